Background: an optimization exercise with open tools, aiming at small area. Do not read the settings as production practice. Function was checked by simulation only, so behaviour that the tests miss may differ from the original. The runs stand in the order in which they began. Some may have run side by side, so a run need not build on the results above it, and the first need not be the original design. The series may have gaps, and a smaller design here may also do less where the tests do not look. The flow treats the clock pin as an ideal source, which a real chip does not have.

## design/flow/design.v

```verilog
module msu_out_collector #(
    parameter int AXI_LEN        = 32,
    parameter int T_LEN          = 64,
    parameter int SQ_OUT_BITS    = 1024,
    parameter int TIMEOUT_CYCLES = 256
) (
    input  logic                   clk,
    input  logic                   reset,
    input  logic                   start_xfer,
    input  logic                   s_axis_tvalid,
    output logic                   s_axis_tready,
    input  logic [AXI_LEN-1:0]     s_axis_tdata,
    input  logic [AXI_LEN/8-1:0]   s_axis_tkeep,
    output logic                   res_valid,
    input  logic                   res_ready,
    output logic [T_LEN-1:0]       res_t,
    output logic [SQ_OUT_BITS-1:0] res_sq,
    output logic                   res_err,
    output logic                   res_timeout,
    output logic                   busy,
    output logic [31:0]            result_count
);
    localparam int T_WORDS   = T_LEN / AXI_LEN;
    localparam int SQ_WORDS  = SQ_OUT_BITS / AXI_LEN;
    localparam int OUT_COUNT = T_WORDS + SQ_WORDS;
    localparam int BUF_W     = T_LEN + SQ_OUT_BITS;
    localparam int CNT_W     = $clog2(OUT_COUNT + 1);
    typedef enum logic [1:0] {
        IDLE    = 2'd0,
        COLLECT = 2'd1,
        HOLD    = 2'd2
    } state_t;
    state_t             state_reg;
    logic [BUF_W-1:0]   shift_reg;
    logic [CNT_W-1:0]   word_cnt_reg;
    logic               start_pending_reg;
    logic               tready_reg;
    logic               res_valid_reg;
    logic               res_err_reg;
    logic               busy_reg;
    logic [31:0]        result_count_reg;
    logic               accept;
    logic               keep_ok;
    logic               last_word;
    localparam int STALL_W = $clog2(TIMEOUT_CYCLES + 1);
    logic [STALL_W-1:0] stall_cnt_reg;
    logic               res_timeout_reg;
    assign accept    = tready_reg && s_axis_tvalid;
    assign keep_ok   = &s_axis_tkeep;
    assign last_word = (word_cnt_reg == CNT_W'(OUT_COUNT - 1));
    always_ff @(posedge clk or negedge reset) begin
        if (!reset) begin
            state_reg         <= IDLE;
            shift_reg         <= '0;
            word_cnt_reg      <= '0;
            start_pending_reg <= 1'b0;
            tready_reg        <= 1'b0;
            res_valid_reg     <= 1'b0;
            res_err_reg       <= 1'b0;
            busy_reg          <= 1'b0;
            result_count_reg  <= '0;
            stall_cnt_reg     <= '0;
            res_timeout_reg   <= 1'b0;
        end else begin
            case (state_reg)
                IDLE: begin
                    if (start_xfer) begin
                        state_reg         <= COLLECT;
                        tready_reg        <= 1'b1;
                        busy_reg          <= 1'b1;
                        word_cnt_reg      <= '0;
                        res_err_reg       <= 1'b0;
                        start_pending_reg <= 1'b0;
                        stall_cnt_reg     <= '0;
                        res_timeout_reg   <= 1'b0;
                    end
                end
                COLLECT: begin
                    if (start_xfer) begin
                        start_pending_reg <= 1'b1;
                    end
                    if (accept) begin
                        shift_reg    <= {s_axis_tdata, shift_reg[BUF_W-1:AXI_LEN]};
                        word_cnt_reg <= word_cnt_reg + CNT_W'(1);
                        if (!keep_ok) begin
                            res_err_reg <= 1'b1;
                        end
                        if (last_word) begin
                            state_reg     <= HOLD;
                            tready_reg    <= 1'b0;
                            res_valid_reg <= 1'b1;
                        end
                        stall_cnt_reg <= '0;
                    end
                    else if (stall_cnt_reg == STALL_W'(TIMEOUT_CYCLES - 1)) begin
                        state_reg       <= HOLD;
                        tready_reg      <= 1'b0;
                        res_valid_reg   <= 1'b1;
                        res_err_reg     <= 1'b1;
                        res_timeout_reg <= 1'b1;
                    end else begin
                        stall_cnt_reg <= stall_cnt_reg + STALL_W'(1);
                    end
                end
                HOLD: begin
                    if (start_xfer) begin
                        start_pending_reg <= 1'b1;
                    end
                    if (res_ready) begin
                        result_count_reg <= result_count_reg + 32'd1;
                        res_valid_reg    <= 1'b0;
                        if (start_pending_reg || start_xfer) begin
                            state_reg         <= COLLECT;
                            tready_reg        <= 1'b1;
                            word_cnt_reg      <= '0;
                            res_err_reg       <= 1'b0;
                            start_pending_reg <= 1'b0;
                            stall_cnt_reg     <= '0;
                            res_timeout_reg   <= 1'b0;
                        end else begin
                            state_reg <= IDLE;
                            busy_reg  <= 1'b0;
                        end
                    end
                end
                default: begin
                    state_reg     <= IDLE;
                    tready_reg    <= 1'b0;
                    res_valid_reg <= 1'b0;
                    busy_reg      <= 1'b0;
                end
            endcase
        end
    end
    assign s_axis_tready = tready_reg;
    assign res_valid     = res_valid_reg;
    assign res_err       = res_err_reg;
    assign res_t         = shift_reg[T_LEN-1:0];
    assign busy              = busy_reg;
    assign result_count      = result_count_reg;
    genvar gi;
    generate
        for (gi = 0; gi < SQ_WORDS; gi++) begin : g_sq_word
            assign res_sq[gi*AXI_LEN +: AXI_LEN] = shift_reg[T_LEN + gi*AXI_LEN +: AXI_LEN];
        end
    endgenerate
    assign res_timeout = res_timeout_reg;
    generate
        if ((T_LEN % AXI_LEN) != 0 || (SQ_OUT_BITS % AXI_LEN) != 0 ||
            TIMEOUT_CYCLES < 1) begin : g_invalid_config
        end
    endgenerate
endmodule
```

## design/flow/run.sh

```bash
#!/bin/bash
# synth_recipe.tcl (not shown) runs the flow's synth.tcl, then flattens the netlist and writes it again
# the make line also repeats each setting of config.mk as NAME=value (left out here)
make -C /OpenROAD-flow-scripts/flow DESIGN_CONFIG=/design/flow/config.mk WORK_HOME=/design/flow/orfs CLKGATE_MAP_FILE= SYNTH_SCRIPT=/design/flow/synth_recipe.tcl finish
```

## design/flow/config.mk

```make
export PLATFORM = sky130hd
export DESIGN_NAME = msu_out_collector
export DESIGN_NICKNAME = msu_out_collector
export VERILOG_FILES = /design/flow/design.v
export SDC_FILE = /design/flow/constraint.sdc
export NUM_CORES = 4
export LEC_CHECK = 0
export CAP_MARGIN = 20
export CORE_AREA = 10 10 410 410
export DIE_AREA = 0 0 420 420
export SLEW_MARGIN = 20
```

## design/flow/constraint.sdc

```tcl
create_clock -name core_clock -period 4.0 [get_ports {clk}]
set_input_delay 0.8000 -clock core_clock [delete_from_list [all_inputs] [get_ports {clk}]]
set_output_delay 0.8000 -clock core_clock [all_outputs]
set_load 0.01 [all_outputs]
```

==> results of run 1 <==
layer usage:
layer,wire length (µm),vias to the layer above,part of all wire (%)
li1,-,11641,-
met1,53100,13780,36
met2,77900,857,52
met3,13500,218,9.1
met4,4470,0,3.0
met5,0,-,0
cell families (layout without fill, tap and decap cells):
group,count (synthesis),count (layout)
compound gates,26,26
flops,1143,1143
buf+inv,135,1484
other cells,0,1
simple gates,115,115
mux,1091,1091
xor+xnor,39,39
fa+ha+maj,9,9
timing repair:
item                                   4_1_cts  5_1_grt
setup endpoints to repair                    0        0
endpoints found under the hold margin        4        0
hold buffers                                 1        0
per-stage QoR:
step	utilization (%)	cell area (µm²)	hold slack [ns]
after CTS	38.8	61700	0.475
after global placement	36.1	57300	0.468
final	38.8	61700	0.476
after global routing	38.8	61700	0.503
after detailed placement	36.1	57300	0.467
after floorplan	-	42700	0.450
placed cells by master (no fill, tap or decap), types with 12 or more instances in the layout:
master and count:
sky130_fd_sc_hd__buf_12 26, sky130_fd_sc_hd__buf_4 50, sky130_fd_sc_hd__clkbuf_1 31, sky130_fd_sc_hd__mux2_2 1091
sky130_fd_sc_hd__dfrtp_1 1143, sky130_fd_sc_hd__nand2_1 25, sky130_fd_sc_hd__inv_1 12, sky130_fd_sc_hd__nor2_1 31
sky130_fd_sc_hd__clkdlybuf4s50_1 1164, sky130_fd_sc_hd__clkinv_2 17, sky130_fd_sc_hd__xnor2_1 24, sky130_fd_sc_hd__clkbuf_8 29
sky130_fd_sc_hd__clkbuf_16 130, sky130_fd_sc_hd__nand3_1 14, sky130_fd_sc_hd__xor2_1 15
layout make-up:
| type | count | area share (%) |
|---|---|---|
| well taps | 2072 | 4.20 |
| multi-input cells | 1280 | 21.9 |
| clock inverters | 40 | 0.899 |
| clock buffers | 190 | 6.11 |
| repair buffers | 1242 | 20.4 |
| diodes | 1 | 0.00406 |
| inverters | 12 | 0.0731 |
| flip-flops and latches | 1143 | 46.4 |
synth_stat cells (3+ instances only):
| library cell | number |
|---|---|
| sky130_fd_sc_hd__a21oi_1 | 6 |
| sky130_fd_sc_hd__and3_1 | 9 |
| sky130_fd_sc_hd__and4_1 | 3 |
| sky130_fd_sc_hd__buf_2 | 102 |
| sky130_fd_sc_hd__clkbuf_1 | 21 |
| sky130_fd_sc_hd__dfrtp_1 | 1143 |
| sky130_fd_sc_hd__ha_1 | 9 |
| sky130_fd_sc_hd__inv_1 | 12 |
| sky130_fd_sc_hd__mux2_2 | 1091 |
| sky130_fd_sc_hd__nand2_1 | 25 |
| sky130_fd_sc_hd__nand3_1 | 15 |
| sky130_fd_sc_hd__nand4_1 | 9 |
| sky130_fd_sc_hd__nor2_1 | 31 |
| sky130_fd_sc_hd__nor3_1 | 6 |
| sky130_fd_sc_hd__o21ai_0 | 9 |
| sky130_fd_sc_hd__xnor2_1 | 24 |
| sky130_fd_sc_hd__xor2_1 | 15 |
path summary, 6_finish.rpt:
kind                                      start              endpoint  slack (ns)  cells past startpoint
max in group asynchronous                 reset        shift_reg[624]        2.08                      4
max                                  tready_reg         s_axis_tready        1.20                      1
max reg2reg                        state_reg[1]          state_reg[1]        1.49                      6
min                        result_count_reg[31]  result_count_reg[31]        0.48                      1
min reg2reg                result_count_reg[31]  result_count_reg[31]        0.48                      1
min in group asynchronous                 reset        shift_reg[110]        0.67                      2
==> summary.md, run 1 <==
| Metric | Value |
|---|---|
| Fin nets | `3859` |
| Total of flip-flops plus latches after synthesis | `1143` |
| Count of unique library cells instantiated by Yosys | `39` |
| Synth top area share | `66.9%` |
| Fraction of layout cells with a size suffix above 1 | `35.2%` |
| Kind of start point of the critical path | `flop` |
| Router iterations before antenna repair | `5` |
| Clock insertion delay at the later pin of the skew report | `0.77 ns` |
| Simple-gate portion of the synthesized area | `1.41%` |
| Post-synthesis cell count | `2558` |
| Number of top-level design ports | `1166` |
| Die height | `420 µm` |
| Number of vias after detailed routing | `26496` |
| Accumulated negative setup slack | `0 ns` |
| Worst endpoint required time | `3.20 ns` |
| CTS HTree Levels | `4` |
| Remaining max-slew budget at the tightest pin | `47.3%` |
| Routability Congestion | `0.841` |
| Gates resized, CTS repair | `0` |
| Buffer cell driving the clock tree root | `sky130_fd_sc_hd__clkbuf_16` |
| Worst-path cell chain | `clkdlybuf4s50_1` |
| Worst path bufs/invs | `1` |
| Multiplexer area fraction after synthesis | `28.7%` |
| Clock transition at the register clock pins on the worst setup and hold paths after CTS | `0.06 ns` |
| Multi-input gate area | `13500 µm²` |
| Final setup skew | `0.0433 ns` |
| Grt peak-use layer | `met2` |
| HPWL reported at the end of detailed placement | `117000 µm` |
| Yosys warning count | `1` |
| Count of flip-flops with a built-in enable after synthesis | `0` |
| Maximum buffer depth of the clock tree | `3` |
| Share of the clock period used by the worst path after layout | `69.9%` |
| Area contributors post-synth | `sky130_fd_sc_hd__dfrtp_1 67%, sky130_fd_sc_hd__mux2_2 29%, sky130_fd_sc_hd__buf_2 1.2%` |
| Largest family of logic cells by synthesized area | `multiplexers` |
| Max Cap Viol | `0` |
| Final routed wire length divided by cell count | `24.9 µm` |
| Wire length of the first global-routing pass | `211000 µm` |
| Worst path arrival time | `2.00 ns` |
| Number of buffers added on ports | `1165` |
| Via/cell ratio | `4.43` |
| P&R area growth vs syn | `44.2%` |
| Outcome | `no timing/DRC/antenna violations` |
| X dimension of the die | `420 µm` |
| Total standard cell area after synthesis | `42700 µm²` |
| GR Layer Usage met3 | `6.45%` |
| XOR/XNOR share of the synthesized area | `0.799%` |
| Number of CTS-inserted buffers | `130` |
| Met2 Resource Use GR | `29.2%` |
| Predominant post-synthesis flop cell | `sky130_fd_sc_hd__dfrtp_1` |
| Worst Path Class, Setup | `reg2out` |
| Number of design-rule violations left by the first detailed-router iteration | `1458` |
| Sequential cell area fraction in the yosys report | `66.9%` |
| Library cell with the largest summed area after synthesis | `sky130_fd_sc_hd__dfrtp_1` |
| Worst setup margin | `1.20 ns` |
| Total global routing overflow | `0` |
| Largest register FFs | `1088` |
| Die area | `176000 µm²` |
| Setup crit end kind | `output pin` |
| Combined flip-flop and latch cell area | `28600 µm²` |
| Number of routed nets with antenna violations | `0` |
| Area inside the core boundary | `159000 µm²` |
| Largest net degree at the start of global routing | `116` |
| Class of the tightest hold or removal check | `reg2reg` |
| Number of remaining DRC errors | `0` |
| Non-filler instance count after layout | `5980` |
| Number of antenna violations at the first check in global routing | `5` |
| Filler cells | `14890` |
| Number of global-route vias before repair | `27994` |
| Final worst path period need | `2.80 ns` |
| Transition time at the pin with the least slew margin | `0.789 ns` |
| Post-synthesis compound-gate area fraction | `0.392%` |
| Number of clock sinks | `1143` |
| # placed instances | `5748` |
| Wire length after detailed routing | `149000 µm` |
| Adder-cell area share of the yosys netlist | `0.263%` |
| CP peak stage delay | `0.77 ns` |
| Number of hold violations in the final report | `0` |
| CTS tree | `built` |
| Slowest cell on crit path | `sky130_fd_sc_hd__clkdlybuf4s50_1` |
| Worst Setup Slack post-DPL | `1.01 ns` |
| Top achievable clock speed | `358 MHz` |
| Post-CTS repair timing setup buffer count | `0` |
| Count of standard-cell rows | `146` |
| Largest delay contributor family on the critical path | `buffers and inverters` |
| Syn_area_per_cell | `16.7 µm²` |
| Global routing usage summed across all routing layers | `16.2%` |
| Fraction of synthesis flops using an asynchronous set or reset pin | `100%` |
| RSZ-0062 raised after global routing | `no` |
| GRT met1 Usage | `17.3%` |
| Syn_nets | `2608` |
| Worst Path Max Fanout | `5` |
| # setup viols final | `0` |
| Max-slew violation count | `0` |
| Starting Density | `26.9%` |
Power of run 1 is not shown: the default activity estimate is doubtful for this run.
==> run 2, diff against run 1 <==
==> design/flow/design.v (replaced) <==
module msu_out_collector #(
    parameter int AXI_LEN        = 32,
    parameter int T_LEN          = 64,
    parameter int SQ_OUT_BITS    = 1024,
    parameter int TIMEOUT_CYCLES = 256
) (
    input  logic                   clk,
    input  logic                   reset,
    input  logic                   start_xfer,
    input  logic                   s_axis_tvalid,
    output logic                   s_axis_tready,
    input  logic [AXI_LEN-1:0]     s_axis_tdata,
    input  logic [AXI_LEN/8-1:0]   s_axis_tkeep,
    output logic                   res_valid,
    input  logic                   res_ready,
    output logic [T_LEN-1:0]       res_t,
    output logic [SQ_OUT_BITS-1:0] res_sq,
    output logic                   res_err,
    output logic                   res_timeout,
    output logic                   busy,
    output logic [31:0]            result_count
);
    localparam int T_WORDS   = T_LEN / AXI_LEN;
    localparam int SQ_WORDS  = SQ_OUT_BITS / AXI_LEN;
    localparam int OUT_COUNT = T_WORDS + SQ_WORDS;
    localparam int BUF_W     = T_LEN + SQ_OUT_BITS;
    localparam int CNT_W     = $clog2(OUT_COUNT);
    logic [BUF_W-1:0]   shift_reg;
    logic [CNT_W-1:0]   word_cnt_reg;
    logic               start_pending_reg;
    logic               tready_reg;
    logic               res_valid_reg;
    logic               res_err_reg;
    logic               busy_reg;
    logic [31:0]        result_count_reg;
    logic               accept;
    logic               last_word;
    logic               take;
    logic               begin_collect;
    logic               end_collect;
    localparam int STALL_W = $clog2(TIMEOUT_CYCLES);
    logic [STALL_W-1:0] stall_cnt_reg;
    logic               res_timeout_reg;
    logic               stall_end;
    assign stall_end = tready_reg && !s_axis_tvalid &&
                       (stall_cnt_reg == STALL_W'(TIMEOUT_CYCLES - 1));
    assign accept        = tready_reg && s_axis_tvalid;
    assign last_word     = (word_cnt_reg == CNT_W'(OUT_COUNT - 1));
    assign take          = res_valid_reg && res_ready;
    assign begin_collect = (!busy_reg && start_xfer) ||
                           (take && (start_pending_reg || start_xfer));
    assign end_collect   = (accept && last_word) || stall_end;
    always_ff @(posedge clk) begin
        if (accept)
            shift_reg <= {s_axis_tdata, shift_reg[BUF_W-1:AXI_LEN]};
    end
    always_ff @(posedge clk) begin
        if (begin_collect)
            word_cnt_reg <= '0;
        else if (accept)
            word_cnt_reg <= word_cnt_reg + CNT_W'(1);
    end
    always_ff @(posedge clk) begin
        if (begin_collect || accept)
            stall_cnt_reg <= '0;
        else
            stall_cnt_reg <= stall_cnt_reg + STALL_W'(1);
    end
    always_ff @(posedge clk or negedge reset) begin
        if (!reset) begin
            start_pending_reg <= 1'b0;
            tready_reg        <= 1'b0;
            res_valid_reg     <= 1'b0;
            res_err_reg       <= 1'b0;
            busy_reg          <= 1'b0;
            result_count_reg  <= '0;
            res_timeout_reg   <= 1'b0;
        end else begin
            if (begin_collect)
                start_pending_reg <= 1'b0;
            else if (busy_reg && start_xfer)
                start_pending_reg <= 1'b1;
            if (begin_collect)
                tready_reg <= 1'b1;
            else if (end_collect)
                tready_reg <= 1'b0;
            if (end_collect)
                res_valid_reg <= 1'b1;
            else if (take)
                res_valid_reg <= 1'b0;
            if (begin_collect)
                busy_reg <= 1'b1;
            else if (take)
                busy_reg <= 1'b0;
            if (begin_collect)
                res_err_reg <= 1'b0;
            else if ((accept && !(&s_axis_tkeep)) || stall_end)
                res_err_reg <= 1'b1;
            if (begin_collect)
                res_timeout_reg <= 1'b0;
            else if (stall_end)
                res_timeout_reg <= 1'b1;
            if (take)
                result_count_reg <= result_count_reg + 32'd1;
        end
    end
    assign s_axis_tready = tready_reg;
    assign res_valid     = res_valid_reg;
    assign res_err       = res_err_reg;
    assign busy          = busy_reg;
    assign result_count  = result_count_reg;
    assign res_t         = shift_reg[T_LEN-1:0];
    assign res_sq        = shift_reg[BUF_W-1:T_LEN];
    assign res_timeout = res_timeout_reg;
endmodule
==> summary.md, run 2 <==
| Metric | Value |
|---|---|
| Max-slew violation count | `0 (unchanged)` |
| Syn_nets | `1347 (was 2608)` |
| Total global routing overflow | `0 (unchanged)` |
| Predominant post-synthesis flop cell | `sky130_fd_sc_hd__edfxtp_1 (was sky130_fd_sc_hd__dfrtp_1)` |
| Number of vias after detailed routing | `18286 (was 26496)` |
| Fin nets | `2660 (was 3859)` |
| Fraction of synthesis flops using an asynchronous set or reset pin | `3.33% (was 100%)` |
| X dimension of the die | `420 µm (unchanged)` |
| Post-synthesis cell count | `1302 (was 2558)` |
| Number of remaining DRC errors | `0 (unchanged)` |
| Number of antenna violations at the first check in global routing | `3 (was 5)` |
| Accumulated negative setup slack | `0 ns (unchanged)` |
| Largest delay contributor family on the critical path | `flip-flops (was buffers and inverters)` |
| Most common cell after layout, fill and taps aside | `sky130_fd_sc_hd__clkdlybuf4s50_1 (unchanged)` |
| Number of top-level design ports | `1166 (unchanged)` |
| Number of cells on the critical path | `1 (unchanged)` |
| P&R area growth vs syn | `52.9% (was 44.2%)` |
| Count of unique library cells instantiated by Yosys | `29 (was 39)` |
| CTS HTree Levels | `3 (was 4)` |
| Kind of start point of the critical path | `flop (unchanged)` |
| Setup crit end kind | `output pin (unchanged)` |
| Number of routed nets with antenna violations | `0 (unchanged)` |
| Worst-path cell chain | `clkdlybuf4s50_1 (unchanged)` |
| Wire length of the first global-routing pass | `157000 µm (was 211000 µm)` |
| Largest net degree at the start of global routing | `152 (was 116)` |
| CTS tree | `built (unchanged)` |
| Commonest cells post-synth | `1088 x sky130_fd_sc_hd__edfxtp_1, 38 x sky130_fd_sc_hd__dfrtp_1, 30 x sky130_fd_sc_hd__xnor2_1 (was 1143 x sky130_fd_sc_hd__dfrtp_1, 1091 x sky130_fd_sc_hd__mux2_2, 102 x sky130_fd_sc_hd__buf_2)` |
| Share of the clock period used by the worst path after layout | `71.6% (was 69.9%)` |
| Number of CTS-inserted buffers | `118 (was 130)` |
| Worst setup margin | `1.14 ns (was 1.20 ns)` |
| Clock transition at the register clock pins on the worst setup and hold paths after CTS | `0.06 ns (about the same)` |
| Outcome | `no timing/DRC/antenna violations (unchanged)` |
| Worst Setup Slack post-DPL | `1.09 ns (was 1.01 ns)` |
| Final routed wire length divided by cell count | `25.2 µm (was 24.9 µm)` |
| Total of flip-flops plus latches after synthesis | `1140 (was 1143)` |
| HPWL reported at the end of detailed placement | `95200 µm (was 117000 µm)` |
| Die area | `176000 µm² (unchanged)` |
| Library cell with the highest instance count after synthesis | `sky130_fd_sc_hd__edfxtp_1 (was sky130_fd_sc_hd__dfrtp_1)` |
| Area contributors post-synth | `sky130_fd_sc_hd__edfxtp_1 94%, sky130_fd_sc_hd__dfrtp_1 2.7%, sky130_fd_sc_hd__dfxtp_1 0.80% (was sky130_fd_sc_hd__dfrtp_1 67%, sky130_fd_sc_hd__mux2_2 29%, sky130_fd_sc_hd__buf_2 1.2%)` |
| Worst path bufs/invs | `1 (unchanged)` |
| Final setup skew | `0.0578 ns (was 0.0433 ns)` |
| Top achievable clock speed | `349 MHz (was 358 MHz)` |
| Total standard cell area after synthesis | `34900 µm² (was 42700 µm²)` |
| Die height | `420 µm (unchanged)` |
| Worst Path Max Fanout | `2 (was 5)` |
| CP peak stage delay | `0.68 ns (was 0.77 ns)` |
| Crit Reg-Reg Startpoint | `result_count_reg[0] (was state_reg[1])` |
| Router iterations before antenna repair | `5 (unchanged)` |
| Worst endpoint required time | `3.20 ns (about the same)` |
| Number of hold violations in the final report | `0 (unchanged)` |
| Syn_area_per_cell | `26.8 µm² (was 16.7 µm²)` |
| Yosys warning count | `1 (unchanged)` |
| Library cell with the largest summed area after synthesis | `sky130_fd_sc_hd__edfxtp_1 (was sky130_fd_sc_hd__dfrtp_1)` |
| Class of the tightest hold or removal check | `in2async (was reg2reg)` |
| Worst Path Class, Setup | `reg2out (unchanged)` |
| Count of standard-cell rows | `146 (unchanged)` |
| Routability Congestion | `0.854 (was 0.841)` |
| RSZ-0062 raised after global routing | `no (unchanged)` |
| Number of design-rule violations left by the first detailed-router iteration | `1798 (was 1458)` |
| Fraction of layout cells with a size suffix above 1 | `7.81% (was 35.2%)` |
| Combined flip-flop and latch cell area | `33900 µm² (was 28600 µm²)` |
| Post-CTS repair timing setup buffer count | `0 (unchanged)` |
| Filler cells | `15002 (was 14890)` |
| Multi-input gate area | `1000 µm² (was 13500 µm²)` |
| Worst path arrival time | `2.06 ns (was 2.00 ns)` |
| Wire length after detailed routing | `121000 µm (was 149000 µm)` |
| Area inside the core boundary | `159000 µm² (unchanged)` |
| Critical path launch point | `shift_reg[634] (was tready_reg)` |
| Sequential cell area fraction in the yosys report | `97.1% (was 66.9%)` |
| Number of buffers added to fix hold violations after cts | `0 (was 1)` |
| Count of flip-flops with a built-in enable after synthesis | `1088 (was 0)` |
| Starting Density | `22.0% (was 26.9%)` |
| Synth top area share | `93.5% (was 66.9%)` |
| Buffer cell driving the clock tree root | `sky130_fd_sc_hd__clkbuf_16 (unchanged)` |
| # setup viols final | `0 (unchanged)` |
| Number of clock sinks | `1140 (was 1143)` |
| Final worst path period need | `2.86 ns (was 2.80 ns)` |
| Number of buffers added on ports | `1165 (unchanged)` |
| Via/cell ratio | `3.82 (was 4.43)` |
| Number of global-route vias before repair | `18545 (was 27994)` |
| Non-filler instance count after layout | `4790 (was 5980)` |
| Gates resized, CTS repair | `0 (unchanged)` |
| Remaining max-slew budget at the tightest pin | `39.1% (was 47.3%)` |
| Commonest cells after routing, fill and taps aside | `1164 x sky130_fd_sc_hd__clkdlybuf4s50_1, 1088 x sky130_fd_sc_hd__edfxtp_1, 118 x sky130_fd_sc_hd__clkbuf_16, 38 x sky130_fd_sc_hd__dfrtp_1, 30 x sky130_fd_sc_hd__xnor2_1 (was 1164 x sky130_fd_sc_hd__clkdlybuf4s50_1, 1143 x sky130_fd_sc_hd__dfrtp_1, 1091 x sky130_fd_sc_hd__mux2_2, 130 x sky130_fd_sc_hd__clkbuf_16, 50 x sky130_fd_sc_hd__buf_4)` |
| Slowest cell on crit path | `sky130_fd_sc_hd__edfxtp_1 (was sky130_fd_sc_hd__clkdlybuf4s50_1)` |
| Clock insertion delay at the later pin of the skew report | `0.75 ns (was 0.77 ns)` |
| Largest register FFs | `1088 (unchanged)` |
| Maximum buffer depth of the clock tree | `3 (unchanged)` |
| Transition time at the pin with the least slew margin | `0.913 ns (was 0.789 ns)` |
| # placed instances | `4567 (was 5748)` |
| Max Cap Viol | `0 (unchanged)` |
| Global routing usage summed across all routing layers | `12.8% (was 16.2%)` |
| Worst-case reg-to-reg path depth | `6 (unchanged)` |
==> run 2: kinds of logic after synthesis <==
group | Yosys count | synth area share [%]
adders and majority gates | 4 | 0.143
and+or+nand+nor | 97 | 1.45
buffers and inverters | 11 | 0.125
muxes | 1 | 0.0287
AOI/OAI and AO/OA | 7 | 0.147
xor gates and xnor gates | 42 | 1.05
DFF | 1140 | 97.1
==> run 2: worst register-to-register path, stage by stage (launching register included) <==
cell	delay, ns
sky130_fd_sc_hd__dfrtp_1	0.45
sky130_fd_sc_hd__ha_1	0.20
sky130_fd_sc_hd__nand3_1	0.14
sky130_fd_sc_hd__nor4_2	0.30
sky130_fd_sc_hd__buf_4	0.23
sky130_fd_sc_hd__or4b_1	0.47
sky130_fd_sc_hd__xnor2_1	0.14
==> run 2: routing by layer <==
layer  global-route usage [%]  routed length (µm)
met1                     12.5               38500
met2                     23.2               64500
met3                     5.65               13300
met4                     5.42                4480
met5                        0                  11
==> run 2: final timing paths <==
check	slack (ns)	end
max	1.14	res_sq[570]
min in group core_clock	0.40	shift_reg[512]
min	0.18	result_count_reg[23]
max in group asynchronous	3.26	result_count_reg[20]
max reg2reg	1.95	result_count_reg[22]
min reg2reg	0.40	shift_reg[512]
==> run 2: per-stage QoR <==
step	util (%)	cell area, µm²	hold WS (ns)
floorplan	-	35000	0.426
detailed placement	31.2	49500	0.430
global placement	31.2	49500	0.427
global route	33.6	53400	0.189
finish	33.6	53400	0.177
CTS	33.6	53400	0.125
==> run 2: area by class of cell <==
type	instances	area share, %
clock buffers	149	5.80
well taps	2072	4.85
repair buffers	1198	22.5
flip-flops and latches	1140	63.5
clock inverters	71	1.43
diodes	3	0.0141
multi-input cells	151	1.87
inverters	6	0.0422
Power of run 2 is not shown: the default activity estimate is doubtful for this run.
==> run 3, diff against run 2 <==
==> design/flow/flow/run.sh (new file) <==
#!/bin/bash
# Standard ORFS layout, with the port buffers made of the smallest buffer cell.
set -euo pipefail
bash standard.sh 'BUFFER_PORTS_ARGS=-buffer_cell sky130_fd_sc_hd__buf_1' finish > std_flow.log 2>&1
==> design/flow/standard.sh (new file) <==
#!/bin/bash
# synth_recipe.tcl (not shown) runs the flow's synth.tcl, then flattens the netlist and writes it again
# the make line also repeats each setting of config.mk as NAME=value (left out here)
make -C /OpenROAD-flow-scripts/flow DESIGN_CONFIG=/design/flow/config.mk WORK_HOME=/design/flow/orfs CLKGATE_MAP_FILE= SYNTH_SCRIPT=/design/flow/synth_recipe.tcl "${@:-finish}"
--- a/design/flow/config.mk
+++ b/design/flow/config.mk
@@ -8,4 +8,4 @@
 export CAP_MARGIN = 20
-export CORE_AREA = 10 10 410 410
-export DIE_AREA = 0 0 420 420
+export CORE_MARGIN = 2
+export CORE_UTILIZATION = 55
 export SLEW_MARGIN = 20
removed: design/flow/run.sh
==> summary.md, run 3 <==
| Metric | Value |
|---|---|
| Fraction of synthesis flops using an asynchronous set or reset pin | `3.33% (unchanged)` |
| Multiplexer area fraction after synthesis | `0.0287% (unchanged)` |
| Library cell with the highest instance count after synthesis | `sky130_fd_sc_hd__edfxtp_1 (unchanged)` |
| Yosys warning count | `1 (unchanged)` |
| Count of standard-cell rows | `92 (was 146)` |
| Synth top area share | `93.5% (unchanged)` |
| Count of unique library cells instantiated by Yosys | `29 (unchanged)` |
| Adder-cell area share of the yosys netlist | `0.143% (unchanged)` |
| Syn_area_per_cell | `26.8 µm² (unchanged)` |
| Outcome | `stopped before the end (was no timing/DRC/antenna violations)` |
| Die height | `256 µm (was 420 µm)` |
| Last stage reached | `I/O pin placement (3_2_place_iop)` |
| Area contributors post-synth | `sky130_fd_sc_hd__edfxtp_1 94%, sky130_fd_sc_hd__dfrtp_1 2.7%, sky130_fd_sc_hd__dfxtp_1 0.80% (unchanged)` |
| Post-synthesis compound-gate area fraction | `0.147% (unchanged)` |
| Predominant post-synthesis flop cell | `sky130_fd_sc_hd__edfxtp_1 (unchanged)` |
| First error message | `[ERROR PPL-0024] Number of IO pins (1166) exceeds maximum number of available positions (920). Increase the die perimeter from 1024.08um to 1585.76um.` |
| Syn_nets | `1347 (unchanged)` |
| X dimension of the die | `256 µm (was 420 µm)` |
| Post-synthesis cell count | `1302 (unchanged)` |
| Largest family of logic cells by synthesized area | `simple AND/OR/NAND/NOR gates (unchanged)` |
| Commonest cells post-synth | `1088 x sky130_fd_sc_hd__edfxtp_1, 38 x sky130_fd_sc_hd__dfrtp_1, 30 x sky130_fd_sc_hd__xnor2_1 (unchanged)` |
| Starting Density | `55.5% (was 22.0%)` |
| XOR/XNOR share of the synthesized area | `1.05% (unchanged)` |
| Library cell with the largest summed area after synthesis | `sky130_fd_sc_hd__edfxtp_1 (unchanged)` |
| Total of flip-flops plus latches after synthesis | `1140 (unchanged)` |
| Count of flip-flops with a built-in enable after synthesis | `1088 (unchanged)` |
| Total standard cell area after synthesis | `34900 µm² (unchanged)` |
| Simple-gate portion of the synthesized area | `1.45% (unchanged)` |
| Sequential cell area fraction in the yosys report | `97.1% (unchanged)` |
[run 3: cell counts after synthesis]
Identical to the previous run, type by type.
[run 3: cell families after synthesis]
logic type,Yosys count
flops,1140
simple gates,97
xor+xnor,42
buf+inv,11
compound gates,7
fa+ha+maj,4
mux,1
==> run 4, diff against run 3 <==
==> design/flow/run.sh (new file) <==
#!/bin/bash
# synth_recipe.tcl (not shown) runs the flow's synth.tcl, then flattens the netlist and writes it again
# the make line also repeats each setting of config.mk as NAME=value (left out here)
make -C /OpenROAD-flow-scripts/flow DESIGN_CONFIG=/design/flow/config.mk WORK_HOME=/design/flow/orfs CLKGATE_MAP_FILE= SYNTH_SCRIPT=/design/flow/synth_recipe.tcl finish
--- a/design/flow/config.mk
+++ b/design/flow/config.mk
@@ -8,4 +8,5 @@
 export CAP_MARGIN = 20
-export CORE_MARGIN = 2
-export CORE_UTILIZATION = 55
+export CORE_AREA = 10 10 410 410
+export CTS_BUF_LIST = sky130_fd_sc_hd__clkbuf_4 sky130_fd_sc_hd__clkbuf_8
+export DIE_AREA = 0 0 420 420
 export SLEW_MARGIN = 20
removed: design/flow/flow/run.sh
removed: design/flow/standard.sh
==> summary.md, run 4 <==
| Metric | Value |
|---|---|
| HPWL reported at the end of detailed placement | `95200 µm` |
| Largest net degree at the start of global routing | `152` |
| Number of CTS-inserted buffers | `186` |
| Number of top-level design ports | `1166` |
| Number of global-route vias before repair | `19133` |
| Number of hold violations in the final report | `0` |
| CTS tree | `built` |
| Library cell with the largest summed area after synthesis | `sky130_fd_sc_hd__edfxtp_1 (unchanged)` |
| Clock transition at the register clock pins on the worst setup and hold paths after CTS | `0.06 ns` |
| Worst Path Max Fanout | `2` |
| Total standard cell area after synthesis | `34900 µm² (unchanged)` |
| Routability Congestion | `0.854` |
| Share of the clock period used by the worst path after layout | `76.5%` |
| Fraction of layout cells with a size suffix above 1 | `12.2%` |
| Number of instances on the worst hold path | `0` |
| Worst path arrival time | `2.26 ns` |
| Hold wc startpoint | `shift_reg[590]` |
| CP peak stage delay | `0.70 ns` |
| Max Cap Viol | `0` |
| CTS HTree Levels | `4` |
| Number of buffers added to fix hold violations after cts | `1` |
| Largest register FFs | `1088` |
| Setup crit end kind | `output pin` |
| Hold Path Sink | `shift_reg[558]` |
| Number of clock sinks | `1140` |
| Number of buffers added on ports | `1165` |
| Via/cell ratio | `3.81` |
| Synth top area share | `93.5% (unchanged)` |
| Filler cells | `15076` |
| Buffer cell driving the clock tree root | `sky130_fd_sc_hd__clkbuf_8` |
| X dimension of the die | `420 µm (was 256 µm)` |
| RSZ-0062 raised after global routing | `no` |
| Syn_area_per_cell | `26.8 µm² (unchanged)` |
| Max-slew violation count | `0` |
| Fin nets | `2729` |
| Largest delay contributor family on the critical path | `flip-flops` |
| Min Hold Slack | `0.399 ns` |
| Worst-path cell chain | `clkdlybuf4s50_1` |
| Gates resized, CTS repair | `0` |
| Library cell with the highest instance count after synthesis | `sky130_fd_sc_hd__edfxtp_1 (unchanged)` |
| Count of standard-cell rows | `146 (was 92)` |
| Remaining max-slew budget at the tightest pin | `38.6%` |
| Clock insertion delay at the later pin of the skew report | `0.93 ns` |
| Worst endpoint required time | `3.20 ns` |
| Number of antenna violations at the first check in global routing | `3` |
| Number of design-rule violations left by the first detailed-router iteration | `1713` |
| Maximum buffer depth of the clock tree | `3` |
| Yosys warning count | `1 (unchanged)` |
| Predominant post-synthesis flop cell | `sky130_fd_sc_hd__edfxtp_1 (unchanged)` |
| Area inside the core boundary | `159000 µm²` |
| Global routing usage summed across all routing layers | `12.9%` |
| Number of vias after detailed routing | `18726` |
| Syn_nets | `1347 (unchanged)` |
| Post-synthesis cell count | `1302 (unchanged)` |
| Final routed wire length divided by cell count | `24.8 µm` |
| Die area | `176000 µm²` |
| Worst path bufs/invs | `1` |
| Kind of start point of the critical path | `flop` |
| Wire length after detailed routing | `122000 µm` |
| Crit Reg-Reg Startpoint | `result_count_reg[0]` |
| Number of remaining DRC errors | `0` |
| Count of flip-flops with a built-in enable after synthesis | `1088 (unchanged)` |
| Commonest cells after routing, fill and taps aside | `1164 x sky130_fd_sc_hd__clkdlybuf4s50_1, 1088 x sky130_fd_sc_hd__edfxtp_1, 188 x sky130_fd_sc_hd__clkbuf_8, 76 x sky130_fd_sc_hd__clkbuf_4, 38 x sky130_fd_sc_hd__dfrtp_1` |
| Final setup skew | `0.0621 ns` |
| Slowest cell on crit path | `sky130_fd_sc_hd__edfxtp_1` |
| Die height | `420 µm (was 256 µm)` |
| Count of unique library cells instantiated by Yosys | `29 (unchanged)` |
| Fraction of synthesis flops using an asynchronous set or reset pin | `3.33% (unchanged)` |
| Worst reg2reg path endpoint | `result_count_reg[22]` |
| Starting Density | `22.0% (was 55.5%)` |
| Transition time at the pin with the least slew margin | `0.921 ns` |
| Class of the tightest hold or removal check | `reg2reg` |
| Wire length of the first global-routing pass | `159000 µm` |
| Router iterations before antenna repair | `5` |
| Reg2Reg Setup Slack | `1.99 ns` |
| Total of flip-flops plus latches after synthesis | `1140 (unchanged)` |
| Post-CTS repair timing setup buffer count | `0` |
| Worst Path Class, Setup | `reg2out` |
| Commonest cells post-synth | `1088 x sky130_fd_sc_hd__edfxtp_1, 38 x sky130_fd_sc_hd__dfrtp_1, 30 x sky130_fd_sc_hd__xnor2_1 (unchanged)` |
| Sequential cell area fraction in the yosys report | `97.1% (unchanged)` |
| Most common cell after layout, fill and taps aside | `sky130_fd_sc_hd__clkdlybuf4s50_1` |
| Total global routing overflow | `0` |
| Final worst path period need | `3.06 ns` |
| Top achievable clock speed | `327 MHz` |
| P&R area growth vs syn | `52.5%` |
| Worst-case reg-to-reg path depth | `6` |
| Number of routed nets with antenna violations | `0` |
| # setup viols final | `0` |
| Area contributors post-synth | `sky130_fd_sc_hd__edfxtp_1 94%, sky130_fd_sc_hd__dfrtp_1 2.7%, sky130_fd_sc_hd__dfxtp_1 0.80% (unchanged)` |
| Outcome | `no timing/DRC/antenna violations (was stopped before the end)` |
-- run 4: logic make-up after synthesis --
kind of cell,after synthesis,synth area share (%)
AOI/OAI and AO/OA,7,0.147
xor gates and xnor gates,42,1.05
adders and majority gates,4,0.143
buffers and inverters,11,0.125
DFF,1140,97.1
muxes,1,0.0287
and+or+nand+nor,97,1.45
-- run 4: area by class of cell --
class	count	area, µm²	share of cell area, %
multi-input combinational	151	1000	1.88
tap	2072	2590	4.86
clock inverter	74	568	1.07
sequential	1140	33900	63.6
inverter	6	22.5	0.0423
antenna	7	17.5	0.0329
timing repair buffer	1199	12000	22.6
clock buffer	264	3160	5.93
-- run 4: metrics by stage --
step,TNS (ns),worst slack [ns],utilization (%),std cells,area [µm²]
5_1_grt,0,0.728,33.6,4911,53300
3_5_place_dp,0,1.09,31.2,4567,49500
4_1_cts,0,0.657,33.6,4906,53300
3_3_place_gp,0,1.07,31.2,4567,49500
2_1_floorplan,-56.84,-0.389,-,1302,35000
6_report,0,0.939,33.6,4913,53300
-- run 4: metal layers --
layer	part of all wire, %	vias up	wire (µm)	track usage, %
met2	54	959	65400	23.4
met5	0	-	0	0
met3	11	197	13200	6.14
met1	32	9528	39100	12.5
li1	-	8042	-	-
met4	3.3	0	4060	5.28
-- run 4: worst max path at each step --
stage,endpoint,from,depth (start not counted)
after floorplan,tready_reg,s_axis_tvalid,4
after global placement,shift_reg[379],s_axis_tvalid,5
after detailed placement,shift_reg[379],s_axis_tvalid,5
after CTS,res_sq[570],shift_reg[634],1
after global routing,res_sq[570],shift_reg[634],1
final,res_sq[570],shift_reg[634],1
Power of run 4 is not shown: the default activity estimate is doubtful for this run.
==> run 5, diff against run 4 <==
==> design/flow/flow/run.sh (new file) <==
#!/bin/bash
# Standard ORFS layout with: the port buffers made of the smallest buffer
# cell, IO pins one track apart (so a smaller die fits all 1166 ports), and a
# clock tree of small buffers with larger sink clusters and no dummy loads.
set -euo pipefail
bash standard.sh \
  'BUFFER_PORTS_ARGS=-buffer_cell sky130_fd_sc_hd__buf_1' \
  'PLACE_PINS_ARGS=-min_distance 1 -min_distance_in_tracks' \
  'CTS_ARGS=-sink_clustering_enable -repair_clock_nets -dont_use_dummy_load -sink_clustering_size 20 -sink_clustering_max_diameter 40 -buf_list {sky130_fd_sc_hd__clkbuf_4 sky130_fd_sc_hd__clkbuf_8}' \
  finish > std_flow.log 2>&1
==> design/flow/standard.sh (new file) <==
#!/bin/bash
# synth_recipe.tcl (not shown) runs the flow's synth.tcl, then flattens the netlist and writes it again
# the make line also repeats each setting of config.mk as NAME=value (left out here)
make -C /OpenROAD-flow-scripts/flow DESIGN_CONFIG=/design/flow/config.mk WORK_HOME=/design/flow/orfs CLKGATE_MAP_FILE= SYNTH_SCRIPT=/design/flow/synth_recipe.tcl "${@:-finish}"
--- a/design/flow/config.mk
+++ b/design/flow/config.mk
@@ -8,5 +8,4 @@
 export CAP_MARGIN = 20
-export CORE_AREA = 10 10 410 410
-export CTS_BUF_LIST = sky130_fd_sc_hd__clkbuf_4 sky130_fd_sc_hd__clkbuf_8
-export DIE_AREA = 0 0 420 420
+export CORE_AREA = 5 5 265 265
+export DIE_AREA = 0 0 270 270
 export SLEW_MARGIN = 20
removed: design/flow/run.sh
==> summary.md, run 5 <==
| Metric | Value |
|---|---|
| Routability Congestion | `0.969 (was 0.854)` |
| Top achievable clock speed | `424 MHz (was 327 MHz)` |
| Maximum buffer depth of the clock tree | `3 (unchanged)` |
| Number of clock sinks | `1140 (unchanged)` |
| Sequential cell area fraction in the yosys report | `97.1% (unchanged)` |
| Reg2Reg Setup Slack | `1.94 ns (was 1.99 ns)` |
| Outcome | `no timing/DRC/antenna violations (unchanged)` |
| Number of vias after detailed routing | `18949 (was 18726)` |
| Buffer cell driving the clock tree root | `sky130_fd_sc_hd__clkbuf_8 (unchanged)` |
| Gates resized, CTS repair | `0 (unchanged)` |
| Number of routed nets with antenna violations | `0 (unchanged)` |
| Final worst path period need | `2.36 ns (was 3.06 ns)` |
| Max-slew violation count | `0 (unchanged)` |
| Number of CTS-inserted buffers | `137 (was 186)` |
| Number of remaining DRC errors | `0 (unchanged)` |
| Die height | `270 µm (was 420 µm)` |
| Global routing usage summed across all routing layers | `26.0% (was 12.9%)` |
| Largest register FFs | `1088 (unchanged)` |
| Total global routing overflow | `0 (unchanged)` |
| Syn_area_per_cell | `26.8 µm² (unchanged)` |
| Post-synthesis cell count | `1302 (unchanged)` |
| Kind of start point of the critical path | `flop (unchanged)` |
| Class of the tightest hold or removal check | `in2async (was reg2reg)` |
| Largest delay contributor family on the critical path | `buffers and inverters (was flip-flops)` |
| Max Cap Viol | `0 (unchanged)` |
| Post-CTS repair timing setup buffer count | `0 (unchanged)` |
| Fraction of synthesis flops using an asynchronous set or reset pin | `3.33% (unchanged)` |
| Worst Path Class, Setup | `reg2out (unchanged)` |
| Number of global-route vias before repair | `19017 (was 19133)` |
| Min Hold Slack | `0.167 ns (was 0.399 ns)` |
| Die area | `72900 µm² (was 176000 µm²)` |
| Final setup skew | `0.0649 ns (was 0.0621 ns)` |
| Starting Density | `52.0% (was 22.0%)` |
| Area inside the core boundary | `67200 µm² (was 159000 µm²)` |
| Remaining max-slew budget at the tightest pin | `43.4% (was 38.6%)` |
| Number of hold violations in the final report | `0 (unchanged)` |
| P&R area growth vs syn | `22.0% (was 52.5%)` |
| CTS tree | `built (unchanged)` |
| Fin nets | `2672 (was 2729)` |
| Setup crit end kind | `output pin (unchanged)` |
| # setup viols final | `0 (unchanged)` |
| Number of antenna violations at the first check in global routing | `1 (was 3)` |
| Count of standard-cell rows | `95 (was 146)` |
| Synth top area share | `93.5% (unchanged)` |
| Number of top-level design ports | `1166 (unchanged)` |
| Worst-case reg-to-reg path depth | `2 (was 6)` |
| Worst path arrival time | `1.56 ns (was 2.26 ns)` |
| Worst endpoint required time | `3.20 ns (about the same)` |
| Wire length after detailed routing | `98700 µm (was 122000 µm)` |
| RSZ-0062 raised after global routing | `no (unchanged)` |
| Area contributors post-synth | `sky130_fd_sc_hd__edfxtp_1 94%, sky130_fd_sc_hd__dfrtp_1 2.7%, sky130_fd_sc_hd__dfxtp_1 0.80% (unchanged)` |
| Router iterations before antenna repair | `6 (was 5)` |
| Clock insertion delay at the later pin of the skew report | `0.77 ns (was 0.93 ns)` |
| Via/cell ratio | `5.42 (was 3.81)` |
| Largest net degree at the start of global routing | `88 (was 152)` |
| Library cell with the largest summed area after synthesis | `sky130_fd_sc_hd__edfxtp_1 (unchanged)` |
| Number of buffers added to fix hold violations after cts | `0 (was 1)` |
| CTS HTree Levels | `4 (unchanged)` |
| Worst reg2reg path endpoint | `shift_reg[295] (was result_count_reg[22])` |
| Count of unique library cells instantiated by Yosys | `29 (unchanged)` |
| Syn_nets | `1347 (unchanged)` |
| Commonest cells after routing, fill and taps aside | `1164 x sky130_fd_sc_hd__buf_1, 1088 x sky130_fd_sc_hd__edfxtp_1, 137 x sky130_fd_sc_hd__clkbuf_8, 38 x sky130_fd_sc_hd__dfrtp_1, 30 x sky130_fd_sc_hd__xnor2_1 (was 1164 x sky130_fd_sc_hd__clkdlybuf4s50_1, 1088 x sky130_fd_sc_hd__edfxtp_1, 188 x sky130_fd_sc_hd__clkbuf_8, 76 x sky130_fd_sc_hd__clkbuf_4, 38 x sky130_fd_sc_hd__dfrtp_1)` |
| X dimension of the die | `270 µm (was 420 µm)` |
| HPWL reported at the end of detailed placement | `75100 µm (was 95200 µm)` |
| Worst Path Max Fanout | `2 (unchanged)` |
| Clock transition at the register clock pins on the worst setup and hold paths after CTS | `0.07 ns (was 0.06 ns)` |
| Critical path launch point | `shift_reg[607] (was shift_reg[634])` |
| Count of flip-flops with a built-in enable after synthesis | `1088 (unchanged)` |
| Predominant post-synthesis flop cell | `sky130_fd_sc_hd__edfxtp_1 (unchanged)` |
| Total standard cell area after synthesis | `34900 µm² (unchanged)` |
| Most common cell after layout, fill and taps aside | `sky130_fd_sc_hd__buf_1 (was sky130_fd_sc_hd__clkdlybuf4s50_1)` |
| Transition time at the pin with the least slew margin | `0.849 ns (was 0.921 ns)` |
| Yosys warning count | `1 (unchanged)` |
| Worst-path cell chain | `buf_1 (was clkdlybuf4s50_1)` |
| Library cell with the highest instance count after synthesis | `sky130_fd_sc_hd__edfxtp_1 (unchanged)` |
| CP peak stage delay | `0.45 ns (was 0.70 ns)` |
| Number of buffers added on ports | `1165 (unchanged)` |
| Wire length of the first global-routing pass | `136000 µm (was 159000 µm)` |
| Share of the clock period used by the worst path after layout | `59.0% (was 76.5%)` |
| Number of design-rule violations left by the first detailed-router iteration | `1781 (was 1713)` |
| Total of flip-flops plus latches after synthesis | `1140 (unchanged)` |
| Commonest cells post-synth | `1088 x sky130_fd_sc_hd__edfxtp_1, 38 x sky130_fd_sc_hd__dfrtp_1, 30 x sky130_fd_sc_hd__xnor2_1 (unchanged)` |
| Worst path bufs/invs | `1 (unchanged)` |
| Fraction of layout cells with a size suffix above 1 | `6.44% (was 12.2%)` |
| Slowest cell on crit path | `sky130_fd_sc_hd__buf_1 (was sky130_fd_sc_hd__edfxtp_1)` |
| Crit Reg-Reg Startpoint | `tready_reg (was result_count_reg[0])` |
| Final routed wire length divided by cell count | `28.2 µm (was 24.8 µm)` |
run 5: area by class of cell:
type	count	area [µm²]
Inverter	6	22.5
Timing Repair Buffer	1191	4720
Fill cell	4782	24500
Antenna cell	1	2.50
Clock buffer	137	1890
Sequential cell	1140	33900
Multi-Input combinational cell	151	988
Tap cell	873	1090
run 5: worst max-delay path by stage:
| stage | cells past startpoint | slack (ns) | to |
|---|---|---|---|
| 6_report | 1 | 1.64 | res_sq[543] |
| 5_1_grt | 1 | 1.56 | res_sq[488] |
| 4_1_cts | 1 | 1.62 | res_sq[642] |
| 3_5_place_dp | 3 | 1.38 | shift_reg[167] |
| 3_3_place_gp | 3 | 1.41 | shift_reg[167] |
| 2_1_floorplan | 4 | -0.39 | tready_reg |
run 5: routing by layer:
layer  global-route usage [%]  up-vias  routed length [µm]  part of all wire (%)
met2                     35.2     1472               41000                    42
met3                     17.6      349               16600                    17
met4                     20.2        0                8590                   8.7
li1                         -     7746                   -                     -
met1                     28.6     9382               32500                    33
met5                        0        -                   0                     0
run 5: stage by stage:
| step | utilization, % | setup WS, ns | TNS, ns | cell area [µm²] | instances |
|---|---|---|---|---|---|
| after floorplan | - | -0.389 | -56.84 | 35000 | 1302 |
| after global placement | 60.6 | 1.41 | 0 | 40700 | 3361 |
| after detailed placement | 60.6 | 1.38 | 0 | 40700 | 3361 |
| after CTS | 63.4 | 1.62 | 0 | 42600 | 3498 |
| after global routing | 63.5 | 1.56 | 0 | 42600 | 3499 |
| final | 63.5 | 1.64 | 0 | 42600 | 3499 |
run 5: kinds of logic after synthesis:
group	synth area share (%)
flops	97.1
simple gates	1.45
xor+xnor	1.05
buf+inv	0.125
compound gates	0.147
fa+ha+maj	0.143
mux	0.0287
Power of run 5 is not shown: the default activity estimate is doubtful for this run.
==> run 6, diff against run 5 <==
--- a/design/flow/flow/run.sh
+++ b/design/flow/flow/run.sh
@@ -8,3 +8,3 @@
   'PLACE_PINS_ARGS=-min_distance 1 -min_distance_in_tracks' \
-  'CTS_ARGS=-sink_clustering_enable -repair_clock_nets -dont_use_dummy_load -sink_clustering_size 20 -sink_clustering_max_diameter 40 -buf_list {sky130_fd_sc_hd__clkbuf_4 sky130_fd_sc_hd__clkbuf_8}' \
+  'CTS_ARGS=-sink_clustering_enable -repair_clock_nets -dont_use_dummy_load -sink_clustering_size 30 -sink_clustering_max_diameter 50 -buf_list {sky130_fd_sc_hd__clkbuf_8 sky130_fd_sc_hd__clkbuf_16}' \
   finish > std_flow.log 2>&1
==> summary.md, run 6 <==
| Metric | Value |
|---|---|
| Fraction of layout cells with a size suffix above 1 | `4.92% (was 6.44%)` |
| Syn_nets | `1347 (unchanged)` |
| Remaining max-slew budget at the tightest pin | `43.7% (was 43.4%)` |
| Wire length of the first global-routing pass | `135000 µm (was 136000 µm)` |
| Number of CTS-inserted buffers | `95 (was 137)` |
| Synth top area share | `93.5% (unchanged)` |
| Transition time at the pin with the least slew margin | `0.845 ns (was 0.849 ns)` |
| Fin nets | `2630 (was 2672)` |
| Number of vias after detailed routing | `18665 (was 18949)` |
| Number of clock sinks | `1140 (unchanged)` |
| Number of remaining DRC errors | `0 (unchanged)` |
| Kind of start point of the critical path | `flop (unchanged)` |
| Worst-path cell chain | `buf_1 (unchanged)` |
| Router iterations before antenna repair | `6 (unchanged)` |
| Max-slew violation count | `0 (unchanged)` |
| Yosys warning count | `1 (unchanged)` |
| Die height | `270 µm (unchanged)` |
| Wire length after detailed routing | `97800 µm (was 98700 µm)` |
| Clock transition at the register clock pins on the worst setup and hold paths after CTS | `0.05 ns (was 0.07 ns)` |
| Min Hold Slack | `0.294 ns (was 0.167 ns)` |
| Total global routing overflow | `0 (unchanged)` |
| Largest delay contributor family on the critical path | `buffers and inverters (unchanged)` |
| Final worst path period need | `2.19 ns (was 2.36 ns)` |
| # setup viols final | `0 (unchanged)` |
| Worst path arrival time | `1.39 ns (was 1.56 ns)` |
| Clock insertion delay at the later pin of the skew report | `0.65 ns (was 0.77 ns)` |
| Share of the clock period used by the worst path after layout | `54.8% (was 59.0%)` |
| Area contributors post-synth | `sky130_fd_sc_hd__edfxtp_1 94%, sky130_fd_sc_hd__dfrtp_1 2.7%, sky130_fd_sc_hd__dfxtp_1 0.80% (unchanged)` |
| Starting Density | `52.0% (unchanged)` |
| Area inside the core boundary | `67200 µm² (unchanged)` |
| Number of routed nets with antenna violations | `0 (unchanged)` |
| Library cell with the largest summed area after synthesis | `sky130_fd_sc_hd__edfxtp_1 (unchanged)` |
| CTS HTree Levels | `3 (was 4)` |
| P&R area growth vs syn | `23.4% (was 22.0%)` |
| Largest register FFs | `1088 (unchanged)` |
| Sequential cell area fraction in the yosys report | `97.1% (unchanged)` |
| Outcome | `no timing/DRC/antenna violations (unchanged)` |
| Count of standard-cell rows | `95 (unchanged)` |
| Worst Setup Slack post-DPL | `1.38 ns (unchanged)` |
| Post-synthesis cell count | `1302 (unchanged)` |
| Syn_area_per_cell | `26.8 µm² (unchanged)` |
| Class of the tightest hold or removal check | `in2async (unchanged)` |
| Count of flip-flops with a built-in enable after synthesis | `1088 (unchanged)` |
| Accumulated negative setup slack | `0 ns (unchanged)` |
| Commonest cells after routing, fill and taps aside | `1164 x sky130_fd_sc_hd__buf_1, 1088 x sky130_fd_sc_hd__edfxtp_1, 95 x sky130_fd_sc_hd__clkbuf_16, 38 x sky130_fd_sc_hd__dfrtp_1, 30 x sky130_fd_sc_hd__xnor2_1 (was 1164 x sky130_fd_sc_hd__buf_1, 1088 x sky130_fd_sc_hd__edfxtp_1, 137 x sky130_fd_sc_hd__clkbuf_8, 38 x sky130_fd_sc_hd__dfrtp_1, 30 x sky130_fd_sc_hd__xnor2_1)` |
| Antenna diode count | `0 (was 1)` |
| Number of cells on the critical path | `1 (unchanged)` |
| Worst Path Max Fanout | `2 (unchanged)` |
| Number of buffers added on ports | `1165 (unchanged)` |
| Worst setup margin | `1.81 ns (was 1.64 ns)` |
| Most common cell after layout, fill and taps aside | `sky130_fd_sc_hd__buf_1 (unchanged)` |
| X dimension of the die | `270 µm (unchanged)` |
| Setup crit end kind | `output pin (unchanged)` |
| Post-CTS repair timing setup buffer count | `0 (unchanged)` |
| Largest net degree at the start of global routing | `88 (unchanged)` |
| Worst Path Class, Setup | `reg2out (unchanged)` |
| Number of global-route vias before repair | `18631 (was 19017)` |
| Final routed wire length divided by cell count | `28.3 µm (was 28.2 µm)` |
| Total of flip-flops plus latches after synthesis | `1140 (unchanged)` |
| CP peak stage delay | `0.43 ns (was 0.45 ns)` |
| Number of antenna violations at the first check in global routing | `0 (was 1)` |
| Number of design-rule violations left by the first detailed-router iteration | `1884 (was 1781)` |
| HPWL reported at the end of detailed placement | `75100 µm (unchanged)` |
| Number of buffers added to fix hold violations after cts | `0 (unchanged)` |
| Max Cap Viol | `0 (unchanged)` |
| Commonest cells post-synth | `1088 x sky130_fd_sc_hd__edfxtp_1, 38 x sky130_fd_sc_hd__dfrtp_1, 30 x sky130_fd_sc_hd__xnor2_1 (unchanged)` |
| Gates resized, CTS repair | `0 (unchanged)` |
| Die area | `72900 µm² (unchanged)` |
| Number of top-level design ports | `1166 (unchanged)` |
| Maximum buffer depth of the clock tree | `3 (unchanged)` |
| CTS tree | `built (unchanged)` |
| Total standard cell area after synthesis | `34900 µm² (unchanged)` |
| RSZ-0062 raised after global routing | `no (unchanged)` |
| Final setup skew | `0.0728 ns (was 0.0649 ns)` |
| Worst path bufs/invs | `1 (unchanged)` |
| Slowest cell on crit path | `sky130_fd_sc_hd__buf_1 (unchanged)` |
| Library cell with the highest instance count after synthesis | `sky130_fd_sc_hd__edfxtp_1 (unchanged)` |
| Routability Congestion | `0.969 (unchanged)` |
| Number of hold violations in the final report | `0 (unchanged)` |
| Top achievable clock speed | `456 MHz (was 424 MHz)` |
| Via/cell ratio | `5.40 (was 5.42)` |
| Fraction of synthesis flops using an asynchronous set or reset pin | `3.33% (unchanged)` |
| Global routing usage summed across all routing layers | `25.7% (was 26.0%)` |
| Buffer cell driving the clock tree root | `sky130_fd_sc_hd__clkbuf_16 (was sky130_fd_sc_hd__clkbuf_8)` |
| Predominant post-synthesis flop cell | `sky130_fd_sc_hd__edfxtp_1 (unchanged)` |
| Count of unique library cells instantiated by Yosys | `29 (unchanged)` |
| Worst endpoint required time | `3.20 ns (about the same)` |
| Worst-case reg-to-reg path depth | `2 (unchanged)` |
run 6: cell counts after synthesis:
No cell type changed its count.
run 6: final timing paths:
| path | start | to | slack, ns |
|---|---|---|---|
| min in group core_clock | s_axis_tdata[13] | shift_reg[1069] | 0.31 |
| max reg2reg | tready_reg | shift_reg[167] | 1.91 |
| max | shift_reg[616] | res_sq[552] | 1.81 |
| min reg2reg | shift_reg[1010] | shift_reg[978] | 0.38 |
| max in group asynchronous | reset | result_count_reg[28] | 3.14 |
| min | reset | result_count_reg[3] | 0.29 |
run 6: cells by family after synthesis:
| group | share of synthesized area (%) |
|---|---|
| AND/OR/NAND/NOR | 1.45 |
| AO/OA/AOI/OAI | 0.147 |
| adder cells (fa/ha/maj) | 0.143 |
| multiplexers | 0.0287 |
| buffers and inverters | 0.125 |
| XOR/XNOR | 1.05 |
| flip-flops | 97.1 |
run 6: final cells by class:
cell class / instances / area (µm²)
clock buffers: 95 / 2380
fillers: 4718 / 24100
inverters: 6 / 22.5
multi-input cells: 151 / 988
flip-flops and latches: 1140 / 33900
well taps: 873 / 1090
repair buffers: 1191 / 4720
run 6: through the flow:
step	instance area [µm²]	cells	util, %
floorplan	35000	1302	-
global placement	40700	3361	60.6
detailed placement	40700	3361	60.6
CTS	43100	3456	64.2
global route	43100	3456	64.2
finish	43100	3456	64.2
run 6: metal layers:
| layer | part of all wire (%) | vias to the layer above | routed length, µm | track usage [%] |
|---|---|---|---|---|
| met3 | 17 | 324 | 16800 | 16.9 |
| met4 | 8.7 | 0 | 8540 | 19.0 |
| met2 | 41 | 1382 | 40400 | 35.1 |
| met5 | 0 | - | 0 | 0.263 |
| li1 | - | 7701 | - | - |
| met1 | 33 | 9258 | 32000 | 28.8 |
Power of run 6 is not shown: the default activity estimate is doubtful for this run.
==> run 7, diff against run 6 <==
--- a/design/flow/flow/run.sh
+++ b/design/flow/flow/run.sh
@@ -8,3 +8,3 @@
   'PLACE_PINS_ARGS=-min_distance 1 -min_distance_in_tracks' \
-  'CTS_ARGS=-sink_clustering_enable -repair_clock_nets -dont_use_dummy_load -sink_clustering_size 30 -sink_clustering_max_diameter 50 -buf_list {sky130_fd_sc_hd__clkbuf_8 sky130_fd_sc_hd__clkbuf_16}' \
+  'CTS_ARGS=-sink_clustering_enable -repair_clock_nets -dont_use_dummy_load -sink_clustering_size 20 -sink_clustering_max_diameter 60 -buf_list {sky130_fd_sc_hd__clkbuf_8}' \
   finish > std_flow.log 2>&1
--- a/design/flow/config.mk
+++ b/design/flow/config.mk
@@ -8,4 +8,4 @@
 export CAP_MARGIN = 20
-export CORE_AREA = 5 5 265 265
-export DIE_AREA = 0 0 270 270
+export CORE_AREA = 5 5 240 240
+export DIE_AREA = 0 0 245 245
 export SLEW_MARGIN = 20
==> summary.md, run 7 <==
| Metric | Value |
|---|---|
| Number of buffers added on ports | `1165 (unchanged)` |
| Last stage reached | `global routing (5_1_grt)` |
| Count of unique library cells instantiated by Yosys | `29 (unchanged)` |
| Gates resized, CTS repair | `0 (unchanged)` |
| First error message | `[ERROR GRT-0116] Global routing finished with congestion. Check the congestion regions in the DRC Viewer.` |
| Syn_area_per_cell | `26.8 µm² (unchanged)` |
| Syn_nets | `1347 (unchanged)` |
| Starting Density | `63.7% (was 52.0%)` |
| Post-CTS repair timing setup buffer count | `0 (unchanged)` |
| Synth top area share | `93.5% (unchanged)` |
| Worst Setup Slack post-DPL | `1.45 ns (was 1.38 ns)` |
| Routability Congestion | `0.954 (was 0.969)` |
| Area contributors post-synth | `sky130_fd_sc_hd__edfxtp_1 94%, sky130_fd_sc_hd__dfrtp_1 2.7%, sky130_fd_sc_hd__dfxtp_1 0.80% (unchanged)` |
| Die height | `245 µm (was 270 µm)` |
| Number of top-level design ports | `1166 (unchanged)` |
| Number of CTS-inserted buffers | `67 (was 95)` |
| Post-synthesis cell count | `1302 (unchanged)` |
| Cell area reported after detailed placement | `40500 µm² (was 40700 µm²)` |
| Buffer cell driving the clock tree root | `sky130_fd_sc_hd__clkbuf_8 (was sky130_fd_sc_hd__clkbuf_16)` |
| Total global routing overflow | `2` |
| Wire length of the first global-routing pass | `129000 µm` |
| Total of flip-flops plus latches after synthesis | `1140 (unchanged)` |
| Sequential cell area fraction in the yosys report | `97.1% (unchanged)` |
| Library cell with the highest instance count after synthesis | `sky130_fd_sc_hd__edfxtp_1 (unchanged)` |
| Library cell with the largest summed area after synthesis | `sky130_fd_sc_hd__edfxtp_1 (unchanged)` |
| Maximum buffer depth of the clock tree | `3 (unchanged)` |
| CTS HTree Levels | `3 (unchanged)` |
| Predominant post-synthesis flop cell | `sky130_fd_sc_hd__edfxtp_1 (unchanged)` |
| Outcome | `stopped before the end (was no timing/DRC/antenna violations)` |
| Number of global-route vias before repair | `19595` |
| Commonest cells post-synth | `1088 x sky130_fd_sc_hd__edfxtp_1, 38 x sky130_fd_sc_hd__dfrtp_1, 30 x sky130_fd_sc_hd__xnor2_1 (unchanged)` |
| Largest net degree at the start of global routing | `110` |
| Total standard cell area after synthesis | `34900 µm² (unchanged)` |
| Count of flip-flops with a built-in enable after synthesis | `1088 (unchanged)` |
| X dimension of the die | `245 µm (was 270 µm)` |
| Number of buffers added to fix hold violations after cts | `0 (unchanged)` |
| Count of standard-cell rows | `86 (was 95)` |
| Yosys warning count | `1 (unchanged)` |
| Global routing usage summed across all routing layers | `30.6%` |
| Number of clock sinks | `1140 (unchanged)` |
| Fraction of synthesis flops using an asynchronous set or reset pin | `3.33% (unchanged)` |
| HPWL reported at the end of detailed placement | `71100 µm (was 75100 µm)` |
[run 7: per-layer routing]
layer	global-route usage [%]	GRT overflow
met5	0.245	0
met1	31.2	0
met2	44.0	2
met3	20.1	0
met4	24.3	0
[run 7: how the worst max path moves through the flow]
stage,to,slack (ns),cells past startpoint
detailed placement,shift_reg[1039],1.45,3
floorplan,tready_reg,-0.39,4
CTS,result_count[16],1.67,1
global placement,shift_reg[1057],1.50,3
[run 7: stage by stage]
step / std cells / hold slack [ns]
global placement: 3191 / 0.428
CTS: 3258 / 0.224
floorplan: 1302 / 0.426
detailed placement: 3191 / 0.429
[run 7: kinds of logic after synthesis]
family / count (synthesis) / share of synthesized area [%]
AOI/OAI and AO/OA: 7 / 0.147
buffers and inverters: 11 / 0.125
and+or+nand+nor: 97 / 1.45
adders and majority gates: 4 / 0.143
xor gates and xnor gates: 42 / 1.05
muxes: 1 / 0.0287
DFF: 1140 / 97.1
==> run 8, diff against run 7 <==
--- a/design/flow/config.mk
+++ b/design/flow/config.mk
@@ -8,4 +8,4 @@
 export CAP_MARGIN = 20
-export CORE_AREA = 5 5 240 240
-export DIE_AREA = 0 0 245 245
+export CORE_AREA = 5 5 265 265
+export DIE_AREA = 0 0 270 270
 export SLEW_MARGIN = 20
==> summary.md, run 8 <==
| Metric | Value |
|---|---|
| Sequential cell area fraction in the yosys report | `97.1% (unchanged)` |
| Final routed wire length divided by cell count | `28.4 µm` |
| Maximum buffer depth of the clock tree | `3 (unchanged)` |
| Worst-path cell chain | `buf_1` |
| Number of buffers added on ports | `1165 (unchanged)` |
| Post-synthesis cell count | `1302 (unchanged)` |
| Number of hold violations in the final report | `0` |
| Count of standard-cell rows | `95 (was 86)` |
| Total of flip-flops plus latches after synthesis | `1140 (unchanged)` |
| Number of clock sinks | `1140 (unchanged)` |
| Total standard cell area after synthesis | `34900 µm² (unchanged)` |
| Share of the clock period used by the worst path after layout | `58.0%` |
| Area inside the core boundary | `67200 µm²` |
| Syn_area_per_cell | `26.8 µm² (unchanged)` |
| Total global routing overflow | `0` |
| X dimension of the die | `270 µm (was 245 µm)` |
| Number of CTS-inserted buffers | `71 (was 67)` |
| Number of remaining DRC errors | `0` |
| Final setup skew | `0.0807 ns` |
| Post-CTS repair timing setup buffer count | `0 (unchanged)` |
| Wire length after detailed routing | `97400 µm` |
| Worst Path Max Fanout | `2` |
| Commonest cells after routing, fill and taps aside | `1164 x sky130_fd_sc_hd__buf_1, 1088 x sky130_fd_sc_hd__edfxtp_1, 71 x sky130_fd_sc_hd__clkbuf_8, 38 x sky130_fd_sc_hd__dfrtp_1, 30 x sky130_fd_sc_hd__xnor2_1` |
| Routability Congestion | `0.969 (was 0.954)` |
| Number of buffers added to fix hold violations after cts | `0 (unchanged)` |
| Global routing usage summed across all routing layers | `25.6%` |
| Worst path arrival time | `1.52 ns` |
| Worst endpoint required time | `3.20 ns` |
| P&R area growth vs syn | `19.4%` |
| Fraction of synthesis flops using an asynchronous set or reset pin | `3.33% (unchanged)` |
| Wire length of the first global-routing pass | `134000 µm` |
| Largest net degree at the start of global routing | `88` |
| # setup viols final | `0` |
| Filler cells | `4883` |
| Top achievable clock speed | `431 MHz` |
| Max Cap Viol | `0` |
| Clock insertion delay at the later pin of the skew report | `0.67 ns` |
| Syn_nets | `1347 (unchanged)` |
| Fin nets | `2606` |
| Clock transition at the register clock pins on the worst setup and hold paths after CTS | `0.12 ns` |
| Gates resized, CTS repair | `0 (unchanged)` |
| Non-filler instance count after layout | `3433` |
| Number of top-level design ports | `1166 (unchanged)` |
| Area contributors post-synth | `sky130_fd_sc_hd__edfxtp_1 94%, sky130_fd_sc_hd__dfrtp_1 2.7%, sky130_fd_sc_hd__dfxtp_1 0.80% (unchanged)` |
| Commonest cells post-synth | `1088 x sky130_fd_sc_hd__edfxtp_1, 38 x sky130_fd_sc_hd__dfrtp_1, 30 x sky130_fd_sc_hd__xnor2_1 (unchanged)` |
| Yosys warning count | `1 (unchanged)` |
| Most common cell after layout, fill and taps aside | `sky130_fd_sc_hd__buf_1` |
| Library cell with the highest instance count after synthesis | `sky130_fd_sc_hd__edfxtp_1 (unchanged)` |
| Critical path launch point | `shift_reg[552]` |
| Core Util, Final | `62.1%` |
| Die area | `72900 µm²` |
| Starting Density | `52.0% (was 63.7%)` |
| Worst Path Class, Setup | `reg2out` |
| Fraction of layout cells with a size suffix above 1 | `4.03%` |
| Number of global-route vias before repair | `18467` |
| Library cell with the largest summed area after synthesis | `sky130_fd_sc_hd__edfxtp_1 (unchanged)` |
| Via/cell ratio | `5.41` |
| Max-slew violation count | `0` |
| # placed instances | `3361 (was 3191)` |
| Transition time at the pin with the least slew margin | `0.841 ns` |
| CTS tree | `built` |
| Number of antenna violations at the first check in global routing | `1` |
| Number of routed nets with antenna violations | `0` |
| Worst path bufs/invs | `1` |
| Outcome | `no timing/DRC/antenna violations (was stopped before the end)` |
| Count of unique library cells instantiated by Yosys | `29 (unchanged)` |
| Slowest cell on crit path | `sky130_fd_sc_hd__buf_1` |
| CP peak stage delay | `0.46 ns` |
| Crit Reg-Reg Startpoint | `tready_reg` |
| Setup crit end kind | `output pin` |
| CTS HTree Levels | `3 (unchanged)` |
| Class of the tightest hold or removal check | `in2async` |
| RSZ-0062 raised after global routing | `no` |
| Final worst path period need | `2.32 ns` |
| Router iterations before antenna repair | `5` |
| Largest delay contributor family on the critical path | `buffers and inverters` |
| Synth top area share | `93.5% (unchanged)` |
| HPWL reported at the end of detailed placement | `75100 µm (was 71100 µm)` |
| Number of vias after detailed routing | `18562` |
| Remaining max-slew budget at the tightest pin | `43.9%` |
| Accumulated negative setup slack | `0 ns` |
| Largest register FFs | `1088` |
| Kind of start point of the critical path | `flop` |
| Predominant post-synthesis flop cell | `sky130_fd_sc_hd__edfxtp_1 (unchanged)` |
| Count of flip-flops with a built-in enable after synthesis | `1088 (unchanged)` |
| Number of design-rule violations left by the first detailed-router iteration | `1843` |
| Die height | `270 µm (was 245 µm)` |
| Buffer cell driving the clock tree root | `sky130_fd_sc_hd__clkbuf_8 (unchanged)` |
run 8: cell counts after synthesis:
Identical to the previous run, type by type.
run 8: cells by family (layout without fill, tap and decap cells):
logic type / Yosys count / after routing / share of synthesized area, %
compound gates: 7 / 7 / 0.147
xor+xnor: 42 / 42 / 1.05
fa+ha+maj: 4 / 4 / 0.143
buf+inv: 11 / 1268 / 0.125
flops: 1140 / 1140 / 97.1
mux: 1 / 1 / 0.0287
other cells: 0 / 1 / 0
simple gates: 97 / 97 / 1.45
run 8: per-stage QoR:
stage	setup slack, ns	area (µm²)	hold slack, ns
finish	1.68	41700	0.249
global route	1.57	41700	0.196
CTS	1.69	41700	0.192
detailed placement	1.38	40700	0.430
global placement	1.41	40700	0.426
floorplan	-0.389	35000	0.426
run 8: final timing paths:
path | end | slack [ns] | cells after the start
max in group asynchronous | result_count_reg[19] | 3.20 | 1
worst max-delay path | res_sq[488] | 1.68 | 1
worst min-delay path | busy_reg | 0.25 | 1
min in group core_clock | shift_reg[1082] | 0.26 | 1
worst max register to register | shift_reg[391] | 1.90 | 2
worst min register to register | shift_reg[264] | 0.37 | 0
run 8: final cells by class:
class | count | area (µm²) | area share (%)
clock buffers | 71 | 977 | 2.34
repair buffers | 1191 | 4720 | 11.3
diodes | 1 | 2.50 | 0.00600
flip-flops and latches | 1140 | 33900 | 81.3
multi-input cells | 151 | 988 | 2.37
inverters | 6 | 22.5 | 0.0540
well taps | 873 | 1090 | 2.62
run 8: worst reg2reg max path, delay by kind of cell, from the launching register on:
kind	cells	cell delay, ns
buffers and inverters	1	0.64
flip-flops	1	0.41
AND/OR/NAND/NOR	1	0.66
run 8: layer usage:
metal	GRT usage, %	part of all wire [%]	vias up
met2	34.5	41	1344
met3	17.0	17	350
met5	0.263	0	-
li1	-	-	7611
met1	28.6	33	9257
met4	19.2	9.3	0
Power of run 8 is not shown: the default activity estimate is doubtful for this run.
==> run 9, diff against run 8 <==
--- a/design/flow/config.mk
+++ b/design/flow/config.mk
@@ -8,4 +8,4 @@
 export CAP_MARGIN = 20
-export CORE_AREA = 5 5 265 265
-export DIE_AREA = 0 0 270 270
+export CORE_AREA = 5 5 253 253
+export DIE_AREA = 0 0 258 258
 export SLEW_MARGIN = 20
==> summary.md, run 9 <==
| Metric | Value |
|---|---|
| Non-filler instance count after layout | `3341 (was 3433)` |
| Share of the clock period used by the worst path after layout | `58.2% (was 58.0%)` |
| Count of unique library cells instantiated by Yosys | `29 (unchanged)` |
| Filler cells | `4257 (was 4883)` |
| Die height | `258 µm (was 270 µm)` |
| Area contributors post-synth | `sky130_fd_sc_hd__edfxtp_1 94%, sky130_fd_sc_hd__dfrtp_1 2.7%, sky130_fd_sc_hd__dfxtp_1 0.80% (unchanged)` |
| Sequential cell area fraction in the yosys report | `97.1% (unchanged)` |
| Max Cap Viol | `0 (unchanged)` |
| Accumulated negative setup slack | `0 ns (unchanged)` |
| CP Capture Point | `res_sq[520] (was res_sq[488])` |
| Buffer cell driving the clock tree root | `sky130_fd_sc_hd__clkbuf_8 (unchanged)` |
| Kind of start point of the critical path | `flop (unchanged)` |
| Number of buffers added on ports | `1165 (unchanged)` |
| Area inside the core boundary | `61400 µm² (was 67200 µm²)` |
| Class of the tightest hold or removal check | `in2async (unchanged)` |
| Max-slew violation count | `0 (unchanged)` |
| RSZ-0062 raised after global routing | `no (unchanged)` |
| Library cell with the largest summed area after synthesis | `sky130_fd_sc_hd__edfxtp_1 (unchanged)` |
| Global routing usage summed across all routing layers | `28.8% (was 25.6%)` |
| Largest delay contributor family on the critical path | `buffers and inverters (unchanged)` |
| Slowest cell on crit path | `sky130_fd_sc_hd__buf_1 (unchanged)` |
| # placed instances | `3272 (was 3361)` |
| Number of routed nets with antenna violations | `0 (unchanged)` |
| Maximum buffer depth of the clock tree | `3 (unchanged)` |
| Number of design-rule violations left by the first detailed-router iteration | `1574 (was 1843)` |
| Total standard cell area after synthesis | `34900 µm² (unchanged)` |
| Largest net degree at the start of global routing | `156 (was 88)` |
| Most common cell after layout, fill and taps aside | `sky130_fd_sc_hd__buf_1 (unchanged)` |
| Fraction of synthesis flops using an asynchronous set or reset pin | `3.33% (unchanged)` |
| Syn_nets | `1347 (unchanged)` |
| Commonest cells after routing, fill and taps aside | `1164 x sky130_fd_sc_hd__buf_1, 1088 x sky130_fd_sc_hd__edfxtp_1, 67 x sky130_fd_sc_hd__clkbuf_8, 38 x sky130_fd_sc_hd__dfrtp_1, 30 x sky130_fd_sc_hd__xnor2_1 (was 1164 x sky130_fd_sc_hd__buf_1, 1088 x sky130_fd_sc_hd__edfxtp_1, 71 x sky130_fd_sc_hd__clkbuf_8, 38 x sky130_fd_sc_hd__dfrtp_1, 30 x sky130_fd_sc_hd__xnor2_1)` |
| Worst path bufs/invs | `1 (unchanged)` |
| Wire length after detailed routing | `99400 µm (was 97400 µm)` |
| Remaining max-slew budget at the tightest pin | `42.4% (was 43.9%)` |
| Number of global-route vias before repair | `18280 (was 18467)` |
| Top achievable clock speed | `430 MHz (was 431 MHz)` |
| Worst-path cell chain | `buf_1 (unchanged)` |
| Final worst path period need | `2.33 ns (was 2.32 ns)` |
| Count of standard-cell rows | `91 (was 95)` |
| Clock transition at the register clock pins on the worst setup and hold paths after CTS | `0.12 ns (about the same)` |
| Number of hold violations in the final report | `0 (unchanged)` |
| CTS tree | `built (unchanged)` |
| Via/cell ratio | `5.55 (was 5.41)` |
| CP peak stage delay | `0.47 ns (was 0.46 ns)` |
| Reg2Reg Setup Slack | `1.81 ns (was 1.90 ns)` |
| Number of clock sinks | `1140 (unchanged)` |
| Syn_area_per_cell | `26.8 µm² (unchanged)` |
| Total global routing overflow | `0 (unchanged)` |
| # setup viols final | `0 (unchanged)` |
| Worst endpoint required time | `3.20 ns (about the same)` |
| Post-synthesis cell count | `1302 (unchanged)` |
| Number of remaining DRC errors | `0 (unchanged)` |
| Worst Path Max Fanout | `2 (unchanged)` |
| P&R area growth vs syn | `18.9% (was 19.4%)` |
| Number of cells on the critical path | `1 (unchanged)` |
| Worst Path Class, Setup | `reg2out (unchanged)` |
| Number of buffers added to fix hold violations after cts | `0 (unchanged)` |
| Predominant post-synthesis flop cell | `sky130_fd_sc_hd__edfxtp_1 (unchanged)` |
| Starting Density | `56.9% (was 52.0%)` |
| Number of vias after detailed routing | `18532 (was 18562)` |
| Routability Congestion | `0.969 (about the same)` |
| Critical path launch point | `shift_reg[584] (was shift_reg[552])` |
| Worst-case reg-to-reg path depth | `2 (unchanged)` |
| Clock insertion delay at the later pin of the skew report | `0.69 ns (was 0.67 ns)` |
| Post-CTS repair timing setup buffer count | `0 (unchanged)` |
| Wire length of the first global-routing pass | `137000 µm (was 134000 µm)` |
| Outcome | `no timing/DRC/antenna violations (unchanged)` |
| Die area | `66600 µm² (was 72900 µm²)` |
| Commonest cells post-synth | `1088 x sky130_fd_sc_hd__edfxtp_1, 38 x sky130_fd_sc_hd__dfrtp_1, 30 x sky130_fd_sc_hd__xnor2_1 (unchanged)` |
| Router iterations before antenna repair | `5 (unchanged)` |
| X dimension of the die | `258 µm (was 270 µm)` |
| Count of flip-flops with a built-in enable after synthesis | `1088 (unchanged)` |
| Library cell with the highest instance count after synthesis | `sky130_fd_sc_hd__edfxtp_1 (unchanged)` |
| Final routed wire length divided by cell count | `29.8 µm (was 28.4 µm)` |
| CTS HTree Levels | `3 (unchanged)` |
| HPWL reported at the end of detailed placement | `76400 µm (was 75100 µm)` |
| Number of top-level design ports | `1166 (unchanged)` |
| Setup crit end kind | `output pin (unchanged)` |
| Number of CTS-inserted buffers | `67 (was 71)` |
| Final setup skew | `0.0491 ns (was 0.0807 ns)` |
| Total of flip-flops plus latches after synthesis | `1140 (unchanged)` |
| Crit Reg-Reg Startpoint | `tready_reg (unchanged)` |
| Yosys warning count | `1 (unchanged)` |
| Transition time at the pin with the least slew margin | `0.864 ns (was 0.841 ns)` |
| Fraction of layout cells with a size suffix above 1 | `3.65% (was 4.03%)` |
| Worst path arrival time | `1.53 ns (was 1.52 ns)` |
| Synth top area share | `93.5% (unchanged)` |
| Largest register FFs | `1088 (unchanged)` |
| Number of antenna violations at the first check in global routing | `1 (unchanged)` |
| Gates resized, CTS repair | `0 (unchanged)` |
| Fin nets | `2596 (was 2606)` |
| Worst reg2reg path endpoint | `shift_reg[254] (was shift_reg[391])` |
[run 9: cell counts after synthesis]
Identical to the previous run, type by type.
[run 9: cells by family (layout without fill, tap and decap cells)]
group	count (synthesis)	in the layout	share of synthesized area (%)
other	0	2	0
xor gates and xnor gates	42	42	1.05
DFF	1140	1140	97.1
adders and majority gates	4	4	0.143
muxes	1	1	0.0287
AOI/OAI and AO/OA	7	7	0.147
buffers and inverters	11	1258	0.125
and+or+nand+nor	97	97	1.45
[run 9: area by class of cell]
cell class	instances	area (µm²)	area share, %
flip-flops and latches	1140	33900	81.6
repair buffers	1185	4700	11.3
multi-input cells	151	988	2.38
well taps	790	988	2.38
clock buffers	67	922	2.22
inverters	6	22.5	0.0542
diodes	2	5.00	0.0121
[run 9: stage by stage]
step	hold WS (ns)	area [µm²]	utilization (%)	setup WS [ns]
2_1_floorplan	0.426	35000	-	-0.389
3_3_place_gp	0.428	40600	66.2	1.38
3_5_place_dp	0.429	40600	66.2	1.37
4_1_cts	0.208	41500	67.7	1.72
5_1_grt	0.209	41500	67.7	1.56
6_report	0.232	41500	67.7	1.67
[run 9: layer usage]
layer	track usage [%]	up-vias	routed length, µm
li1	-	7597	-
met1	30.8	9180	31000
met2	41.1	1374	42700
met5	0	-	0
met4	20.9	0	9080
met3	18.9	381	16700
[run 9: worst min-delay path by stage]
| stage | end |
|---|---|
| after floorplan | stall_cnt_reg[0] |
| after global placement | shift_reg[83] |
| after detailed placement | shift_reg[261] |
| after CTS | shift_reg[1070] |
| after global routing | shift_reg[1070] |
| final | tready_reg |
Power of run 9 is not shown: the default activity estimate is doubtful for this run.
==> run 10, diff against run 9 <==
--- a/design/flow/design.v
+++ b/design/flow/design.v
@@ -31,2 +31,3 @@
     logic               tready_reg;
+    logic               tready_n_reg;    
     logic               res_valid_reg;
@@ -52,5 +53,7 @@
     assign end_collect   = (accept && last_word) || stall_end;
+    logic hold;
+    assign hold = tready_n_reg || !s_axis_tvalid;
     always_ff @(posedge clk) begin
-        if (accept)
-            shift_reg <= {s_axis_tdata, shift_reg[BUF_W-1:AXI_LEN]};
+        shift_reg <= (shift_reg & {BUF_W{hold}}) |
+                     ({s_axis_tdata, shift_reg[BUF_W-1:AXI_LEN]} & {BUF_W{accept}});
     end
@@ -72,2 +75,3 @@
             tready_reg        <= 1'b0;
+            tready_n_reg      <= 1'b1;
             res_valid_reg     <= 1'b0;
@@ -86,2 +90,6 @@
                 tready_reg <= 1'b0;
+            if (begin_collect)
+                tready_n_reg <= 1'b0;
+            else if (end_collect)
+                tready_n_reg <= 1'b1;
             if (end_collect)
--- a/design/flow/config.mk
+++ b/design/flow/config.mk
@@ -8,4 +8,4 @@
 export CAP_MARGIN = 20
-export CORE_AREA = 5 5 253 253
-export DIE_AREA = 0 0 258 258
+export CORE_AREA = 5 5 265 265
+export DIE_AREA = 0 0 270 270
 export SLEW_MARGIN = 20
==> summary.md, run 10 <==
| Metric | Value |
|---|---|
| X dimension of the die | `270 µm (was 258 µm)` |
| Total of flip-flops plus latches after synthesis | `1141 (was 1140)` |
| Count of standard-cell rows | `95 (was 91)` |
| Worst path bufs/invs | `1 (unchanged)` |
| Maximum buffer depth of the clock tree | `3 (unchanged)` |
| Sequential cell area fraction in the yosys report | `66.4% (was 97.1%)` |
| Final setup skew | `0.0513 ns (was 0.0491 ns)` |
| Syn_nets | `2675 (was 1347)` |
| # setup viols final | `0 (unchanged)` |
| Area contributors post-synth | `sky130_fd_sc_hd__dfxtp_1 64%, sky130_fd_sc_hd__a22o_1 27%, sky130_fd_sc_hd__dfrtp_1 2.7% (was sky130_fd_sc_hd__edfxtp_1 94%, sky130_fd_sc_hd__dfrtp_1 2.7%, sky130_fd_sc_hd__dfxtp_1 0.80%)` |
| Router iterations before antenna repair | `6 (was 5)` |
| Number of vias after detailed routing | `27981 (was 18532)` |
| Total standard cell area after synthesis | `34700 µm² (was 34900 µm²)` |
| Commonest cells post-synth | `1102 x sky130_fd_sc_hd__dfxtp_1, 1088 x sky130_fd_sc_hd__a22o_1, 129 x sky130_fd_sc_hd__buf_2 (was 1088 x sky130_fd_sc_hd__edfxtp_1, 38 x sky130_fd_sc_hd__dfrtp_1, 30 x sky130_fd_sc_hd__xnor2_1)` |
| RSZ-0062 raised after global routing | `no (unchanged)` |
| Number of antenna violations at the first check in global routing | `3 (was 1)` |
| Worst path arrival time | `1.57 ns (was 1.53 ns)` |
| Share of the clock period used by the worst path after layout | `59.2% (was 58.2%)` |
| Predominant post-synthesis flop cell | `sky130_fd_sc_hd__dfxtp_1 (was sky130_fd_sc_hd__edfxtp_1)` |
| Transition time at the pin with the least slew margin | `0.999 ns (was 0.864 ns)` |
| Worst-path cell chain | `buf_1 (unchanged)` |
| Most common cell after layout, fill and taps aside | `sky130_fd_sc_hd__buf_1 (unchanged)` |
| Filler cells | `5665 (was 4257)` |
| Worst Path Class, Setup | `reg2out (unchanged)` |
| Number of routed nets with antenna violations | `0 (unchanged)` |
| Clock transition at the register clock pins on the worst setup and hold paths after CTS | `0.12 ns (about the same)` |
| Routability Congestion | `0.990 (was 0.969)` |
| GRT met1 Usage | `39.9% (was 30.8%)` |
| Outcome | `no timing/DRC/antenna violations (unchanged)` |
| P&R area growth vs syn | `17.3% (was 18.9%)` |
| Max-slew violation count | `0 (unchanged)` |
| Kind of start point of the critical path | `flop (unchanged)` |
| Largest delay contributor family on the critical path | `buffers and inverters (unchanged)` |
| Wire length of the first global-routing pass | `185000 µm (was 137000 µm)` |
| Setup crit end kind | `output pin (unchanged)` |
| Synth top area share | `63.6% (was 93.5%)` |
| Number of clock sinks | `1141 (was 1140)` |
| Number of remaining DRC errors | `0 (unchanged)` |
| Number of buffers added on ports | `1165 (unchanged)` |
| Post-synthesis cell count | `2630 (was 1302)` |
| Count of unique library cells instantiated by Yosys | `32 (was 29)` |
| Largest net degree at the start of global routing | `198 (was 156)` |
| Starting Density | `51.7% (was 56.9%)` |
| Final worst path period need | `2.37 ns (was 2.33 ns)` |
| Wire length after detailed routing | `129000 µm (was 99400 µm)` |
| Die area | `72900 µm² (was 66600 µm²)` |
| CP peak stage delay | `0.48 ns (was 0.47 ns)` |
| Largest register FFs | `1088 (unchanged)` |
| Number of hold violations in the final report | `0 (unchanged)` |
| Worst endpoint required time | `3.20 ns (about the same)` |
| Via/cell ratio | `6.16 (was 5.55)` |
| Total global routing overflow | `0 (unchanged)` |
| Slowest cell on crit path | `sky130_fd_sc_hd__buf_1 (unchanged)` |
| Global routing usage summed across all routing layers | `33.1% (was 28.8%)` |
| Worst Path Max Fanout | `3 (was 2)` |
| Number of global-route vias before repair | `26442 (was 18280)` |
| Fraction of layout cells with a size suffix above 1 | `3.57% (was 3.65%)` |
| Syn_area_per_cell | `13.2 µm² (was 26.8 µm²)` |
| Clock insertion delay at the later pin of the skew report | `0.69 ns (about the same)` |
| HPWL reported at the end of detailed placement | `96200 µm (was 76400 µm)` |
| Core Util, Final | `60.6% (was 67.7%)` |
| Class of the tightest hold or removal check | `in2async (unchanged)` |
| Final routed wire length divided by cell count | `28.4 µm (was 29.8 µm)` |
| Met2 Resource Use GR | `47.6% (was 41.1%)` |
| GR Layer Usage met3 | `15.7% (was 18.9%)` |
| Grt peak-use layer | `met2 (unchanged)` |
| CTS tree | `built (unchanged)` |
| Yosys warning count | `1 (unchanged)` |
| Library cell with the highest instance count after synthesis | `sky130_fd_sc_hd__dfxtp_1 (was sky130_fd_sc_hd__edfxtp_1)` |
| Area inside the core boundary | `67200 µm² (was 61400 µm²)` |
| Post-CTS repair timing setup buffer count | `0 (unchanged)` |
| Accumulated negative setup slack | `0 ns (unchanged)` |
| Fin nets | `3715 (was 2596)` |
| Top achievable clock speed | `423 MHz (was 430 MHz)` |
| Die height | `270 µm (was 258 µm)` |
| Buffer cell driving the clock tree root | `sky130_fd_sc_hd__clkbuf_8 (unchanged)` |
| Max Cap Viol | `0 (unchanged)` |
| Number of buffers added to fix hold violations after cts | `0 (unchanged)` |
| Commonest cells after routing, fill and taps aside | `1164 x sky130_fd_sc_hd__buf_1, 1102 x sky130_fd_sc_hd__dfxtp_1, 1088 x sky130_fd_sc_hd__a22o_1, 71 x sky130_fd_sc_hd__clkbuf_8, 38 x sky130_fd_sc_hd__dfrtp_1 (was 1164 x sky130_fd_sc_hd__buf_1, 1088 x sky130_fd_sc_hd__edfxtp_1, 67 x sky130_fd_sc_hd__clkbuf_8, 38 x sky130_fd_sc_hd__dfrtp_1, 30 x sky130_fd_sc_hd__xnor2_1)` |
| CTS HTree Levels | `3 (unchanged)` |
| Count of flip-flops with a built-in enable after synthesis | `0 (was 1088)` |
| Number of CTS-inserted buffers | `71 (was 67)` |
| Gates resized, CTS repair | `0 (unchanged)` |
| Remaining max-slew budget at the tightest pin | `33.4% (was 42.4%)` |
| Library cell with the largest summed area after synthesis | `sky130_fd_sc_hd__dfxtp_1 (was sky130_fd_sc_hd__edfxtp_1)` |
| Fraction of synthesis flops using an asynchronous set or reset pin | `3.42% (was 3.33%)` |
| Number of design-rule violations left by the first detailed-router iteration | `2388 (was 1574)` |
| Number of top-level design ports | `1166 (unchanged)` |
## run 10: final timing paths
kind	startpoint	to	slack [ns]	depth (start not counted)
max	shift_reg[536]	res_sq[472]	1.63	1
min in group core_clock	s_axis_tdata[13]	shift_reg[1069]	0.32	2
min	reset	result_count_reg[30]	0.23	1
max in group asynchronous	reset	result_count_reg[22]	3.20	1
max reg2reg	tready_n_reg	shift_reg[1066]	1.83	4
min reg2reg	shift_reg[11]	shift_reg[11]	0.47	1
## run 10: layer usage
| layer | vias up | wire length [µm] |
|---|---|---|
| met3 | 408 | 16400 |
| met5 | - | 0 |
| met2 | 1578 | 54200 |
| met1 | 13858 | 48900 |
| met4 | 0 | 9570 |
| li1 | 12137 | - |
## run 10: final cells by class
cell class | count | area (µm²) | area share (%)
multi-input combinational | 1241 | 10600 | 26.0
clock buffer | 71 | 977 | 2.40
tap | 873 | 1090 | 2.68
sequential | 1141 | 23000 | 56.6
timing repair buffer | 1211 | 5010 | 12.3
inverter | 4 | 15.0 | 0.0369
antenna | 3 | 7.51 | 0.0184
## run 10: stage by stage
| step | setup WS, ns | instances | instance area (µm²) | hold WS [ns] |
|---|---|---|---|---|
| final | 1.63 | 4544 | 40700 | 0.229 |
| after global placement | 1.52 | 4470 | 39700 | 0.443 |
| after global routing | 1.58 | 4544 | 40700 | 0.283 |
| after CTS | 1.66 | 4541 | 40700 | 0.234 |
| after floorplan | 2.14 | 2630 | 34700 | 0.430 |
| after detailed placement | 1.49 | 4470 | 39700 | 0.457 |
## run 10: cells by family (layout without fill, tap and decap cells)
kind of cell	Yosys count	after routing	share of synthesized area (%)
other cells	0	3	0
mux	2	2	0.0613
xor+xnor	42	42	1.06
flops	1141	1141	66.4
fa+ha+maj	4	4	0.144
simple gates	96	96	1.54
buf+inv	248	1286	3.15
compound gates	1097	1097	27.6
Power of run 10 is not shown: the default activity estimate is doubtful for this run.
==> run 11, diff against run 10 <==
--- a/design/flow/flow/run.sh
+++ b/design/flow/flow/run.sh
@@ -8,3 +8,3 @@
   'PLACE_PINS_ARGS=-min_distance 1 -min_distance_in_tracks' \
-  'CTS_ARGS=-sink_clustering_enable -repair_clock_nets -dont_use_dummy_load -sink_clustering_size 20 -sink_clustering_max_diameter 60 -buf_list {sky130_fd_sc_hd__clkbuf_8}' \
+  'CTS_ARGS=-sink_clustering_enable -repair_clock_nets -dont_use_dummy_load -sink_clustering_size 18 -sink_clustering_max_diameter 60 -buf_list {sky130_fd_sc_hd__clkbuf_8}' \
   finish > std_flow.log 2>&1
--- a/design/flow/config.mk
+++ b/design/flow/config.mk
@@ -7,5 +7,5 @@
 export LEC_CHECK = 0
-export CAP_MARGIN = 20
-export CORE_AREA = 5 5 265 265
-export DIE_AREA = 0 0 270 270
-export SLEW_MARGIN = 20
+export CAP_MARGIN = 0
+export CORE_AREA = 5 5 253 253
+export DIE_AREA = 0 0 258 258
+export SLEW_MARGIN = 0
==> summary.md, run 11 <==
| Metric | Value |
|---|---|
| Sequential cell area fraction in the yosys report | `66.4% (unchanged)` |
| Worst path bufs/invs | `1 (unchanged)` |
| Commonest cells post-synth | `1102 x sky130_fd_sc_hd__dfxtp_1, 1088 x sky130_fd_sc_hd__a22o_1, 129 x sky130_fd_sc_hd__buf_2 (unchanged)` |
| Top achievable clock speed | `427 MHz (was 423 MHz)` |
| Total standard cell area after synthesis | `34700 µm² (unchanged)` |
| Outcome | `no timing/DRC/antenna violations (unchanged)` |
| Router iterations before antenna repair | `7 (was 6)` |
| Area contributors post-synth | `sky130_fd_sc_hd__dfxtp_1 64%, sky130_fd_sc_hd__a22o_1 27%, sky130_fd_sc_hd__dfrtp_1 2.7% (unchanged)` |
| Worst endpoint required time | `3.20 ns (about the same)` |
| Final worst path period need | `2.34 ns (was 2.37 ns)` |
| Final routed wire length divided by cell count | `28.3 µm (was 28.4 µm)` |
| Die area | `66600 µm² (was 72900 µm²)` |
| CP peak stage delay | `0.46 ns (was 0.48 ns)` |
| Accumulated negative setup slack | `0 ns (unchanged)` |
| Number of remaining DRC errors | `0 (unchanged)` |
| Cell area reported after detailed placement | `39600 µm² (was 39700 µm²)` |
| Number of clock sinks | `1141 (unchanged)` |
| # setup viols final | `0 (unchanged)` |
| Syn_nets | `2675 (unchanged)` |
| Via/cell ratio | `6.33 (was 6.16)` |
| CTS HTree Levels | `3 (unchanged)` |
| Fraction of synthesis flops using an asynchronous set or reset pin | `3.42% (unchanged)` |
| Starting Density | `56.5% (was 51.7%)` |
| Highest metal layer with signal wires | `met5 (was met4)` |
| X dimension of the die | `258 µm (was 270 µm)` |
| Gates resized, CTS repair | `0 (unchanged)` |
| Largest register FFs | `1088 (unchanged)` |
| Global routing usage summed across all routing layers | `35.2% (was 33.1%)` |
| Reg2Reg Setup Slack | `1.82 ns (was 1.83 ns)` |
| Transition time at the pin with the least slew margin | `0.961 ns (was 0.999 ns)` |
| Count of flip-flops with a built-in enable after synthesis | `0 (unchanged)` |
| Kind of start point of the critical path | `flop (unchanged)` |
| Wire length of the first global-routing pass | `180000 µm (was 185000 µm)` |
| Number of buffers added to fix hold violations after cts | `0 (unchanged)` |
| Max Cap Viol | `0 (unchanged)` |
| Clock insertion delay at the later pin of the skew report | `0.68 ns (was 0.69 ns)` |
| Buffer cell driving the clock tree root | `sky130_fd_sc_hd__clkbuf_8 (unchanged)` |
| Number of global-route vias before repair | `26195 (was 26442)` |
| Clock transition at the register clock pins on the worst setup and hold paths after CTS | `0.11 ns (was 0.12 ns)` |
| Number of buffers added on ports | `1165 (unchanged)` |
| Most common cell after layout, fill and taps aside | `sky130_fd_sc_hd__buf_1 (unchanged)` |
| Number of routed nets with antenna violations | `0 (unchanged)` |
| Share of the clock period used by the worst path after layout | `58.6% (was 59.2%)` |
| P&R area growth vs syn | `17.0% (was 17.3%)` |
| Library cell with the largest summed area after synthesis | `sky130_fd_sc_hd__dfxtp_1 (unchanged)` |
| Critical path launch point | `shift_reg[465] (was shift_reg[536])` |
| Routed met2 length | `52100 µm (was 54200 µm)` |
| Number of CTS-inserted buffers | `74 (was 71)` |
| Count of unique library cells instantiated by Yosys | `32 (unchanged)` |
| Multi-input gate area | `10600 µm² (unchanged)` |
| Number of design-rule violations left by the first detailed-router iteration | `3059 (was 2388)` |
| RSZ-0062 raised after global routing | `no (unchanged)` |
| Predominant post-synthesis flop cell | `sky130_fd_sc_hd__dfxtp_1 (unchanged)` |
| Library cell with the highest instance count after synthesis | `sky130_fd_sc_hd__dfxtp_1 (unchanged)` |
| Met1 wire length | `47900 µm (was 48900 µm)` |
| Largest delay contributor family on the critical path | `flip-flops (was buffers and inverters)` |
| Count of standard-cell rows | `91 (was 95)` |
| Maximum buffer depth of the clock tree | `3 (unchanged)` |
| Synth top area share | `63.6% (unchanged)` |
| Non-Filler Cell Area, Final | `40600 µm² (was 40700 µm²)` |
| Number of hold violations in the final report | `0 (unchanged)` |
| Max-slew violation count | `0 (unchanged)` |
| Syn_area_per_cell | `13.2 µm² (unchanged)` |
| Worst Path Class, Setup | `reg2out (unchanged)` |
| Die height | `258 µm (was 270 µm)` |
| Fraction of layout cells with a size suffix above 1 | `3.47% (was 3.57%)` |
| Remaining max-slew budget at the tightest pin | `36.0% (was 33.4%)` |
| Post-synthesis cell count | `2630 (unchanged)` |
| Final setup skew | `0.0419 ns (was 0.0513 ns)` |
| Combined flip-flop and latch cell area | `23000 µm² (unchanged)` |
| Worst Setup Slack post-DPL | `1.48 ns (was 1.49 ns)` |
| Number of vias after detailed routing | `28214 (was 27981)` |
| Number of antenna violations at the first check in global routing | `2 (was 3)` |
| DR WL met3 | `16900 µm (was 16400 µm)` |
| Total of flip-flops plus latches after synthesis | `1141 (unchanged)` |
| Class of the tightest hold or removal check | `in2async (unchanged)` |
| Worst Path Max Fanout | `3 (unchanged)` |
| Setup crit end kind | `output pin (unchanged)` |
| Worst-path cell chain | `buf_1 (unchanged)` |
| Crit Reg-Reg Startpoint | `tready_n_reg (unchanged)` |
| Filler cells | `4851 (was 5665)` |
| # placed instances | `4380 (was 4470)` |
| HPWL reported at the end of detailed placement | `92100 µm (was 96200 µm)` |
| Largest net degree at the start of global routing | `167 (was 198)` |
| CTS tree | `built (unchanged)` |
| Post-CTS repair timing setup buffer count | `0 (unchanged)` |
| Worst setup margin | `1.66 ns (was 1.63 ns)` |
| Total global routing overflow | `0 (unchanged)` |
| Non-filler instance count after layout | `4456 (was 4544)` |
| Yosys warning count | `1 (unchanged)` |
| Wire length after detailed routing | `126000 µm (was 129000 µm)` |
| Area inside the core boundary | `61400 µm² (was 67200 µm²)` |
| Fin nets | `3711 (was 3715)` |
| Number of top-level design ports | `1166 (unchanged)` |
| Commonest cells after routing, fill and taps aside | `1164 x sky130_fd_sc_hd__buf_1, 1102 x sky130_fd_sc_hd__dfxtp_1, 1088 x sky130_fd_sc_hd__a22o_1, 74 x sky130_fd_sc_hd__clkbuf_8, 38 x sky130_fd_sc_hd__dfrtp_1 (was 1164 x sky130_fd_sc_hd__buf_1, 1102 x sky130_fd_sc_hd__dfxtp_1, 1088 x sky130_fd_sc_hd__a22o_1, 71 x sky130_fd_sc_hd__clkbuf_8, 38 x sky130_fd_sc_hd__dfrtp_1)` |
| Worst path arrival time | `1.54 ns (was 1.57 ns)` |
| Slowest cell on crit path | `sky130_fd_sc_hd__dfxtp_1 (was sky130_fd_sc_hd__buf_1)` |
| Routability Congestion | `0.971 (was 0.990)` |
==> run 11: cell counts after synthesis <==
Identical to the previous run, type by type.
==> run 11: cells by family (layout without fill, tap and decap cells) <==
logic type	count (synthesis)	in the layout	synth area share, %
compound gates	1097	1097	27.6
xor+xnor	42	42	1.06
fa+ha+maj	4	4	0.144
buf+inv	248	1282	3.15
flops	1141	1141	66.4
mux	2	2	0.0613
other cells	0	2	0
simple gates	96	96	1.54
==> run 11: final cells by class <==
cell class / count / share of cell area (%)
Timing Repair Buffer: 1204 / 12.2
Inverter: 4 / 0.0370
Tap cell: 790 / 2.43
Clock buffer: 74 / 2.51
Sequential cell: 1141 / 56.7
Multi-Input combinational cell: 1241 / 26.0
Antenna cell: 2 / 0.0123
==> run 11: routing by layer <==
metal | GRT usage, % | vias to the layer above
li1 | - | 12155
met1 | 44.4 | 13852
met2 | 49.6 | 1751
met3 | 15.7 | 454
met4 | 21.5 | 2
met5 | 0.439 | -
==> run 11: worst paths after layout <==
path	to	cells after the start
worst max register to register	shift_reg[94]	4
max in group asynchronous	result_count_reg[23]	1
worst max-delay path	res_sq[401]	1
worst min register to register	shift_reg[1030]	1
min in group core_clock	shift_reg[1072]	2
worst min-delay path	result_count_reg[1]	1
==> run 11: through the flow <==
stage / utilization, % / hold slack (ns)
after CTS: 66.2 / 0.253
final: 66.2 / 0.253
after floorplan: - / 0.430
after global routing: 66.2 / 0.286
after detailed placement: 64.5 / 0.455
after global placement: 64.5 / 0.441
Power of run 11 is not shown: the default activity estimate is doubtful for this run.
==> run 12, diff against run 11 <==
--- a/design/flow/flow/run.sh
+++ b/design/flow/flow/run.sh
@@ -8,3 +8,3 @@
   'PLACE_PINS_ARGS=-min_distance 1 -min_distance_in_tracks' \
-  'CTS_ARGS=-sink_clustering_enable -repair_clock_nets -dont_use_dummy_load -sink_clustering_size 18 -sink_clustering_max_diameter 60 -buf_list {sky130_fd_sc_hd__clkbuf_8}' \
+  'CTS_ARGS=-sink_clustering_enable -repair_clock_nets -dont_use_dummy_load -sink_clustering_size 16 -sink_clustering_max_diameter 60 -buf_list {sky130_fd_sc_hd__clkbuf_8}' \
   finish > std_flow.log 2>&1
--- a/design/flow/config.mk
+++ b/design/flow/config.mk
@@ -7,5 +7,5 @@
 export LEC_CHECK = 0
-export CAP_MARGIN = 0
-export CORE_AREA = 5 5 253 253
-export DIE_AREA = 0 0 258 258
-export SLEW_MARGIN = 0
+export CAP_MARGIN = 20
+export CORE_AREA = 5 5 265 265
+export DIE_AREA = 0 0 270 270
+export SLEW_MARGIN = 20
==> summary.md, run 12 <==
| Metric | Value |
|---|---|
| Share of the clock period used by the worst path after layout | `57.7% (was 58.6%)` |
| Kind of start point of the critical path | `flop (unchanged)` |
| Class of the tightest hold or removal check | `in2async (unchanged)` |
| Worst Path Class, Setup | `reg2out (unchanged)` |
| Router iterations before antenna repair | `5 (was 7)` |
| Sequential cell area fraction in the yosys report | `66.4% (unchanged)` |
| Worst path arrival time | `1.51 ns (was 1.54 ns)` |
| Setup crit end kind | `output pin (unchanged)` |
| Post-CTS repair timing setup buffer count | `0 (unchanged)` |
| Crit Reg-Reg Startpoint | `tready_n_reg (unchanged)` |
| Die height | `270 µm (was 258 µm)` |
| Number of global-route vias before repair | `26612 (was 26195)` |
| Number of design-rule violations left by the first detailed-router iteration | `2371 (was 3059)` |
| Worst path bufs/invs | `1 (unchanged)` |
| Predominant post-synthesis flop cell | `sky130_fd_sc_hd__dfxtp_1 (unchanged)` |
| Commonest cells post-synth | `1102 x sky130_fd_sc_hd__dfxtp_1, 1088 x sky130_fd_sc_hd__a22o_1, 129 x sky130_fd_sc_hd__buf_2 (unchanged)` |
| Worst Path Max Fanout | `3 (unchanged)` |
| Clock transition at the register clock pins on the worst setup and hold paths after CTS | `0.11 ns (about the same)` |
| Routability Congestion | `0.990 (was 0.971)` |
| Syn_nets | `2675 (unchanged)` |
| Largest register FFs | `1088 (unchanged)` |
| Final routed wire length divided by cell count | `28.5 µm (was 28.3 µm)` |
| Final setup skew | `0.0514 ns (was 0.0419 ns)` |
| Worst endpoint required time | `3.20 ns (about the same)` |
| Library cell with the largest summed area after synthesis | `sky130_fd_sc_hd__dfxtp_1 (unchanged)` |
| CTS HTree Levels | `3 (unchanged)` |
| Count of unique library cells instantiated by Yosys | `32 (unchanged)` |
| Number of top-level design ports | `1166 (unchanged)` |
| Count of standard-cell rows | `95 (was 91)` |
| Total standard cell area after synthesis | `34700 µm² (unchanged)` |
| Filler cells | `5661 (was 4851)` |
| Number of buffers added to fix hold violations after cts | `0 (unchanged)` |
| Library cell with the highest instance count after synthesis | `sky130_fd_sc_hd__dfxtp_1 (unchanged)` |
| Number of antenna violations at the first check in global routing | `3 (was 2)` |
| Number of clock sinks | `1141 (unchanged)` |
| Syn_area_per_cell | `13.2 µm² (unchanged)` |
| Commonest cells after routing, fill and taps aside | `1164 x sky130_fd_sc_hd__buf_1, 1102 x sky130_fd_sc_hd__dfxtp_1, 1088 x sky130_fd_sc_hd__a22o_1, 83 x sky130_fd_sc_hd__clkbuf_8, 38 x sky130_fd_sc_hd__dfrtp_1 (was 1164 x sky130_fd_sc_hd__buf_1, 1102 x sky130_fd_sc_hd__dfxtp_1, 1088 x sky130_fd_sc_hd__a22o_1, 74 x sky130_fd_sc_hd__clkbuf_8, 38 x sky130_fd_sc_hd__dfrtp_1)` |
| Die area | `72900 µm² (was 66600 µm²)` |
| HPWL reported at the end of detailed placement | `96200 µm (was 92100 µm)` |
| Number of remaining DRC errors | `0 (unchanged)` |
| Total of flip-flops plus latches after synthesis | `1141 (unchanged)` |
| Via/cell ratio | `6.17 (was 6.33)` |
| Largest delay contributor family on the critical path | `buffers and inverters (was flip-flops)` |
| Area contributors post-synth | `sky130_fd_sc_hd__dfxtp_1 64%, sky130_fd_sc_hd__a22o_1 27%, sky130_fd_sc_hd__dfrtp_1 2.7% (unchanged)` |
| Most common cell after layout, fill and taps aside | `sky130_fd_sc_hd__buf_1 (unchanged)` |
| Area inside the core boundary | `67200 µm² (was 61400 µm²)` |
| Max-slew violation count | `0 (unchanged)` |
| Global routing usage summed across all routing layers | `33.2% (was 35.2%)` |
| Number of vias after detailed routing | `28104 (was 28214)` |
| Largest net degree at the start of global routing | `198 (was 167)` |
| Yosys warning count | `1 (unchanged)` |
| Gates resized, CTS repair | `0 (unchanged)` |
| RSZ-0062 raised after global routing | `no (unchanged)` |
| X dimension of the die | `270 µm (was 258 µm)` |
| Buffer cell driving the clock tree root | `sky130_fd_sc_hd__clkbuf_8 (unchanged)` |
| Number of hold violations in the final report | `0 (unchanged)` |
| Outcome | `no timing/DRC/antenna violations (unchanged)` |
| Max Cap Viol | `0 (unchanged)` |
| Synth top area share | `63.6% (unchanged)` |
| CP peak stage delay | `0.46 ns (about the same)` |
| Count of flip-flops with a built-in enable after synthesis | `0 (unchanged)` |
| Wire length after detailed routing | `130000 µm (was 126000 µm)` |
| P&R area growth vs syn | `17.8% (was 17.0%)` |
| # placed instances | `4470 (was 4380)` |
| Accumulated negative setup slack | `0 ns (unchanged)` |
| Fraction of synthesis flops using an asynchronous set or reset pin | `3.42% (unchanged)` |
| Wire length of the first global-routing pass | `186000 µm (was 180000 µm)` |
| Clock insertion delay at the later pin of the skew report | `0.69 ns (was 0.68 ns)` |
| Worst-case reg-to-reg path depth | `5 (was 4)` |
| Fin nets | `3727 (was 3711)` |
| Number of CTS-inserted buffers | `83 (was 74)` |
| Top achievable clock speed | `433 MHz (was 427 MHz)` |
| Remaining max-slew budget at the tightest pin | `35.3% (was 36.0%)` |
| Maximum buffer depth of the clock tree | `3 (unchanged)` |
| Worst-path cell chain | `buf_1 (unchanged)` |
| Total global routing overflow | `0 (unchanged)` |
| Non-filler instance count after layout | `4556 (was 4456)` |
| # setup viols final | `0 (unchanged)` |
| Slowest cell on crit path | `sky130_fd_sc_hd__buf_1 (was sky130_fd_sc_hd__dfxtp_1)` |
| Post-synthesis cell count | `2630 (unchanged)` |
| Reg2Reg Setup Slack | `1.82 ns (about the same)` |
| Number of routed nets with antenna violations | `0 (unchanged)` |
| Fraction of layout cells with a size suffix above 1 | `3.89% (was 3.47%)` |
| CTS tree | `built (unchanged)` |
| Number of buffers added on ports | `1165 (unchanged)` |
| Starting Density | `51.7% (was 56.5%)` |
| Transition time at the pin with the least slew margin | `0.971 ns (was 0.961 ns)` |
| Worst reg2reg path endpoint | `shift_reg[520] (was shift_reg[94])` |
| Final worst path period need | `2.31 ns (was 2.34 ns)` |
==> run 12: cell counts after synthesis <==
Identical to the previous run, type by type.
==> run 12: worst max path at each step <==
| stage | start | slack [ns] | cells past startpoint | endpoint |
|---|---|---|---|---|
| after detailed placement | s_axis_tvalid | 1.49 | 4 | shift_reg[1072] |
| after global placement | s_axis_tvalid | 1.52 | 4 | shift_reg[999] |
| after floorplan | s_axis_tvalid | 2.14 | 6 | shift_reg[1000] |
| after CTS | shift_reg[225] | 1.66 | 1 | res_sq[161] |
| after global routing | shift_reg[469] | 1.63 | 1 | res_sq[405] |
| final | shift_reg[502] | 1.69 | 1 | res_sq[438] |
==> run 12: cell families after synthesis <==
kind of cell	share of synthesized area [%]
and+or+nand+nor	1.54
DFF	66.4
adders and majority gates	0.144
xor gates and xnor gates	1.06
AOI/OAI and AO/OA	27.6
muxes	0.0613
buffers and inverters	3.15
==> run 12: layer usage <==
metal / GRT usage, % / wire length [µm]
met3: 16.2 / 16800
met5: 0.526 / 31
met4: 21.7 / 10300
met1: 39.8 / 49200
met2: 47.4 / 53500
==> run 12: stage by stage <==
stage	utilization (%)	worst slack [ns]	cell area (µm²)	hold slack, ns
after floorplan	-	2.14	34700	0.430
after global placement	59.1	1.52	39700	0.443
after CTS	60.8	1.66	40900	0.237
after global routing	60.9	1.63	40900	0.286
after detailed placement	59.1	1.49	39700	0.457
final	60.9	1.69	40900	0.237
==> run 12: area by class of cell <==
class	instances	area, µm²	area share, %
antenna	3	7.51	0.0184
clock buffer	83	1140	2.79
inverter	4	15.0	0.0367
multi-input combinational	1241	10600	25.9
sequential	1141	23000	56.4
tap	873	1090	2.67
timing repair buffer	1211	5010	12.3
==> run 12: worst reg2reg max path: stages (launching register included) <==
cell and delay [ns]:
sky130_fd_sc_hd__dfstp_2 0.53, sky130_fd_sc_hd__inv_1 0.07, sky130_fd_sc_hd__nand2_4 0.64, sky130_fd_sc_hd__buf_12 0.33, sky130_fd_sc_hd__buf_12 0.33, sky130_fd_sc_hd__a22o_1 0.22
Power of run 12 is not shown: the default activity estimate is doubtful for this run.
==> run 13, diff against run 12 <==
==> design/flow/flow/run.sh (replaced) <==
#!/bin/bash
# Standard ORFS layout with: the port buffers made of the smallest buffer
# cell, IO pins one track apart (so a smaller die fits all 1166 ports), a
# clock tree of clkbuf_8 with larger sink clusters and no dummy loads, and
# buffer trees for high-fanout nets made of buffers no larger than buf_4.
set -euo pipefail
H=$PWD/flow/small_bufs.tcl
bash standard.sh \
  'BUFFER_PORTS_ARGS=-buffer_cell sky130_fd_sc_hd__buf_1' \
  'PLACE_PINS_ARGS=-min_distance 1 -min_distance_in_tracks' \
  'CTS_ARGS=-sink_clustering_enable -repair_clock_nets -dont_use_dummy_load -sink_clustering_size 16 -sink_clustering_max_diameter 60 -buf_list {sky130_fd_sc_hd__clkbuf_8}' \
  "PRE_GLOBAL_PLACE_TCL=$H" "PRE_RESIZE_TCL=$H" "PRE_REPAIR_TIMING_POST_PLACE_TCL=$H" \
  "PRE_CTS_TCL=$H" "PRE_GLOBAL_ROUTE_TCL=$H" \
  finish > std_flow.log 2>&1
==> design/flow/flow/small_bufs.tcl (new file) <==
# Keep the resizer's buffer trees (the shift enable nets) to small buffers.
set_dont_use {sky130_fd_sc_hd__buf_6 sky130_fd_sc_hd__buf_8 sky130_fd_sc_hd__buf_12 sky130_fd_sc_hd__buf_16 sky130_fd_sc_hd__bufbuf_8 sky130_fd_sc_hd__bufbuf_16 sky130_fd_sc_hd__bufinv_8 sky130_fd_sc_hd__bufinv_16}
==> summary.md, run 13 <==
| Metric | Value |
|---|---|
| Outcome | `no timing/DRC/antenna violations (unchanged)` |
| Max-slew violation count | `0 (unchanged)` |
| Cell area reported after detailed placement | `39700 µm² (about the same)` |
| Worst path bufs/invs | `1 (unchanged)` |
| Worst path arrival time | `1.55 ns (was 1.51 ns)` |
| Number of buffers added on ports | `1165 (unchanged)` |
| Fin nets | `3791 (was 3727)` |
| Die area | `72900 µm² (unchanged)` |
| Library cell with the largest summed area after synthesis | `sky130_fd_sc_hd__dfxtp_1 (unchanged)` |
| Final routed wire length divided by cell count | `28.5 µm (about the same)` |
| Remaining max-slew budget at the tightest pin | `39.5% (was 35.3%)` |
| Total of flip-flops plus latches after synthesis | `1141 (unchanged)` |
| Number of buffers added to fix hold violations after cts | `0 (unchanged)` |
| Class of the tightest hold or removal check | `in2async (unchanged)` |
| Synth top area share | `63.6% (unchanged)` |
| Slowest cell on crit path | `sky130_fd_sc_hd__buf_1 (unchanged)` |
| P&R area growth vs syn | `17.7% (was 17.8%)` |
| Starting Density | `51.7% (unchanged)` |
| Kind of start point of the critical path | `flop (unchanged)` |
| Number of top-level design ports | `1166 (unchanged)` |
| Count of flip-flops with a built-in enable after synthesis | `0 (unchanged)` |
| Final worst path period need | `2.35 ns (was 2.31 ns)` |
| Syn_nets | `2675 (unchanged)` |
| Most common cell after layout, fill and taps aside | `sky130_fd_sc_hd__buf_1 (unchanged)` |
| X dimension of the die | `270 µm (unchanged)` |
| Max Cap Viol | `0 (unchanged)` |
| Non-Filler Cell Area, Final | `40800 µm² (was 40900 µm²)` |
| Count of unique library cells instantiated by Yosys | `32 (unchanged)` |
| Post-synthesis cell count | `2630 (unchanged)` |
| Number of CTS-inserted buffers | `82 (was 83)` |
| Predominant post-synthesis flop cell | `sky130_fd_sc_hd__dfxtp_1 (unchanged)` |
| Fraction of layout cells with a size suffix above 1 | `4.89% (was 3.89%)` |
| Sequential cell area fraction in the yosys report | `66.4% (unchanged)` |
| Transition time at the pin with the least slew margin | `0.907 ns (was 0.971 ns)` |
| Final setup skew | `0.0343 ns (was 0.0514 ns)` |
| Total standard cell area after synthesis | `34700 µm² (unchanged)` |
| Worst endpoint required time | `3.20 ns (about the same)` |
| Number of antenna violations at the first check in global routing | `1 (was 3)` |
| Number of remaining DRC errors | `0 (unchanged)` |
| Wire length of the first global-routing pass | `189000 µm (was 186000 µm)` |
| Clock insertion delay at the later pin of the skew report | `0.68 ns (was 0.69 ns)` |
| Router iterations before antenna repair | `5 (unchanged)` |
| Routability Congestion | `1.01 (was 0.990)` |
| Syn_area_per_cell | `13.2 µm² (unchanged)` |
| Worst Path Max Fanout | `3 (unchanged)` |
| Number of vias after detailed routing | `28450 (was 28104)` |
| Number of global-route vias before repair | `27019 (was 26612)` |
| CTS tree | `built (unchanged)` |
| Number of clock sinks | `1141 (unchanged)` |
| Commonest cells after routing, fill and taps aside | `1188 x sky130_fd_sc_hd__buf_1, 1102 x sky130_fd_sc_hd__dfxtp_1, 1088 x sky130_fd_sc_hd__a22o_1, 82 x sky130_fd_sc_hd__clkbuf_8, 55 x sky130_fd_sc_hd__buf_2 (was 1164 x sky130_fd_sc_hd__buf_1, 1102 x sky130_fd_sc_hd__dfxtp_1, 1088 x sky130_fd_sc_hd__a22o_1, 83 x sky130_fd_sc_hd__clkbuf_8, 38 x sky130_fd_sc_hd__dfrtp_1)` |
| Top achievable clock speed | `426 MHz (was 433 MHz)` |
| HPWL reported at the end of detailed placement | `99500 µm (was 96200 µm)` |
| Number of routed nets with antenna violations | `0 (unchanged)` |
| Largest delay contributor family on the critical path | `buffers and inverters (unchanged)` |
| Commonest cells post-synth | `1102 x sky130_fd_sc_hd__dfxtp_1, 1088 x sky130_fd_sc_hd__a22o_1, 129 x sky130_fd_sc_hd__buf_2 (unchanged)` |
| Area inside the core boundary | `67200 µm² (unchanged)` |
| Wire length after detailed routing | `131000 µm (was 130000 µm)` |
| Number of hold violations in the final report | `0 (unchanged)` |
| Die height | `270 µm (unchanged)` |
| Global routing usage summed across all routing layers | `33.9% (was 33.2%)` |
| Number of design-rule violations left by the first detailed-router iteration | `2395 (was 2371)` |
| Yosys warning count | `1 (unchanged)` |
| Worst-path cell chain | `buf_1 (unchanged)` |
| Largest register FFs | `1088 (unchanged)` |
| Share of the clock period used by the worst path after layout | `58.6% (was 57.7%)` |
| Library cell with the highest instance count after synthesis | `sky130_fd_sc_hd__dfxtp_1 (unchanged)` |
| Fraction of synthesis flops using an asynchronous set or reset pin | `3.42% (unchanged)` |
| Count of standard-cell rows | `95 (unchanged)` |
| RSZ-0062 raised after global routing | `no (unchanged)` |
| # setup viols final | `0 (unchanged)` |
| Worst-case reg-to-reg path depth | `5 (unchanged)` |
| Accumulated negative setup slack | `0 ns (unchanged)` |
| Area contributors post-synth | `sky130_fd_sc_hd__dfxtp_1 64%, sky130_fd_sc_hd__a22o_1 27%, sky130_fd_sc_hd__dfrtp_1 2.7% (unchanged)` |
| Via/cell ratio | `6.16 (was 6.17)` |
| Setup crit end kind | `output pin (unchanged)` |
| Worst Path Class, Setup | `reg2out (unchanged)` |
| Gates resized, CTS repair | `0 (unchanged)` |
| CP peak stage delay | `0.45 ns (was 0.46 ns)` |
| Clock transition at the register clock pins on the worst setup and hold paths after CTS | `0.10 ns (was 0.11 ns)` |
| Largest net degree at the start of global routing | `71 (was 198)` |
| Post-CTS repair timing setup buffer count | `0 (unchanged)` |
| Total global routing overflow | `0 (unchanged)` |
| Number of cells on the critical path | `1 (unchanged)` |
==> run 13: cells by family (layout without fill, tap and decap cells) <==
group	count (synthesis)	after routing	synth area share, %
mux	2	2	0.0613
fa+ha+maj	4	4	0.144
buf+inv	248	1362	3.15
other cells	0	2	0
compound gates	1097	1097	27.6
xor+xnor	42	42	1.06
simple gates	96	96	1.54
flops	1141	1141	66.4
==> run 13: metrics by stage <==
step                hold WS [ns]  setup slack [ns]  std cells  utilization [%]
finish                     0.267              1.65       4619             60.8
global route               0.295              1.62       4619             60.8
CTS                        0.260              1.66       4617             60.8
detailed placement         0.453              1.30       4535             59.1
global placement           0.442              1.36       4535             59.1
floorplan                  0.430              2.14       2630                -
==> run 13: worst paths after layout <==
check,from,end,slack [ns]
hold reg to reg,shift_reg[16],shift_reg[16],0.48
hold / removal,reset,result_count_reg[1],0.27
min in group core_clock,s_axis_tdata[0],shift_reg[1056],0.32
max in group asynchronous,reset,result_count_reg[12],3.15
setup / recovery,shift_reg[467],res_sq[403],1.65
setup reg to reg,tready_n_reg,shift_reg[789],1.77
==> run 13: area by class of cell <==
class	instances	area, µm²
clock buffer	82	1130
fill	5752	26300
tap	873	1090
inverter	4	15.0
sequential	1141	23000
timing repair buffer	1276	4980
multi-input combinational	1241	10600
antenna	2	5.00
==> run 13: metal layers <==
layer,routed length [µm],global-route usage (%)
met3,17200,15.8
met2,53700,47.9
met4,10400,22.3
met1,50100,41.3
met5,0,0.329
==> run 13: worst register-to-register path: stages, from the launching register on <==
cell                      delay, ns
sky130_fd_sc_hd__dfstp_2       0.53
sky130_fd_sc_hd__inv_1         0.07
sky130_fd_sc_hd__nand2_4       0.54
sky130_fd_sc_hd__buf_4         0.45
sky130_fd_sc_hd__buf_2         0.42
sky130_fd_sc_hd__a22o_1        0.20
Power of run 13 is not shown: the default activity estimate is doubtful for this run.
==> run 14, diff against run 13 <==
--- a/design/flow/config.mk
+++ b/design/flow/config.mk
@@ -10,2 +10,3 @@
 export DIE_AREA = 0 0 270 270
+export GPL_TIMING_DRIVEN = 0
 export SLEW_MARGIN = 20
==> summary.md, run 14 <==
| Metric | Value |
|---|---|
| Outcome | `no timing/DRC/antenna violations (unchanged)` |
| Number of antenna violations at the first check in global routing | `1 (unchanged)` |
| Count of standard-cell rows | `95 (unchanged)` |
| Number of top-level design ports | `1166 (unchanged)` |
| Number of hold violations in the final report | `0 (unchanged)` |
| Top achievable clock speed | `379 MHz (was 426 MHz)` |
| Library cell with the highest instance count after synthesis | `sky130_fd_sc_hd__dfxtp_1 (unchanged)` |
| Class of the tightest hold or removal check | `in2reg (was in2async)` |
| Clock insertion delay at the later pin of the skew report | `0.72 ns (was 0.68 ns)` |
| Syn_nets | `2675 (unchanged)` |
| Wire length after detailed routing | `144000 µm (was 131000 µm)` |
| Gates resized, CTS repair | `0 (unchanged)` |
| # placed instances | `4669 (was 4535)` |
| Total of flip-flops plus latches after synthesis | `1141 (unchanged)` |
| Fraction of synthesis flops using an asynchronous set or reset pin | `3.42% (unchanged)` |
| Most common cell on crit path | `sky130_fd_sc_hd__buf_2` |
| CP peak stage delay | `0.53 ns (was 0.45 ns)` |
| Worst Path Max Fanout | `10 (was 3)` |
| Die area | `72900 µm² (unchanged)` |
| Number of global-route vias before repair | `28895 (was 27019)` |
| Accumulated negative setup slack | `0 ns (unchanged)` |
| Count of flip-flops with a built-in enable after synthesis | `0 (unchanged)` |
| Number of buffers added to fix hold violations after cts | `1 (was 0)` |
| Syn_area_per_cell | `13.2 µm² (unchanged)` |
| RSZ-0062 raised after global routing | `no (unchanged)` |
| Worst-path cell chain | `inv_1 -> nand2_1 -> buf_2 -> buf_2 -> clkbuf_1 -> a22o_1 (was buf_1)` |
| # setup viols final | `0 (unchanged)` |
| Yosys warning count | `1 (unchanged)` |
| Starting Density | `51.7% (unchanged)` |
| Total global routing overflow | `0 (unchanged)` |
| Number of buffers added on ports | `1165 (unchanged)` |
| Synth top area share | `63.6% (unchanged)` |
| Setup crit end kind | `flop (was output pin)` |
| Grt peak-use layer | `met2 (unchanged)` |
| Commonest cells post-synth | `1102 x sky130_fd_sc_hd__dfxtp_1, 1088 x sky130_fd_sc_hd__a22o_1, 129 x sky130_fd_sc_hd__buf_2 (unchanged)` |
| Post-synthesis cell count | `2630 (unchanged)` |
| P&R area growth vs syn | `19.1% (was 17.7%)` |
| Commonest cells after routing, fill and taps aside | `1185 x sky130_fd_sc_hd__buf_1, 1102 x sky130_fd_sc_hd__dfxtp_1, 1088 x sky130_fd_sc_hd__a22o_1, 130 x sky130_fd_sc_hd__buf_2, 94 x sky130_fd_sc_hd__clkbuf_1 (was 1188 x sky130_fd_sc_hd__buf_1, 1102 x sky130_fd_sc_hd__dfxtp_1, 1088 x sky130_fd_sc_hd__a22o_1, 82 x sky130_fd_sc_hd__clkbuf_8, 55 x sky130_fd_sc_hd__buf_2)` |
| Number of vias after detailed routing | `29841 (was 28450)` |
| Worst Path Class, Setup | `reg2reg (was reg2out)` |
| Fraction of layout cells with a size suffix above 1 | `5.77% (was 4.89%)` |
| Remaining max-slew budget at the tightest pin | `45.5% (was 39.5%)` |
| Worst endpoint required time | `4.62 ns (was 3.20 ns)` |
| Via/cell ratio | `6.28 (was 6.16)` |
| Router iterations before antenna repair | `7 (was 5)` |
| Largest register FFs | `1088 (unchanged)` |
| Min Hold Slack | `0.308 ns (was 0.267 ns)` |
| Worst path arrival time | `3.26 ns (was 1.55 ns)` |
| Final worst path period need | `2.64 ns (was 2.35 ns)` |
| Max-slew violation count | `0 (unchanged)` |
| Non-filler instance count after layout | `4753 (was 4619)` |
| Count of unique library cells instantiated by Yosys | `32 (unchanged)` |
| Largest delay contributor family on the critical path | `buffers and inverters (unchanged)` |
| Sequential cell area fraction in the yosys report | `66.4% (unchanged)` |
| Wire length of the first global-routing pass | `204000 µm (was 189000 µm)` |
| Predominant post-synthesis flop cell | `sky130_fd_sc_hd__dfxtp_1 (unchanged)` |
| Number of CTS-inserted buffers | `82 (unchanged)` |
| HPWL reported at the end of detailed placement | `113000 µm (was 99500 µm)` |
| Share of the clock period used by the worst path after layout | `65.9% (was 58.6%)` |
| Met2 Resource Use GR | `53.0% (was 47.9%)` |
| Die height | `270 µm (unchanged)` |
| Slowest cell on crit path | `sky130_fd_sc_hd__dfstp_2 (was sky130_fd_sc_hd__buf_1)` |
| Area contributors post-synth | `sky130_fd_sc_hd__dfxtp_1 64%, sky130_fd_sc_hd__a22o_1 27%, sky130_fd_sc_hd__dfrtp_1 2.7% (unchanged)` |
| Post-CTS repair timing setup buffer count | `0 (unchanged)` |
| X dimension of the die | `270 µm (unchanged)` |
| Max Cap Viol | `0 (unchanged)` |
| Clock transition at the register clock pins on the worst setup and hold paths after CTS | `0.10 ns (about the same)` |
| Worst path bufs/invs | `4 (was 1)` |
| Most common cell after layout, fill and taps aside | `sky130_fd_sc_hd__buf_1 (unchanged)` |
| Library cell with the largest summed area after synthesis | `sky130_fd_sc_hd__dfxtp_1 (unchanged)` |
| CTS tree | `built (unchanged)` |
| Area inside the core boundary | `67200 µm² (unchanged)` |
| Final routed wire length divided by cell count | `30.2 µm (was 28.5 µm)` |
| GR Layer Usage met3 | `17.5% (was 15.8%)` |
| Number of clock sinks | `1141 (unchanged)` |
| Total standard cell area after synthesis | `34700 µm² (unchanged)` |
| Largest net degree at the start of global routing | `36 (was 71)` |
| Number of remaining DRC errors | `0 (unchanged)` |
| Kind of start point of the critical path | `flop (unchanged)` |
| Final setup skew | `0.0484 ns (was 0.0343 ns)` |
| Number of design-rule violations left by the first detailed-router iteration | `2904 (was 2395)` |
| Fin nets | `3926 (was 3791)` |
| Routability Congestion | `1.04 (was 1.01)` |
| GRT met1 Usage | `45.1% (was 41.3%)` |
| Global routing usage summed across all routing layers | `37.0% (was 33.9%)` |
| Number of routed nets with antenna violations | `0 (unchanged)` |
| Transition time at the pin with the least slew margin | `0.818 ns (was 0.907 ns)` |
[run 14: cell type report]
class / count / area, µm²
fill: 5608 / 25900
inverter: 4 / 15.0
buffer: 244 / 1080
sequential: 1141 / 23000
timing repair buffer: 1167 / 4390
antenna: 1 / 2.50
tap: 873 / 1090
clock buffer: 82 / 1130
multi-input combinational: 1241 / 10600
[run 14: worst register-to-register path: cells and delay by family, from the launching register on]
kind | cells | cell delay (ns)
buffers and inverters | 4 | 1.38
flip-flops | 1 | 0.53
AND/OR/NAND/NOR | 1 | 0.44
AO/OA/AOI/OAI | 1 | 0.21
[run 14: kinds of logic (layout without fill, tap and decap cells)]
group | count (synthesis) | after routing | synth area share (%)
mux | 2 | 2 | 0.0613
simple gates | 96 | 96 | 1.54
other cells | 0 | 1 | 0
compound gates | 1097 | 1097 | 27.6
buf+inv | 248 | 1497 | 3.15
fa+ha+maj | 4 | 4 | 0.144
flops | 1141 | 1141 | 66.4
xor+xnor | 42 | 42 | 1.06
[run 14: through the flow]
| stage | area (µm²) | util (%) | setup WS [ns] |
|---|---|---|---|
| 3_3_place_gp | 40200 | 59.8 | 1.10 |
| 6_report | 41300 | 61.5 | 1.36 |
| 3_5_place_dp | 40200 | 59.8 | 1.08 |
| 2_1_floorplan | 34700 | - | 2.14 |
| 5_1_grt | 41300 | 61.5 | 1.32 |
| 4_1_cts | 41300 | 61.5 | 1.39 |
[run 14: path summary, 6_finish.rpt]
kind                                  start              endpoint  slack [ns]  cells past startpoint
min in group asynchronous             reset           res_err_reg        0.43                      2
setup / recovery               tready_n_reg        shift_reg[730]        1.36                      6
max in group asynchronous             reset  result_count_reg[25]        2.90                      3
hold reg to reg               shift_reg[15]         shift_reg[15]        0.48                      1
hold / removal             s_axis_tdata[16]       shift_reg[1072]        0.31                      2
setup reg to reg               tready_n_reg        shift_reg[730]        1.36                      6
[run 14: metal layers]
| metal | vias to the layer above | routed length, µm |
|---|---|---|
| met5 | - | 0 |
| met3 | 478 | 19500 |
| li1 | 12593 | - |
| met4 | 0 | 11100 |
| met2 | 2029 | 58500 |
| met1 | 14741 | 54400 |
Power of run 14 is not shown: the default activity estimate is doubtful for this run.
==> run 15, diff against run 14 <==
--- a/design/flow/flow/run.sh
+++ b/design/flow/flow/run.sh
@@ -10,3 +10,3 @@
   'PLACE_PINS_ARGS=-min_distance 1 -min_distance_in_tracks' \
-  'CTS_ARGS=-sink_clustering_enable -repair_clock_nets -dont_use_dummy_load -sink_clustering_size 16 -sink_clustering_max_diameter 60 -buf_list {sky130_fd_sc_hd__clkbuf_8}' \
+  'CTS_ARGS=-sink_clustering_enable -repair_clock_nets -dont_use_dummy_load -sink_clustering_size 18 -sink_clustering_max_diameter 60 -buf_list {sky130_fd_sc_hd__clkbuf_8}' \
   "PRE_GLOBAL_PLACE_TCL=$H" "PRE_RESIZE_TCL=$H" "PRE_REPAIR_TIMING_POST_PLACE_TCL=$H" \
==> summary.md, run 15 <==
| Metric | Value |
|---|---|
| Outcome | `no timing/DRC/antenna violations (unchanged)` |
| Commonest cells after routing, fill and taps aside | `1185 x sky130_fd_sc_hd__buf_1, 1102 x sky130_fd_sc_hd__dfxtp_1, 1088 x sky130_fd_sc_hd__a22o_1, 130 x sky130_fd_sc_hd__buf_2, 94 x sky130_fd_sc_hd__clkbuf_1 (unchanged)` |
| Worst Path Class, Setup | `reg2reg (unchanged)` |
| Wire length of the first global-routing pass | `204000 µm (about the same)` |
| Max-slew violation count | `0 (unchanged)` |
| Share of the clock period used by the worst path after layout | `65.5% (was 65.9%)` |
| Number of buffers added on ports | `1165 (unchanged)` |
| Count of standard-cell rows | `95 (unchanged)` |
| Slowest cell on crit path | `sky130_fd_sc_hd__dfstp_2 (unchanged)` |
| Class of the tightest hold or removal check | `in2reg (unchanged)` |
| Total global routing overflow | `0 (unchanged)` |
| Fraction of layout cells with a size suffix above 1 | `5.63% (was 5.77%)` |
| CTS tree | `built (unchanged)` |
| Max Cap Viol | `0 (unchanged)` |
| Accumulated negative setup slack | `0 ns (unchanged)` |
| # setup viols final | `0 (unchanged)` |
| Number of hold violations in the final report | `0 (unchanged)` |
| P&R area growth vs syn | `18.8% (was 19.1%)` |
| Global routing usage summed across all routing layers | `37.0% (about the same)` |
| Clock insertion delay at the later pin of the skew report | `0.69 ns (was 0.72 ns)` |
| Clock transition at the register clock pins on the worst setup and hold paths after CTS | `0.11 ns (was 0.10 ns)` |
| Most common cell after layout, fill and taps aside | `sky130_fd_sc_hd__buf_1 (unchanged)` |
| Count of unique library cells instantiated by Yosys | `32 (unchanged)` |
| Worst Path Max Fanout | `10 (unchanged)` |
| Cell area reported after detailed placement | `40200 µm² (unchanged)` |
| Gates resized, CTS repair | `0 (unchanged)` |
| Number of global-route vias before repair | `28809 (was 28895)` |
| Worst-path cell chain | `inv_1 -> nand2_1 -> buf_2 -> buf_2 -> clkbuf_1 -> a22o_1 (unchanged)` |
| Area contributors post-synth | `sky130_fd_sc_hd__dfxtp_1 64%, sky130_fd_sc_hd__a22o_1 27%, sky130_fd_sc_hd__dfrtp_1 2.7% (unchanged)` |
| Total standard cell area after synthesis | `34700 µm² (unchanged)` |
| Worst endpoint required time | `4.61 ns (was 4.62 ns)` |
| Remaining max-slew budget at the tightest pin | `45.4% (was 45.5%)` |
| Syn_area_per_cell | `13.2 µm² (unchanged)` |
| Fraction of synthesis flops using an asynchronous set or reset pin | `3.42% (unchanged)` |
| Starting Density | `51.7% (unchanged)` |
| Routability Congestion | `1.04 (unchanged)` |
| Die area | `72900 µm² (unchanged)` |
| Final worst path period need | `2.62 ns (was 2.64 ns)` |
| Most common cell on crit path | `sky130_fd_sc_hd__buf_2 (unchanged)` |
| Commonest cells post-synth | `1102 x sky130_fd_sc_hd__dfxtp_1, 1088 x sky130_fd_sc_hd__a22o_1, 129 x sky130_fd_sc_hd__buf_2 (unchanged)` |
| Kind of start point of the critical path | `flop (unchanged)` |
| Number of vias after detailed routing | `29865 (was 29841)` |
| Largest net degree at the start of global routing | `36 (unchanged)` |
| Combined flip-flop and latch cell area | `23000 µm² (unchanged)` |
| Predominant post-synthesis flop cell | `sky130_fd_sc_hd__dfxtp_1 (unchanged)` |
| Library cell with the largest summed area after synthesis | `sky130_fd_sc_hd__dfxtp_1 (unchanged)` |
| Number of CTS-inserted buffers | `76 (was 82)` |
| CP peak stage delay | `0.53 ns (about the same)` |
| Via/cell ratio | `6.29 (was 6.28)` |
| Multi-input gate area | `10600 µm² (unchanged)` |
| Filler cells | `5632 (was 5608)` |
| Number of remaining DRC errors | `0 (unchanged)` |
| Yosys warning count | `1 (unchanged)` |
| Number of design-rule violations left by the first detailed-router iteration | `2802 (was 2904)` |
| Largest register FFs | `1088 (unchanged)` |
| Top achievable clock speed | `382 MHz (was 379 MHz)` |
| Synth top area share | `63.6% (unchanged)` |
| Wire length after detailed routing | `144000 µm (about the same)` |
| Setup crit end kind | `flop (unchanged)` |
| Final setup skew | `0.0362 ns (was 0.0484 ns)` |
| RSZ-0062 raised after global routing | `no (unchanged)` |
| Sequential cell area fraction in the yosys report | `66.4% (unchanged)` |
| Fin nets | `3920 (was 3926)` |
| Worst path arrival time | `3.23 ns (was 3.26 ns)` |
| Number of top-level design ports | `1166 (unchanged)` |
| Router iterations before antenna repair | `7 (unchanged)` |
| Post-synthesis cell count | `2630 (unchanged)` |
| Final routed wire length divided by cell count | `30.3 µm (was 30.2 µm)` |
| Worst Setup Slack post-DPL | `1.08 ns (unchanged)` |
| Count of flip-flops with a built-in enable after synthesis | `0 (unchanged)` |
| Worst setup margin | `1.38 ns (was 1.36 ns)` |
| X dimension of the die | `270 µm (unchanged)` |
| Area inside the core boundary | `67200 µm² (unchanged)` |
| Number of antenna violations at the first check in global routing | `1 (unchanged)` |
| Number of routed nets with antenna violations | `0 (unchanged)` |
| Non-Filler Cell Area, Final | `41200 µm² (was 41300 µm²)` |
| Library cell with the highest instance count after synthesis | `sky130_fd_sc_hd__dfxtp_1 (unchanged)` |
| Syn_nets | `2675 (unchanged)` |
| Total of flip-flops plus latches after synthesis | `1141 (unchanged)` |
| HPWL reported at the end of detailed placement | `113000 µm (unchanged)` |
| Number of clock sinks | `1141 (unchanged)` |
| Die height | `270 µm (unchanged)` |
| Transition time at the pin with the least slew margin | `0.818 ns (about the same)` |
-- run 15: cell counts after synthesis --
No cell type changed its count.
-- run 15: area by class of cell --
class	instances	area share [%]
inverter	4	0.0364
timing repair buffer	1167	10.7
multi-input combinational	1241	25.6
clock buffer	76	2.54
buffer	244	2.61
sequential	1141	55.9
tap	873	2.65
antenna	1	0.00607
-- run 15: cells by family (layout without fill, tap and decap cells) --
group	count (synthesis)	count (layout)	synth area share [%]
AND/OR/NAND/NOR	96	96	1.54
AO/OA/AOI/OAI	1097	1097	27.6
other	0	1	0
multiplexers	2	2	0.0613
adder cells (fa/ha/maj)	4	4	0.144
XOR/XNOR	42	42	1.06
flip-flops	1141	1141	66.4
buffers and inverters	248	1491	3.15
-- run 15: what timing repair did --
item	CTS	global route
setup buffers	0	0
setup endpoints to repair	0	0
hold buffers	1	0
endpoints found under the hold margin	3	0
-- run 15: worst paths after layout --
check | end | startpoint | depth (start not counted) | slack, ns
worst max-delay path | shift_reg[1017] | tready_n_reg | 6 | 1.38
min in group asynchronous | res_err_reg | reset | 2 | 0.45
worst max register to register | shift_reg[1017] | tready_n_reg | 6 | 1.38
max in group asynchronous | result_count_reg[25] | reset | 3 | 2.90
worst min register to register | shift_reg[28] | shift_reg[28] | 1 | 0.48
worst min-delay path | shift_reg[1085] | s_axis_tdata[29] | 2 | 0.33
-- run 15: worst max-delay path, delay by kind of cell (launching register included) --
kind,cells,cell delay [ns]
flops,1,0.53
buf+inv,4,1.37
compound gates,1,0.22
simple gates,1,0.42
-- run 15: per-stage QoR --
| step | instances | hold WS [ns] | util (%) |
|---|---|---|---|
| 4_1_cts | 4746 | 0.273 | 61.4 |
| 5_1_grt | 4747 | 0.301 | 61.4 |
| 3_3_place_gp | 4668 | 0.441 | 59.8 |
| 3_5_place_dp | 4669 | 0.453 | 59.8 |
| 6_report | 4747 | 0.334 | 61.4 |
| 2_1_floorplan | 2630 | 0.430 | - |
-- run 15: routing by layer --
layer  wire [µm]  global-route usage [%]
met2       58400                    53.0
met4       11200                    23.2
met5           0                   0.724
met1       53900                    45.4
met3       20100                    16.5
Power of run 15 is not shown: the default activity estimate is doubtful for this run.
==> run 16, diff against run 15 <==
--- a/design/flow/flow/run.sh
+++ b/design/flow/flow/run.sh
@@ -10,4 +10,4 @@
   'PLACE_PINS_ARGS=-min_distance 1 -min_distance_in_tracks' \
-  'CTS_ARGS=-sink_clustering_enable -repair_clock_nets -dont_use_dummy_load -sink_clustering_size 18 -sink_clustering_max_diameter 60 -buf_list {sky130_fd_sc_hd__clkbuf_8}' \
-  "PRE_GLOBAL_PLACE_TCL=$H" "PRE_RESIZE_TCL=$H" "PRE_REPAIR_TIMING_POST_PLACE_TCL=$H" \
+  'CTS_ARGS=-sink_clustering_enable -repair_clock_nets -dont_use_dummy_load -sink_clustering_size 16 -sink_clustering_max_diameter 60 -buf_list {sky130_fd_sc_hd__clkbuf_8}' \
+  "PRE_GLOBAL_PLACE_TCL=$PWD/flow/gp_prep.tcl" "PRE_RESIZE_TCL=$H" "PRE_REPAIR_TIMING_POST_PLACE_TCL=$H" \
   "PRE_CTS_TCL=$H" "PRE_GLOBAL_ROUTE_TCL=$H" \
==> design/flow/flow/gp_prep.tcl (new file) <==
# Before global placement: small buffers only, and drop synthesis's fanout
# buffers (the timing-driven placement would do the same) so that repair_design
# rebuilds those trees after placement.
source [file join [file dirname [info script]] small_bufs.tcl]
remove_buffers
==> summary.md, run 16 <==
| Metric | Value |
|---|---|
| Clock insertion delay at the later pin of the skew report | `0.70 ns (was 0.69 ns)` |
| X dimension of the die | `270 µm (unchanged)` |
| Worst endpoint required time | `4.61 ns (about the same)` |
| Largest net degree at the start of global routing | `82 (was 36)` |
| Worst-case reg-to-reg path depth | `6 (unchanged)` |
| Wire length after detailed routing | `128000 µm (was 144000 µm)` |
| Total of flip-flops plus latches after synthesis | `1141 (unchanged)` |
| Syn_area_per_cell | `13.2 µm² (unchanged)` |
| Setup crit end kind | `flop (unchanged)` |
| # setup viols final | `0 (unchanged)` |
| Area inside the core boundary | `67200 µm² (unchanged)` |
| Non-Filler Cell Area, Final | `40500 µm² (was 41200 µm²)` |
| Adder-cell area share of the yosys netlist | `0.144% (unchanged)` |
| Max Cap Viol | `0 (unchanged)` |
| CP Capture Point | `shift_reg[637] (was shift_reg[1017])` |
| CTS tree | `built (unchanged)` |
| Via/cell ratio | `6.14 (was 6.29)` |
| Number of buffers added on ports | `1165 (unchanged)` |
| Fin nets | `3716 (was 3920)` |
| Kind of start point of the critical path | `flop (unchanged)` |
| Worst path arrival time | `4.28 ns (was 3.23 ns)` |
| Yosys warning count | `1 (unchanged)` |
| Class of the tightest hold or removal check | `in2reg (unchanged)` |
| Number of CTS-inserted buffers | `83 (was 76)` |
| Non-filler instance count after layout | `4545 (was 4747)` |
| Post-synthesis cell count | `2630 (unchanged)` |
| XOR/XNOR share of the synthesized area | `1.06% (unchanged)` |
| Total global routing overflow | `0 (unchanged)` |
| Syn_nets | `2675 (unchanged)` |
| RSZ-0062 raised after global routing | `no (unchanged)` |
| Fraction of synthesis flops using an asynchronous set or reset pin | `3.42% (unchanged)` |
| Number of global-route vias before repair | `26213 (was 28809)` |
| Worst Path Max Fanout | `67 (was 10)` |
| Router iterations before antenna repair | `5 (was 7)` |
| Die area | `72900 µm² (unchanged)` |
| Final worst path period need | `3.67 ns (was 2.62 ns)` |
| Number of vias after detailed routing | `27910 (was 29865)` |
| Final routed wire length divided by cell count | `28.2 µm (was 30.3 µm)` |
| Clock transition at the register clock pins on the worst setup and hold paths after CTS | `0.10 ns (was 0.11 ns)` |
| Number of remaining DRC errors | `0 (unchanged)` |
| Max-slew violation count | `0 (unchanged)` |
| Multiplexer area fraction after synthesis | `0.0613% (unchanged)` |
| Critical path launch point | `tready_reg (was tready_n_reg)` |
| Final setup skew | `0.0654 ns (was 0.0362 ns)` |
| Count of flip-flops with a built-in enable after synthesis | `0 (unchanged)` |
| Core Util, Final | `60.4% (was 61.4%)` |
| Commonest cells after routing, fill and taps aside | `1164 x sky130_fd_sc_hd__buf_1, 1102 x sky130_fd_sc_hd__dfxtp_1, 1088 x sky130_fd_sc_hd__a22o_1, 87 x sky130_fd_sc_hd__clkbuf_8, 38 x sky130_fd_sc_hd__dfrtp_1 (was 1185 x sky130_fd_sc_hd__buf_1, 1102 x sky130_fd_sc_hd__dfxtp_1, 1088 x sky130_fd_sc_hd__a22o_1, 130 x sky130_fd_sc_hd__buf_2, 94 x sky130_fd_sc_hd__clkbuf_1)` |
| Outcome | `no timing/DRC/antenna violations (unchanged)` |
| Worst-path cell chain | `and2_4 -> clkbuf_8 -> buf_4 -> clkbuf_8 -> buf_4 -> a22o_1 (was inv_1 -> nand2_1 -> buf_2 -> buf_2 -> clkbuf_1 -> a22o_1)` |
| Total standard cell area after synthesis | `34700 µm² (unchanged)` |
| Largest register FFs | `1088 (unchanged)` |
| Filler cells | `5700 (was 5632)` |
| # placed instances | `4456 (was 4669)` |
| Number of routed nets with antenna violations | `0 (unchanged)` |
| Worst Path Class, Setup | `reg2reg (unchanged)` |
| Reg2Reg Setup Slack | `0.33 ns (was 1.38 ns)` |
| Post-synthesis compound-gate area fraction | `27.6% (unchanged)` |
| Crit Reg-Reg Startpoint | `tready_reg (was tready_n_reg)` |
| Number of design-rule violations left by the first detailed-router iteration | `2382 (was 2802)` |
| P&R area growth vs syn | `16.9% (was 18.8%)` |
| Worst reg2reg path endpoint | `shift_reg[637] (was shift_reg[1017])` |
| HPWL reported at the end of detailed placement | `95200 µm (was 113000 µm)` |
| Library cell with the highest instance count after synthesis | `sky130_fd_sc_hd__dfxtp_1 (unchanged)` |
| Number of hold violations in the final report | `0 (unchanged)` |
| Simple-gate portion of the synthesized area | `1.54% (unchanged)` |
| Routability Congestion | `0.973 (was 1.04)` |
| Number of top-level design ports | `1166 (unchanged)` |
| Share of the clock period used by the worst path after layout | `91.7% (was 65.5%)` |
| Remaining max-slew budget at the tightest pin | `37.5% (was 45.4%)` |
| Top achievable clock speed | `273 MHz (was 382 MHz)` |
| Wire length of the first global-routing pass | `183000 µm (was 204000 µm)` |
| Number of clock sinks | `1141 (unchanged)` |
| Starting Density | `51.7% (unchanged)` |
| Predominant post-synthesis flop cell | `sky130_fd_sc_hd__dfxtp_1 (unchanged)` |
| Most common cell after layout, fill and taps aside | `sky130_fd_sc_hd__buf_1 (unchanged)` |
| Transition time at the pin with the least slew margin | `0.937 ns (was 0.818 ns)` |
| Fraction of layout cells with a size suffix above 1 | `3.57% (was 5.63%)` |
| Global routing usage summed across all routing layers | `32.9% (was 37.0%)` |
| Library cell with the largest summed area after synthesis | `sky130_fd_sc_hd__dfxtp_1 (unchanged)` |
| Area contributors post-synth | `sky130_fd_sc_hd__dfxtp_1 64%, sky130_fd_sc_hd__a22o_1 27%, sky130_fd_sc_hd__dfrtp_1 2.7% (unchanged)` |
| Count of standard-cell rows | `95 (unchanged)` |
| Slowest cell on crit path | `sky130_fd_sc_hd__and2_4 (was sky130_fd_sc_hd__dfstp_2)` |
| Largest family of logic cells by synthesized area | `compound AO/OA/AOI/OAI gates (unchanged)` |
| Commonest cells post-synth | `1102 x sky130_fd_sc_hd__dfxtp_1, 1088 x sky130_fd_sc_hd__a22o_1, 129 x sky130_fd_sc_hd__buf_2 (unchanged)` |
| Sequential cell area fraction in the yosys report | `66.4% (unchanged)` |
| Die height | `270 µm (unchanged)` |
| Cell area reported after detailed placement | `39300 µm² (was 40200 µm²)` |
| Number of antenna violations at the first check in global routing | `3 (was 1)` |
| Synth top area share | `63.6% (unchanged)` |
| CP peak stage delay | `0.64 ns (was 0.53 ns)` |
| Count of unique library cells instantiated by Yosys | `32 (unchanged)` |
==> run 16: cell counts after synthesis <==
Identical to the previous run, type by type.
==> run 16: stage by stage <==
| step | hold WS [ns] | TNS (ns) | worst slack [ns] |
|---|---|---|---|
| after global routing | 0.284 | 0 | 0.103 |
| after global placement | 0.442 | - | -27.59 |
| after floorplan | 0.430 | 0 | 2.14 |
| after CTS | 0.252 | 0 | 0.0302 |
| after detailed placement | 0.452 | -149.83 | -0.694 |
| final | 0.307 | 0 | 0.333 |
==> run 16: area by class of cell <==
class | count | area [µm²] | area share [%]
Clock buffer | 83 | 1140 | 2.82
Timing Repair Buffer | 1200 | 4670 | 11.5
Sequential cell | 1141 | 23000 | 56.8
Inverter | 4 | 15.0 | 0.0370
Antenna cell | 3 | 7.51 | 0.0185
Multi-Input combinational cell | 1241 | 10600 | 26.1
Tap cell | 873 | 1090 | 2.69
==> run 16: worst min path at each step <==
stage / from / endpoint / slack (ns) / depth (start not counted)
floorplan: stall_cnt_reg[0] / stall_cnt_reg[0] / 0.43 / 1
global placement: stall_cnt_reg[0] / stall_cnt_reg[0] / 0.44 / 1
detailed placement: shift_reg[30] / shift_reg[30] / 0.45 / 1
CTS: s_axis_tdata[19] / shift_reg[1075] / 0.25 / 2
global route: s_axis_tdata[18] / shift_reg[1074] / 0.28 / 2
finish: s_axis_tdata[19] / shift_reg[1075] / 0.31 / 2
==> run 16: repair_timing <==
| item | 4_1_cts | 5_1_grt |
|---|---|---|
| hold endpoints to repair | 3 | 0 |
| gates cloned | 2 | 0 |
| setup endpoints to repair | 193 | 135 |
| hold buffers | 1 | 0 |
| setup buffers | 0 | 0 |
| pin swaps | 0 | 0 |
| gates resized for setup | 0 | 4 |
==> run 16: kinds of logic after synthesis <==
kind of cell	count (synthesis)
flip-flops	1141
AO/OA/AOI/OAI	1097
buffers and inverters	248
adder cells (fa/ha/maj)	4
XOR/XNOR	42
multiplexers	2
AND/OR/NAND/NOR	96
==> run 16: critical path: cells and delay by family (launching register included) <==
family,cells,cell delay (ns)
flip-flops,1,0.45
AND/OR/NAND/NOR,1,0.64
buffers and inverters,4,2.19
AO/OA/AOI/OAI,1,0.25
==> run 16: per-layer routing <==
metal  up-vias  track usage [%]  part of all wire [%]
met3       425             16.5                    13
met1     13784             39.5                    38
met4         2             22.8                   8.4
met2      1550             45.7                    40
li1      12149                -                     -
met5         -            0.461                 0.010
Power of run 16 is not shown: the default activity estimate is doubtful for this run.
==> run 17, diff against run 16 <==
--- a/design/flow/flow/run.sh
+++ b/design/flow/flow/run.sh
@@ -10,3 +10,3 @@
   'PLACE_PINS_ARGS=-min_distance 1 -min_distance_in_tracks' \
-  'CTS_ARGS=-sink_clustering_enable -repair_clock_nets -dont_use_dummy_load -sink_clustering_size 16 -sink_clustering_max_diameter 60 -buf_list {sky130_fd_sc_hd__clkbuf_8}' \
+  'CTS_ARGS=-sink_clustering_enable -repair_clock_nets -dont_use_dummy_load -sink_clustering_size 18 -sink_clustering_max_diameter 70 -buf_list {sky130_fd_sc_hd__clkbuf_8}' \
   "PRE_GLOBAL_PLACE_TCL=$PWD/flow/gp_prep.tcl" "PRE_RESIZE_TCL=$H" "PRE_REPAIR_TIMING_POST_PLACE_TCL=$H" \
==> summary.md, run 17 <==
| Metric | Value |
|---|---|
| Predominant post-synthesis flop cell | `sky130_fd_sc_hd__dfxtp_1 (unchanged)` |
| Max Cap Viol | `0 (unchanged)` |
| Library cell with the highest instance count after synthesis | `sky130_fd_sc_hd__dfxtp_1 (unchanged)` |
| Worst-case reg-to-reg path depth | `6 (unchanged)` |
| Class of the tightest hold or removal check | `in2reg (unchanged)` |
| Top achievable clock speed | `271 MHz (was 273 MHz)` |
| Kind of start point of the critical path | `flop (unchanged)` |
| Fraction of synthesis flops using an asynchronous set or reset pin | `3.42% (unchanged)` |
| Final worst path period need | `3.69 ns (was 3.67 ns)` |
| Area inside the core boundary | `67200 µm² (unchanged)` |
| Worst-path cell chain | `and2_4 -> clkbuf_8 -> buf_4 -> clkbuf_8 -> buf_4 -> a22o_1 (unchanged)` |
| Multi-input gate area | `10600 µm² (unchanged)` |
| Total of flip-flops plus latches after synthesis | `1141 (unchanged)` |
| Worst Path Class, Setup | `reg2reg (unchanged)` |
| P&R area growth vs syn | `16.5% (was 16.9%)` |
| X dimension of the die | `270 µm (unchanged)` |
| Worst Path Max Fanout | `67 (unchanged)` |
| Post-CTS repair timing setup buffer count | `0 (unchanged)` |
| CP peak stage delay | `0.64 ns (about the same)` |
| Outcome | `no timing/DRC/antenna violations (unchanged)` |
| CTS tree | `built (unchanged)` |
| Clock transition at the register clock pins on the worst setup and hold paths after CTS | `0.12 ns (was 0.10 ns)` |
| Count of unique library cells instantiated by Yosys | `32 (unchanged)` |
| Count of flip-flops with a built-in enable after synthesis | `0 (unchanged)` |
| Post-synthesis cell count | `2630 (unchanged)` |
| Number of CTS-inserted buffers | `73 (was 83)` |
| Number of vias after detailed routing | `27936 (was 27910)` |
| Most common cell after layout, fill and taps aside | `sky130_fd_sc_hd__buf_1 (unchanged)` |
| HPWL reported at the end of detailed placement | `95200 µm (unchanged)` |
| Worst endpoint required time | `4.63 ns (was 4.61 ns)` |
| # setup viols final | `0 (unchanged)` |
| Count of standard-cell rows | `95 (unchanged)` |
| Final setup skew | `0.0321 ns (was 0.0654 ns)` |
| Syn_nets | `2675 (unchanged)` |
| Filler cells | `5724 (was 5700)` |
| Worst reg2reg path endpoint | `shift_reg[591] (was shift_reg[637])` |
| Die height | `270 µm (unchanged)` |
| Slowest cell on crit path | `sky130_fd_sc_hd__and2_4 (unchanged)` |
| Final routed wire length divided by cell count | `28.3 µm (was 28.2 µm)` |
| Number of remaining DRC errors | `0 (unchanged)` |
| Number of routed nets with antenna violations | `0 (unchanged)` |
| Routability Congestion | `0.973 (unchanged)` |
| Sequential cell area fraction in the yosys report | `66.4% (unchanged)` |
| Commonest cells post-synth | `1102 x sky130_fd_sc_hd__dfxtp_1, 1088 x sky130_fd_sc_hd__a22o_1, 129 x sky130_fd_sc_hd__buf_2 (unchanged)` |
| Total global routing overflow | `0 (unchanged)` |
| Die area | `72900 µm² (unchanged)` |
| Largest register FFs | `1088 (unchanged)` |
| Worst path arrival time | `4.32 ns (was 4.28 ns)` |
| Number of cells on the critical path | `6 (unchanged)` |
| Fin nets | `3706 (was 3716)` |
| Starting Density | `51.7% (unchanged)` |
| Total standard cell area after synthesis | `34700 µm² (unchanged)` |
| RSZ-0062 raised after global routing | `no (unchanged)` |
| Router iterations before antenna repair | `5 (unchanged)` |
| Share of the clock period used by the worst path after layout | `92.2% (was 91.7%)` |
| Transition time at the pin with the least slew margin | `0.956 ns (was 0.937 ns)` |
| Number of design-rule violations left by the first detailed-router iteration | `2548 (was 2382)` |
| Syn_area_per_cell | `13.2 µm² (unchanged)` |
| Fraction of layout cells with a size suffix above 1 | `3.31% (was 3.57%)` |
| CP Capture Point | `shift_reg[591] (was shift_reg[637])` |
| Number of hold violations in the final report | `0 (unchanged)` |
| Clock insertion delay at the later pin of the skew report | `0.69 ns (was 0.70 ns)` |
| Combined flip-flop and latch cell area | `23000 µm² (unchanged)` |
| Synth top area share | `63.6% (unchanged)` |
| Largest delay contributor family on the critical path | `buffers and inverters (unchanged)` |
| Yosys warning count | `1 (unchanged)` |
| Accumulated negative setup slack | `0 ns (unchanged)` |
| Critical path launch point | `tready_reg (unchanged)` |
| Largest net degree at the start of global routing | `82 (unchanged)` |
| Wire length after detailed routing | `128000 µm (about the same)` |
| Via/cell ratio | `6.16 (was 6.14)` |
| Setup crit end kind | `flop (unchanged)` |
| Number of global-route vias before repair | `26127 (was 26213)` |
| Commonest cells after routing, fill and taps aside | `1164 x sky130_fd_sc_hd__buf_1, 1102 x sky130_fd_sc_hd__dfxtp_1, 1088 x sky130_fd_sc_hd__a22o_1, 77 x sky130_fd_sc_hd__clkbuf_8, 38 x sky130_fd_sc_hd__dfrtp_1 (was 1164 x sky130_fd_sc_hd__buf_1, 1102 x sky130_fd_sc_hd__dfxtp_1, 1088 x sky130_fd_sc_hd__a22o_1, 87 x sky130_fd_sc_hd__clkbuf_8, 38 x sky130_fd_sc_hd__dfrtp_1)` |
| Wire length of the first global-routing pass | `183000 µm (unchanged)` |
| Number of clock sinks | `1141 (unchanged)` |
| Number of antenna violations at the first check in global routing | `3 (unchanged)` |
| Number of top-level design ports | `1166 (unchanged)` |
| Library cell with the largest summed area after synthesis | `sky130_fd_sc_hd__dfxtp_1 (unchanged)` |
| Area contributors post-synth | `sky130_fd_sc_hd__dfxtp_1 64%, sky130_fd_sc_hd__a22o_1 27%, sky130_fd_sc_hd__dfrtp_1 2.7% (unchanged)` |
| Max-slew violation count | `0 (unchanged)` |
| Crit Reg-Reg Startpoint | `tready_reg (unchanged)` |
| Remaining max-slew budget at the tightest pin | `36.2% (was 37.5%)` |
| Reg2Reg Setup Slack | `0.31 ns (was 0.33 ns)` |
| Worst path bufs/invs | `4 (unchanged)` |
| Number of buffers added on ports | `1165 (unchanged)` |
| Global routing usage summed across all routing layers | `32.9% (about the same)` |
run 17: how the worst min path moves through the flow:
stage / startpoint / endpoint / slack (ns) / cells past startpoint
finish: s_axis_tdata[28] / shift_reg[1084] / 0.31 / 2
detailed placement: shift_reg[30] / shift_reg[30] / 0.45 / 1
global placement: stall_cnt_reg[0] / stall_cnt_reg[0] / 0.44 / 1
floorplan: stall_cnt_reg[0] / stall_cnt_reg[0] / 0.43 / 1
global route: s_axis_tdata[25] / shift_reg[1081] / 0.27 / 2
CTS: s_axis_tdata[4] / shift_reg[1060] / 0.26 / 2
run 17: layer usage:
metal	vias to the layer above	track usage, %	wire, µm
met4	0	22.2	11000
met5	-	0.329	0
met3	428	17.0	16500
met1	13819	39.6	49300
li1	12123	-	-
met2	1566	45.7	51600
run 17: final cells by class:
class	count	area share, %
antenna	3	0.0186
clock buffer	73	2.49
inverter	4	0.0372
multi-input combinational	1241	26.2
sequential	1141	57.0
tap	873	2.70
timing repair buffer	1200	11.6
run 17: worst register-to-register path, cell delays in order (launching register included):
cell,delay [ns]
sky130_fd_sc_hd__dfrtp_1,0.46
sky130_fd_sc_hd__and2_4,0.64
sky130_fd_sc_hd__clkbuf_8,0.53
sky130_fd_sc_hd__buf_4,0.55
sky130_fd_sc_hd__clkbuf_8,0.52
sky130_fd_sc_hd__buf_4,0.64
sky130_fd_sc_hd__a22o_1,0.29
run 17: kinds of logic (layout without fill, tap and decap cells):
logic type,count (synthesis),in the layout,share of synthesized area (%)
buf+inv,248,1277,3.15
mux,2,2,0.0613
other cells,0,3,0
simple gates,96,96,1.54
flops,1141,1141,66.4
compound gates,1097,1097,27.6
xor+xnor,42,42,1.06
fa+ha+maj,4,4,0.144
run 17: timing repair:
action                                 in CTS  in global routing
cloned                                      2                  0
endpoints found under the hold margin       3                  0
setup endpoints to repair                 193                201
gates resized for setup                     0                  4
pin swaps                                   0                  0
hold buffers                                1                  0
run 17: through the flow:
| step | utilization [%] | setup slack, ns | cells | area [µm²] | hold slack (ns) |
|---|---|---|---|---|---|
| CTS | 60.1 | 0.0256 | 4532 | 40400 | 0.262 |
| finish | 60.2 | 0.313 | 4535 | 40400 | 0.315 |
| detailed placement | 58.6 | -0.694 | 4456 | 39300 | 0.452 |
| global placement | 58.2 | -27.59 | 4424 | 39100 | 0.442 |
| global route | 60.2 | 0.0973 | 4534 | 40400 | 0.269 |
| floorplan | - | 2.14 | 2630 | 34700 | 0.430 |
Power of run 17 is not shown: the default activity estimate is doubtful for this run.
==> run 18, diff against run 17 <==
--- a/design/flow/config.mk
+++ b/design/flow/config.mk
@@ -8,4 +8,4 @@
 export CAP_MARGIN = 20
-export CORE_AREA = 5 5 265 265
-export DIE_AREA = 0 0 270 270
+export CORE_AREA = 5 5 253 253
+export DIE_AREA = 0 0 258 258
 export GPL_TIMING_DRIVEN = 0
==> summary.md, run 18 <==
| Metric | Value |
|---|---|
| Synth top area share | `63.6% (unchanged)` |
| Post-CTS repair timing setup buffer count | `0 (unchanged)` |
| Largest net degree at the start of global routing | `84 (was 82)` |
| Max Cap Viol | `0 (unchanged)` |
| Number of top-level design ports | `1166 (unchanged)` |
| Remaining max-slew budget at the tightest pin | `28.6% (was 36.2%)` |
| Number of clock sinks | `1141 (unchanged)` |
| Wire length of the first global-routing pass | `178000 µm (was 183000 µm)` |
| Largest register FFs | `1088 (unchanged)` |
| Worst Path Max Fanout | `81 (was 67)` |
| Area contributors post-synth | `sky130_fd_sc_hd__dfxtp_1 64%, sky130_fd_sc_hd__a22o_1 27%, sky130_fd_sc_hd__dfrtp_1 2.7% (unchanged)` |
| Class of the tightest hold or removal check | `in2reg (unchanged)` |
| P&R area growth vs syn | `16.1% (was 16.5%)` |
| Max-slew violation count | `0 (unchanged)` |
| Worst-case reg-to-reg path depth | `7 (was 6)` |
| Router iterations before antenna repair | `5 (unchanged)` |
| Wire length after detailed routing | `125000 µm (was 128000 µm)` |
| Number of vias after detailed routing | `27946 (was 27936)` |
| Area inside the core boundary | `61400 µm² (was 67200 µm²)` |
| Starting Density | `56.5% (was 51.7%)` |
| Count of flip-flops with a built-in enable after synthesis | `0 (unchanged)` |
| Number of design-rule violations left by the first detailed-router iteration | `2770 (was 2548)` |
| Count of standard-cell rows | `91 (was 95)` |
| Fraction of synthesis flops using an asynchronous set or reset pin | `3.42% (unchanged)` |
| Post-synthesis cell count | `2630 (unchanged)` |
| Setup crit end kind | `flop (unchanged)` |
| Met1 wire length | `46800 µm (was 49300 µm)` |
| Cell area reported after detailed placement | `39200 µm² (was 39300 µm²)` |
| Yosys warning count | `1 (unchanged)` |
| # setup viols final | `0 (unchanged)` |
| Total of flip-flops plus latches after synthesis | `1141 (unchanged)` |
| Total global routing overflow | `0 (unchanged)` |
| Fin nets | `3707 (was 3706)` |
| Sequential cell area fraction in the yosys report | `66.4% (unchanged)` |
| HPWL reported at the end of detailed placement | `91900 µm (was 95200 µm)` |
| Number of buffers added on ports | `1165 (unchanged)` |
| Most common cell on crit path | `sky130_fd_sc_hd__buf_4` |
| Worst reg2reg path endpoint | `shift_reg[621] (was shift_reg[591])` |
| Worst Path Class, Setup | `reg2reg (unchanged)` |
| Syn_nets | `2675 (unchanged)` |
| Number of CTS-inserted buffers | `73 (unchanged)` |
| Commonest cells after routing, fill and taps aside | `1164 x sky130_fd_sc_hd__buf_1, 1102 x sky130_fd_sc_hd__dfxtp_1, 1088 x sky130_fd_sc_hd__a22o_1, 76 x sky130_fd_sc_hd__clkbuf_8, 38 x sky130_fd_sc_hd__dfrtp_1 (was 1164 x sky130_fd_sc_hd__buf_1, 1102 x sky130_fd_sc_hd__dfxtp_1, 1088 x sky130_fd_sc_hd__a22o_1, 77 x sky130_fd_sc_hd__clkbuf_8, 38 x sky130_fd_sc_hd__dfrtp_1)` |
| Global routing usage summed across all routing layers | `34.9% (was 32.9%)` |
| Final routed wire length divided by cell count | `28.1 µm (was 28.3 µm)` |
| Commonest cells post-synth | `1102 x sky130_fd_sc_hd__dfxtp_1, 1088 x sky130_fd_sc_hd__a22o_1, 129 x sky130_fd_sc_hd__buf_2 (unchanged)` |
| Worst path arrival time | `4.28 ns (was 4.32 ns)` |
| Die height | `258 µm (was 270 µm)` |
| Critical path launch point | `tready_n_reg (was tready_reg)` |
| Highest metal layer with signal wires | `met5 (was met4)` |
| CP Capture Point | `shift_reg[621] (was shift_reg[591])` |
| Clock transition at the register clock pins on the worst setup and hold paths after CTS | `0.12 ns (about the same)` |
| Reg2Reg Setup Slack | `0.34 ns (was 0.31 ns)` |
| Number of global-route vias before repair | `26258 (was 26127)` |
| Kind of start point of the critical path | `flop (unchanged)` |
| Crit Reg-Reg Startpoint | `tready_n_reg (was tready_reg)` |
| Final worst path period need | `3.66 ns (was 3.69 ns)` |
| Slowest cell on crit path | `sky130_fd_sc_hd__buf_4 (was sky130_fd_sc_hd__and2_4)` |
| Total standard cell area after synthesis | `34700 µm² (unchanged)` |
| Share of the clock period used by the worst path after layout | `91.6% (was 92.2%)` |
| CTS tree | `built (unchanged)` |
| CP peak stage delay | `0.65 ns (was 0.64 ns)` |
| Fraction of layout cells with a size suffix above 1 | `3.33% (was 3.31%)` |
| Transition time at the pin with the least slew margin | `1.07 ns (was 0.956 ns)` |
| Library cell with the largest summed area after synthesis | `sky130_fd_sc_hd__dfxtp_1 (unchanged)` |
| Library cell with the highest instance count after synthesis | `sky130_fd_sc_hd__dfxtp_1 (unchanged)` |
| DR WL met3 | `16500 µm (about the same)` |
| Predominant post-synthesis flop cell | `sky130_fd_sc_hd__dfxtp_1 (unchanged)` |
| Most common cell after layout, fill and taps aside | `sky130_fd_sc_hd__buf_1 (unchanged)` |
| Largest delay contributor family on the critical path | `buffers and inverters (unchanged)` |
| Number of antenna violations at the first check in global routing | `2 (was 3)` |
| Worst-path cell chain | `inv_1 -> nand2_4 -> buf_4 -> buf_4 -> buf_4 -> clkbuf_8 -> a22o_1 (was and2_4 -> clkbuf_8 -> buf_4 -> clkbuf_8 -> buf_4 -> a22o_1)` |
| Number of routed nets with antenna violations | `0 (unchanged)` |
| Final setup skew | `0.0434 ns (was 0.0321 ns)` |
| Routability Congestion | `0.945 (was 0.973)` |
| Worst path bufs/invs | `5 (was 4)` |
| Worst endpoint required time | `4.62 ns (was 4.63 ns)` |
| X dimension of the die | `258 µm (was 270 µm)` |
| Die area | `66600 µm² (was 72900 µm²)` |
| Routed met2 length | `51400 µm (was 51600 µm)` |
| Top achievable clock speed | `273 MHz (was 271 MHz)` |
| Clock insertion delay at the later pin of the skew report | `0.68 ns (was 0.69 ns)` |
| Number of cells on the critical path | `7 (was 6)` |
| Count of unique library cells instantiated by Yosys | `32 (unchanged)` |
| Via/cell ratio | `6.28 (was 6.16)` |
| Number of hold violations in the final report | `0 (unchanged)` |
| RSZ-0062 raised after global routing | `no (unchanged)` |
| Outcome | `no timing/DRC/antenna violations (unchanged)` |
| Syn_area_per_cell | `13.2 µm² (unchanged)` |
| Number of remaining DRC errors | `0 (unchanged)` |
| Non-Filler Cell Area, Final | `40300 µm² (was 40400 µm²)` |
## run 18: cell types whose count changed in the layout (fill, tap and decap cells not counted)
| cell | previous run | this run |
|---|---|---|
| sky130_fd_sc_hd__buf_4 | 28 | 30 |
| sky130_fd_sc_hd__buf_2 | 1 | 2 |
| sky130_fd_sc_hd__clkbuf_8 | 77 | 76 |
| sky130_fd_sc_hd__clkdlybuf4s15_2 | 2 | 1 |
## run 18: cell type report
cell class	count	area, µm²
tap	790	988
sequential	1141	23000
antenna	3	7.51
inverter	4	15.0
multi-input combinational	1241	10600
fill	4915	21100
timing repair buffer	1201	4670
clock buffer	73	1000
## run 18: how the worst min path moves through the flow
stage	startpoint	end	cells after the start
finish	s_axis_tdata[16]	shift_reg[1072]	2
global route	s_axis_tdata[12]	shift_reg[1068]	2
CTS	s_axis_tdata[14]	shift_reg[1070]	2
detailed placement	shift_reg[27]	shift_reg[27]	1
global placement	stall_cnt_reg[0]	stall_cnt_reg[0]	1
floorplan	stall_cnt_reg[0]	stall_cnt_reg[0]	1
## run 18: through the flow
step           std cells  hold slack [ns]  setup slack [ns]  utilization, %  TNS [ns]
2_1_floorplan       2630            0.430              2.14               -         0
3_3_place_gp        4341            0.440            -28.93            63.5         -
3_5_place_dp        4374            0.455            -0.753            63.9    -82.89
4_1_cts             4450            0.277            0.0761            65.6         0
5_1_grt             4452            0.312            0.0433            65.6         0
6_report            4453            0.320             0.336            65.7         0
## run 18: logic make-up after synthesis
logic type               after synthesis  share of synthesized area [%]
AND/OR/NAND/NOR                       96                           1.54
flip-flops                          1141                           66.4
adder cells (fa/ha/maj)                4                          0.144
AO/OA/AOI/OAI                       1097                           27.6
multiplexers                           2                         0.0613
XOR/XNOR                              42                           1.06
buffers and inverters                248                           3.15
## run 18: timing repair
item | in CTS | in global routing
hold endpoints to repair | 12 | 0
gates resized for setup | 1 | 4
endpoints found under the setup margin | 79 | 195
hold buffers | 1 | 0
cloned | 2 | 0
## run 18: metal layers
metal / GRT usage, % / vias up
met1: 42.3 / 13772
met3: 16.4 / 454
met5: 0.877 / -
met4: 23.7 / 2
li1: - / 12107
met2: 49.3 / 1611
Power of run 18 is not shown: the default activity estimate is doubtful for this run.

## afterwards: timing with drivers on the ports
Ports are ideal in the flow. The routed layouts listed here were re-timed in OpenROAD.
Step 1, drivers: a clkbuf_16 drives clk and a buf_2 each remaining input, both assumed.
Step 2 moves the port delays by t, midway between the first and last clock arrival at a register: inputs arrive t later, outputs are due t later. That takes back most of the time a late clock gives input paths.
Slacks: ideal / step 1 / step 2; pairs: ideal / step 1.
| run | shift t [ns] | slack for setup (ns) | latest minus earliest clock arrival (ns) |
|---|---|---|---|
| run 1 | 0.833 | 1.205 / 1.115 / 0.926 | 0.056 / 0.055 |
| run 2 | 0.805 | 1.136 / 1.051 / 1.043 | 0.061 / 0.060 |
| run 4 | 0.979 | 0.939 / 0.866 / 0.976 | 0.082 / 0.082 |
| run 5 | 0.800 | 1.641 / 1.581 / 1.323 | 0.086 / 0.086 |
| run 6 | 0.673 | 1.809 / 1.748 / 1.317 | 0.079 / 0.079 |
| run 8 | 0.706 | 1.682 / 1.621 / 1.331 | 0.110 / 0.111 |
| run 9 | 0.724 | 1.673 / 1.614 / 1.296 | 0.056 / 0.056 |
| run 10 | 0.726 | 1.634 / 1.578 / 1.389 | 0.057 / 0.057 |
| run 11 | 0.726 | 1.656 / 1.594 / 1.316 | 0.057 / 0.057 |
| run 12 | 0.737 | 1.690 / 1.623 / 1.397 | 0.056 / 0.056 |
| run 13 | 0.724 | 1.655 / 1.592 / 1.226 | 0.048 / 0.048 |
| run 14 | 0.754 | 1.364 / 1.364 / 1.004 | 0.054 / 0.054 |
| run 15 | 0.736 | 1.382 / 1.382 / 1.022 | 0.044 / 0.044 |
| run 16 | 0.732 | 0.333 / 0.333 / -0.361 | 0.072 / 0.071 |
| run 17 | 0.738 | 0.313 / 0.313 / -0.352 | 0.045 / 0.045 |
| run 18 | 0.714 | 0.336 / 0.336 / -0.332 | 0.052 / 0.052 |
Met with ideal ports but missed after step 2: setup timing in run 16, run 17 and run 18. For run 16, which loses most, drivers alone change the setup slack by 0.000 ns; drivers and shift together by -0.694 ns.
